This design comes from an exercise in tuning for a short achievable clock period and few clock cycles per item on the open sky130 flow, not from production work. RTL that was checked went through simulation tests only; none was proved equivalent to the original. Runs are listed by start time; runs that overlapped did not see each other's results, and the first one shown may already differ from the original design. Some runs may be left out. An edit can pass the tests and still lose a function that they never use. Only the layout flow was run in runs 2 to 7 and 9; the RTL was not checked for function there. Power is estimated from default activity; no workload was simulated.

$ cat design/flow/run.sh
#!/bin/bash
# synth_recipe.tcl (not shown) runs the flow's synth.tcl, then flattens the netlist and writes it again
# the make line also repeats each setting of config.mk as NAME=value (left out here)
make -C /OpenROAD-flow-scripts/flow DESIGN_CONFIG=/design/flow/config.mk WORK_HOME=/design/flow/orfs CLKGATE_MAP_FILE= SYNTH_SCRIPT=/design/flow/synth_recipe.tcl finish
$ cat design/flow/config.mk
export PLATFORM = sky130hd
export DESIGN_NAME = tcp_engine
export DESIGN_NICKNAME = tcp_engine
export VERILOG_FILES = /design/flow/design.v
export SDC_FILE = /design/flow/constraint.sdc
export NUM_CORES = 4
export LEC_CHECK = 0
export CAP_MARGIN = 20
export CORE_MARGIN = 2
export CORE_UTILIZATION = 40
export SLEW_MARGIN = 20
$ cat design/flow/design.v
`timescale 1ns/1ps
package tcp_pkg;
    localparam int NUM_FLOWS = 4;
    localparam int FLOWID_W  = 2;
    localparam int SEQ_W     = 32;
    localparam int LEN_W     = 16;
    localparam int MAX_SEG   = 64;
    typedef logic [FLOWID_W-1:0]  flowid_t;
    typedef logic [SEQ_W-1:0]     seq_t;
    typedef logic [LEN_W-1:0]     len_t;
    typedef logic [NUM_FLOWS-1:0] flow_mask_t;
    typedef struct packed {
        logic ack;
        logic data;
    } tcp_flags_t;
    typedef struct packed {
        flowid_t flowid;
        seq_t    seq;
        len_t    len;
    } rx_hdr_t;
    typedef struct packed {
        seq_t       seq;
        seq_t       ack;
        tcp_flags_t flags;
    } tcp_hdr_t;
    typedef struct packed {
        flowid_t  flowid;
        tcp_hdr_t hdr;
        len_t     len;
    } send_pkt_t;
    typedef enum logic {
        TX_IDLE,
        TX_SEND
    } tx_state_e;
endpackage
`timescale 1ns/1ps
module tcp_rx (
     input                          clk
    ,input                          rst
    ,input                          rx_hdr_val
    ,input  tcp_pkg::rx_hdr_t       rx_hdr
    ,output logic                   rx_hdr_rdy
    ,output tcp_pkg::flowid_t       rx_flowid
    ,input  tcp_pkg::seq_t          rx_exp_seq
    ,input  tcp_pkg::seq_t          rx_head_seq
    ,output logic                   exp_wr_val
    ,output tcp_pkg::flowid_t       exp_wr_flowid
    ,output tcp_pkg::seq_t          exp_wr_seq
    ,output logic                   ack_val
    ,output tcp_pkg::send_pkt_t     ack_pkt
    ,input                          ack_rdy
);
    logic           hdr_xfer;
    logic           in_order;
    tcp_pkg::seq_t  next_exp;
    assign rx_hdr_rdy = ~ack_val | ack_rdy;
    assign hdr_xfer   = rx_hdr_val & rx_hdr_rdy;
    assign rx_flowid = rx_hdr.flowid;
    assign in_order  = rx_hdr.seq == rx_exp_seq;
    assign next_exp  = in_order ? rx_exp_seq + tcp_pkg::seq_t'(rx_hdr.len) : rx_exp_seq;
    assign exp_wr_val    = hdr_xfer & in_order;
    assign exp_wr_flowid = rx_hdr.flowid;
    assign exp_wr_seq    = next_exp;
    always_ff @(posedge clk) begin
        if (rst) begin
            ack_val <= 1'b0;
        end else if (hdr_xfer) begin
            ack_val <= 1'b1;
        end else if (ack_rdy) begin
            ack_val <= 1'b0;
        end
    end
    always_ff @(posedge clk) begin
        if (hdr_xfer) begin
            ack_pkt.flowid         <= rx_hdr.flowid;
            ack_pkt.hdr.seq        <= rx_head_seq;
            ack_pkt.hdr.ack        <= next_exp;
            ack_pkt.hdr.flags.ack  <= 1'b1;
            ack_pkt.hdr.flags.data <= 1'b0;
            ack_pkt.len            <= '0;
        end
    end
endmodule
`timescale 1ns/1ps
module tcp_tx (
     input                          clk
    ,input                          rst
    ,input                          grant_val
    ,input  tcp_pkg::flowid_t       grant_flowid
    ,output logic                   grant_rdy
    ,output tcp_pkg::flowid_t       tx_flowid
    ,input  tcp_pkg::seq_t          tx_head_seq
    ,input  tcp_pkg::seq_t          tx_tail_seq
    ,input  tcp_pkg::seq_t          tx_exp_seq
    ,output logic                   head_adv_val
    ,output tcp_pkg::flowid_t       head_adv_flowid
    ,output tcp_pkg::len_t          head_adv_len
    ,output logic                   data_val
    ,output tcp_pkg::send_pkt_t     data_pkt
    ,input                          data_rdy
);
    tcp_pkg::tx_state_e state_q;
    tcp_pkg::tx_state_e state_d;
    logic               grant_xfer;
    tcp_pkg::seq_t      avail;
    tcp_pkg::len_t      seg_len;
    assign grant_rdy  = state_q == tcp_pkg::TX_IDLE;
    assign grant_xfer = grant_val & grant_rdy;
    assign data_val   = state_q == tcp_pkg::TX_SEND;
    assign tx_flowid = grant_flowid;
    assign avail   = tx_tail_seq - tx_head_seq;
    assign seg_len = (avail > tcp_pkg::seq_t'(tcp_pkg::MAX_SEG))
                   ? tcp_pkg::len_t'(tcp_pkg::MAX_SEG)
                   : tcp_pkg::len_t'(avail);
    assign head_adv_val    = grant_xfer;
    assign head_adv_flowid = grant_flowid;
    assign head_adv_len    = seg_len;
    always_comb begin
        state_d = state_q;
        unique case (state_q)
            tcp_pkg::TX_IDLE: begin
                if (grant_xfer) begin
                    state_d = tcp_pkg::TX_SEND;
                end
            end
            tcp_pkg::TX_SEND: begin
                if (data_rdy) begin
                    state_d = tcp_pkg::TX_IDLE;
                end
            end
            default: begin
                state_d = tcp_pkg::TX_IDLE;
            end
        endcase
    end
    always_ff @(posedge clk) begin
        if (rst) begin
            state_q <= tcp_pkg::TX_IDLE;
        end else begin
            state_q <= state_d;
        end
    end
    always_ff @(posedge clk) begin
        if (grant_xfer) begin
            data_pkt.flowid         <= grant_flowid;
            data_pkt.hdr.seq        <= tx_head_seq;
            data_pkt.hdr.ack        <= tx_exp_seq;
            data_pkt.hdr.flags.ack  <= 1'b1;
            data_pkt.hdr.flags.data <= 1'b1;
            data_pkt.len            <= seg_len;
        end
    end
endmodule
`timescale 1ns/1ps
module flow_state_regs (
     input                          clk
    ,input                          rst
    ,input                          tail_wr_val
    ,input  tcp_pkg::flowid_t       tail_wr_flowid
    ,input  tcp_pkg::seq_t          tail_wr_ptr
    ,input                          exp_wr_val
    ,input  tcp_pkg::flowid_t       exp_wr_flowid
    ,input  tcp_pkg::seq_t          exp_wr_seq
    ,input                          head_adv_val
    ,input  tcp_pkg::flowid_t       head_adv_flowid
    ,input  tcp_pkg::len_t          head_adv_len
    ,input  tcp_pkg::flowid_t       rx_flowid
    ,input  tcp_pkg::flowid_t       tx_flowid
    ,output tcp_pkg::seq_t          rx_exp_seq
    ,output tcp_pkg::seq_t          rx_head_seq
    ,output tcp_pkg::seq_t          tx_head_seq
    ,output tcp_pkg::seq_t          tx_tail_seq
    ,output tcp_pkg::seq_t          tx_exp_seq
    ,output tcp_pkg::flow_mask_t    pending
);
    tcp_pkg::seq_t exp_q  [tcp_pkg::NUM_FLOWS];
    tcp_pkg::seq_t head_q [tcp_pkg::NUM_FLOWS];
    tcp_pkg::seq_t tail_q [tcp_pkg::NUM_FLOWS];
    always_ff @(posedge clk) begin
        if (rst) begin
            for (int i = 0; i < tcp_pkg::NUM_FLOWS; i++) begin
                exp_q[i]  <= '0;
                head_q[i] <= '0;
                tail_q[i] <= '0;
            end
        end else begin
            if (exp_wr_val) begin
                exp_q[exp_wr_flowid] <= exp_wr_seq;
            end
            if (head_adv_val) begin
                head_q[head_adv_flowid] <= head_q[head_adv_flowid]
                                         + tcp_pkg::seq_t'(head_adv_len);
            end
            if (tail_wr_val) begin
                tail_q[tail_wr_flowid] <= tail_wr_ptr;
            end
        end
    end
    assign rx_exp_seq  = exp_q[rx_flowid];
    assign rx_head_seq = head_q[rx_flowid];
    assign tx_head_seq = head_q[tx_flowid];
    assign tx_tail_seq = tail_q[tx_flowid];
    assign tx_exp_seq  = exp_q[tx_flowid];
    always_comb begin
        for (int i = 0; i < tcp_pkg::NUM_FLOWS; i++) begin
            pending[i] = head_q[i] != tail_q[i];
        end
    end
endmodule
`timescale 1ns/1ps
module rr_sched (
     input                          clk
    ,input                          rst
    ,input  tcp_pkg::flow_mask_t    pending
    ,output logic                   grant_val
    ,output tcp_pkg::flowid_t       grant_flowid
    ,input                          grant_rdy
);
    tcp_pkg::flowid_t last_q;
    tcp_pkg::flowid_t cand;
    tcp_pkg::flowid_t pick_flowid;
    logic             pick_val;
    always_comb begin
        pick_val    = 1'b0;
        pick_flowid = last_q;
        cand        = last_q;
        for (int i = 1; i <= tcp_pkg::NUM_FLOWS; i++) begin
            cand = last_q + tcp_pkg::flowid_t'(i);
            if (!pick_val && pending[cand]) begin
                pick_val    = 1'b1;
                pick_flowid = cand;
            end
        end
    end
    always_ff @(posedge clk) begin
        if (rst) begin
            grant_val    <= 1'b0;
            grant_flowid <= '0;
            last_q       <= '1;
        end else if (grant_val && grant_rdy) begin
            grant_val <= 1'b0;
            last_q    <= grant_flowid;
        end else if (!grant_val) begin
            grant_val    <= pick_val;
            grant_flowid <= pick_flowid;
        end
    end
endmodule
`timescale 1ns/1ps
module send_pkt_mux (
     input                          clk
    ,input                          rst
    ,input                          ack_val
    ,input  tcp_pkg::send_pkt_t     ack_pkt
    ,output logic                   ack_rdy
    ,input                          data_val
    ,input  tcp_pkg::send_pkt_t     data_pkt
    ,output logic                   data_rdy
    ,output logic                   tx_pkt_val
    ,output tcp_pkg::send_pkt_t     tx_pkt
    ,input                          tx_pkt_rdy
);
    logic out_free;
    assign out_free = ~tx_pkt_val | tx_pkt_rdy;
    assign ack_rdy  = out_free;
    assign data_rdy = out_free & ~ack_val;
    always_ff @(posedge clk) begin
        if (rst) begin
            tx_pkt_val <= 1'b0;
        end else if (out_free) begin
            tx_pkt_val <= ack_val | data_val;
        end
    end
    always_ff @(posedge clk) begin
        if (out_free) begin
            if (ack_val) begin
                tx_pkt <= ack_pkt;
            end else if (data_val) begin
                tx_pkt <= data_pkt;
            end
        end
    end
endmodule
`timescale 1ns/1ps
module tcp_engine (
     input                          clk
    ,input                          rst
    ,input                          rx_hdr_val
    ,input  logic [49:0]            rx_hdr       
    ,output logic                   rx_hdr_rdy
    ,input                          tail_wr_val
    ,input  logic [1:0]             tail_wr_flowid
    ,input  logic [31:0]            tail_wr_ptr
    ,output logic                   tx_pkt_val
    ,output logic [83:0]            tx_pkt       
    ,input                          tx_pkt_rdy
);
    tcp_pkg::rx_hdr_t       rx_hdr_s;
    tcp_pkg::send_pkt_t     tx_pkt_s;
    assign rx_hdr_s = rx_hdr;
    assign tx_pkt   = tx_pkt_s;
    tcp_pkg::flowid_t       rx_flowid;
    tcp_pkg::seq_t          rx_exp_seq;
    tcp_pkg::seq_t          rx_head_seq;
    logic                   exp_wr_val;
    tcp_pkg::flowid_t       exp_wr_flowid;
    tcp_pkg::seq_t          exp_wr_seq;
    tcp_pkg::flowid_t       tx_flowid;
    tcp_pkg::seq_t          tx_head_seq;
    tcp_pkg::seq_t          tx_tail_seq;
    tcp_pkg::seq_t          tx_exp_seq;
    logic                   head_adv_val;
    tcp_pkg::flowid_t       head_adv_flowid;
    tcp_pkg::len_t          head_adv_len;
    tcp_pkg::flow_mask_t    pending;
    logic                   grant_val;
    tcp_pkg::flowid_t       grant_flowid;
    logic                   grant_rdy;
    logic                   ack_val;
    tcp_pkg::send_pkt_t     ack_pkt;
    logic                   ack_rdy;
    logic                   data_val;
    tcp_pkg::send_pkt_t     data_pkt;
    logic                   data_rdy;
    tcp_rx rx_engine (
         .clk           (clk            )
        ,.rst           (rst            )
        ,.rx_hdr_val    (rx_hdr_val     )
        ,.rx_hdr        (rx_hdr_s       )
        ,.rx_hdr_rdy    (rx_hdr_rdy     )
        ,.rx_flowid     (rx_flowid      )
        ,.rx_exp_seq    (rx_exp_seq     )
        ,.rx_head_seq   (rx_head_seq    )
        ,.exp_wr_val    (exp_wr_val     )
        ,.exp_wr_flowid (exp_wr_flowid  )
        ,.exp_wr_seq    (exp_wr_seq     )
        ,.ack_val       (ack_val        )
        ,.ack_pkt       (ack_pkt        )
        ,.ack_rdy       (ack_rdy        )
    );
    tcp_tx tx_engine (
         .clk               (clk                )
        ,.rst               (rst                )
        ,.grant_val         (grant_val          )
        ,.grant_flowid      (grant_flowid       )
        ,.grant_rdy         (grant_rdy          )
        ,.tx_flowid         (tx_flowid          )
        ,.tx_head_seq       (tx_head_seq        )
        ,.tx_tail_seq       (tx_tail_seq        )
        ,.tx_exp_seq        (tx_exp_seq         )
        ,.head_adv_val      (head_adv_val       )
        ,.head_adv_flowid   (head_adv_flowid    )
        ,.head_adv_len      (head_adv_len       )
        ,.data_val          (data_val           )
        ,.data_pkt          (data_pkt           )
        ,.data_rdy          (data_rdy           )
    );
    flow_state_regs flow_regs (
         .clk               (clk                )
        ,.rst               (rst                )
        ,.tail_wr_val       (tail_wr_val        )
        ,.tail_wr_flowid    (tail_wr_flowid     )
        ,.tail_wr_ptr       (tail_wr_ptr        )
        ,.exp_wr_val        (exp_wr_val         )
        ,.exp_wr_flowid     (exp_wr_flowid      )
        ,.exp_wr_seq        (exp_wr_seq         )
        ,.head_adv_val      (head_adv_val       )
        ,.head_adv_flowid   (head_adv_flowid    )
        ,.head_adv_len      (head_adv_len       )
        ,.rx_flowid         (rx_flowid          )
        ,.tx_flowid         (tx_flowid          )
        ,.rx_exp_seq        (rx_exp_seq         )
        ,.rx_head_seq       (rx_head_seq        )
        ,.tx_head_seq       (tx_head_seq        )
        ,.tx_tail_seq       (tx_tail_seq        )
        ,.tx_exp_seq        (tx_exp_seq         )
        ,.pending           (pending            )
    );
    rr_sched tx_scheduler (
         .clk           (clk            )
        ,.rst           (rst            )
        ,.pending       (pending        )
        ,.grant_val     (grant_val      )
        ,.grant_flowid  (grant_flowid   )
        ,.grant_rdy     (grant_rdy      )
    );
    send_pkt_mux tx_mux (
         .clk           (clk            )
        ,.rst           (rst            )
        ,.ack_val       (ack_val        )
        ,.ack_pkt       (ack_pkt        )
        ,.ack_rdy       (ack_rdy        )
        ,.data_val      (data_val       )
        ,.data_pkt      (data_pkt       )
        ,.data_rdy      (data_rdy       )
        ,.tx_pkt_val    (tx_pkt_val     )
        ,.tx_pkt        (tx_pkt_s       )
        ,.tx_pkt_rdy    (tx_pkt_rdy     )
    );
endmodule
$ cat design/flow/constraint.sdc
create_clock -name core_clock -period 8.5 [get_ports {clk}]
set_input_delay 1.7000 -clock core_clock [delete_from_list [all_inputs] [get_ports {clk}]]
set_output_delay 1.7000 -clock core_clock [all_outputs]
set_load 0.01 [all_outputs]
==> results of run 1 <==
per-stage QoR:
step / hold slack [ns] / cell area (um2)
finish: 0.501 / 37600
global route: 0.512 / 37600
CTS: 0.503 / 37600
detailed placement: 0.496 / 35400
global placement: 0.509 / 35400
floorplan: 0.422 / 32400
cells by family (layout without fill, tap and decap cells):
| kind of cell | Yosys count | after routing | synth area share (%) |
|---|---|---|---|
| xor gates and xnor gates | 224 | 224 | 6.09 |
| buffers and inverters | 213 | 440 | 2.70 |
| other | 2 | 19 | 0.0232 |
| and+or+nand+nor | 773 | 773 | 12.1 |
| muxes | 241 | 241 | 13.9 |
| DFF | 625 | 625 | 57.7 |
| AOI/OAI and AO/OA | 242 | 242 | 4.87 |
| adders and majority gates | 65 | 65 | 2.58 |
cell usage in the layout, fill, tap and decap left out, drive strengths merged, types with 9 or more instances in the layout:
cell           netlist  routed
or3                 16      16
inv                 97     105
xor2                80      80
buf                 51      44
nor4                32      32
edfxtp             615     615
mux4               160     160
ha                  62      62
dfxtp               10      10
o21ai               39      39
nand4               54      54
clkbuf              65      84
nand2b              17      17
nor3b                9       9
a21oi               98      98
nor3                50      50
xnor2              144     144
o211ai               9       9
clkdlybuf4s50        0     171
mux2                67      67
nor2b               31      31
nand2               85      85
o21a                19      19
clkinv               0      28
and2               131     131
and3                11      11
a21o                15      15
mux2i               14      14
nand3               21      21
conb                 2      19
nor2               294     294
how the worst max path moves through the flow:
stage               start                 endpoint  slack (ns)  cells past startpoint
floorplan            flop  flow_regs.head_q[1][20]        0.38                     31
global placement     flop  flow_regs.head_q[0][22]        0.58                     27
detailed placement   flop  flow_regs.head_q[0][22]        0.51                     27
CTS                  flop  flow_regs.head_q[0][22]        0.47                     27
global route         flop  flow_regs.head_q[2][22]      0.0002                     27
finish               flop  flow_regs.head_q[2][22]        0.47                     27
metal layers:
| metal | share of wire [%] | wire [um] | up-vias | track usage, % |
|---|---|---|---|---|
| met5 | 0 | 0 | - | 0 |
| met4 | 4.0 | 4080 | 0 | 10.0 |
| met3 | 7.9 | 8170 | 172 | 4.12 |
| met2 | 46 | 47600 | 1104 | 39.5 |
| met1 | 42 | 43200 | 10800 | 34.2 |
| li1 | - | - | 9307 | - |
worst reg2reg max path: cells and delay by family (launching register included):
kind	cells	cell delay [ns]
simple gates	10	2.37
xor+xnor	1	0.31
buf+inv	2	0.49
flops	1	0.47
mux	1	0.65
compound gates	11	2.78
fa+ha+maj	2	0.68
flip-flops by register name, summed over array words and instances, names as in the netlist, named ones only:
| signal | count |
|---|---|
| tx_engine.data_pkt | 82 |
| flow_regs.tail_q | 128 |
| tx_engine.state_q | 1 |
| tx_scheduler.grant_val | 1 |
| flow_regs.exp_q | 128 |
| rx_engine.ack_pkt | 66 |
| flow_regs.head_q | 128 |
| tx_scheduler.last_q | 2 |
| tx_mux.tx_pkt_val | 1 |
| tx_scheduler.grant_flowid | 2 |
| tx_mux.tx_pkt | 83 |
| rx_engine.ack_val | 1 |
layout make-up:
class                           count  area, um2  share of cell area, %
Sequential cell                   625      18700                   49.7
Multi-Input combinational cell   1564      12900                   34.3
Timing Repair Buffer              215       2090                   5.56
Clock buffer                       84       1820                   4.85
Tap cell                         1060       1330                   3.53
Clock inverter                     44        423                   1.12
Inverter                           97        368                  0.978
power by group through the flow:
stage | clock (uW) | sequential (uW) | combinational (uW)
after floorplan | 0 | 3810 | 1130
after global placement | 0 | 3850 | 1760
after detailed placement | 0 | 3860 | 1760
after CTS | 3070 | 3800 | 1770
after global routing | 3180 | 3820 | 1910
final | 3010 | 3800 | 1790
what timing repair did:
| action | 4_1_cts | 5_1_grt |
|---|---|---|
| gates resized for setup | 0 | 2 |
| hold buffers | 0 | 0 |
| endpoints found under the setup margin | 0 | 12 |
| hold endpoints to repair | 0 | 0 |
==> results.txt, run 1 <==
- The floorplan core area is 80300 um2.
- Entering global routing, the biggest net connects 53 pins.
- The H-tree was split into 3 levels.
- The worst min-delay path startpoint is tx_scheduler.grant_flowid[0].
- The width of the chip is 288 um.
- The worst setup path is of the flop to flop kind.
- The worst clock skew on the final layout is 0.0306 ns.
- The number of cells in the finished layout apart from fillers is 3689.
- The maximum frequency from static timing analysis is 0.125 GHz.
- Net switching is 29.6% of the power.
- Clock latency on the worst-skew pair, taken at its later pin, is 0.64 ns.
- The gate count after technology mapping is 2385.
- After synthesis, flip-flops and latches occupy 57.7% of the total area.
- The number of core rows is 104.
- The total of fill cells in the finished design is 7078.
- The startpoint kind of the worst setup timing path is a flop.
- The slack of the worst reg-to-reg path is 0.47 ns.
- The area overhead of the layout relative to synthesis is 16.3%.
- In this run the power spent charging and discharging nets is 2550 uW.
- The CTS tree is built.
- Internal power comes to 6050 uW.
- Setup repair after global routing left no endpoint under its margin.
- The path with the worst hold slack has its endpoint at tx_engine.data_pkt[82].
- Measured against its own limit, the worst slew margin works out to 34.9%.
- The capturing point of the worst reg2reg path is flow_regs.head_q[2][22].
- The final layout contains 2727 nets.
- Counting instances in the post-synthesis netlist gives the leading cell types as 615 x sky130_fd_sc_hd__edfxtp_1, 289 x sky130_fd_sc_hd__nor2_1, 160 x sky130_fd_sc_hd__mux4_2.
- From bottom edge to top edge, the die measures 288 um.
- The count of buffers inserted at the top-level ports is 173.
- Clock-pin slew was measured on the worst setup and hold paths at 0.07 ns.
- The wire length of the first global-routing pass is 150000 um.
- The worst-case IR drop observed on VDD is 0.147 mV.
- Counting tap cells, the placed design contains a total of 3561 instances.
- The worst reg-to-reg path cell count is 27.
- At the worst endpoint, the arrival time is 8.37 ns.
- Setup violations remaining at the end of the flow were counted as 0.
- In the post-synthesis netlist, the cell with the most instances is sky130_fd_sc_hd__edfxtp_1.
- The fraction of post-synthesis cell area in the top cell type by area is 57.1%.
- The mean cell area of the mapped netlist is 13.6 um2.
- The via count of the first global-routing pass was 21700.
- The max capacitance violation total is 0.
- In the synthesized netlist the dominant register cell turns out to be sky130_fd_sc_hd__edfxtp_1.
- After detailed routing, the average wire length per cell comes to 27.9 um.
- Of the available clock period, the critical path in the final layout requires 94.4%.
- In the routed layout, each cell is associated on average with a via count of 5.81.
- The final worst setup slack is 0.473 ns.
- The critical path contains buffers and inverters numbering 2 combined.
- The number of slew-limit violations in the final report was 0.
- The cell occurring most often along the worst timing path is sky130_fd_sc_hd__a21oi_1.
- The number of sinks on the clock net is 625.
- The number of antenna violations at the first check in global routing was 1.
- In this run, the combinational gates consume 20.8% of the power.
- For this design the top-level I/O count stands at 175.
- The final global-route overflow total is 0.
- The diode insertion count for antenna repair is 0.
- Along the worst hold path, the cell count comes to 0.
- The starting density of the core is 40.3%.
- The number of hold violations in the final report is 0.
- The minimum period implied by the final worst setup slack is 8.03 ns.
- The run finished with no timing, DRC or antenna violations.
- The tree is rooted in a sky130_fd_sc_hd__clkbuf_16.
- Global routing consumed, over all layers together, 24.9% of the routing resources.
- Routability-driven placement finished with a final weighted congestion of 0.976.
- In this run the worst hold path is classified as flop to flop.
- Total power for the finished layout comes to 8600 uW.
- Adding up every negative setup slack in the final design gives 0 ns.
- The overall die area is 83100 um2.
- In this run the post-CTS setup repair buffer count came out at 0.
- The count of antenna-violating nets left after detailed routing is 0.
- In the routed design, unresolved DRC markers number 0.
- Among all stages on the critical path, the largest delay is contributed by sky130_fd_sc_hd__mux4_2.
- The highest net fanout along the worst path is 27.
- For this block, the routed nets add up to 103000 um of wire.
- Sequential cells account for 44.2% of the total power.
- The number of buffers created by CTS is 70.
- STA classifies the critical path endpoint as a flop.
- The post-route netlist has 16.3% of its cells at a drive strength greater than 1.
- The clock power share is 35.0%.
- At the placement stage, the worst setup path has a slack of 0.510 ns.
- The largest area contributor in the synthesized netlist is sky130_fd_sc_hd__edfxtp_1.
- The number of enable-type register cells in the synthesized netlist is 615.
- Summed over all nets, the half-perimeter wirelength after detailed placement is 72000 um.
- The cell family contributing the most delay on the critical path is compound AO/OA/AOI/OAI gates.
- Summed over all cells, the static leakage comes to 0.0132 uW.
- The total of warnings raised by yosys is 5.
- The vias after detailed routing is 21400.
- The starting DRC count in detailed routing is 2343.
- The first detailed-routing pass took 6 iterations.
- Of all flip-flops after synthesis, the portion carrying an async set or reset was 0%.
- The maximum cell stage delay along the critical path is 0.60 ns.
- The synthesized flop and latch total is 625.
- The transition at the pin with the smallest max-transition slack is 0.977 ns.
- Sorting the synthesized cells by area gives the leading types as sky130_fd_sc_hd__edfxtp_1 57%, sky130_fd_sc_hd__mux4_2 11%, sky130_fd_sc_hd__xnor2_1 3.9%.
- Cells fill 46.9% of the core in the end.
- The netlist area before placement is 32300 um2.
- Counting distinct cell types in the post-synthesis netlist gives 79.
- At the worst endpoint, the required time is 8.84 ns.
- The power density of the placed cells is 229 nW/um2.
- The clock passes through at most 3 buffers.
Testbench counts, summed over its fixed seeds: cycles 3,032, packets 1,793.
==> inputs of run 2 (changes only) <==
==> design/flow/design.v (replaced) <==
`timescale 1ns/1ps
package tcp_pkg;
    localparam int NUM_FLOWS = 4;
    localparam int FLOWID_W  = 2;
    localparam int SEQ_W     = 32;
    localparam int LEN_W     = 16;
    localparam int MAX_SEG   = 64;
    typedef logic [FLOWID_W-1:0]  flowid_t;
    typedef logic [SEQ_W-1:0]     seq_t;
    typedef logic [LEN_W-1:0]     len_t;
    typedef logic [NUM_FLOWS-1:0] flow_mask_t;
    typedef struct packed {
        logic ack;
        logic data;
    } tcp_flags_t;
    typedef struct packed {
        flowid_t flowid;
        seq_t    seq;
        len_t    len;
    } rx_hdr_t;
    typedef struct packed {
        seq_t       seq;
        seq_t       ack;
        tcp_flags_t flags;
    } tcp_hdr_t;
    typedef struct packed {
        flowid_t  flowid;
        tcp_hdr_t hdr;
        len_t     len;
    } send_pkt_t;
    typedef enum logic {
        TX_IDLE,
        TX_SEND
    } tx_state_e;
endpackage
`timescale 1ns/1ps
module tcp_rx #(
     parameter int DEPTH = 4
) (
     input                          clk
    ,input                          rst
    ,input                          rx_hdr_val
    ,input  tcp_pkg::rx_hdr_t       rx_hdr
    ,output logic                   rx_hdr_rdy
    ,input  logic [tcp_pkg::NUM_FLOWS-1:0][31:0] head_seq
    ,output logic [tcp_pkg::NUM_FLOWS-1:0][31:0] exp_seq
    ,output logic                   ack_val
    ,output tcp_pkg::send_pkt_t     ack_pkt
    ,input                          ack_rdy
);
    localparam int PW = $clog2(DEPTH);
    logic               rdy_q;
    logic [PW:0]        occ_q;       
    logic               hdr_xfer;
    logic               h1_val;
    tcp_pkg::rx_hdr_t   h1;
    tcp_pkg::seq_t      sum;
    tcp_pkg::flow_mask_t eq;
    logic               in_order;
    tcp_pkg::seq_t      cur_exp;
    tcp_pkg::flowid_t   fifo_flowid [DEPTH];
    tcp_pkg::seq_t      fifo_seq    [DEPTH];
    tcp_pkg::seq_t      fifo_ack    [DEPTH];
    logic [PW-1:0]      wr_q;
    logic [PW-1:0]      rd_q;
    logic [PW:0]        cnt_q;
    logic               ack_pop;
    assign rx_hdr_rdy = rdy_q;
    assign hdr_xfer   = rx_hdr_val & rdy_q;
    assign ack_pop    = ack_val & ack_rdy;
    always_ff @(posedge clk) begin
        if (rst) begin
            occ_q  <= '0;
            rdy_q  <= 1'b1;
            h1_val <= 1'b0;
        end else begin
            occ_q  <= occ_q + (PW+1)'(hdr_xfer) - (PW+1)'(ack_pop);
            rdy_q  <= (occ_q + (PW+1)'(hdr_xfer) - (PW+1)'(ack_pop)) < (PW+1)'(DEPTH);
            h1_val <= hdr_xfer;
        end
    end
    always_ff @(posedge clk) begin
        h1 <= rx_hdr;
    end
    assign sum = h1.seq + tcp_pkg::seq_t'(h1.len);
    always_comb begin
        for (int i = 0; i < tcp_pkg::NUM_FLOWS; i++) begin
            eq[i] = h1.seq == exp_seq[i];
        end
    end
    assign in_order = eq[h1.flowid];
    assign cur_exp  = exp_seq[h1.flowid];
    always_ff @(posedge clk) begin
        if (rst) begin
            for (int i = 0; i < tcp_pkg::NUM_FLOWS; i++) begin
                exp_seq[i] <= '0;
            end
        end else begin
            for (int i = 0; i < tcp_pkg::NUM_FLOWS; i++) begin
                if (h1_val && h1.flowid == tcp_pkg::flowid_t'(i) && eq[i]) begin
                    exp_seq[i] <= sum;
                end
            end
        end
    end
    always_ff @(posedge clk) begin
        if (rst) begin
            wr_q  <= '0;
            rd_q  <= '0;
            cnt_q <= '0;
        end else begin
            if (h1_val) begin
                wr_q <= wr_q + 1'b1;
            end
            if (ack_pop) begin
                rd_q <= rd_q + 1'b1;
            end
            cnt_q <= cnt_q + (PW+1)'(h1_val) - (PW+1)'(ack_pop);
        end
    end
    always_ff @(posedge clk) begin
        for (int i = 0; i < DEPTH; i++) begin
            if (h1_val && wr_q == PW'(i)) begin
                fifo_flowid[i] <= h1.flowid;
                fifo_seq[i]    <= head_seq[h1.flowid];
                fifo_ack[i]    <= in_order ? sum : cur_exp;
            end
        end
    end
    assign ack_val                = cnt_q != '0;
    assign ack_pkt.flowid         = fifo_flowid[rd_q];
    assign ack_pkt.hdr.seq        = fifo_seq[rd_q];
    assign ack_pkt.hdr.ack        = fifo_ack[rd_q];
    assign ack_pkt.hdr.flags.ack  = 1'b1;
    assign ack_pkt.hdr.flags.data = 1'b0;
    assign ack_pkt.len            = '0;
endmodule
`timescale 1ns/1ps
module tcp_tx #(
     parameter int FLOW = 0
) (
     input                          clk
    ,input                          rst
    ,input                          ap_val
    ,input  tcp_pkg::flowid_t       ap_flowid
    ,input  tcp_pkg::seq_t          ap_delta
    ,input  tcp_pkg::seq_t          exp_seq
    ,output tcp_pkg::seq_t          head_seq
    ,output logic                   seg_val
    ,output tcp_pkg::send_pkt_t     seg_pkt
    ,input                          seg_take
);
    tcp_pkg::seq_t  head_q;
    tcp_pkg::seq_t  avail_q;
    logic           apply;
    logic           full;
    logic           cut;
    logic [6:0]     seg_len;
    logic [6:0]     len_q;
    tcp_pkg::seq_t  seq_q;
    tcp_pkg::seq_t  ack_q;
    assign apply   = ap_val && ap_flowid == tcp_pkg::flowid_t'(FLOW);
    assign full    = avail_q[31:6] != '0;
    assign seg_len = full ? 7'd64 : {1'b0, avail_q[5:0]};
    assign cut     = !apply && avail_q != '0 && (!seg_val || seg_take);
    assign head_seq = head_q;
    always_ff @(posedge clk) begin
        if (rst) begin
            head_q  <= '0;
            avail_q <= '0;
            seg_val <= 1'b0;
        end else begin
            if (apply) begin
                avail_q <= avail_q + ap_delta;
            end else if (cut) begin
                avail_q <= full ? {avail_q[31:6] - 26'd1, avail_q[5:0]} : '0;
                head_q  <= head_q + tcp_pkg::seq_t'(seg_len);
            end
            if (cut) begin
                seg_val <= 1'b1;
            end else if (seg_take) begin
                seg_val <= 1'b0;
            end
        end
    end
    always_ff @(posedge clk) begin
        if (cut) begin
            seq_q <= head_q;
            len_q <= seg_len;
            ack_q <= exp_seq;
        end
    end
    assign seg_pkt.flowid         = tcp_pkg::flowid_t'(FLOW);
    assign seg_pkt.hdr.seq        = seq_q;
    assign seg_pkt.hdr.ack        = ack_q;
    assign seg_pkt.hdr.flags.ack  = 1'b1;
    assign seg_pkt.hdr.flags.data = 1'b1;
    assign seg_pkt.len            = tcp_pkg::len_t'(len_q);
endmodule
`timescale 1ns/1ps
module flow_state_regs (
     input                          clk
    ,input                          rst
    ,input                          tail_wr_val
    ,input  tcp_pkg::flowid_t       tail_wr_flowid
    ,input  tcp_pkg::seq_t          tail_wr_ptr
    ,output logic                   ap_val
    ,output tcp_pkg::flowid_t       ap_flowid
    ,output tcp_pkg::seq_t          ap_delta
);
    logic             tw_val;
    tcp_pkg::flowid_t tw_flowid;
    tcp_pkg::seq_t    tw_ptr;
    tcp_pkg::seq_t    tail_q [tcp_pkg::NUM_FLOWS];
    always_ff @(posedge clk) begin
        tw_flowid <= tail_wr_flowid;
        tw_ptr    <= tail_wr_ptr;
        ap_flowid <= tw_flowid;
        ap_delta  <= tw_ptr - tail_q[tw_flowid];
    end
    always_ff @(posedge clk) begin
        if (rst) begin
            tw_val <= 1'b0;
            ap_val <= 1'b0;
            for (int i = 0; i < tcp_pkg::NUM_FLOWS; i++) begin
                tail_q[i] <= '0;
            end
        end else begin
            tw_val <= tail_wr_val;
            ap_val <= tw_val;
            if (tw_val) begin
                tail_q[tw_flowid] <= tw_ptr;
            end
        end
    end
endmodule
`timescale 1ns/1ps
module rr_sched (
     input                          clk
    ,input                          rst
    ,input                          push_rdy
    ,input                          ack_val
    ,input  tcp_pkg::send_pkt_t     ack_pkt
    ,output logic                   ack_rdy
    ,input  tcp_pkg::flow_mask_t    seg_val
    ,input  logic [tcp_pkg::NUM_FLOWS-1:0][83:0] seg_pkt
    ,output tcp_pkg::flow_mask_t    seg_take
    ,output logic                   push_val
    ,output tcp_pkg::send_pkt_t     push_pkt
);
    tcp_pkg::flowid_t last_q;
    tcp_pkg::flowid_t cand;
    tcp_pkg::flowid_t pick_flowid;
    logic             pick_val;
    always_comb begin
        pick_val    = 1'b0;
        pick_flowid = last_q;
        cand        = last_q;
        for (int i = 1; i <= tcp_pkg::NUM_FLOWS; i++) begin
            cand = last_q + tcp_pkg::flowid_t'(i);
            if (!pick_val && seg_val[cand]) begin
                pick_val    = 1'b1;
                pick_flowid = cand;
            end
        end
    end
    assign ack_rdy  = push_rdy;
    assign push_val = push_rdy & (ack_val | pick_val);
    assign push_pkt = ack_val ? ack_pkt : seg_pkt[pick_flowid];
    always_comb begin
        for (int i = 0; i < tcp_pkg::NUM_FLOWS; i++) begin
            seg_take[i] = push_rdy && !ack_val && pick_val
                       && pick_flowid == tcp_pkg::flowid_t'(i);
        end
    end
    always_ff @(posedge clk) begin
        if (rst) begin
            last_q <= '1;
        end else if (push_rdy && !ack_val && pick_val) begin
            last_q <= pick_flowid;
        end
    end
endmodule
`timescale 1ns/1ps
module send_pkt_mux (
     input                          clk
    ,input                          rst
    ,input                          push_val
    ,input  tcp_pkg::send_pkt_t     push_pkt
    ,output logic                   push_rdy
    ,output logic                   tx_pkt_val
    ,output tcp_pkg::send_pkt_t     tx_pkt
    ,input                          tx_pkt_rdy
);
    tcp_pkg::send_pkt_t q_pkt [2];
    logic               wr_q;
    logic               rd_q;
    logic [1:0]         cnt_q;
    logic               out_free;
    logic               q_nonempty;
    logic               bypass;
    logic               pop;
    assign push_rdy   = cnt_q != 2'd2;
    assign out_free   = ~tx_pkt_val | tx_pkt_rdy;
    assign q_nonempty = cnt_q != 2'd0;
    assign pop        = out_free & q_nonempty;
    assign bypass     = out_free & ~q_nonempty & push_val;
    always_ff @(posedge clk) begin
        if (rst) begin
            tx_pkt_val <= 1'b0;
            wr_q       <= 1'b0;
            rd_q       <= 1'b0;
            cnt_q      <= 2'd0;
        end else begin
            if (out_free) begin
                tx_pkt_val <= q_nonempty | push_val;
            end
            if (push_val && !bypass) begin
                wr_q <= ~wr_q;
            end
            if (pop) begin
                rd_q <= ~rd_q;
            end
            cnt_q <= cnt_q + 2'(push_val & ~bypass) - 2'(pop);
        end
    end
    always_ff @(posedge clk) begin
        if (push_val) begin
            q_pkt[wr_q] <= push_pkt;
        end
    end
    always_ff @(posedge clk) begin
        if (out_free) begin
            tx_pkt <= q_nonempty ? q_pkt[rd_q] : push_pkt;
        end
    end
endmodule
`timescale 1ns/1ps
module tcp_engine (
     input                          clk
    ,input                          rst
    ,input                          rx_hdr_val
    ,input  logic [49:0]            rx_hdr       
    ,output logic                   rx_hdr_rdy
    ,input                          tail_wr_val
    ,input  logic [1:0]             tail_wr_flowid
    ,input  logic [31:0]            tail_wr_ptr
    ,output logic                   tx_pkt_val
    ,output logic [83:0]            tx_pkt       
    ,input                          tx_pkt_rdy
);
    tcp_pkg::rx_hdr_t       rx_hdr_s;
    tcp_pkg::send_pkt_t     tx_pkt_s;
    assign rx_hdr_s = rx_hdr;
    assign tx_pkt   = tx_pkt_s;
    logic [tcp_pkg::NUM_FLOWS-1:0][31:0] exp_seq;
    logic [tcp_pkg::NUM_FLOWS-1:0][31:0] head_seq;
    logic                   ap_val;
    tcp_pkg::flowid_t       ap_flowid;
    tcp_pkg::seq_t          ap_delta;
    logic                   ack_val;
    tcp_pkg::send_pkt_t     ack_pkt;
    logic                   ack_rdy;
    tcp_pkg::flow_mask_t    seg_val;
    logic [tcp_pkg::NUM_FLOWS-1:0][83:0] seg_pkt;
    tcp_pkg::flow_mask_t    seg_take;
    logic                   push_rdy;
    logic                   push_val;
    tcp_pkg::send_pkt_t     push_pkt;
    tcp_rx rx_engine (
         .clk           (clk            )
        ,.rst           (rst            )
        ,.rx_hdr_val    (rx_hdr_val     )
        ,.rx_hdr        (rx_hdr_s       )
        ,.rx_hdr_rdy    (rx_hdr_rdy     )
        ,.head_seq      (head_seq       )
        ,.exp_seq       (exp_seq        )
        ,.ack_val       (ack_val        )
        ,.ack_pkt       (ack_pkt        )
        ,.ack_rdy       (ack_rdy        )
    );
    flow_state_regs flow_regs (
         .clk               (clk                )
        ,.rst               (rst                )
        ,.tail_wr_val       (tail_wr_val        )
        ,.tail_wr_flowid    (tail_wr_flowid     )
        ,.tail_wr_ptr       (tail_wr_ptr        )
        ,.ap_val            (ap_val             )
        ,.ap_flowid         (ap_flowid          )
        ,.ap_delta          (ap_delta           )
    );
    for (genvar i = 0; i < tcp_pkg::NUM_FLOWS; i++) begin : g_flow
        tcp_tx #(.FLOW(i)) tx_engine (
             .clk           (clk                )
            ,.rst           (rst                )
            ,.ap_val        (ap_val             )
            ,.ap_flowid     (ap_flowid          )
            ,.ap_delta      (ap_delta           )
            ,.exp_seq       (exp_seq[i]         )
            ,.head_seq      (head_seq[i]        )
            ,.seg_val       (seg_val[i]         )
            ,.seg_pkt       (seg_pkt[i]         )
            ,.seg_take      (seg_take[i]        )
        );
    end
    rr_sched tx_scheduler (
         .clk           (clk            )
        ,.rst           (rst            )
        ,.push_rdy      (push_rdy       )
        ,.ack_val       (ack_val        )
        ,.ack_pkt       (ack_pkt        )
        ,.ack_rdy       (ack_rdy        )
        ,.seg_val       (seg_val        )
        ,.seg_pkt       (seg_pkt        )
        ,.seg_take      (seg_take       )
        ,.push_val      (push_val       )
        ,.push_pkt      (push_pkt       )
    );
    send_pkt_mux tx_mux (
         .clk           (clk            )
        ,.rst           (rst            )
        ,.push_val      (push_val       )
        ,.push_pkt      (push_pkt       )
        ,.push_rdy      (push_rdy       )
        ,.tx_pkt_val    (tx_pkt_val     )
        ,.tx_pkt        (tx_pkt_s       )
        ,.tx_pkt_rdy    (tx_pkt_rdy     )
    );
endmodule
==> run 2 against run 1 <==
Non-clock buffer count increased by 19. Sequential cell count increased by 655. Fmax increased by 72%. Sequential power increased by 140%. Final area increased by 89%. Highest routed layer is now met5.
==> results.txt, run 2 <==
- The run finished with no timing, DRC or antenna violations.
- The share of synthesized flip-flops with an asynchronous set or reset is 0% (unchanged).
- The maximum cell stage delay along the critical path was 0.51 ns (-0.09 ns).
- The number of H-tree branching levels was 4 (+1).
- The signal on the critical path passes through nor3_1, nand4_1, nor2_1, buf_4, and2_1, ha_1, inv_1, fa_1, nor2b_1, o21ai_0, a21boi_0, o21ai_0, a21oi_1, o2111ai_1, nor3_1, xnor2_1, nor2_1.
- The vias after detailed routing was 46900 (+120%).
- The diode insertion count for antenna repair is 0 (unchanged).
- The via count of the first global-routing pass was 45200 (+110%).
- The number of gates resized after cts is 0 (unchanged).
- The power density of the placed cells is 362 nW/um2 (+58%).
- The final worst setup slack was 3.85 ns (+3.37 ns).
- The area taken by multi-input logic gates was 27800 um2 (+120%).
- The area overhead of the layout relative to synthesis is 13.6%.
- The number of hold-repair buffers added at the cts stage is 0 (unchanged).
- The overall die area is 160000 um2 (+92%).
- The count of antenna-violating nets left after detailed routing is 0 (unchanged).
- The synthesized flop and latch total came to 1280 (+100%).
- The insertion delay to the later sink of the worst-skew pair is 0.80 ns (+0.16 ns).
- The met3 usage came to 3.23% (-0.88 points).
- The placed cell area was 66300 um2 (+87%).
- The global-route usage over all layers is 22.9% (-2.0 points).
- The floorplan core area is 156000 um2 (+94%).
- The final global-route overflow total is 0 (unchanged).
- The transition at the pin with the smallest max-transition slack was 1.12 ns (+0.147 ns).
- The worst clock skew on the final layout was 0.0665 ns (+0.0359 ns).
- The post-placement setup slack is 3.88 ns (+3.37 ns).
- The met1 capacity usage during global routing is 30.6% (-3.6 points).
- The final sum of negative setup slack is 0 ns (unchanged).
- The net count of the finished layout is 6302 (+130%).
- The met2 demand-to-capacity share in global routing is 37.9% (-1.6 points).
- The number of detailed-routing iterations run before antenna repair is 7 (+1).
- The critical path is of the flop to flop type.
- The number of antenna violations at the first check in global routing was 2 (+1).
- The global placement routability congestion came to 0.905 (-7.3%).
- By instance count, the leading cell after synthesis is sky130_fd_sc_hd__edfxtp_1.
- The HPWL after detailed placement is 123000 um (+70%).
- The largest area contributor in the synthesized netlist is sky130_fd_sc_hd__edfxtp_1.
- The worst reg2reg path startpoint is g_flow[3].tx_engine.avail_q[11].
- The worst setup path is launched from a flop.
- The share of synthesized area occupied by flip-flops and latches is 53.0% (-4.8 points).
- The data arrival time of the worst path is 5.29 ns (-3.08 ns).
- Tracing the worst setup path back leads to its startpoint at g_flow[3].tx_engine.avail_q[11].
- The number of buffers created by CTS was 143 (+100%).
- The number of enable-type register cells in the synthesized netlist was 753 (+22%).
- The total of fill cells in the finished design came to 14500 (+100%).
- The number of hold violations in the final report is 0 (unchanged).
- By area the synthesized netlist is led by sky130_fd_sc_hd__edfxtp_1 36%, sky130_fd_sc_hd__dfxtp_1 17%, sky130_fd_sc_hd__ha_1 4.4%.
- The cell area after layout is 71100 um2 (+89%).
- The kind of path behind the tightest hold check is flop to flop.
- The share of cells above drive strength 1 was 7.85% (-8.5 points).
- The final core utilization is 45.6% (-1.2 points).
- The DRC violation count after routing is 0 (unchanged).
- The worst slew margin relative to its limit is 24.3% (-11 points).
- The number of primary I/O pins is 175 (unchanged).
- The clock slew seen by the registers of the worst setup and hold paths is 0.06 ns (about the same).
- Setup repair after global routing left no endpoint under its margin.
- The worst setup path is captured at a flop.
- The netlist area before placement came to 62600 um2 (+94%).
- The width of the chip is 400 um (+39%).
- The largest buffer count on any clock path came to 3 (unchanged).
- The detailed-route vias per instance came to 5.75 (-1.0%).
- The starting DRC count in detailed routing was 4586 (+96%).
- The worst path required time was 9.14 ns (+0.30 ns).
- The minimum period implied by the final worst setup slack is 4.65 ns (-3.37 ns).
- The cell leakage power was 0.0262 uW (+98%).
- The library cell used most frequently in the layout, excluding fill and tap cells, is sky130_fd_sc_hd__edfxtp_1.
- The slack of the worst reg-to-reg path is 3.85 ns (+3.37 ns).
- The ratio of final minimum period to clock period is 54.8% (-40 points).
- The starting density of the core is 40.2% (-0.11 points).
- The max capacitance violation total is 0 (unchanged).
- In the layout the commonest cells are 753 x sky130_fd_sc_hd__edfxtp_1, 711 x sky130_fd_sc_hd__nand2_1, 523 x sky130_fd_sc_hd__dfxtp_1, 453 x sky130_fd_sc_hd__nor2_1, 363 x sky130_fd_sc_hd__a21oi_1.
- The maximum VDD drop is 0.271 mV (+85%).
- The aggregate routed wire length is 185000 um (+80%).
- The maximum frequency from static timing analysis is 0.215 GHz (+72%).
- The average wire length per cell after detail routing was 22.7 um (-19%).
- The number of core rows was 145 (+39%).
- The gate count after technology mapping was 5916 (+150%).
- The overall die height is 400 um (+39%).
- The capturing point of the worst reg2reg path is g_flow[3].tx_engine.head_q[22].
- The sequential standard cell area is 33200 um2 (+78%).
- The number of slew-limit violations in the final report is 0 (unchanged).
- The highest net fanout along the worst path is 13 (-52%).
- The commonest cells after synthesis are 753 x sky130_fd_sc_hd__edfxtp_1, 711 x sky130_fd_sc_hd__nand2_1, 527 x sky130_fd_sc_hd__dfxtp_1.
- The count of final setup violators is 0 (unchanged).
- The end of the critical path is g_flow[3].tx_engine.head_q[22].
- The most used flip-flop cell after synthesis is sky130_fd_sc_hd__edfxtp_1.
- The total of warnings raised by yosys is 11 (+6).
- The largest individual stage delay along the critical path comes from the cell sky130_fd_sc_hd__o2111ai_1.
- The mean cell area of the mapped netlist is 10.6 um2 (-22%).
- The clock tree root driver cell is sky130_fd_sc_hd__clkbuf_16.
- The count of buffers inserted at the top-level ports is 165 (-4.6%).
- The fraction of post-synthesis cell area in the top cell type by area came to 36.1% (-21 points).
- The largest net degree at the start of global routing is 90 (+70%).
- The count of buffers added by post-CTS timing repair for setup is 0 (unchanged).
- The wire length of the first global-routing pass came to 281000 um (+88%).
- The worst reg-to-reg path cell count is 17 (-37%).
- met2 is the most crowded layer.
- TritonCTS built the clock tree.
- The number of sinks on the clock net came to 1280 (+100%).
- The number of unique standard cell types used by synthesis was 93 (+18%).
## run 2: critical path, delay by kind of cell, from the launching register on
family	cells	cell delay [ns]
AND/OR/NAND/NOR	7	1.78
AO/OA/AOI/OAI	5	1.41
adder cells (fa/ha/maj)	2	0.57
flip-flops	1	0.35
buffers and inverters	2	0.27
XOR/XNOR	1	0.16
## run 2: layout make-up
type,count,area share (%)
flip-flops and latches,1280,46.6
repair buffers,234,3.06
clock inverters,68,1.12
multi-input cells,4171,39.0
inverters,150,0.807
clock buffers,198,5.73
well taps,2058,3.62
## run 2: worst min-delay path by stage
stage | startpoint | end | slack [ns] | depth (start not counted)
after global routing | rx_engine.exp_seq[12] | g_flow[0].tx_engine.ack_q[12] | 0.51 | 0
after global placement | g_flow[0].tx_engine.head_q[31] | g_flow[0].tx_engine.seq_q[31] | 0.47 | 0
final | g_flow[1].tx_engine.head_q[31] | g_flow[1].tx_engine.seq_q[31] | 0.50 | 0
after floorplan | flow_regs.tw_flowid[1] | flow_regs.ap_flowid[1] | 0.34 | 0
after CTS | rx_engine.exp_seq[10] | g_flow[0].tx_engine.ack_q[10] | 0.49 | 0
after detailed placement | g_flow[0].tx_engine.head_q[31] | g_flow[0].tx_engine.seq_q[31] | 0.47 | 0
## run 2: layer usage
metal	vias up	part of all wire, %
met5	-	0.0070
met4	2	3.4
met3	324	6.5
met2	1692	47
met1	23000	43
li1	21900	-
## run 2: cell families after synthesis
| group | share of synthesized area [%] |
|---|---|
| adders and majority gates | 4.80 |
| buffers and inverters | 2.97 |
| AOI/OAI and AO/OA | 12.6 |
| other | 0.00599 |
| and+or+nand+nor | 16.1 |
| xor gates and xnor gates | 5.34 |
| DFF | 53.0 |
| muxes | 5.24 |
## run 2: where the power goes
group          total, uW  internal [uW]  switching [uW]  leakage (uW)
Combinational      10300           3410            6860        0.0120
Clock               6330           3650            2680       0.00236
Sequential          9120           8180             934        0.0119
## run 2: through the flow
stage / total power [uW] / instances / hold WS, ns
4_1_cts: 25700 / 8159 / 0.490
3_5_place_dp: 19400 / 7893 / 0.467
2_1_floorplan: 15800 / 5924 / 0.342
3_3_place_gp: 19200 / 7892 / 0.473
6_report: 25700 / 8159 / 0.496
5_1_grt: 27200 / 8159 / 0.512
==> inputs of run 3 (changes only) <==
--- a/design/flow/design.v
+++ b/design/flow/design.v
@@ -53,2 +53,3 @@
     logic [PW:0]        occ_q;       
+    logic [PW:0]        occ_d;
     logic               hdr_xfer;
@@ -70,2 +71,3 @@
     assign ack_pop    = ack_val & ack_rdy;
+    assign occ_d      = occ_q + (PW+1)'(hdr_xfer) - (PW+1)'(ack_pop);
     always_ff @(posedge clk) begin
@@ -76,4 +78,4 @@
         end else begin
-            occ_q  <= occ_q + (PW+1)'(hdr_xfer) - (PW+1)'(ack_pop);
-            rdy_q  <= (occ_q + (PW+1)'(hdr_xfer) - (PW+1)'(ack_pop)) < (PW+1)'(DEPTH);
+            occ_q  <= occ_d;
+            rdy_q  <= occ_d < (PW+1)'(DEPTH);
             h1_val <= hdr_xfer;
@@ -94,5 +96,3 @@
         if (rst) begin
-            for (int i = 0; i < tcp_pkg::NUM_FLOWS; i++) begin
-                exp_seq[i] <= '0;
-            end
+            exp_seq <= '0;
         end else begin
@@ -107,5 +107,6 @@
         if (rst) begin
-            wr_q  <= '0;
-            rd_q  <= '0;
-            cnt_q <= '0;
+            wr_q    <= '0;
+            rd_q    <= '0;
+            cnt_q   <= '0;
+            ack_val <= 1'b0;
         end else begin
@@ -117,3 +118,4 @@
             end
-            cnt_q <= cnt_q + (PW+1)'(h1_val) - (PW+1)'(ack_pop);
+            cnt_q   <= cnt_q + (PW+1)'(h1_val) - (PW+1)'(ack_pop);
+            ack_val <= (cnt_q + (PW+1)'(h1_val) - (PW+1)'(ack_pop)) != '0;
         end
@@ -129,3 +131,2 @@
     end
-    assign ack_val                = cnt_q != '0;
     assign ack_pkt.flowid         = fifo_flowid[rd_q];
@@ -138,14 +139,10 @@
 `timescale 1ns/1ps
-module tcp_tx #(
-     parameter int FLOW = 0
-) (
+module tcp_tx (
      input                          clk
     ,input                          rst
-    ,input                          ap_val
-    ,input  tcp_pkg::flowid_t       ap_flowid
-    ,input  tcp_pkg::seq_t          ap_delta
-    ,input  tcp_pkg::seq_t          exp_seq
+    ,input                          tw_hit
+    ,input  tcp_pkg::seq_t          tw_ptr
     ,output tcp_pkg::seq_t          head_seq
     ,output logic                   seg_val
-    ,output tcp_pkg::send_pkt_t     seg_pkt
+    ,output logic [6:0]             seg_len
     ,input                          seg_take
@@ -154,14 +151,12 @@
     tcp_pkg::seq_t  avail_q;
-    logic           apply;
-    logic           full;
-    logic           cut;
-    logic [6:0]     seg_len;
-    logic [6:0]     len_q;
-    tcp_pkg::seq_t  seq_q;
-    tcp_pkg::seq_t  ack_q;
-    assign apply   = ap_val && ap_flowid == tcp_pkg::flowid_t'(FLOW);
-    assign full    = avail_q[31:6] != '0;
-    assign seg_len = full ? 7'd64 : {1'b0, avail_q[5:0]};
-    assign cut     = !apply && avail_q != '0 && (!seg_val || seg_take);
+    logic           full_q;      
+    logic           nz_q;        
+    logic           fresh_q;     
+    logic [25:0]    head_hi_inc;
+    logic [6:0]     head_lo_sum;
     assign head_seq = head_q;
+    assign seg_val  = nz_q;
+    assign seg_len  = full_q ? 7'd64 : {1'b0, avail_q[5:0]};
+    assign head_hi_inc = head_q[31:6] + 26'd1;
+    assign head_lo_sum = {1'b0, head_q[5:0]} + {1'b0, avail_q[5:0]};
     always_ff @(posedge clk) begin
@@ -170,14 +165,25 @@
             avail_q <= '0;
-            seg_val <= 1'b0;
-        end else begin
-            if (apply) begin
-                avail_q <= avail_q + ap_delta;
-            end else if (cut) begin
-                avail_q <= full ? {avail_q[31:6] - 26'd1, avail_q[5:0]} : '0;
-                head_q  <= head_q + tcp_pkg::seq_t'(seg_len);
-            end
-            if (cut) begin
-                seg_val <= 1'b1;
-            end else if (seg_take) begin
-                seg_val <= 1'b0;
+            full_q  <= 1'b0;
+            nz_q    <= 1'b0;
+            fresh_q <= 1'b0;
+        end else if (tw_hit) begin
+            avail_q <= tw_ptr - head_q;
+            full_q  <= 1'b0;
+            nz_q    <= 1'b0;
+            fresh_q <= 1'b1;
+        end else if (fresh_q) begin
+            full_q  <= avail_q[31:6] != '0;
+            nz_q    <= avail_q != '0;
+            fresh_q <= 1'b0;
+        end else if (seg_take) begin
+            if (full_q) begin
+                head_q  <= {head_hi_inc, head_q[5:0]};
+                avail_q <= {avail_q[31:6] - 26'd1, avail_q[5:0]};
+                full_q  <= avail_q[31:7] != '0;
+                nz_q    <= avail_q[31:7] != '0 || avail_q[5:0] != '0;
+            end else begin
+                head_q  <= {head_lo_sum[6] ? head_hi_inc : head_q[31:6], head_lo_sum[5:0]};
+                avail_q <= '0;
+                full_q  <= 1'b0;
+                nz_q    <= 1'b0;
             end
@@ -185,15 +191,2 @@
     end
-    always_ff @(posedge clk) begin
-        if (cut) begin
-            seq_q <= head_q;
-            len_q <= seg_len;
-            ack_q <= exp_seq;
-        end
-    end
-    assign seg_pkt.flowid         = tcp_pkg::flowid_t'(FLOW);
-    assign seg_pkt.hdr.seq        = seq_q;
-    assign seg_pkt.hdr.ack        = ack_q;
-    assign seg_pkt.hdr.flags.ack  = 1'b1;
-    assign seg_pkt.hdr.flags.data = 1'b1;
-    assign seg_pkt.len            = tcp_pkg::len_t'(len_q);
 endmodule
@@ -206,10 +199,7 @@
     ,input  tcp_pkg::seq_t          tail_wr_ptr
-    ,output logic                   ap_val
-    ,output tcp_pkg::flowid_t       ap_flowid
-    ,output tcp_pkg::seq_t          ap_delta
+    ,output logic                   tw_val
+    ,output tcp_pkg::flowid_t       tw_flowid
+    ,output tcp_pkg::seq_t          tw_ptr
+    ,output tcp_pkg::flow_mask_t    tw_hit
 );
-    logic             tw_val;
-    tcp_pkg::flowid_t tw_flowid;
-    tcp_pkg::seq_t    tw_ptr;
-    tcp_pkg::seq_t    tail_q [tcp_pkg::NUM_FLOWS];
     always_ff @(posedge clk) begin
@@ -217,4 +207,2 @@
         tw_ptr    <= tail_wr_ptr;
-        ap_flowid <= tw_flowid;
-        ap_delta  <= tw_ptr - tail_q[tw_flowid];
     end
@@ -223,12 +211,9 @@
             tw_val <= 1'b0;
-            ap_val <= 1'b0;
-            for (int i = 0; i < tcp_pkg::NUM_FLOWS; i++) begin
-                tail_q[i] <= '0;
-            end
         end else begin
             tw_val <= tail_wr_val;
-            ap_val <= tw_val;
-            if (tw_val) begin
-                tail_q[tw_flowid] <= tw_ptr;
-            end
+        end
+    end
+    always_comb begin
+        for (int i = 0; i < tcp_pkg::NUM_FLOWS; i++) begin
+            tw_hit[i] = tw_val && tw_flowid == tcp_pkg::flowid_t'(i);
         end
@@ -244,4 +229,7 @@
     ,output logic                   ack_rdy
+    ,input  tcp_pkg::flow_mask_t    tw_hit
     ,input  tcp_pkg::flow_mask_t    seg_val
-    ,input  logic [tcp_pkg::NUM_FLOWS-1:0][83:0] seg_pkt
+    ,input  logic [tcp_pkg::NUM_FLOWS-1:0][6:0]  seg_len
+    ,input  logic [tcp_pkg::NUM_FLOWS-1:0][31:0] head_seq
+    ,input  logic [tcp_pkg::NUM_FLOWS-1:0][31:0] exp_seq
     ,output tcp_pkg::flow_mask_t    seg_take
@@ -250,6 +238,10 @@
 );
-    tcp_pkg::flowid_t last_q;
-    tcp_pkg::flowid_t cand;
-    tcp_pkg::flowid_t pick_flowid;
-    logic             pick_val;
+    tcp_pkg::flowid_t    last_q;
+    tcp_pkg::flowid_t    cand;
+    tcp_pkg::flowid_t    pick_flowid;
+    logic                pick_val;
+    tcp_pkg::flow_mask_t ready;
+    logic                data_go;
+    tcp_pkg::send_pkt_t  data_pkt;
+    assign ready = seg_val & ~tw_hit;
     always_comb begin
@@ -260,3 +252,3 @@
             cand = last_q + tcp_pkg::flowid_t'(i);
-            if (!pick_val && seg_val[cand]) begin
+            if (!pick_val && ready[cand]) begin
                 pick_val    = 1'b1;
@@ -266,9 +258,15 @@
     end
+    assign data_pkt.flowid         = pick_flowid;
+    assign data_pkt.hdr.seq        = head_seq[pick_flowid];
+    assign data_pkt.hdr.ack        = exp_seq[pick_flowid];
+    assign data_pkt.hdr.flags.ack  = 1'b1;
+    assign data_pkt.hdr.flags.data = 1'b1;
+    assign data_pkt.len            = tcp_pkg::len_t'(seg_len[pick_flowid]);
     assign ack_rdy  = push_rdy;
+    assign data_go  = push_rdy & ~ack_val & pick_val;
     assign push_val = push_rdy & (ack_val | pick_val);
-    assign push_pkt = ack_val ? ack_pkt : seg_pkt[pick_flowid];
+    assign push_pkt = ack_val ? ack_pkt : data_pkt;
     always_comb begin
         for (int i = 0; i < tcp_pkg::NUM_FLOWS; i++) begin
-            seg_take[i] = push_rdy && !ack_val && pick_val
-                       && pick_flowid == tcp_pkg::flowid_t'(i);
+            seg_take[i] = data_go && pick_flowid == tcp_pkg::flowid_t'(i);
         end
@@ -278,3 +276,3 @@
             last_q <= '1;
-        end else if (push_rdy && !ack_val && pick_val) begin
+        end else if (data_go) begin
             last_q <= pick_flowid;
@@ -294,15 +292,7 @@
 );
-    tcp_pkg::send_pkt_t q_pkt [2];
-    logic               wr_q;
-    logic               rd_q;
-    logic [1:0]         cnt_q;
+    tcp_pkg::send_pkt_t skid_pkt;
+    logic               skid_val;
     logic               out_free;
-    logic               q_nonempty;
-    logic               bypass;
-    logic               pop;
-    assign push_rdy   = cnt_q != 2'd2;
-    assign out_free   = ~tx_pkt_val | tx_pkt_rdy;
-    assign q_nonempty = cnt_q != 2'd0;
-    assign pop        = out_free & q_nonempty;
-    assign bypass     = out_free & ~q_nonempty & push_val;
+    assign push_rdy = ~skid_val;
+    assign out_free = ~tx_pkt_val | tx_pkt_rdy;
     always_ff @(posedge clk) begin
@@ -310,16 +300,8 @@
             tx_pkt_val <= 1'b0;
-            wr_q       <= 1'b0;
-            rd_q       <= 1'b0;
-            cnt_q      <= 2'd0;
+            skid_val   <= 1'b0;
         end else begin
             if (out_free) begin
-                tx_pkt_val <= q_nonempty | push_val;
+                tx_pkt_val <= skid_val | push_val;
             end
-            if (push_val && !bypass) begin
-                wr_q <= ~wr_q;
-            end
-            if (pop) begin
-                rd_q <= ~rd_q;
-            end
-            cnt_q <= cnt_q + 2'(push_val & ~bypass) - 2'(pop);
+            skid_val <= ~out_free & (skid_val | push_val);
         end
@@ -328,3 +310,3 @@
         if (push_val) begin
-            q_pkt[wr_q] <= push_pkt;
+            skid_pkt <= push_pkt;
         end
@@ -333,3 +315,3 @@
         if (out_free) begin
-            tx_pkt <= q_nonempty ? q_pkt[rd_q] : push_pkt;
+            tx_pkt <= skid_val ? skid_pkt : push_pkt;
         end
@@ -351,2 +333,3 @@
 );
+    localparam int NF = tcp_pkg::NUM_FLOWS;
     tcp_pkg::rx_hdr_t       rx_hdr_s;
@@ -355,7 +338,11 @@
     assign tx_pkt   = tx_pkt_s;
-    logic [tcp_pkg::NUM_FLOWS-1:0][31:0] exp_seq;
-    logic [tcp_pkg::NUM_FLOWS-1:0][31:0] head_seq;
-    logic                   ap_val;
-    tcp_pkg::flowid_t       ap_flowid;
-    tcp_pkg::seq_t          ap_delta;
+    logic [NF-1:0][31:0]    exp_seq;
+    logic [NF-1:0][31:0]    head_seq;
+    logic [NF-1:0][6:0]     seg_len;
+    logic [NF-1:0]          seg_val;
+    logic [NF-1:0]          seg_take;
+    logic                   tw_val;
+    tcp_pkg::flowid_t       tw_flowid;
+    tcp_pkg::seq_t          tw_ptr;
+    logic [NF-1:0]          tw_hit;
     logic                   ack_val;
@@ -363,5 +350,2 @@
     logic                   ack_rdy;
-    tcp_pkg::flow_mask_t    seg_val;
-    logic [tcp_pkg::NUM_FLOWS-1:0][83:0] seg_pkt;
-    tcp_pkg::flow_mask_t    seg_take;
     logic                   push_rdy;
@@ -387,17 +371,16 @@
         ,.tail_wr_ptr       (tail_wr_ptr        )
-        ,.ap_val            (ap_val             )
-        ,.ap_flowid         (ap_flowid          )
-        ,.ap_delta          (ap_delta           )
+        ,.tw_val            (tw_val             )
+        ,.tw_flowid         (tw_flowid          )
+        ,.tw_ptr            (tw_ptr             )
+        ,.tw_hit            (tw_hit             )
     );
-    for (genvar i = 0; i < tcp_pkg::NUM_FLOWS; i++) begin : g_flow
-        tcp_tx #(.FLOW(i)) tx_engine (
+    for (genvar i = 0; i < NF; i++) begin : g_flow
+        tcp_tx tx_engine (
              .clk           (clk                )
             ,.rst           (rst                )
-            ,.ap_val        (ap_val             )
-            ,.ap_flowid     (ap_flowid          )
-            ,.ap_delta      (ap_delta           )
-            ,.exp_seq       (exp_seq[i]         )
+            ,.tw_hit        (tw_hit[i]          )
+            ,.tw_ptr        (tw_ptr             )
             ,.head_seq      (head_seq[i]        )
             ,.seg_val       (seg_val[i]         )
-            ,.seg_pkt       (seg_pkt[i]         )
+            ,.seg_len       (seg_len[i]         )
             ,.seg_take      (seg_take[i]        )
@@ -412,4 +395,7 @@
         ,.ack_rdy       (ack_rdy        )
+        ,.tw_hit        (tw_hit         )
         ,.seg_val       (seg_val        )
-        ,.seg_pkt       (seg_pkt        )
+        ,.seg_len       (seg_len        )
+        ,.head_seq      (head_seq       )
+        ,.exp_seq       (exp_seq        )
         ,.seg_take      (seg_take       )
--- a/design/flow/config.mk
+++ b/design/flow/config.mk
@@ -7,2 +7,3 @@
 export LEC_CHECK = 0
+export ABC_CLOCK_PERIOD_IN_PS = 2500
 export CAP_MARGIN = 20
@@ -10,2 +11,3 @@
 export CORE_UTILIZATION = 40
+export SETUP_SLACK_MARGIN = 5
 export SLEW_MARGIN = 20
==> run 3 against run 2 <==
Power fell by 47%. Hold slack got worse by 0.022 ns. Core utilization rose by 0.72 points. Clock power fell by 27%. First-iteration DRC count rose by 10%. Global-route usage rose by 3.4 points. Area after synthesis fell by 20%. Combinational power fell by 66%. Clock-buffer cell count fell by 68. Largest cell class is now multi-input combinational cells. Register-to-register slack improved by 1.2 ns. Final area fell by 19%. Still clean on timing, DRC and antenna. Critical endpoint is now rx_engine.fifo_ack[1][29]. Via count fell by 11%.
==> results.txt, run 3 <==
- The synthesized flop and latch total is 910 (-29%).
- The startpoint kind of the worst setup timing path is a flop.
- The detailed-route vias per instance is 6.07 (+5.7%).
- The number of sinks on the clock net was 910 (-29%).
- The minimum period implied by the final worst setup slack is 3.50 ns (-1.15 ns).
- The cell area after layout is 57300 um2 (-19%).
- The number of detailed-routing iterations run before antenna repair was 6 (-1).
- The final sum of negative setup slack is 0 ns (unchanged).
- The transition at the pin with the smallest max-transition slack was 1.13 ns (+0.00253 ns).
- The library cells used most frequently in the layout, excluding fill and tap cells, are 480 x sky130_fd_sc_hd__dfxtp_1, 474 x sky130_fd_sc_hd__nor2_1, 412 x sky130_fd_sc_hd__edfxtp_1, 341 x sky130_fd_sc_hd__a21oi_1, 328 x sky130_fd_sc_hd__nand2_1.
- The area overhead of the layout relative to synthesis is 14.9%.
- Of all cell types, the one taking the most synthesized area is sky130_fd_sc_hd__edfxtp_1.
- The net count of the finished layout is 5423 (-14%).
- The slowest cell on the critical path is sky130_fd_sc_hd__dfxtp_1.
- The maximum frequency from static timing analysis is 0.286 GHz (+33%).
- The maximum cell stage delay along the critical path is 0.52 ns (about the same).
- The number of unique standard cell types used by synthesis was 98 (+5.4%).
- Traced cell by cell, the critical path runs through ha_1, a21o_1, a21oi_1, o21ai_0, a21oi_1, o211a_1, o21ba_2, nor3_1, xnor2_1, mux2i_1.
- The maximum VDD drop is 0.188 mV (-31%).
- The number of buffers created by CTS came to 101 (-29%).
- The worst path required time is 8.92 ns (-0.22 ns).
- The HPWL after detailed placement was 121000 um (-1.2%).
- The slack of the worst reg-to-reg path was 5.00 ns (+1.15 ns).
- The sequential standard cell area came to 22400 um2 (-33%).
- The worst reg2reg path startpoint is rx_engine.h1[17].
- The dominant cell by count in the synthesized netlist is sky130_fd_sc_hd__dfxtp_1.
- By count the netlist is led by 498 x sky130_fd_sc_hd__dfxtp_1, 479 x sky130_fd_sc_hd__nor2_1, 412 x sky130_fd_sc_hd__edfxtp_1.
- The largest net degree at the start of global routing is 167 (+86%).
- The net switching share of the total power is 32.2% (-8.5 points).
- The ratio of final minimum period to clock period came to 41.2% (-14 points).
- The largest buffer count on any clock path is 3 (unchanged).
- The fraction of post-synthesis cell area in the top cell type by area is 24.8% (-11 points).
- The width of the chip is 357 um (-11%).
- The number of hold-repair buffers added at the cts stage came to 0 (unchanged).
- The global-route usage over all layers is 26.3% (+3.4 points).
- The netlist area before placement is 49900 um2 (-20%).
- The total of warnings raised by yosys is 8 (-3).
- The overall die area is 128000 um2 (-20%).
- The number of enable-type register cells in the synthesized netlist was 412 (-45%).
- The insertion delay to the later sink of the worst-skew pair came to 0.74 ns (-0.06 ns).
- The CTS tree is built.
- The most critical setup path has its startpoint at rx_engine.h1[17].
- The global placement routability congestion is 0.972 (+7.5%).
- Setup repair after global routing could not meet its margin everywhere.
- The count of final setup violators was 0 (unchanged).
- The most common flop cell mapped by yosys is sky130_fd_sc_hd__dfxtp_1.
- The overall die height is 357 um (-11%).
- The relative contribution of sequential cells to total power came to 40.4% (+5.0 points).
- The data arrival time of the worst path is 3.93 ns (-1.36 ns).
- Leaving out fill and tap cells, the most frequent cell in the layout is sky130_fd_sc_hd__dfxtp_1.
- The max capacitance violation total was 0 (unchanged).
- In this design, the critical path's most frequently occurring cell is sky130_fd_sc_hd__a21oi_1.
- The floorplan core area is 124000 um2 (-21%).
- The number of hold violations in the final report was 0 (unchanged).
- The vias after detailed routing is 41700 (-11%).
- The DRC violation count after routing came to 0 (unchanged).
- The number of primary I/O pins came to 175 (unchanged).
- The min-delay analysis places its worst path in the category flop to flop.
- The worst reg-to-reg path cell count is 10 (-7).
- The number of cells on the worst hold path is 2 (+2).
- The via count of the first global-routing pass is 38200 (-15%).
- The share of synthesized flip-flops with an asynchronous set or reset is 0% (unchanged).
- The final worst setup slack is 5.00 ns (+1.15 ns).
- The wire length of the first global-routing pass is 254000 um (-9.7%).
- The starting DRC count in detailed routing is 5061 (+10%).
- The worst slew margin relative to its limit came to 24.9% (+0.62 points).
- The internal power component is 9270 uW (-39%).
- The count of antenna-violating nets left after detailed routing was 0 (unchanged).
- The path with the worst hold slack has its endpoint at g_flow[1].tx_engine.avail_q[16].
- The placed cell area is 52900 um2 (-20%).
- The number of H-tree branching levels came to 3 (-1).
- The starting density of the core is 40.3% (+0.17 points).
- The mean cell area of the mapped netlist is 9.83 um2 (-7.1%).
- The clock tree root driver cell is sky130_fd_sc_hd__clkbuf_16.
- STA classifies the critical path endpoint as a flop.
- The highest net fanout along the worst path was 8 (-5).
- Sorting the synthesized cells by area gives the leading types as sky130_fd_sc_hd__edfxtp_1 25%, sky130_fd_sc_hd__dfxtp_1 20%, sky130_fd_sc_hd__ha_1 4.7%.
- The number of slew-limit violations in the final report is 0 (unchanged).
- The run finished with no timing, DRC or antenna violations.
- The gate count after technology mapping came to 5071 (-14%).
- The share of cells above drive strength 1 is 12.0% (+4.1 points).
- The power density of the placed cells is 238 nW/um2 (-34%).
- The final core utilization is 46.4% (+0.72 points).
- The number of core rows is 129 (-11%).
- The worst clock skew on the final layout is 0.0390 ns (-0.0275 ns).
- The area taken by multi-input logic gates came to 26100 um2 (-6.1%).
- The cell leakage power was 0.0204 uW (-22%).
- The final global-route overflow total was 0 (unchanged).
- The relative contribution of combinational cells to total power is 25.6% (-14 points).
- In this run the critical register-to-register path is captured at rx_engine.fifo_ack[1][29].
- The aggregate routed wire length is 173000 um (-6.6%).
- The clock power share is 34.1% (+9.5 points).
- The clock slew seen by the registers of the worst setup and hold paths is 0.06 ns (about the same).
- The critical path is of the flop to flop type.
- The post-placement setup slack is 4.30 ns (+0.416 ns).
- The average wire length per cell after detail routing was 25.2 um (+11%).
- The share of synthesized area occupied by flip-flops and latches came to 44.8% (-8.2 points).
- The number of antenna violations at the first check in global routing came to 7 (+5).
- The total of fill cells in the finished design came to 11600 (-20%).
- The switching power is 4400 uW (-58%).
- The worst min-delay path startpoint is g_flow[1].tx_engine.avail_q[16].
- The count of buffers inserted at the top-level ports was 164 (-0.61%).
-- run 3: cell types whose count changed after synthesis, moves of 32 or more --
cell	before	now
sky130_fd_sc_hd__o21ai_0	293	255
sky130_fd_sc_hd__inv_1	146	227
sky130_fd_sc_hd__mux4_2	96	64
sky130_fd_sc_hd__edfxtp_1	753	412
sky130_fd_sc_hd__ha_1	221	188
sky130_fd_sc_hd__nor3_1	105	138
sky130_fd_sc_hd__nand3_1	287	80
sky130_fd_sc_hd__and2_1	172	34
sky130_fd_sc_hd__a211oi_1	82	140
sky130_fd_sc_hd__nand2_1	711	333
sky130_fd_sc_hd__mux2_2	22	115
-- run 3: worst max-delay path, delay by kind of cell, from the launching register on --
family | cells | cell delay [ns]
simple gates | 1 | 0.11
fa+ha+maj | 1 | 0.30
xor+xnor | 1 | 0.46
flops | 1 | 0.52
mux | 1 | 0.25
compound gates | 6 | 1.56
-- run 3: worst max path at each step --
stage,end,slack (ns),depth (start not counted)
CTS,tx_mux.tx_pkt[0],4.94,10
detailed placement,g_flow[3].tx_engine.avail_q[31],4.30,6
floorplan,tx_mux.tx_pkt[0],5.39,1
global placement,g_flow[3].tx_engine.avail_q[31],4.33,6
global route,rx_engine.fifo_ack[1][29],4.86,10
finish,rx_engine.fifo_ack[1][29],5.00,10
-- run 3: metal layers --
layer  routed length, um  GRT usage (%)  vias up
li1                    -              -    19000
met1               78200           39.8    20400
met2               72600           38.0     1995
met3               16500           4.18      273
met4                5580           8.70        0
met5                   0              0        -
-- run 3: cells by family (layout without fill, tap and decap cells) --
family	Yosys count	count (layout)	synth area share (%)
simple gates	1486	1488	14.6
compound gates	1321	1322	17.8
flops	910	910	44.8
buf+inv	532	672	4.14
xor+xnor	359	359	6.30
mux	262	262	7.15
fa+ha+maj	199	199	5.16
other cells	2	12	0.0151
-- run 3: repair_timing --
item | 4_1_cts | 5_1_grt
pin swaps | 10 | 13
setup buffers | 14 | 27
setup endpoints to repair | 277 | 212
cloned | 1 | 3
gates resized for setup | 58 | 72
-- run 3: stage by stage --
step           total power (uW)  hold slack (ns)  instances
3_5_place_dp               8960            0.467       6624
2_1_floorplan              7550            0.445       5079
3_3_place_gp               8930            0.460       6624
6_report                  13700            0.474       6861
4_1_cts                   13600            0.476       6829
5_1_grt                   14300            0.504       6859
-- run 3: layout make-up --
class                      count  share of cell area, %
timing repair buffer         254                   4.28
tap                         1637                   3.57
sequential                   910                   39.0
clock buffer                 130                   4.76
multi-input combinational   3640                   45.5
inverter                     228                   1.50
antenna                        2                0.00873
clock inverter                60                   1.38
-- run 3: power groups by stage --
stage	Clock [uW]	Combinational, uW	Sequential [uW]
floorplan	0	2020	5530
global placement	0	3310	5620
detailed placement	0	3330	5630
CTS	4730	3370	5540
global route	4900	3800	5560
finish	4650	3490	5520
==> inputs of run 4 (changes only) <==
--- a/design/flow/config.mk
+++ b/design/flow/config.mk
@@ -7,6 +7,6 @@
 export LEC_CHECK = 0
-export ABC_CLOCK_PERIOD_IN_PS = 2500
+export ABC_CLOCK_PERIOD_IN_PS = 2000
 export CAP_MARGIN = 20
 export CORE_MARGIN = 2
-export CORE_UTILIZATION = 40
+export CORE_UTILIZATION = 60
 export SETUP_SLACK_MARGIN = 5
==> run 4 against run 3 <==
Still clean. Global-route usage rose by 12 points. Hold slack improved by 0.00053 ns. Critical endpoint is now tx_mux.tx_pkt[3]. Final cell count fell by 8.5%. Final area fell by 1.3%. Routed wire length fell by 1.9%. Critical path type unchanged. Clock skew rose by 0.023 ns. Sequential cell count did not move. Fmax fell by 4.7%. Die area fell by 33%.
==> results.txt, run 4 <==
- The overall die area is 85400 um2 (-33%).
- The worst slew margin relative to its limit is 18.2% (-6.7 points).
- The starting DRC count in detailed routing was 5973 (+18%).
- The xor-xnor portion of the synthesized cell area was 6.30% (unchanged).
- The total of fill cells in the finished design is 6476 (-44%).
- The aggregate routed wire length is 170000 um (-1.9%).
- The number of antenna violations at the first check in global routing is 4 (-3).
- The placed cell area is 52200 um2 (-1.3%).
- The worst path required time is 9.05 ns (+0.13 ns).
- The fraction of the mapped netlist area in simple logic gates was 14.6% (unchanged).
- The worst setup path is captured at a flop.
- The count of buffers inserted at the top-level ports is 164 (unchanged).
- The net count of the finished layout is 5407 (-0.30%).
- The area overhead of the layout relative to synthesis is 13.4%.
- The number of unique standard cell types used by synthesis is 98 (unchanged).
- The via count of the first global-routing pass came to 38100 (-0.23%).
- The starting density of the core is 60.6% (+20 points).
- The critical setup path kind is flop to flop.
- The kind of path behind the tightest hold check is flop to flop.
- Among all stages on the critical path, the largest delay is contributed by sky130_fd_sc_hd__nor2_2.
- The insertion delay to the later sink of the worst-skew pair is 0.70 ns (-0.04 ns).
- The gate count after technology mapping came to 5071 (unchanged).
- The total of warnings raised by yosys is 8 (unchanged).
- The final global-route overflow total is 0 (unchanged).
- The count of final setup violators is 0 (unchanged).
- The complex-gate fraction of the synthesized area is 17.8% (unchanged).
- The maximum cell stage delay along the critical path is 0.91 ns (+0.39 ns).
- By area, the combinational part of the netlist is dominated by compound AO/OA/AOI/OAI gates.
- The data arrival time of the worst path is 4.23 ns (+0.30 ns).
- The ratio of final minimum period to clock period is 43.2% (+2.0 points).
- The cell occurring most often along the worst timing path is sky130_fd_sc_hd__buf_4.
- The detailed-route vias per instance is 6.76 (+11%).
- The maximum frequency from static timing analysis came to 0.272 GHz (-4.7%).
- The largest buffer count on any clock path is 3 (unchanged).
- The number of enable-type register cells in the synthesized netlist was 412 (unchanged).
- The average wire length per cell after detail routing was 27.0 um (+7.2%).
- The number of H-tree branching levels is 3 (unchanged).
- The share of synthesized flip-flops with an asynchronous set or reset was 0% (unchanged).
- The tree is rooted in a sky130_fd_sc_hd__clkbuf_16.
- The maximum VDD drop came to 0.234 mV (+24%).
- The wire length of the first global-routing pass came to 246000 um (-3.1%).
- The most common flop cell mapped by yosys is sky130_fd_sc_hd__dfxtp_1.
- The final sum of negative setup slack is 0 ns (unchanged).
- The flow ran to the end and the layout has no timing, DRC or antenna violations.
- Walking the worst path, the cells encountered are and3b_1, buf_6, nor3b_4, buf_4, nor4_4, buf_4, nor2_2, o21ai_0, a21oi_1, mux2_2.
- The fraction of the mapped netlist area in adder cells is 5.16% (unchanged).
- The global-route usage over all layers is 38.0% (+12 points).
- The DRC violation count after routing is 0 (unchanged).
- In the synthesized netlist, the cells that appear most often are 498 x sky130_fd_sc_hd__dfxtp_1, 479 x sky130_fd_sc_hd__nor2_1, 412 x sky130_fd_sc_hd__edfxtp_1.
- The leading cell type in the layout, fill and taps excluded is sky130_fd_sc_hd__dfxtp_1.
- The fraction of post-synthesis cell area in the top cell type by area is 24.8% (unchanged).
- The synthesized flop and latch total came to 910 (unchanged).
- The transition at the pin with the smallest max-transition slack is 1.23 ns (+0.0992 ns).
- The largest net degree at the start of global routing was 168 (+0.60%).
- The vias after detailed routing is 42400 (+1.8%).
- The floorplan core area is 82200 um2 (-33%).
- The number of detailed-routing iterations run before antenna repair is 8 (+2).
- The startpoint kind of the worst setup timing path is a flop.
- The share of cells above drive strength 1 was 12.4% (+0.39 points).
- The global placement routability congestion is 1.03 (+5.9%).
- The share of synthesized area occupied by flip-flops and latches came to 44.8% (unchanged).
- The minimum period implied by the final worst setup slack is 3.67 ns (+0.171 ns).
- The power density of the placed cells came to 236 nW/um2 (-0.92%).
- The cell leakage power is 0.0202 uW (-1.3%).
- The count of antenna-violating nets left after detailed routing is 0 (unchanged).
- The number of primary I/O pins came to 175 (unchanged).
- The netlist area before placement was 49900 um2 (unchanged).
- The number of slew-limit violations in the final report is 0 (unchanged).
- The width of the chip was 292 um (-18%).
- The cell area after layout is 56600 um2 (-1.3%).
- The share of synthesized area spent on multiplexers is 7.15% (unchanged).
- The clock slew seen by the registers of the worst setup and hold paths is 0.06 ns (about the same).
- The number of sinks on the clock net is 910 (unchanged).
- The number of buffers created by CTS is 95 (-5.9%).
- The max capacitance violation total is 0 (unchanged).
- Yosys instantiated no cell more often than sky130_fd_sc_hd__dfxtp_1.
- The highest net fanout along the worst path is 33 (+25).
- The mean cell area of the mapped netlist is 9.83 um2 (unchanged).
- The overall die height is 292 um (-18%).
- In the layout the commonest cells are 482 x sky130_fd_sc_hd__dfxtp_1, 469 x sky130_fd_sc_hd__nor2_1, 412 x sky130_fd_sc_hd__edfxtp_1, 329 x sky130_fd_sc_hd__nand2_1, 324 x sky130_fd_sc_hd__a21oi_1.
- The CTS tree is built.
- The number of core rows is 105 (-19%).
- The largest area contributor in the synthesized netlist is sky130_fd_sc_hd__edfxtp_1.
- Setup repair after global routing could not meet its margin everywhere.
- The number of hold violations in the final report came to 0 (unchanged).
- The worst clock skew on the final layout is 0.0622 ns (+0.0232 ns).
- By area the synthesized netlist is led by sky130_fd_sc_hd__edfxtp_1 25%, sky130_fd_sc_hd__dfxtp_1 20%, sky130_fd_sc_hd__ha_1 4.7%.
- The HPWL after detailed placement is 119000 um (-2.0%).
==> run 4: cell counts after synthesis <==
No cell type changed its count.
==> run 4: final timing paths <==
kind | startpoint | end | slack [ns] | cells past startpoint
setup / recovery | flow_regs.tw_flowid[1] | tx_mux.tx_pkt[3] | 4.83 | 10
hold / removal | g_flow[1].tx_engine.avail_q[16] | g_flow[1].tx_engine.avail_q[16] | 0.47 | 2
setup reg to reg | flow_regs.tw_flowid[1] | tx_mux.tx_pkt[3] | 4.83 | 10
hold reg to reg | g_flow[1].tx_engine.avail_q[16] | g_flow[1].tx_engine.avail_q[16] | 0.47 | 2
==> run 4: repair_timing <==
action / 4_1_cts / 5_1_grt
gates cloned: 0 / 6
resized for setup: 69 / 128
pin swaps: 8 / 14
setup buffers: 11 / 17
hold buffers: 0 / 0
endpoints found under the setup margin: 481 / 354
==> run 4: per-stage QoR <==
stage	std cells	util (%)	hold WS [ns]	power [uW]	setup WS (ns)
2_1_floorplan	5079	-	0.445	7550	5.39
4_1_cts	6248	67.9	0.471	13200	4.84
3_3_place_gp	6058	63.4	0.457	8840	4.29
3_5_place_dp	6058	63.4	0.461	8900	4.16
5_1_grt	6271	68.8	0.510	13900	4.86
6_report	6276	68.8	0.475	13400	4.83
==> run 4: layout make-up <==
cell class	instances	area (um2)	area share, %
Multi-Input combinational cell	3643	26400	46.6
Clock inverter	54	669	1.18
Clock buffer	125	2630	4.65
Antenna cell	5	12.5	0.0221
Tap cell	1070	1340	2.37
Sequential cell	910	22400	39.5
Timing Repair Buffer	241	2320	4.11
Inverter	228	865	1.53
==> run 4: power breakdown <==
part	leakage (uW)	switching, uW	internal [uW]
logic	0.0105	2190	1330
registers	0.00808	265	5220
clock network	0.00158	1870	2480
total	0.0202	4330	9030
==> run 4: cell families after synthesis <==
group | after synthesis
xor+xnor | 359
compound gates | 1321
flops | 910
fa+ha+maj | 199
simple gates | 1486
mux | 262
buf+inv | 532
other cells | 2
==> run 4: per-layer routing <==
| layer | track usage [%] | part of all wire (%) | vias to the layer above |
|---|---|---|---|
| met5 | 0 | 0.014 | - |
| met4 | 10.7 | 3.1 | 4 |
| met3 | 9.64 | 13 | 341 |
| met2 | 53.8 | 41 | 2580 |
| met1 | 57.5 | 42 | 20500 |
| li1 | - | - | 19000 |
==> run 4: critical path: cells and delay by family (launching register included) <==
kind                   cells  cell delay (ns)
buffers and inverters      3             0.58
AOI/OAI and AO/OA          2             0.69
DFF                        1             0.51
and+or+nand+nor            4             1.50
muxes                      1             0.27
==> inputs of run 5 (changes only) <==
--- a/design/flow/design.v
+++ b/design/flow/design.v
@@ -41,2 +41,3 @@
     ,input                          rst
+    ,input                          rst_q
     ,input                          rx_hdr_val
@@ -57,2 +58,3 @@
     tcp_pkg::rx_hdr_t   h1;
+    tcp_pkg::seq_t      h1_sum;      
     tcp_pkg::seq_t      sum;
@@ -84,5 +86,6 @@
     always_ff @(posedge clk) begin
-        h1 <= rx_hdr;
+        h1     <= rx_hdr;
+        h1_sum <= rx_hdr.seq + tcp_pkg::seq_t'(rx_hdr.len);
     end
-    assign sum = h1.seq + tcp_pkg::seq_t'(h1.len);
+    assign sum = h1_sum;
     always_comb begin
@@ -95,3 +98,3 @@
     always_ff @(posedge clk) begin
-        if (rst) begin
+        if (rst_q) begin
             exp_seq <= '0;
@@ -106,3 +109,10 @@
     always_ff @(posedge clk) begin
-        if (rst) begin
+        if (rst || rst_q) begin
+            ack_val <= 1'b0;
+        end else begin
+            ack_val <= (cnt_q + (PW+1)'(h1_val) - (PW+1)'(ack_pop)) != '0;
+        end
+    end
+    always_ff @(posedge clk) begin
+        if (rst_q) begin
             wr_q    <= '0;
@@ -110,3 +120,2 @@
             cnt_q   <= '0;
-            ack_val <= 1'b0;
         end else begin
@@ -119,3 +128,2 @@
             cnt_q   <= cnt_q + (PW+1)'(h1_val) - (PW+1)'(ack_pop);
-            ack_val <= (cnt_q + (PW+1)'(h1_val) - (PW+1)'(ack_pop)) != '0;
         end
@@ -141,3 +149,3 @@
      input                          clk
-    ,input                          rst
+    ,input                          rst_q
     ,input                          tw_hit
@@ -162,3 +170,3 @@
     always_ff @(posedge clk) begin
-        if (rst) begin
+        if (rst_q) begin
             head_q  <= '0;
@@ -224,3 +232,3 @@
      input                          clk
-    ,input                          rst
+    ,input                          rst_q
     ,input                          push_rdy
@@ -274,3 +282,3 @@
     always_ff @(posedge clk) begin
-        if (rst) begin
+        if (rst_q) begin
             last_q <= '1;
@@ -285,2 +293,3 @@
     ,input                          rst
+    ,input                          rst_q
     ,input                          push_val
@@ -298,3 +307,3 @@
     always_ff @(posedge clk) begin
-        if (rst) begin
+        if (rst || rst_q) begin
             tx_pkt_val <= 1'b0;
@@ -334,2 +343,6 @@
     localparam int NF = tcp_pkg::NUM_FLOWS;
+    logic                   rst_q;
+    always_ff @(posedge clk) begin
+        rst_q <= rst;
+    end
     tcp_pkg::rx_hdr_t       rx_hdr_s;
@@ -356,2 +369,3 @@
         ,.rst           (rst            )
+        ,.rst_q         (rst_q          )
         ,.rx_hdr_val    (rx_hdr_val     )
@@ -379,3 +393,3 @@
              .clk           (clk                )
-            ,.rst           (rst                )
+            ,.rst_q         (rst_q              )
             ,.tw_hit        (tw_hit[i]          )
@@ -390,3 +404,3 @@
          .clk           (clk            )
-        ,.rst           (rst            )
+        ,.rst_q         (rst_q          )
         ,.push_rdy      (push_rdy       )
@@ -407,2 +421,3 @@
         ,.rst           (rst            )
+        ,.rst_q         (rst_q          )
         ,.push_val      (push_val       )
--- a/design/flow/config.mk
+++ b/design/flow/config.mk
@@ -7,6 +7,6 @@
 export LEC_CHECK = 0
-export ABC_CLOCK_PERIOD_IN_PS = 2000
+export ABC_CLOCK_PERIOD_IN_PS = 2500
 export CAP_MARGIN = 20
 export CORE_MARGIN = 2
-export CORE_UTILIZATION = 60
+export CORE_UTILIZATION = 40
 export SETUP_SLACK_MARGIN = 5
==> run 5 against run 4 <==
Final cell count rose by 5.5%. Still clean on timing, DRC and antenna. Via count fell by 6.3%. Die area is 50% higher. Clock skew rose by 0.0023 ns. Sequential share of layout area about the same. Sequential cell count grew 17. Largest power group unchanged. Clock power rose by 4%. Sequential power is 2% lower. Final area grew 1.6%. Critical endpoint is now tx_pkt[42]. Worst setup slack gained 0.19 ns. Register-to-register slack better by 0.20 ns.
==> results.txt, run 5 <==
- TritonCTS built the clock tree.
- The kind of end point of the critical path is an output port.
- The average wire length per cell after detail routing was 25.0 um (-7.6%).
- The number of buffers created by CTS is 102 (+7.4%).
- The number of enable-type register cells in the synthesized netlist is 412 (unchanged).
- The wire length of the first global-routing pass is 242000 um (-1.3%).
- The insertion delay to the later sink of the worst-skew pair is 0.74 ns (+0.04 ns).
- The area taken by multi-input logic gates is 26100 um2 (-1.1%).
- By area, the combinational part of the netlist is dominated by compound AO/OA/AOI/OAI gates.
- The floorplan core area came to 124000 um2 (+51%).
- The share of synthesized area spent on multiplexers is 12.3% (+5.1 points).
- The global placement routability congestion is 0.969 (-5.9%).
- The starting density of the core came to 40.4% (-20 points).
- The critical setup path kind is flop to output port.
- The power density of the placed cells is 209 nW/um2 (-11%).
- The aggregate routed wire length is 165000 um (-2.5%).
- The largest buffer count on any clock path is 3 (unchanged).
- The final sum of negative setup slack is 0 ns (unchanged).
- The starting DRC count in detailed routing came to 4765 (-20%).
- The overall die area came to 128000 um2 (+50%).
- The share of synthesized area occupied by flip-flops and latches is 45.3% (+0.51 points).
- The share of cells above drive strength 1 was 13.8% (+1.5 points).
- The largest net degree at the start of global routing is 82 (-51%).
- The number of detailed-routing iterations run before antenna repair is 8 (unchanged).
- The number of cells in the finished layout apart from fillers is 6624 (+5.5%).
- The worst clock skew on the final layout came to 0.0645 ns (+0.00234 ns).
- The total of warnings raised by yosys was 9 (+1).
- The number of slew-limit violations in the final report was 0 (unchanged).
- The netlist area before placement came to 50100 um2 (+0.39%).
- The kind of path behind the tightest hold check is flop to flop.
- The number of hold violations in the final report is 0 (unchanged).
- The global-route usage over all layers is 25.1% (-13 points).
- sky130_fd_sc_hd__dfxtp_1 is the most common cell in the netlist.
- The maximum frequency from static timing analysis is 0.287 GHz (+5.5%).
- The max capacitance violation total came to 0 (unchanged).
- The cell area after layout is 57500 um2 (+1.6%).
- The total of fill cells in the finished design is 11500 (+78%).
- The width of the chip is 358 um (+22%).
- The vias after detailed routing is 39700 (-6.3%).
- By area the synthesized netlist is led by sky130_fd_sc_hd__edfxtp_1 25%, sky130_fd_sc_hd__dfxtp_1 21%, sky130_fd_sc_hd__mux4_2 5.8%.
- The number of sinks on the clock net was 927 (+1.9%).
- The critical path goes through clkdlybuf4s50_1.
- The fraction of post-synthesis cell area in the top cell type by area is 24.7% (-0.095 points).
- The number of core rows was 129 (+23%).
- The sequential standard cell area was 22700 um2 (+1.6%).
- The slowest stage of the critical path is the sky130_fd_sc_hd__clkdlybuf4s50_1 cell.
- The fraction of the mapped netlist area in simple logic gates came to 13.3% (-1.3 points).
- The net count of the finished layout is 5183 (-4.1%).
- The slack of the worst reg-to-reg path is 5.03 ns (+0.20 ns).
- The count of buffers inserted at the top-level ports is 164 (unchanged).
- Setup repair after global routing could not meet its margin everywhere.
- The minimum period implied by the final worst setup slack came to 3.48 ns (-0.193 ns).
- The count of final setup violators is 0 (unchanged).
- The number of antenna violations at the first check in global routing was 8 (+4).
- The clock tree root driver cell is sky130_fd_sc_hd__clkbuf_16.
- The synthesized flop and latch total is 927 (+1.9%).
- The worst path required time is 6.80 ns (-2.25 ns).
- The kind of cell adding the most delay to the critical path is buffers and inverters.
- The area growth from synthesis to layout is 14.8%.
- The number of primary I/O pins is 175 (unchanged).
- The detailed-route vias per instance is 6.00 (-11%).
- In the layout the commonest cells are 493 x sky130_fd_sc_hd__dfxtp_1, 412 x sky130_fd_sc_hd__edfxtp_1, 410 x sky130_fd_sc_hd__nor2_1, 286 x sky130_fd_sc_hd__o21ai_0, 269 x sky130_fd_sc_hd__nand2_1.
- After synthesis, the most frequently instantiated cells are 515 x sky130_fd_sc_hd__dfxtp_1, 413 x sky130_fd_sc_hd__nor2_1, 412 x sky130_fd_sc_hd__edfxtp_1.
- The data arrival time of the worst path is 1.78 ns (-2.45 ns).
- The most common flop cell mapped by yosys is sky130_fd_sc_hd__dfxtp_1.
- The largest area contributor in the synthesized netlist is sky130_fd_sc_hd__edfxtp_1.
- The HPWL after detailed placement is 116000 um (-2.2%).
- The number of unique standard cell types used by synthesis is 100 (+2.0%).
- The number of H-tree branching levels came to 3 (unchanged).
- The post-placement cell count is 6391 (+5.5%).
- The number of hold-repair buffers added at the cts stage is 0 (unchanged).
- The ratio of final minimum period to clock period is 40.9% (-2.3 points).
- The via count of the first global-routing pass is 37000 (-2.8%).
- The gate count after technology mapping is 4782 (-5.7%).
- The placed cell area is 53300 um2 (+2.2%).
- The cell leakage power is 0.0219 uW (+8.6%).
- The DRC violation count after routing is 0 (unchanged).
- The number of buffers and inverters on the critical path is 1 (-2).
- The fraction of the mapped netlist area in adder cells is 5.14% (-0.020 points).
- The run finished with no timing, DRC or antenna violations.
- The leading cell type in the layout, fill and taps excluded is sky130_fd_sc_hd__dfxtp_1.
- The overall die height is 358 um (+22%).
- The maximum cell stage delay along the critical path came to 0.59 ns (-0.32 ns).
- The complex-gate fraction of the synthesized area is 14.1% (-3.7 points).
- The final global-route overflow total is 0 (unchanged).
- The clock slew seen by the registers of the worst setup and hold paths is 0.06 ns (about the same).
- The count of antenna-violating nets left after detailed routing is 0 (unchanged).
- The share of synthesized flip-flops with an asynchronous set or reset is 0% (unchanged).
- The maximum VDD drop is 0.175 mV (-25%).
- The worst slew margin relative to its limit is 26.3% (+8.1 points).
- The transition at the pin with the smallest max-transition slack is 1.11 ns (-0.119 ns).
- STA classifies the critical path startpoint as a flop.
- The mean cell area of the mapped netlist is 10.5 um2 (+6.5%).
- The highest net fanout along the worst path is 1 (-97%).
- The xor-xnor portion of the synthesized cell area is 6.12% (-0.18 points).
[run 5: changes by cell type after synthesis, moves of 24 or more]
| cell | before | now |
|---|---|---|
| sky130_fd_sc_hd__mux2_2 | 115 | 164 |
| sky130_fd_sc_hd__mux2i_1 | 83 | 142 |
| sky130_fd_sc_hd__a211oi_1 | 140 | 56 |
| sky130_fd_sc_hd__nor2_1 | 479 | 413 |
| sky130_fd_sc_hd__o221a_2 | 29 | 0 |
| sky130_fd_sc_hd__nand2_1 | 333 | 273 |
| sky130_fd_sc_hd__o21ai_0 | 255 | 293 |
| sky130_fd_sc_hd__a21oi_1 | 354 | 245 |
| sky130_fd_sc_hd__o211ai_1 | 40 | 14 |
| sky130_fd_sc_hd__xnor2_1 | 222 | 198 |
| sky130_fd_sc_hd__clkbuf_1 | 240 | 171 |
| sky130_fd_sc_hd__mux4_2 | 64 | 128 |
| sky130_fd_sc_hd__a221o_1 | 32 | 6 |
[run 5: routing by layer]
layer | track usage (%) | wire length [um] | vias to the layer above
li1 | - | - | 18100
met5 | 0 | 13 | -
met4 | 6.97 | 4740 | 2
met1 | 36.3 | 73100 | 19700
met2 | 38.7 | 73300 | 1653
met3 | 4.36 | 14200 | 253
[run 5: area by class of cell]
type	instances	share of cell area, %
Timing Repair Buffer	246	4.11
Antenna cell	3	0.0131
Clock buffer	144	5.05
Sequential cell	927	39.5
Tap cell	1637	3.56
Clock inverter	49	0.925
Multi-Input combinational cell	3401	45.4
Inverter	217	1.42
[run 5: power breakdown]
group	internal, uW	total, uW	switching (uW)
Sequential	5070	5360	295
Combinational	840	2150	1310
Clock	2590	4530	1950
[run 5: worst reg2reg max path, cell delays in order (launching register included)]
cell and delay [ns]:
sky130_fd_sc_hd__dfxtp_1 0.69, sky130_fd_sc_hd__ha_1 0.42, sky130_fd_sc_hd__a21oi_1 0.16, sky130_fd_sc_hd__o21ai_0 0.16
sky130_fd_sc_hd__a311oi_2 0.50, sky130_fd_sc_hd__a21boi_0 0.30, sky130_fd_sc_hd__a311oi_1 0.09, sky130_fd_sc_hd__o21a_1 0.20
sky130_fd_sc_hd__o311ai_1 0.53, sky130_fd_sc_hd__a21o_1 0.19, sky130_fd_sc_hd__a21oi_1 0.06
[run 5: kinds of logic after synthesis]
| logic type | after synthesis |
|---|---|
| adder cells (fa/ha/maj) | 199 |
| AO/OA/AOI/OAI | 1071 |
| XOR/XNOR | 350 |
| buffers and inverters | 464 |
| AND/OR/NAND/NOR | 1335 |
| multiplexers | 434 |
| other | 2 |
| flip-flops | 927 |
[run 5: what timing repair did]
item,CTS,global route
setup buffers,22,11
gates cloned,2,2
resized for setup,81,55
pin swaps,14,25
endpoints found under the setup margin,360,192
[run 5: final timing paths]
path	startpoint	endpoint	depth (start not counted)
max	tx_mux.tx_pkt[42]	tx_pkt[42]	1
max reg2reg	flow_regs.tw_ptr[14]	g_flow[3].tx_engine.avail_q[23]	10
min	tx_mux.skid_pkt[5]	tx_mux.tx_pkt[5]	2
min reg2reg	tx_mux.skid_pkt[5]	tx_mux.tx_pkt[5]	2
[run 5: per-stage QoR]
stage	util, %	hold WS (ns)	total power (uW)	setup slack (ns)
after floorplan	-	0.445	6610	4.72
after global routing	46.4	0.505	12500	4.99
after detailed placement	43.0	0.471	7540	3.73
final	46.4	0.474	12000	5.02
after global placement	43.0	0.455	7530	3.77
after CTS	46.1	0.478	12100	4.83
==> inputs of run 6 (changes only) <==
--- a/design/flow/design.v
+++ b/design/flow/design.v
@@ -58,6 +58,9 @@
     tcp_pkg::rx_hdr_t   h1;
-    tcp_pkg::seq_t      h1_sum;      
+    logic [16:0]        h1_lo;       
+    logic               h1_in_order;
     tcp_pkg::seq_t      sum;
-    tcp_pkg::flow_mask_t eq;
-    logic               in_order;
+    tcp_pkg::flow_mask_t eq_exp;
+    logic               eq_sum;
+    logic               fwd;
+    logic               in_order_d;
     tcp_pkg::seq_t      cur_exp;
@@ -85,14 +88,25 @@
     end
-    always_ff @(posedge clk) begin
-        h1     <= rx_hdr;
-        h1_sum <= rx_hdr.seq + tcp_pkg::seq_t'(rx_hdr.len);
-    end
-    assign sum = h1_sum;
+    assign sum = {h1.seq[31:16] + 16'(h1_lo[16]), h1_lo[15:0]};
     always_comb begin
         for (int i = 0; i < tcp_pkg::NUM_FLOWS; i++) begin
-            eq[i] = h1.seq == exp_seq[i];
+            eq_exp[i] = rx_hdr.seq == exp_seq[i];
         end
     end
-    assign in_order = eq[h1.flowid];
-    assign cur_exp  = exp_seq[h1.flowid];
+    assign eq_sum = rx_hdr.seq == sum;
+    assign fwd    = h1_val && h1_in_order && h1.flowid == rx_hdr.flowid;
+    always_comb begin
+        if (rst_q) begin
+            in_order_d = rx_hdr.seq == '0;
+        end else if (fwd) begin
+            in_order_d = eq_sum;
+        end else begin
+            in_order_d = eq_exp[rx_hdr.flowid];
+        end
+    end
+    always_ff @(posedge clk) begin
+        h1          <= rx_hdr;
+        h1_lo       <= {1'b0, rx_hdr.seq[15:0]} + {1'b0, rx_hdr.len};
+        h1_in_order <= in_order_d;
+    end
+    assign cur_exp = exp_seq[h1.flowid];
     always_ff @(posedge clk) begin
@@ -102,3 +116,3 @@
             for (int i = 0; i < tcp_pkg::NUM_FLOWS; i++) begin
-                if (h1_val && h1.flowid == tcp_pkg::flowid_t'(i) && eq[i]) begin
+                if (h1_val && h1_in_order && h1.flowid == tcp_pkg::flowid_t'(i)) begin
                     exp_seq[i] <= sum;
@@ -135,3 +149,3 @@
                 fifo_seq[i]    <= head_seq[h1.flowid];
-                fifo_ack[i]    <= in_order ? sum : cur_exp;
+                fifo_ack[i]    <= h1_in_order ? sum : cur_exp;
             end
==> design/flow/flow/run.sh (new file) <==
#!/bin/bash
# Standard ORFS layout (standard.sh), with timing repair aimed
# below the clock period. ORFS writes each step's log under orfs/logs.
bash standard.sh SETUP_SLACK_MARGIN=5.7 finish > standard.log 2>&1
==> design/flow/standard.sh (new file) <==
#!/bin/bash
# synth_recipe.tcl (not shown) runs the flow's synth.tcl, then flattens the netlist and writes it again
# the make line also repeats each setting of config.mk as NAME=value (left out here)
make -C /OpenROAD-flow-scripts/flow DESIGN_CONFIG=/design/flow/config.mk WORK_HOME=/design/flow/orfs CLKGATE_MAP_FILE= SYNTH_SCRIPT=/design/flow/synth_recipe.tcl "${@:-finish}"
--- a/design/flow/config.mk
+++ b/design/flow/config.mk
@@ -11,3 +11,2 @@
 export CORE_UTILIZATION = 40
-export SETUP_SLACK_MARGIN = 5
 export SLEW_MARGIN = 20
removed: design/flow/run.sh
==> run 6 against run 5 <==
Clock power decreased by 2%. Sequential share of layout area is 5.0 points lower. Core utilization is 6.0 points higher. Combinational power grew about 60%. Hold slack improved by 0.00052 ns. Register-to-register slack better by 0.33 ns. Worst setup slack better by 0.30 ns. Critical endpoint is now tx_pkt[55].
==> results.txt, run 6 <==
- Ranked by instance count, the synthesized netlist is headed by 580 x sky130_fd_sc_hd__nand2_1, 485 x sky130_fd_sc_hd__dfxtp_1, 461 x sky130_fd_sc_hd__nor2_1.
- The global placement routability congestion is 1.04 (+7.9%).
- The number of detailed-routing iterations run before antenna repair is 8 (unchanged).
- The number of antenna violations at the first check in global routing was 3 (-5).
- STA classifies the critical path endpoint as an output port.
- The DRC violation count after routing is 0 (unchanged).
- The share of synthesized area occupied by flip-flops and latches is 44.3% (-0.97 points).
- The detailed-route vias per instance is 6.25 (+4.1%).
- The maximum cell stage delay along the critical path is 0.53 ns (-0.06 ns).
- The largest buffer count on any clock path was 3 (unchanged).
- The final worst setup slack is 5.32 ns (+0.300 ns).
- The width of the chip is 357 um (-0.26%).
- The HPWL after detailed placement is 123000 um (+5.5%).
- The max capacitance violation total is 0 (unchanged).
- Yosys instantiated no cell more often than sky130_fd_sc_hd__nand2_1.
- The area overhead of the layout relative to synthesis is 29.9%.
- The minimum period implied by the final worst setup slack was 3.18 ns (-0.300 ns).
- The average wire length per cell after detail routing is 26.6 um (+6.4%).
- The capturing point of the worst reg2reg path is g_flow[1].tx_engine.avail_q[28].
- The starting density of the core came to 40.3% (-0.11 points).
- The flow ran to the end and the layout has no timing, DRC or antenna violations.
- The maximum VDD drop is 0.196 mV (+12%).
- Setup repair after global routing could not meet its margin everywhere.
- The fraction of the mapped netlist area in adder cells is 5.22% (+0.077 points).
- The mean cell area of the mapped netlist is 9.41 um2 (-10%).
- The number of slew-limit violations in the final report came to 0 (unchanged).
- The xor-xnor portion of the synthesized cell area was 6.96% (+0.84 points).
- The startpoint identified for the worst hold timing path is g_flow[0].tx_engine.avail_q[21].
- The data arrival time of the worst path was 1.48 ns (-0.30 ns).
- After synthesis, the cell types taking the most area are sky130_fd_sc_hd__edfxtp_1 25%, sky130_fd_sc_hd__dfxtp_1 19%, sky130_fd_sc_hd__ha_1 4.8%.
- The number of core rows was 129 (unchanged).
- The insertion delay to the later sink of the worst-skew pair is 0.75 ns (about the same).
- The largest net degree at the start of global routing was 156 (+90%).
- The complex-gate fraction of the synthesized area is 18.2% (+4.1 points).
- The signal on the critical path passes through buf_2.
- The number of H-tree branching levels was 3 (unchanged).
- The fraction of the mapped netlist area in simple logic gates is 16.3% (+3.0 points).
- The worst path required time is 6.80 ns (about the same).
- The critical setup path kind is flop to output port.
- The number of cells on the worst hold path is 2 (unchanged).
- The post-placement setup slack is 3.88 ns (+0.154 ns).
- The root buffer cell chosen for the clock tree is sky130_fd_sc_hd__clkbuf_16.
- The startpoint kind of the worst setup timing path is a flop.
- The overall die area is 127000 um2 (-0.52%).
- The gate count after technology mapping is 5293 (+11%).
- The synthesized flop and latch total is 897 (-3.2%).
- The number of sinks on the clock net is 897 (-3.2%).
- The total chip power is 13300 uW (+10%).
- TritonCTS built the clock tree.
- The highest net fanout along the worst path is 1 (unchanged).
- The worst reg-to-reg path cell count is 12 (+2).
- The final hold slack came to 0.475 ns (+0.000521 ns).
- The worst register-to-register path begins at g_flow[1].tx_engine.head_q[0].
- The maximum frequency from static timing analysis is 0.315 GHz (+9.5%).
- The net count of the finished layout came to 5933 (+14%).
- The number of hold violations in the final report is 0 (unchanged).
- The largest area contributor in the synthesized netlist is sky130_fd_sc_hd__edfxtp_1.
- The vias after detailed routing is 46000 (+16%).
- The transition at the pin with the smallest max-transition slack is 1.02 ns (-0.0890 ns).
- The number of unique standard cell types used by synthesis is 94 (-6.0%).
- For this run, the leading register cell type out of synthesis is sky130_fd_sc_hd__dfxtp_1.
- The worst slew margin relative to its limit is 32.2% (+5.9 points).
- The number of buffers created by CTS is 98 (-3.9%).
- The count of antenna-violating nets left after detailed routing was 0 (unchanged).
- The share of synthesized area spent on multiplexers came to 4.59% (-7.7 points).
- The clock slew seen by the registers of the worst setup and hold paths came to 0.06 ns (about the same).
- The number of buffers and inverters on the critical path is 1 (unchanged).
- The kind of cell adding the most delay to the critical path is flip-flops.
- The aggregate routed wire length is 196000 um (+18%).
- The final global-route overflow total came to 0 (unchanged).
- The worst hold path belongs to the class flop to flop.
- The overall die height is 357 um (-0.26%).
- The power density of the placed cells is 205 nW/um2 (-2.1%).
- The number of primary I/O pins was 175 (unchanged).
- The count of buffers inserted at the top-level ports is 164 (unchanged).
- The wire length of the first global-routing pass is 275000 um (+14%).
- The cell leakage power was 0.0236 uW (+7.5%).
- The library cells used most frequently in the layout, excluding fill and tap cells, are 536 x sky130_fd_sc_hd__nand2_1, 412 x sky130_fd_sc_hd__edfxtp_1, 399 x sky130_fd_sc_hd__nor2_1, 390 x sky130_fd_sc_hd__dfxtp_1, 348 x sky130_fd_sc_hd__a21oi_1.
- The final sum of negative setup slack is 0 ns (unchanged).
- The number of enable-type register cells in the synthesized netlist is 412 (unchanged).
- The share of synthesized flip-flops with an asynchronous set or reset is 0% (unchanged).
- The global-route usage over all layers is 28.6% (+3.5 points).
- The endpoint of the worst hold path is g_flow[0].tx_engine.avail_q[21].
- The via count of the first global-routing pass is 41400 (+12%).
- After synthesis, the largest family of logic cells by area is compound AO/OA/AOI/OAI gates.
- The count of final setup violators came to 0 (unchanged).
- The ratio of final minimum period to clock period was 37.4% (-3.5 points).
- The floorplan core area was 124000 um2 (-0.26%).
- The slowest cell on the critical path is sky130_fd_sc_hd__edfxtp_1.
- The number of hold-repair buffers added at the cts stage was 0 (unchanged).
- The total of warnings raised by yosys came to 9 (unchanged).
- The starting DRC count in detailed routing is 5964 (+25%).
- The worst clock skew on the final layout was 0.0456 ns (-0.0190 ns).
- The fraction of post-synthesis cell area in the top cell type by area is 24.8% (+0.13 points).
- Leaving out fill and tap cells, the most frequent cell in the layout is sky130_fd_sc_hd__nand2_1.
- The share of cells above drive strength 1 came to 28.0% (+14 points).
- The netlist area before placement was 49800 um2 (-0.53%).
- The slack of the worst reg-to-reg path is 5.36 ns (+0.33 ns).
==> run 6: final cells by class <==
cell class / count / area, um2
antenna: 3 / 7.51
tap: 1637 / 2050
clock inverter: 49 / 495
multi-input combinational: 3854 / 30200
sequential: 897 / 22300
timing repair buffer: 571 / 5910
inverter: 221 / 862
fill: 10800 / 58900
clock buffer: 137 / 2850
==> run 6: worst max path at each step <==
stage	start	endpoint	slack [ns]	cells after the start
after detailed placement	rx_hdr[17]	rx_engine.h1_lo[15]	3.88	11
final	tx_mux.tx_pkt[55]	tx_pkt[55]	5.32	1
after global routing	flow_regs.tw_ptr[0]	g_flow[1].tx_engine.avail_q[28]	5.26	13
after global placement	rx_hdr[17]	rx_engine.h1_lo[15]	3.89	11
after floorplan	rx_hdr[25]	rx_engine.h1_in_order	5.05	9
after CTS	tx_mux.tx_pkt[26]	tx_pkt[26]	5.30	1
==> run 6: kinds of logic (layout without fill, tap and decap cells) <==
| logic type | Yosys count | in the layout |
|---|---|---|
| AO/OA/AOI/OAI | 1358 | 1359 |
| buffers and inverters | 560 | 978 |
| multiplexers | 144 | 144 |
| other | 2 | 13 |
| XOR/XNOR | 396 | 396 |
| flip-flops | 897 | 897 |
| AND/OR/NAND/NOR | 1735 | 1744 |
| adder cells (fa/ha/maj) | 201 | 201 |
==> run 6: stage by stage <==
stage	area, um2	util (%)	std cells
after floorplan	50100	-	5301
after global placement	52800	42.7	6816
after detailed placement	52800	42.7	6816
after CTS	60300	48.8	7208
after global routing	64700	52.3	7366
final	64700	52.3	7369
==> run 6: layer usage <==
layer	routed length [um]	track usage, %	up-vias
met1	79900	40.6	22500
met3	22300	6.54	577
met5	0	0	-
met4	10300	12.3	0
li1	-	-	20200
met2	83300	41.6	2769
==> run 6: repair_timing <==
action | in CTS | in global routing
gates resized for setup | 1137 | 653
pin swaps | 227 | 371
gates cloned | 27 | 13
setup buffers | 179 | 145
endpoints found under the setup margin | 804 | 490
==> run 6: worst register-to-register path: stages, from the launching register on <==
cell and delay, ns:
sky130_fd_sc_hd__dfxtp_4 0.38, sky130_fd_sc_hd__ha_4 0.15, sky130_fd_sc_hd__inv_2 0.04, sky130_fd_sc_hd__fa_2 0.36, sky130_fd_sc_hd__a211oi_4 0.28, sky130_fd_sc_hd__nor2_4 0.09
sky130_fd_sc_hd__o41a_1 0.47, sky130_fd_sc_hd__a21o_1 0.24, sky130_fd_sc_hd__a31oi_4 0.24, sky130_fd_sc_hd__nor2b_4 0.08, sky130_fd_sc_hd__a2111oi_4 0.36, sky130_fd_sc_hd__o21ai_2 0.10
sky130_fd_sc_hd__a311oi_1 0.25
==> run 6: report_power, final <==
part           internal, uW  switching (uW)  total, uW
Clock                  2540            1920       4450
Sequential             5020             338       5360
Combinational          1370            2080       3450
Total                  8930            4330      13300
==> inputs of run 7 (changes only) <==
--- a/design/flow/design.v
+++ b/design/flow/design.v
@@ -59,2 +59,3 @@
     logic [16:0]        h1_lo;       
+    logic [15:0]        h1_hi_inc;   
     logic               h1_in_order;
@@ -73,2 +74,6 @@
     logic               ack_pop;
+    logic               fifo_val;
+    logic               fifo_pop;
+    logic               fifo_put;
+    tcp_pkg::send_pkt_t h1_ack;
     assign rx_hdr_rdy = rdy_q;
@@ -88,3 +93,3 @@
     end
-    assign sum = {h1.seq[31:16] + 16'(h1_lo[16]), h1_lo[15:0]};
+    assign sum = {h1_lo[16] ? h1_hi_inc : h1.seq[31:16], h1_lo[15:0]};
     always_comb begin
@@ -108,2 +113,3 @@
         h1_lo       <= {1'b0, rx_hdr.seq[15:0]} + {1'b0, rx_hdr.len};
+        h1_hi_inc   <= rx_hdr.seq[31:16] + 16'd1;
         h1_in_order <= in_order_d;
@@ -122,22 +128,24 @@
     end
+    assign h1_ack.flowid         = h1.flowid;
+    assign h1_ack.hdr.seq        = head_seq[h1.flowid];
+    assign h1_ack.hdr.ack        = h1_in_order ? sum : cur_exp;
+    assign h1_ack.hdr.flags.ack  = 1'b1;
+    assign h1_ack.hdr.flags.data = 1'b0;
+    assign h1_ack.len            = '0;
+    assign fifo_val = cnt_q != '0;
+    assign fifo_pop = fifo_val & ack_rdy;
+    assign fifo_put = h1_val & (fifo_val | ~ack_rdy);
     always_ff @(posedge clk) begin
         if (rst || rst_q) begin
-            ack_val <= 1'b0;
+            wr_q  <= '0;
+            rd_q  <= '0;
+            cnt_q <= '0;
         end else begin
-            ack_val <= (cnt_q + (PW+1)'(h1_val) - (PW+1)'(ack_pop)) != '0;
-        end
-    end
-    always_ff @(posedge clk) begin
-        if (rst_q) begin
-            wr_q    <= '0;
-            rd_q    <= '0;
-            cnt_q   <= '0;
-        end else begin
-            if (h1_val) begin
+            if (fifo_put) begin
                 wr_q <= wr_q + 1'b1;
             end
-            if (ack_pop) begin
+            if (fifo_pop) begin
                 rd_q <= rd_q + 1'b1;
             end
-            cnt_q   <= cnt_q + (PW+1)'(h1_val) - (PW+1)'(ack_pop);
+            cnt_q <= cnt_q + (PW+1)'(fifo_put) - (PW+1)'(fifo_pop);
         end
@@ -147,5 +155,5 @@
             if (h1_val && wr_q == PW'(i)) begin
-                fifo_flowid[i] <= h1.flowid;
-                fifo_seq[i]    <= head_seq[h1.flowid];
-                fifo_ack[i]    <= h1_in_order ? sum : cur_exp;
+                fifo_flowid[i] <= h1_ack.flowid;
+                fifo_seq[i]    <= h1_ack.hdr.seq;
+                fifo_ack[i]    <= h1_ack.hdr.ack;
             end
@@ -153,8 +161,11 @@
     end
-    assign ack_pkt.flowid         = fifo_flowid[rd_q];
-    assign ack_pkt.hdr.seq        = fifo_seq[rd_q];
-    assign ack_pkt.hdr.ack        = fifo_ack[rd_q];
-    assign ack_pkt.hdr.flags.ack  = 1'b1;
-    assign ack_pkt.hdr.flags.data = 1'b0;
-    assign ack_pkt.len            = '0;
+    assign ack_val = fifo_val | h1_val;
+    always_comb begin
+        ack_pkt = h1_ack;
+        if (fifo_val) begin
+            ack_pkt.flowid  = fifo_flowid[rd_q];
+            ack_pkt.hdr.seq = fifo_seq[rd_q];
+            ack_pkt.hdr.ack = fifo_ack[rd_q];
+        end
+    end
 endmodule
@@ -233,9 +244,8 @@
             tw_val <= 1'b0;
+            tw_hit <= '0;
         end else begin
             tw_val <= tail_wr_val;
-        end
-    end
-    always_comb begin
-        for (int i = 0; i < tcp_pkg::NUM_FLOWS; i++) begin
-            tw_hit[i] = tw_val && tw_flowid == tcp_pkg::flowid_t'(i);
+            for (int i = 0; i < tcp_pkg::NUM_FLOWS; i++) begin
+                tw_hit[i] <= tail_wr_val && tail_wr_flowid == tcp_pkg::flowid_t'(i);
+            end
         end
--- a/design/flow/config.mk
+++ b/design/flow/config.mk
@@ -7,3 +7,3 @@
 export LEC_CHECK = 0
-export ABC_CLOCK_PERIOD_IN_PS = 2500
+export ABC_CLOCK_PERIOD_IN_PS = 1500
 export CAP_MARGIN = 20
==> run 7 against run 6 <==
Power grew 11%. Hold slack lost 0.0014 ns. Non-clock buffer count shrank 23. Sequential share of layout area grew 0.16 points. Critical path type is now input port to flop. Largest power group unchanged.
==> results.txt, run 7 <==
- The number of hold-repair buffers added at the cts stage is 0 (unchanged).
- The number of cells on the worst hold path is 2 (unchanged).
- The number of buffers created by CTS was 104 (+6.1%).
- The width of the chip was 361 um (+1.2%).
- The wire length of the first global-routing pass came to 272000 um (-1.3%).
- The share of synthesized area occupied by flip-flops and latches was 43.9% (-0.47 points).
- The final hold slack was 0.473 ns (-0.00144 ns).
- Setup repair after global routing could not meet its margin everywhere.
- The fraction of post-synthesis cell area in the top cell type by area is 24.2% (-0.61 points).
- The capturing point of the worst reg2reg path is g_flow[3].tx_engine.avail_q[28].
- The count of buffers inserted at the top-level ports was 164 (unchanged).
- The total of fill cells in the finished design is 11400 (+4.9%).
- The number of primary I/O pins was 175 (unchanged).
- The worst hold path begins at g_flow[2].tx_engine.avail_q[14].
- The maximum cell stage delay along the critical path is 0.37 ns (-0.16 ns).
- The dominant cell by count in the synthesized netlist is sky130_fd_sc_hd__nand2_1.
- The leading cell type in the layout, fill and taps excluded is sky130_fd_sc_hd__nand2_1.
- The vias after detailed routing is 45800 (-0.45%).
- The commonest cells after synthesis are 719 x sky130_fd_sc_hd__nand2_1, 501 x sky130_fd_sc_hd__dfxtp_1, 412 x sky130_fd_sc_hd__edfxtp_1.
- Traced cell by cell, the critical path runs through buf_12, ha_4, fa_2, a21o_1, a21oi_2, nor2b_1, o21a_1, a21oi_2, o21ai_2, o41ai_2, o21a_1, xnor2_1.
- The number of slew-limit violations in the final report was 0 (unchanged).
- In this run the worst hold path is classified as flop to flop.
- By startpoint and endpoint, the worst setup path is classified as input port to flop.
- The starting DRC count in detailed routing is 5642 (-5.4%).
- The most common flop cell mapped by yosys is sky130_fd_sc_hd__dfxtp_1.
- The biggest area contributor in the post-synthesis netlist is sky130_fd_sc_hd__edfxtp_1.
- The gate count after technology mapping is 5408 (+2.2%).
- The HPWL after detailed placement came to 122000 um (-0.43%).
- The area taken by multi-input logic gates is 30400 um2 (+0.73%).
- The worst reg2reg path startpoint is flow_regs.tw_ptr[1].
- The overall die height was 361 um (+1.2%).
- The count of final setup violators was 0 (unchanged).
- The highest net fanout along the worst path came to 2 (+1).
- The worst clock skew on the final layout is 0.0551 ns (+0.00957 ns).
- The total of warnings raised by yosys was 9 (unchanged).
- The startpoint kind of the worst setup timing path is an input port.
- By area the synthesized netlist is led by sky130_fd_sc_hd__edfxtp_1 24%, sky130_fd_sc_hd__dfxtp_1 20%, sky130_fd_sc_hd__nand2_1 5.3%.
- The ratio of final minimum period to clock period is 37.9% (+0.47 points).
- The worst reg-to-reg path cell count came to 14 (+2).
- The power density of the placed cells is 225 nW/um2 (+9.8%).
- The floorplan core area is 127000 um2 (+2.9%).
- The number of unique standard cell types used by synthesis is 107 (+14%).
- The via count of the first global-routing pass is 41400 (-0.072%).
- The insertion delay to the later sink of the worst-skew pair is 0.77 ns (+0.02 ns).
- The cell leakage power is 0.0240 uW (+2.0%).
- The number of antenna violations at the first check in global routing is 11 (+8).
- The worst slew margin relative to its limit was 23.1% (-9.1 points).
- The run finished with no timing, DRC or antenna violations.
- The average wire length per cell after detail routing is 25.9 um (-2.5%).
- The data arrival time of the worst path was 3.90 ns (+2.42 ns).
- The net count of the finished layout is 6024 (+1.5%).
- The worst setup path is captured at a flop.
- The share of cells above drive strength 1 is 25.8% (-2.1 points).
- The detailed-route vias per instance is 6.12 (-2.0%).
- The total chip power is 14700 uW (+11%).
- The sequential standard cell area is 22600 um2 (+1.3%).
- The starting density of the core is 40.1% (-0.14 points).
- The share of synthesized flip-flops with an asynchronous set or reset is 0% (unchanged).
- The number of hold violations in the final report is 0 (unchanged).
- The number of core rows is 131 (+1.6%).
- The maximum frequency from static timing analysis is 0.311 GHz (-1.2%).
- The global placement routability congestion came to 0.938 (-10%).
- The global-route usage over all layers is 27.4% (-1.2 points).
- The mean cell area of the mapped netlist came to 9.44 um2 (+0.35%).
- The number of enable-type register cells in the synthesized netlist is 412 (unchanged).
- The maximum VDD drop is 0.229 mV (+17%).
- The overall die area is 131000 um2 (+2.5%).
- The largest buffer count on any clock path is 3 (unchanged).
- The number of detailed-routing iterations run before antenna repair is 8 (unchanged).
- The root buffer cell chosen for the clock tree is sky130_fd_sc_hd__clkbuf_16.
- The number of buffers and inverters on the critical path is 1 (unchanged).
- The final global-route overflow total was 0 (unchanged).
- The area overhead of the layout relative to synthesis is 27.8%.
- The minimum period implied by the final worst setup slack is 3.22 ns (+0.0402 ns).
- The max capacitance violation total is 0 (unchanged).
- The worst hold path terminates at g_flow[2].tx_engine.avail_q[14].
- The final sum of negative setup slack is 0 ns (unchanged).
- The clock slew seen by the registers of the worst setup and hold paths is 0.06 ns (about the same).
- The slack of the worst reg-to-reg path is 5.41 ns (+0.05 ns).
- The transition at the pin with the smallest max-transition slack is 1.15 ns (+0.133 ns).
- The synthesized flop and latch total is 913 (+1.8%).
- The kind of cell adding the most delay to the critical path is compound AO/OA/AOI/OAI gates.
- The aggregate routed wire length was 194000 um (-0.92%).
- The worst path required time is 9.18 ns (+2.38 ns).
- The netlist area before placement is 51100 um2 (+2.5%).
- The number of H-tree branching levels is 3 (unchanged).
- In the layout the commonest cells are 680 x sky130_fd_sc_hd__nand2_1, 412 x sky130_fd_sc_hd__edfxtp_1, 411 x sky130_fd_sc_hd__dfxtp_1, 373 x sky130_fd_sc_hd__nor2_1, 269 x sky130_fd_sc_hd__a21oi_1.
- The largest net degree at the start of global routing is 149 (-4.5%).
- The count of antenna-violating nets left after detailed routing came to 0 (unchanged).
- The number of sinks on the clock net came to 913 (+1.8%).
- TritonCTS built the clock tree.
- The slowest cell on the critical path is sky130_fd_sc_hd__o41ai_2.
- The DRC violation count after routing was 0 (unchanged).
## run 7: logic make-up after synthesis
kind of cell               count (synthesis)  synth area share, %
buffers and inverters                    557                 4.26
xor gates and xnor gates                 392                 6.72
AOI/OAI and AO/OA                       1394                 18.5
muxes                                    182                 5.37
and+or+nand+nor                         1767                 16.2
other                                      2               0.0147
DFF                                      913                 43.9
adders and majority gates                201                 5.09
## run 7: timing repair
action | in CTS | in global routing
pin swaps | 205 | 339
resized for setup | 1053 | 564
setup buffers | 161 | 131
endpoints found under the setup margin | 814 | 393
cloned | 21 | 22
## run 7: final cells by class
type / count / share of cell area [%]
multi-input cells: 3953 / 46.6
flip-flops and latches: 913 / 34.7
repair buffers: 548 / 8.75
clock buffers: 149 / 4.57
well taps: 1662 / 3.19
inverters: 214 / 1.32
clock inverters: 47 / 0.878
diodes: 1 / 0.00383
## run 7: metrics by stage
step	utilization, %	cell area (um2)	std cells	setup slack (ns)
2_1_floorplan	-	51400	5416	4.81
3_3_place_gp	42.5	54100	6954	3.20
3_5_place_dp	42.6	54100	6955	3.06
4_1_cts	48.4	61600	7333	5.23
5_1_grt	51.3	65300	7486	5.18
6_report	51.3	65300	7487	5.28
## run 7: power by group
part | internal (uW) | switching, uW
Sequential | 5270 | 274
Clock | 2680 | 1980
Combinational | 1800 | 2680
## run 7: worst max path at each step
stage / startpoint / cells past startpoint / endpoint
floorplan: rx_hdr[0] / 11 / rx_engine.h1_lo[14]
global placement: rx_engine.cnt_q[1] / 13 / g_flow[0].tx_engine.head_q[13]
detailed placement: rx_engine.cnt_q[1] / 13 / g_flow[0].tx_engine.head_q[19]
CTS: tx_mux.tx_pkt[51] / 1 / tx_pkt[51]
global route: rx_hdr[16] / 12 / rx_engine.h1_lo[14]
finish: rx_hdr[16] / 12 / rx_engine.h1_lo[14]
## run 7: worst min-delay path: cells and delay by family, from the launching register on
family          cells  cell delay (ns)
compound gates      2             0.12
flops               1             0.30
## run 7: layer usage
layer  vias up  share of wire, %  track usage, %
met5         -             0.027               0
met4         8               3.6            8.40
met3       420                11            4.83
met2      2392                44            41.6
met1     22500                42            39.6
li1      20500                 -               -
==> inputs of run 8 (changes only) <==
--- a/design/flow/design.v
+++ b/design/flow/design.v
@@ -37,3 +37,4 @@
 module tcp_rx #(
-     parameter int DEPTH = 4
+     parameter int PW    = 2             
+    ,parameter int DEPTH = 1 << PW
 ) (
@@ -51,3 +52,2 @@
 );
-    localparam int PW = $clog2(DEPTH);
     logic               rdy_q;
@@ -59,3 +59,2 @@
     logic [16:0]        h1_lo;       
-    logic [15:0]        h1_hi_inc;   
     logic               h1_in_order;
@@ -74,6 +73,2 @@
     logic               ack_pop;
-    logic               fifo_val;
-    logic               fifo_pop;
-    logic               fifo_put;
-    tcp_pkg::send_pkt_t h1_ack;
     assign rx_hdr_rdy = rdy_q;
@@ -93,3 +88,3 @@
     end
-    assign sum = {h1_lo[16] ? h1_hi_inc : h1.seq[31:16], h1_lo[15:0]};
+    assign sum = {h1.seq[31:16] + 16'(h1_lo[16]), h1_lo[15:0]};
     always_comb begin
@@ -113,3 +108,2 @@
         h1_lo       <= {1'b0, rx_hdr.seq[15:0]} + {1'b0, rx_hdr.len};
-        h1_hi_inc   <= rx_hdr.seq[31:16] + 16'd1;
         h1_in_order <= in_order_d;
@@ -128,24 +122,22 @@
     end
-    assign h1_ack.flowid         = h1.flowid;
-    assign h1_ack.hdr.seq        = head_seq[h1.flowid];
-    assign h1_ack.hdr.ack        = h1_in_order ? sum : cur_exp;
-    assign h1_ack.hdr.flags.ack  = 1'b1;
-    assign h1_ack.hdr.flags.data = 1'b0;
-    assign h1_ack.len            = '0;
-    assign fifo_val = cnt_q != '0;
-    assign fifo_pop = fifo_val & ack_rdy;
-    assign fifo_put = h1_val & (fifo_val | ~ack_rdy);
     always_ff @(posedge clk) begin
         if (rst || rst_q) begin
-            wr_q  <= '0;
-            rd_q  <= '0;
-            cnt_q <= '0;
+            ack_val <= 1'b0;
         end else begin
-            if (fifo_put) begin
+            ack_val <= (cnt_q + (PW+1)'(h1_val) - (PW+1)'(ack_pop)) != '0;
+        end
+    end
+    always_ff @(posedge clk) begin
+        if (rst_q) begin
+            wr_q    <= '0;
+            rd_q    <= '0;
+            cnt_q   <= '0;
+        end else begin
+            if (h1_val) begin
                 wr_q <= wr_q + 1'b1;
             end
-            if (fifo_pop) begin
+            if (ack_pop) begin
                 rd_q <= rd_q + 1'b1;
             end
-            cnt_q <= cnt_q + (PW+1)'(fifo_put) - (PW+1)'(fifo_pop);
+            cnt_q   <= cnt_q + (PW+1)'(h1_val) - (PW+1)'(ack_pop);
         end
@@ -155,5 +147,5 @@
             if (h1_val && wr_q == PW'(i)) begin
-                fifo_flowid[i] <= h1_ack.flowid;
-                fifo_seq[i]    <= h1_ack.hdr.seq;
-                fifo_ack[i]    <= h1_ack.hdr.ack;
+                fifo_flowid[i] <= h1.flowid;
+                fifo_seq[i]    <= head_seq[h1.flowid];
+                fifo_ack[i]    <= h1_in_order ? sum : cur_exp;
             end
@@ -161,11 +153,8 @@
     end
-    assign ack_val = fifo_val | h1_val;
-    always_comb begin
-        ack_pkt = h1_ack;
-        if (fifo_val) begin
-            ack_pkt.flowid  = fifo_flowid[rd_q];
-            ack_pkt.hdr.seq = fifo_seq[rd_q];
-            ack_pkt.hdr.ack = fifo_ack[rd_q];
-        end
-    end
+    assign ack_pkt.flowid         = fifo_flowid[rd_q];
+    assign ack_pkt.hdr.seq        = fifo_seq[rd_q];
+    assign ack_pkt.hdr.ack        = fifo_ack[rd_q];
+    assign ack_pkt.hdr.flags.ack  = 1'b1;
+    assign ack_pkt.hdr.flags.data = 1'b0;
+    assign ack_pkt.len            = '0;
 endmodule
@@ -244,8 +233,9 @@
             tw_val <= 1'b0;
-            tw_hit <= '0;
         end else begin
             tw_val <= tail_wr_val;
-            for (int i = 0; i < tcp_pkg::NUM_FLOWS; i++) begin
-                tw_hit[i] <= tail_wr_val && tail_wr_flowid == tcp_pkg::flowid_t'(i);
-            end
+        end
+    end
+    always_comb begin
+        for (int i = 0; i < tcp_pkg::NUM_FLOWS; i++) begin
+            tw_hit[i] = tw_val && tw_flowid == tcp_pkg::flowid_t'(i);
         end
--- a/design/flow/config.mk
+++ b/design/flow/config.mk
@@ -7,3 +7,3 @@
 export LEC_CHECK = 0
-export ABC_CLOCK_PERIOD_IN_PS = 1500
+export ABC_CLOCK_PERIOD_IN_PS = 2500
 export CAP_MARGIN = 20
==> run 8 against run 7 <==
First-iteration DRC count increased by 5.7%. Sequential cell count fell by 16. Final area fell by 0.86%. Power decreased by 9.7%. Core utilization up 1.0 points. Clock power is 4.5% lower. Clock skew shrank 0.0096 ns. Synthesized cell count is 2.1% lower.
==> results.txt, run 8 <==
- The run finished with no timing, DRC or antenna violations.
- The DRC violation count after routing is 0 (unchanged).
- By instance count, the leading cell after synthesis is sky130_fd_sc_hd__nand2_1.
- The gate count after technology mapping is 5293 (-2.1%).
- The floorplan core area is 124000 um2 (-2.8%).
- The xor-xnor portion of the synthesized cell area is 6.96% (+0.24 points).
- The worst slew margin relative to its limit is 32.2% (+9.1 points).
- The worst reg2reg path startpoint is g_flow[1].tx_engine.head_q[0].
- In the layout the commonest cells are 536 x sky130_fd_sc_hd__nand2_1, 412 x sky130_fd_sc_hd__edfxtp_1, 399 x sky130_fd_sc_hd__nor2_1, 390 x sky130_fd_sc_hd__dfxtp_1, 348 x sky130_fd_sc_hd__a21oi_1.
- The end of the critical path is tx_pkt[55].
- The total chip power is 13300 uW (-9.7%).
- The detailed-route vias per instance is 6.25 (+2.1%).
- The slowest stage of the critical path is the sky130_fd_sc_hd__edfxtp_1 cell.
- The via count of the first global-routing pass is 41400 (+0.072%).
- The fraction of the mapped netlist area in simple logic gates is 16.3% (+0.13 points).
- The number of H-tree branching levels came to 3 (unchanged).
- The transition at the pin with the smallest max-transition slack is 1.02 ns (-0.133 ns).
- The starting density of the core is 40.3% (+0.14 points).
- The worst path required time is 6.80 ns (-2.38 ns).
- The global placement routability congestion is 1.04 (+11%).
- The overall die area is 127000 um2 (-2.4%).
- The number of slew-limit violations in the final report is 0 (unchanged).
- The wire length of the first global-routing pass is 275000 um (+1.3%).
- The starting DRC count in detailed routing is 5964 (+5.7%).
- The vias after detailed routing is 46000 (+0.45%).
- The net switching share of the total power is 32.7% (-0.97 points).
- The number of detailed-routing iterations run before antenna repair came to 8 (unchanged).
- The relative contribution of combinational cells to total power is 26.0% (-4.5 points).
- The ratio of final minimum period to clock period is 37.4% (-0.47 points).
- The relative contribution of sequential cells to total power is 40.4% (+2.7 points).
- The logic depth of the worst path, buffers included is 1 (-11).
- The CTS tree is built.
- The HPWL after detailed placement came to 123000 um (+0.44%).
- The overall die height was 357 um (-1.2%).
- The critical path starts at tx_mux.tx_pkt[55].
- The share of synthesized flip-flops with an asynchronous set or reset is 0% (unchanged).
- The max capacitance violation total is 0 (unchanged).
- The cell leakage power was 0.0236 uW (-1.9%).
- The data arrival time of the worst path is 1.48 ns (-2.42 ns).
- The leading cell type in the layout, fill and taps excluded is sky130_fd_sc_hd__nand2_1.
- The share of synthesized area occupied by flip-flops and latches is 44.3% (+0.47 points).
- The clock slew seen by the registers of the worst setup and hold paths is 0.06 ns (about the same).
- The global-route usage over all layers is 28.6% (+1.2 points).
- The startpoint kind of the worst setup timing path is a flop.
- Setup repair after global routing could not meet its margin everywhere.
- The worst clock skew on the final layout was 0.0456 ns (-0.00957 ns).
- The number of primary I/O pins came to 175 (unchanged).
- The number of sinks on the clock net was 897 (-1.8%).
- The total of warnings raised by yosys was 9 (unchanged).
- The number of enable-type register cells in the synthesized netlist is 412 (unchanged).
- The complex-gate fraction of the synthesized area was 18.2% (-0.34 points).
- STA classifies the critical path endpoint as an output port.
- The largest buffer count on any clock path is 3 (unchanged).
- The maximum VDD drop is 0.196 mV (-15%).
- The count of buffers inserted at the top-level ports was 164 (unchanged).
- Compared with the post-synthesis result, the final layout area differs by 29.9%.
- The final global-route overflow total is 0 (unchanged).
- The placed cell area was 52800 um2 (-2.5%).
- The aggregate routed wire length was 196000 um (+0.93%).
- The largest area contributor in the synthesized netlist is sky130_fd_sc_hd__edfxtp_1.
- The number of unique standard cell types used by synthesis came to 94 (-12%).
- The largest net degree at the start of global routing is 156 (+4.7%).
- The average wire length per cell after detail routing is 26.6 um (+2.5%).
- The share of synthesized area spent on multiplexers is 4.59% (-0.78 points).
- The synthesized flop and latch total is 897 (-1.8%).
- In the post-synthesis netlist, the biggest area contributors are sky130_fd_sc_hd__edfxtp_1 25%, sky130_fd_sc_hd__dfxtp_1 19%, sky130_fd_sc_hd__ha_1 4.8%.
- The share of cells above drive strength 1 was 28.0% (+2.1 points).
- The endpoint identified for the worst register-to-register timing path is g_flow[1].tx_engine.avail_q[28].
- The final sum of negative setup slack was 0 ns (unchanged).
- The kind of cell adding the most delay to the critical path is flip-flops.
- The critical setup path kind is flop to output port.
- The clock power share was 33.6% (+1.9 points).
- The internal power component is 8930 uW (-8.4%).
- The minimum period implied by the final worst setup slack is 3.18 ns (-0.0402 ns).
- The fraction of post-synthesis cell area in the top cell type by area is 24.8% (+0.61 points).
- The number of antenna violations at the first check in global routing is 3 (-8).
- The fraction of the mapped netlist area in adder cells is 5.22% (+0.13 points).
- The number of buffers and inverters on the critical path is 1 (unchanged).
- The count of final setup violators is 0 (unchanged).
- The clock tree root driver cell is sky130_fd_sc_hd__clkbuf_16.
- The highest net fanout along the worst path was 1 (-1).
- The switching power was 4330 uW (-12%).
- The worst reg-to-reg path cell count is 12 (-2).
- The netlist area before placement is 49800 um2 (-2.5%).
- The net count of the finished layout is 5933 (-1.5%).
- The power density of the placed cells was 205 nW/um2 (-8.9%).
- The dominant combinational cell family by area after synthesis is compound AO/OA/AOI/OAI gates.
- Counting instances in the post-synthesis netlist gives the leading cell types as 580 x sky130_fd_sc_hd__nand2_1, 485 x sky130_fd_sc_hd__dfxtp_1, 461 x sky130_fd_sc_hd__nor2_1.
- The maximum cell stage delay along the critical path came to 0.53 ns (+0.16 ns).
- The slack of the worst reg-to-reg path was 5.36 ns (-0.05 ns).
- The kind of path behind the tightest hold check is flop to flop.
- The number of buffers created by CTS was 98 (-5.8%).
- In the synthesized netlist the dominant register cell turns out to be sky130_fd_sc_hd__dfxtp_1.
- The insertion delay to the later sink of the worst-skew pair is 0.75 ns (-0.02 ns).
- The width of the chip is 357 um (-1.2%).
- The mean cell area of the mapped netlist is 9.41 um2 (-0.35%).
- The number of core rows came to 129 (-1.5%).
- The count of antenna-violating nets left after detailed routing is 0 (unchanged).
- The cell area after layout is 64700 um2 (-0.86%).
- Traced cell by cell, the critical path runs through buf_2.
- The maximum frequency from static timing analysis came to 0.315 GHz (+1.3%).
- The number of hold violations in the final report was 0 (unchanged).
==> run 8: changes by cell type in the layout (fill, tap and decap cells not counted), moves of 26 or more <==
| cell | change |
|---|---|
| sky130_fd_sc_hd__a21o_1 | -34 |
| sky130_fd_sc_hd__a21oi_1 | +79 |
| sky130_fd_sc_hd__mux2_2 | -57 |
| sky130_fd_sc_hd__nand2_1 | -144 |
| sky130_fd_sc_hd__nand2b_1 | +43 |
| sky130_fd_sc_hd__nor2_1 | +26 |
| sky130_fd_sc_hd__nor2_2 | +28 |
| sky130_fd_sc_hd__o211a_1 | -62 |
| sky130_fd_sc_hd__o21ai_0 | -44 |
| sky130_fd_sc_hd__o21ai_1 | -31 |
| sky130_fd_sc_hd__xnor2_1 | -57 |
| sky130_fd_sc_hd__xor2_1 | +83 |
==> run 8: power groups by stage <==
stage / combinational, uW / clock [uW] / sequential [uW]
after floorplan: 1610 / 0 / 5330
after global placement: 2720 / 0 / 5440
after detailed placement: 2750 / 0 / 5440
after CTS: 3030 / 4500 / 5350
after global routing: 3670 / 4670 / 5380
final: 3450 / 4450 / 5360
==> run 8: logic make-up (layout without fill, tap and decap cells) <==
family          count (synthesis)  count (layout)
simple gates                 1735            1744
flops                         897             897
xor+xnor                      396             396
other cells                     2              13
buf+inv                       560             978
compound gates               1358            1359
fa+ha+maj                     201             201
mux                           144             144
==> run 8: worst min-delay path by stage <==
stage | to | start | cells after the start
6_report | g_flow[0].tx_engine.avail_q[21] | g_flow[0].tx_engine.avail_q[21] | 2
5_1_grt | g_flow[2].tx_engine.head_q[3] | g_flow[2].tx_engine.head_q[3] | 2
4_1_cts | g_flow[1].tx_engine.avail_q[11] | g_flow[1].tx_engine.avail_q[11] | 2
3_5_place_dp | g_flow[0].tx_engine.avail_q[21] | g_flow[0].tx_engine.avail_q[21] | 2
3_3_place_gp | g_flow[0].tx_engine.avail_q[21] | g_flow[0].tx_engine.avail_q[21] | 2
2_1_floorplan | g_flow[0].tx_engine.avail_q[21] | g_flow[0].tx_engine.avail_q[21] | 2
==> run 8: worst reg2reg max path, stage by stage (launching register included) <==
cell and delay (ns):
sky130_fd_sc_hd__dfxtp_4 0.38, sky130_fd_sc_hd__ha_4 0.15, sky130_fd_sc_hd__inv_2 0.04, sky130_fd_sc_hd__fa_2 0.36, sky130_fd_sc_hd__a211oi_4 0.28, sky130_fd_sc_hd__nor2_4 0.09, sky130_fd_sc_hd__o41a_1 0.47, sky130_fd_sc_hd__a21o_1 0.24
sky130_fd_sc_hd__a31oi_4 0.24, sky130_fd_sc_hd__nor2b_4 0.08, sky130_fd_sc_hd__a2111oi_4 0.36, sky130_fd_sc_hd__o21ai_2 0.10, sky130_fd_sc_hd__a311oi_1 0.25
==> run 8: stage by stage <==
stage          cells  hold WS (ns)  setup WS, ns  util, %
2_1_floorplan   5301         0.445          5.05        -
3_3_place_gp    6816         0.458          3.89     42.7
3_5_place_dp    6816         0.473          3.88     42.7
4_1_cts         7208         0.480          5.30     48.8
5_1_grt         7366         0.494          5.26     52.3
6_report        7369         0.475          5.32     52.3
==> run 8: timing repair <==
item	in CTS	in global routing
hold buffers	0	0
endpoints found under the setup margin	804	490
setup buffers	179	145
hold endpoints to repair	0	0
cloned	27	13
resized for setup	1137	653
pin swaps	227	371
==> run 8: layer usage <==
| metal | global-route usage [%] | vias up | share of wire [%] |
|---|---|---|---|
| li1 | - | 20200 | - |
| met5 | 0 | - | 0 |
| met4 | 12.3 | 0 | 5.2 |
| met3 | 6.54 | 577 | 11 |
| met2 | 41.6 | 2769 | 43 |
| met1 | 40.6 | 22500 | 41 |
==> run 8: layout make-up <==
cell class                 instances  area [um2]
antenna                            3        7.51
clock buffer                     137        2850
clock inverter                    49         495
fill                           10800       58900
inverter                         221         862
multi-input combinational       3854       30200
sequential                       897       22300
tap                             1637        2050
timing repair buffer             571        5910
Testbench counts for the RTL of run 8, summed over its fixed seeds: cycles 2,067, packets 1,793.
==> inputs of run 9 (changes only) <==
--- a/design/flow/design.v
+++ b/design/flow/design.v
@@ -30,2 +30,30 @@
     } send_pkt_t;
+    function automatic logic [31:0] add32(input logic [31:0] a,
+                                          input logic [31:0] b,
+                                          input logic        cin);
+        logic [31:0] p;
+        logic [31:0] gg;
+        logic [31:0] pp;
+        logic [31:0] gn;
+        logic [31:0] pn;
+        logic [31:0] c;
+        p  = a ^ b;
+        gg = a & b;
+        pp = p;
+        for (int d = 1; d < 32; d = d * 2) begin
+            gn = gg;
+            pn = pp;
+            for (int i = d; i < 32; i++) begin
+                gn[i] = gg[i] | (pp[i] & gg[i-d]);
+                pn[i] = pp[i] & pp[i-d];
+            end
+            gg = gn;
+            pp = pn;
+        end
+        c[0] = cin;
+        for (int i = 1; i < 32; i++) begin
+            c[i] = gg[i-1] | (pp[i-1] & cin);
+        end
+        add32 = p ^ c;
+    endfunction
     typedef enum logic {
@@ -58,5 +86,6 @@
     tcp_pkg::rx_hdr_t   h1;
-    logic [16:0]        h1_lo;       
+    tcp_pkg::seq_t      h1_sum;      
+    tcp_pkg::seq_t      h1_exp;      
+    tcp_pkg::seq_t      h1_head;     
     logic               h1_in_order;
-    tcp_pkg::seq_t      sum;
     tcp_pkg::flow_mask_t eq_exp;
@@ -65,3 +94,4 @@
     logic               in_order_d;
-    tcp_pkg::seq_t      cur_exp;
+    tcp_pkg::seq_t      exp_d;
+    tcp_pkg::seq_t      head_d;
     tcp_pkg::flowid_t   fifo_flowid [DEPTH];
@@ -88,3 +118,2 @@
     end
-    assign sum = {h1.seq[31:16] + 16'(h1_lo[16]), h1_lo[15:0]};
     always_comb begin
@@ -94,3 +123,3 @@
     end
-    assign eq_sum = rx_hdr.seq == sum;
+    assign eq_sum = rx_hdr.seq == h1_sum;
     assign fwd    = h1_val && h1_in_order && h1.flowid == rx_hdr.flowid;
@@ -99,6 +128,8 @@
             in_order_d = rx_hdr.seq == '0;
-        end else if (fwd) begin
-            in_order_d = eq_sum;
+            exp_d      = '0;
+            head_d     = '0;
         end else begin
-            in_order_d = eq_exp[rx_hdr.flowid];
+            in_order_d = fwd ? eq_sum : eq_exp[rx_hdr.flowid];
+            exp_d      = fwd ? h1_sum : exp_seq[rx_hdr.flowid];
+            head_d     = head_seq[rx_hdr.flowid];
         end
@@ -107,6 +138,7 @@
         h1          <= rx_hdr;
-        h1_lo       <= {1'b0, rx_hdr.seq[15:0]} + {1'b0, rx_hdr.len};
+        h1_sum      <= tcp_pkg::add32(rx_hdr.seq, tcp_pkg::seq_t'(rx_hdr.len), 1'b0);
+        h1_exp      <= exp_d;
+        h1_head     <= head_d;
         h1_in_order <= in_order_d;
     end
-    assign cur_exp = exp_seq[h1.flowid];
     always_ff @(posedge clk) begin
@@ -117,3 +149,3 @@
                 if (h1_val && h1_in_order && h1.flowid == tcp_pkg::flowid_t'(i)) begin
-                    exp_seq[i] <= sum;
+                    exp_seq[i] <= h1_sum;
                 end
@@ -148,4 +180,4 @@
                 fifo_flowid[i] <= h1.flowid;
-                fifo_seq[i]    <= head_seq[h1.flowid];
-                fifo_ack[i]    <= h1_in_order ? sum : cur_exp;
+                fifo_seq[i]    <= h1_head;
+                fifo_ack[i]    <= h1_in_order ? h1_sum : h1_exp;
             end
@@ -181,3 +213,3 @@
     assign seg_len  = full_q ? 7'd64 : {1'b0, avail_q[5:0]};
-    assign head_hi_inc = head_q[31:6] + 26'd1;
+    assign head_hi_inc = 26'(tcp_pkg::add32({6'd0, head_q[31:6]}, 32'd0, 1'b1));
     assign head_lo_sum = {1'b0, head_q[5:0]} + {1'b0, avail_q[5:0]};
@@ -191,3 +223,3 @@
         end else if (tw_hit) begin
-            avail_q <= tw_ptr - head_q;
+            avail_q <= tcp_pkg::add32(tw_ptr, ~head_q, 1'b1);
             full_q  <= 1'b0;
@@ -202,3 +234,3 @@
                 head_q  <= {head_hi_inc, head_q[5:0]};
-                avail_q <= {avail_q[31:6] - 26'd1, avail_q[5:0]};
+                avail_q <= {26'(tcp_pkg::add32({6'd0, avail_q[31:6]}, '1, 1'b0)), avail_q[5:0]};
                 full_q  <= avail_q[31:7] != '0;
@@ -233,9 +265,8 @@
             tw_val <= 1'b0;
+            tw_hit <= '0;
         end else begin
             tw_val <= tail_wr_val;
-        end
-    end
-    always_comb begin
-        for (int i = 0; i < tcp_pkg::NUM_FLOWS; i++) begin
-            tw_hit[i] = tw_val && tw_flowid == tcp_pkg::flowid_t'(i);
+            for (int i = 0; i < tcp_pkg::NUM_FLOWS; i++) begin
+                tw_hit[i] <= tail_wr_val && tail_wr_flowid == tcp_pkg::flowid_t'(i);
+            end
         end
--- a/design/flow/config.mk
+++ b/design/flow/config.mk
@@ -10,3 +10,3 @@
 export CORE_MARGIN = 2
-export CORE_UTILIZATION = 40
+export CORE_UTILIZATION = 50
 export SLEW_MARGIN = 20
==> run 9 against run 8 <==
Global-route usage increased by 5.7 points. Critical endpoint is now rx_engine.h1_sum[19]. Core utilization grew 14 points. Combinational power fell by 11%. Fmax shrank 8.8%. First-iteration DRC count shrank 4.0%.
==> results.txt, run 9 <==
- The flow ran to the end and the layout has no timing, DRC or antenna violations.
- The number of H-tree branching levels is 3 (unchanged).
- The count of final setup violators came to 0 (unchanged).
- The number of antenna violations at the first check in global routing is 9 (+6).
- The total of warnings raised by yosys was 9 (unchanged).
- The CTS tree is built.
- The worst reg2reg path startpoint is flow_regs.tw_hit[2].
- The mean cell area of the mapped netlist is 9.48 um2 (+0.71%).
- The overall die height came to 320 um (-10%).
- The data arrival time of the worst path came to 4.08 ns (+2.60 ns).
- The share of synthesized area spent on multiplexers is 5.42% (+0.83 points).
- The number of slew-limit violations in the final report came to 0 (unchanged).
- The fraction of the mapped netlist area in adder cells is 5.08% (-0.13 points).
- The signal on the critical path passes through dlygate4sd2_1, ha_4, o21a_1, o21a_1, nand3_1, o211ai_1, and3_1, o31a_1, o41a_1, buf_6, nand4_1, xnor2_1.
- The cell occurring most often along the worst timing path is sky130_fd_sc_hd__o21a_1.
- The floorplan core area is 99600 um2 (-19%).
- The final core utilization was 66.6% (+14 points).
- The complex-gate fraction of the synthesized area is 15.3% (-2.8 points).
- The netlist area before placement is 50000 um2 (+0.41%).
- Setup repair after global routing could not meet its margin everywhere.
- The final sum of negative setup slack is 0 ns (unchanged).
- The maximum VDD drop is 0.169 mV (-14%).
- The fraction of the mapped netlist area in simple logic gates is 16.0% (-0.25 points).
- The starting density of the core came to 50.2% (+9.9 points).
- The kind of path behind the tightest hold check is flop to flop.
- The fraction of post-synthesis cell area in the top cell type by area is 24.7% (-0.10 points).
- The share of synthesized flip-flops with an asynchronous set or reset is 0% (unchanged).
- The final global-route overflow total came to 0 (unchanged).
- The largest buffer count on any clock path is 3 (unchanged).
- The number of sinks on the clock net is 961 (+7.1%).
- STA classifies the critical path endpoint as a flop.
- The worst path required time is 9.09 ns (+2.29 ns).
- The width of the chip is 320 um (-10%).
- The switching power is 4110 uW (-5.2%).
- Counting instances in the post-synthesis netlist gives the leading cell types as 704 x sky130_fd_sc_hd__nand2_1, 549 x sky130_fd_sc_hd__dfxtp_1, 429 x sky130_fd_sc_hd__nor2_1.
- The number of primary I/O pins is 175 (unchanged).
- The clock power share is 36.1% (+2.5 points).
- The number of buffers and inverters on the critical path was 2 (+1).
- The vias after detailed routing is 44900 (-2.4%).
- The worst slew margin relative to its limit came to 16.9% (-15 points).
- The number of core rows is 116 (-10%).
- The number of enable-type register cells in the synthesized netlist is 412 (unchanged).
- Among all flip-flop cells after synthesis, the most frequent one is sky130_fd_sc_hd__dfxtp_1.
- The count of buffers inserted at the top-level ports is 164 (unchanged).
- The cell leakage power was 0.0245 uW (+4.2%).
- The number of detailed-routing iterations run before antenna repair was 8 (unchanged).
- The average wire length per cell after detail routing is 26.6 um (about the same).
- The count of antenna-violating nets left after detailed routing is 0 (unchanged).
- The maximum frequency from static timing analysis is 0.287 GHz (-8.8%).
- The DRC violation count after routing is 0 (unchanged).
- The number of hold-repair buffers added at the cts stage was 0 (unchanged).
- The wire length of the first global-routing pass is 265000 um (-3.8%).
- The number of unique standard cell types used by synthesis is 80 (-15%).
- The insertion delay to the later sink of the worst-skew pair came to 0.72 ns (-0.03 ns).
- The aggregate routed wire length is 188000 um (-4.2%).
- The number of cells in the finished layout apart from fillers was 7065 (-4.1%).
- The net switching share of the total power is 30.4% (-2.2 points).
- The max capacitance violation total came to 0 (unchanged).
- The internal power component is 9390 uW (+5.2%).
- The final worst setup slack is 5.01 ns (-0.309 ns).
- The largest area contributor in the synthesized netlist is sky130_fd_sc_hd__edfxtp_1.
- The relative contribution of combinational cells to total power came to 22.8% (-3.2 points).
- The starting DRC count in detailed routing is 5726 (-4.0%).
- The overall die area is 103000 um2 (-19%).
- The clock slew seen by the registers of the worst setup and hold paths is 0.06 ns (about the same).
- The HPWL after detailed placement was 114000 um (-6.6%).
- The xor-xnor portion of the synthesized cell area is 7.08% (+0.11 points).
- The gate count after technology mapping is 5277 (-0.30%).
- The worst clock skew on the final layout is 0.0247 ns (-0.0209 ns).
- The critical path is of the input port to flop type.
- The maximum cell stage delay along the critical path is 0.40 ns (-0.13 ns).
- The worst hold path begins at rx_engine.h1_head[14].
- The power density of the placed cells came to 203 nW/um2 (-0.74%).
- The kind of cell adding the most delay to the critical path is compound AO/OA/AOI/OAI gates.
- The global placement routability congestion is 0.975 (-6.7%).
- By area, the combinational part of the netlist is dominated by simple AND/OR/NAND/NOR gates.
- The via count of the first global-routing pass came to 40100 (-3.3%).
- The post-placement setup slack was 3.26 ns (-0.627 ns).
- The synthesized flop and latch total is 961 (+7.1%).
- The relative contribution of sequential cells to total power was 41.1% (+0.7 points).
- The ratio of final minimum period to clock period came to 41.0% (+3.6 points).
- The start point of the critical path is rx_hdr[4].
- The tree is rooted in a sky130_fd_sc_hd__clkbuf_16.
- The share of synthesized area occupied by flip-flops and latches was 46.7% (+2.4 points).
- The share of cells above drive strength 1 was 30.1% (+2.1 points).
- The number of hold violations in the final report is 0 (unchanged).
- The leading cell type in the layout, fill and taps excluded is sky130_fd_sc_hd__nand2_1.
- Ranked by total cell area, the synthesized netlist is headed by sky130_fd_sc_hd__edfxtp_1 25%, sky130_fd_sc_hd__dfxtp_1 22%, sky130_fd_sc_hd__nand2_1 5.3%.
- In the layout the commonest cells are 649 x sky130_fd_sc_hd__nand2_1, 469 x sky130_fd_sc_hd__dfxtp_1, 412 x sky130_fd_sc_hd__edfxtp_1, 380 x sky130_fd_sc_hd__nor2_1, 344 x sky130_fd_sc_hd__a21oi_1.
- The detailed-route vias per instance is 6.36 (+1.8%).
- The global-route usage over all layers came to 34.3% (+5.7 points).
- The startpoint kind of the worst setup timing path is an input port.
- From synthesis to final layout, the design area changed by 32.7%.
- The minimum period implied by the final worst setup slack is 3.49 ns (+0.309 ns).
- The post-placement cell count is 6436 (-5.6%).
- On the critical path, the stage with the largest delay is an instance of sky130_fd_sc_hd__o41a_1.
- The net count of the finished layout is 5962 (+0.49%).
- The largest net degree at the start of global routing is 174 (+12%).
- The highest net fanout along the worst path came to 6 (+5).
- The dominant cell by count in the synthesized netlist is sky130_fd_sc_hd__nand2_1.
- The number of buffers created by CTS is 104 (+6.1%).
- The transition at the pin with the smallest max-transition slack came to 1.25 ns (+0.229 ns).
[run 9: power groups by stage]
| stage | registers [uW] | logic, uW | clock network (uW) |
|---|---|---|---|
| final | 5550 | 3080 | 4870 |
| after floorplan | 5590 | 1410 | 0 |
| after global placement | 5650 | 2260 | 0 |
| after global routing | 5580 | 3280 | 5110 |
| after CTS | 5540 | 2620 | 4910 |
| after detailed placement | 5670 | 2270 | 0 |
[run 9: area by class of cell]
cell class                      count  area (um2)
Timing Repair Buffer              617        6610
Inverter                          209         807
Antenna cell                        1        2.50
Fill cell                        7571       33200
Tap cell                         1298        1620
Clock buffer                      149        3040
Multi-Input combinational cell   3781       30000
Sequential cell                   961       23600
Clock inverter                     49         692
[run 9: final timing paths]
path	to	depth (start not counted)	slack, ns
worst max-delay path	rx_engine.h1_sum[19]	12	5.01
worst min register to register	rx_engine.fifo_seq[3][14]	0	0.47
worst min-delay path	rx_engine.fifo_seq[3][14]	0	0.47
worst max register to register	tx_mux.tx_pkt[43]	9	5.05
[run 9: logic make-up after synthesis]
kind of cell / after synthesis
AO/OA/AOI/OAI: 1214
multiplexers: 177
other: 2
buffers and inverters: 561
adder cells (fa/ha/maj): 199
flip-flops: 961
AND/OR/NAND/NOR: 1759
XOR/XNOR: 404
[run 9: repair_timing]
item                                    in CTS  in global routing
hold endpoints to repair                     0                  0
endpoints found under the setup margin     704                525
setup buffers                              251                129
pin swaps                                  279                356
cloned                                      40                  7
resized for setup                         1281                729
[run 9: layer usage]
layer  part of all wire [%]  wire, um  track usage, %  vias up
met5                  0.035        65               0        -
met2                     41     77800            47.3     2640
met4                    3.6      6690            10.5       10
met1                     42     79600            51.8    22000
met3                     13     23500            9.40      452
li1                       -         -               -    19900
[run 9: metrics by stage]
step	hold slack [ns]	power, uW	instance area [um2]
2_1_floorplan	0.438	7000	50700
3_3_place_gp	0.456	7910	52600
3_5_place_dp	0.464	7940	52600
4_1_cts	0.467	13100	62100
5_1_grt	0.495	14000	66300
6_report	0.474	13500	66300
==> inputs of run 10 (changes only) <==
--- a/design/flow/design.v
+++ b/design/flow/design.v
@@ -86,2 +86,7 @@
     tcp_pkg::rx_hdr_t   h1;
+    logic [8:0]         h1_b0;       
+    logic [8:0]         h1_b1;       
+    logic [8:0]         h1_b1c;      
+    logic [15:0]        h1_hi_inc;   
+    logic [16:0]        h1_lo;       
     tcp_pkg::seq_t      h1_sum;      
@@ -123,2 +128,4 @@
     end
+    assign h1_lo  = {h1_b0[8] ? h1_b1c : h1_b1, h1_b0[7:0]};
+    assign h1_sum = {h1_lo[16] ? h1_hi_inc : h1.seq[31:16], h1_lo[15:0]};
     assign eq_sum = rx_hdr.seq == h1_sum;
@@ -138,3 +145,6 @@
         h1          <= rx_hdr;
-        h1_sum      <= tcp_pkg::add32(rx_hdr.seq, tcp_pkg::seq_t'(rx_hdr.len), 1'b0);
+        h1_b0       <= {1'b0, rx_hdr.seq[7:0]}  + {1'b0, rx_hdr.len[7:0]};
+        h1_b1       <= {1'b0, rx_hdr.seq[15:8]} + {1'b0, rx_hdr.len[15:8]};
+        h1_b1c      <= {1'b0, rx_hdr.seq[15:8]} + {1'b0, rx_hdr.len[15:8]} + 9'd1;
+        h1_hi_inc   <= 16'(tcp_pkg::add32({16'd0, rx_hdr.seq[31:16]}, 32'd0, 1'b1));
         h1_exp      <= exp_d;
--- a/design/flow/config.mk
+++ b/design/flow/config.mk
@@ -10,3 +10,3 @@
 export CORE_MARGIN = 2
-export CORE_UTILIZATION = 50
+export CORE_UTILIZATION = 40
 export SLEW_MARGIN = 20
==> run 10 against run 9 <==
Core utilization decreased by 17 points. Clock skew grew 0.050 ns. Register-to-register slack improved by 0.44 ns. Fmax increased by 7.2%. Power decreased by 0.25%. Sequential power grew 2%. Routed wire length fell by 0.59%. Non-clock buffer count shrank 181. Still clean. Critical path type is now flop to output port.
==> results.txt, run 10 <==
- The flow ran to the end and the layout has no timing, DRC or antenna violations.
- The worst clock skew on the final layout came to 0.0745 ns (+0.0498 ns).
- The met2 demand-to-capacity share in global routing is 42.7% (-4.6 points).
- The clock slew seen by the registers of the worst setup and hold paths is 0.06 ns (about the same).
- The slowest cell on the critical path is sky130_fd_sc_hd__edfxtp_1.
- The number of antenna violations at the first check in global routing is 8 (-1).
- The global-route usage over all layers is 26.8% (-7.5 points).
- The count of buffers inserted at the top-level ports came to 164 (unchanged).
- The diode insertion count for antenna repair is 0 (-1).
- The worst path required time was 6.80 ns (-2.29 ns).
- The worst reg-to-reg path cell count was 10 (+1).
- The number of buffers and inverters on the critical path is 1 (-1).
- The floorplan core area is 128000 um2 (+28%).
- The average wire length per cell after detail routing is 25.2 um (-5.2%).
- Traced cell by cell, the critical path runs through buf_2.
- The highest net fanout along the worst path is 1 (-5).
- The slack of the worst reg-to-reg path is 5.49 ns (+0.44 ns).
- The HPWL after detailed placement came to 120000 um (+5.1%).
- In the synthesized netlist the dominant register cell turns out to be sky130_fd_sc_hd__dfxtp_1.
- The wire length of the first global-routing pass was 268000 um (+1.1%).
- The width of the chip was 363 um (+13%).
- The vias after detailed routing is 44400 (-1.1%).
- The largest buffer count on any clock path is 3 (unchanged).
- The largest area contributor in the synthesized netlist is sky130_fd_sc_hd__edfxtp_1.
- Relative to the synthesized area, the layout overhead comes to 23.6%.
- The critical setup path kind is flop to output port.
- The total of warnings raised by yosys came to 9 (unchanged).
- The ratio of final minimum period to clock period was 38.3% (-2.8 points).
- The count of final setup violators is 0 (unchanged).
- The maximum cell stage delay along the critical path is 0.56 ns (+0.16 ns).
- The transition at the pin with the smallest max-transition slack is 1.09 ns (-0.160 ns).
- The met3 usage is 5.03% (-4.4 points).
- The number of buffers created by CTS came to 107 (+2.9%).
- The minimum period implied by the final worst setup slack is 3.25 ns (-0.234 ns).
- The maximum frequency from static timing analysis is 0.307 GHz (+7.2%).
- The final sum of negative setup slack is 0 ns (unchanged).
- The number of core rows was 131 (+13%).
- The library cells used most frequently in the layout, excluding fill and tap cells, are 615 x sky130_fd_sc_hd__nand2_1, 506 x sky130_fd_sc_hd__nor2_1, 497 x sky130_fd_sc_hd__dfxtp_1, 412 x sky130_fd_sc_hd__edfxtp_1, 285 x sky130_fd_sc_hd__o21ai_0.
- The worst slew margin relative to its limit came to 27.6% (+11 points).
- The layer with the highest usage after global routing is met2.
- The number of slew-limit violations in the final report is 0 (unchanged).
- The via count of the first global-routing pass is 41500 (+3.6%).
- The maximum VDD drop came to 0.185 mV (+9.8%).
- The data arrival time of the worst path was 1.55 ns (-2.53 ns).
- TritonCTS built the clock tree.
- The starting DRC count in detailed routing is 5322 (-7.1%).
- The share of synthesized flip-flops with an asynchronous set or reset is 0% (unchanged).
- The tightest min-delay check is of the flop to flop type.
- The number of unique standard cell types used by synthesis is 92 (+15%).
- The fraction of post-synthesis cell area in the top cell type by area was 24.1% (-0.69 points).
- The detailed-route vias per instance is 6.00 (-5.7%).
- The share of cells above drive strength 1 is 22.6% (-7.5 points).
- The number of hold-repair buffers added at the cts stage is 0 (unchanged).
- The overall die height was 363 um (+13%).
- Setup repair after global routing could not meet its margin everywhere.
- Ranked by total cell area, the synthesized netlist is headed by sky130_fd_sc_hd__edfxtp_1 24%, sky130_fd_sc_hd__dfxtp_1 22%, sky130_fd_sc_hd__ha_1 4.7%.
- The share of synthesized area occupied by flip-flops and latches is 46.5% (-0.24 points).
- The number of detailed-routing iterations run before antenna repair is 9 (+1).
- The number of enable-type register cells in the synthesized netlist is 412 (unchanged).
- The largest net degree at the start of global routing was 95 (-45%).
- The starting density of the core is 40.3% (-9.9 points).
- The count of antenna-violating nets left after detailed routing is 0 (unchanged).
- The most critical setup path has its endpoint at tx_pkt[52].
- The net count of the finished layout is 5949 (-0.22%).
- The max capacitance violation total is 0 (unchanged).
- The worst reg2reg path startpoint is flow_regs.tw_ptr[18].
- The met1 capacity usage during global routing is 35.9% (-16 points).
- The aggregate routed wire length is 187000 um (-0.59%).
- Sorting the synthesized cells by how often they occur yields 634 x sky130_fd_sc_hd__nand2_1, 576 x sky130_fd_sc_hd__dfxtp_1, 543 x sky130_fd_sc_hd__nor2_1.
- The number of hold violations in the final report is 0 (unchanged).
- The number of primary I/O pins came to 175 (unchanged).
- The overall die area is 131000 um2 (+28%).
- The global placement routability congestion came to 0.990 (+1.6%).
- The clock tree root driver cell is sky130_fd_sc_hd__clkbuf_16.
- The cell leakage power was 0.0231 uW (-6.0%).
- The total chip power came to 13500 uW (-0.25%).
- The worst setup path is launched from a flop.
- The gate count after technology mapping is 5429 (+2.9%).
- The insertion delay to the later sink of the worst-skew pair was 0.78 ns (+0.06 ns).
- The netlist area before placement is 51400 um2 (+2.8%).
- In this run the critical register-to-register path is captured at g_flow[1].tx_engine.avail_q[31].
- The synthesized flop and latch total is 988 (+2.8%).
- The number of cells in the finished layout apart from fillers was 7412 (+4.9%).
- The worst setup path is captured at an output port.
- The logic depth of the worst path, buffers included is 1 (-11).
- The cell family contributing the most delay on the critical path is flip-flops.
- In this run the worst setup path begins at tx_mux.tx_pkt[52].
- The mean cell area of the mapped netlist is 9.47 um2 (about the same).
- The post-placement cell count is 6984 (+8.5%).
- Among all cell types in the netlist, the one instantiated most often is sky130_fd_sc_hd__nand2_1.
- The power density of the placed cells was 212 nW/um2 (+4.1%).
- The number of H-tree branching levels is 3 (unchanged).
- The final global-route overflow total was 0 (unchanged).
- The DRC violation count after routing is 0 (unchanged).
- The leading cell type in the layout, fill and taps excluded is sky130_fd_sc_hd__nand2_1.
- The number of sinks on the clock net is 988 (+2.8%).
==> run 10: cell type report <==
type / count / area [um2]
Clock buffer: 151 / 3040
Timing Repair inverter: 1 / 5.00
Sequential cell: 988 / 24100
Clock inverter: 51 / 722
Timing Repair Buffer: 436 / 4200
Multi-Input combinational cell: 3896 / 28600
Fill cell: 11500 / 64000
Inverter: 227 / 867
Tap cell: 1662 / 2080
==> run 10: per-stage QoR <==
stage          util, %  area, um2  setup WS, ns  hold WS, ns
2_1_floorplan        -      52100          5.15        0.438
3_3_place_gp      42.8      54600          4.22        0.455
3_5_place_dp      42.8      54600          4.17        0.467
4_1_cts           47.9      61100          5.19        0.461
5_1_grt           49.9      63600          5.23        0.474
6_report          49.9      63600          5.25        0.453
==> run 10: cell families after synthesis <==
logic type | count (synthesis) | share of synthesized area [%]
DFF | 988 | 46.5
and+or+nand+nor | 1843 | 16.4
other | 2 | 0.0146
muxes | 190 | 5.47
adders and majority gates | 203 | 5.06
xor gates and xnor gates | 400 | 6.81
AOI/OAI and AO/OA | 1242 | 15.5
buffers and inverters | 561 | 4.28
==> run 10: what timing repair did <==
action / 4_1_cts / 5_1_grt
gates resized for setup: 882 / 395
setup endpoints to repair: 740 / 349
setup buffers: 115 / 80
cloned: 18 / 13
pin swaps: 135 / 201
==> run 10: worst register-to-register path, delay by kind of cell (launching register included) <==
kind,cells,cell delay (ns)
compound gates,8,1.85
fa+ha+maj,1,0.29
mux,1,0.33
flops,1,0.48
==> run 10: how the worst min path moves through the flow <==
stage,start,end,slack (ns),cells past startpoint
global placement,rx_engine.h1_head[19],rx_engine.fifo_seq[1][19],0.45,0
CTS,rx_engine.h1_head[4],rx_engine.fifo_seq[2][4],0.46,0
finish,rx_engine.h1_head[4],rx_engine.fifo_seq[2][4],0.45,0
global route,rx_engine.h1_head[4],rx_engine.fifo_seq[2][4],0.47,0
detailed placement,rx_engine.h1_head[31],rx_engine.fifo_seq[0][31],0.47,0
floorplan,rx_engine.h1_head[0],rx_engine.fifo_seq[0][0],0.44,0
==> run 10: layer usage <==
layer,up-vias,routed length (um)
li1,20100,-
met1,21600,75400
met2,2288,85300
met3,468,17500
met4,8,8260
met5,-,112
==> run 10: report_power, final <==
part | switching [uW] | internal [uW]
registers | 254 | 5420
logic | 1780 | 1030
clock network | 2070 | 2900
Testbench counts for the RTL of run 10, summed over its fixed seeds: cycles 2,067, packets 1,793.
==> inputs of run 11 (changes only) <==
--- a/design/flow/config.mk
+++ b/design/flow/config.mk
@@ -10,3 +10,3 @@
 export CORE_MARGIN = 2
-export CORE_UTILIZATION = 40
+export CORE_UTILIZATION = 50
 export SLEW_MARGIN = 20
==> run 11 against run 10 <==
Still clean. Via count rose by 1.1%. Hold slack improved by 0.025 ns. Final cell count fell by 3.2%. First-iteration DRC count fell by 13%. Critical endpoint is now tx_pkt[50]. Largest cell class unchanged.
==> results.txt, run 11 <==
- The flow ran to the end and the layout has no timing, DRC or antenna violations.
- The relative contribution of sequential cells to total power came to 41.7% (-0.5 points).
- STA classifies the critical path startpoint as a flop.
- The average wire length per cell after detail routing came to 27.0 um (+7.2%).
- The share of synthesized area occupied by flip-flops and latches is 46.5% (unchanged).
- The area overhead of the layout relative to synthesis is 24.8%.
- The width of the chip came to 325 um (-10%).
- The library cell used most frequently in the layout, excluding fill and tap cells, is sky130_fd_sc_hd__nand2_1.
- The final sum of negative setup slack is 0 ns (unchanged).
- The post-placement cell count is 6690 (-4.2%).
- The cell leakage power came to 0.0235 uW (+1.7%).
- The highest net fanout along the worst path is 1 (unchanged).
- The global placement routability congestion is 0.945 (-4.5%).
- The number of core rows is 117 (-11%).
- The largest buffer count on any clock path came to 3 (unchanged).
- The number of unique standard cell types used by synthesis is 92 (unchanged).
- The number of hold violations in the final report is 0 (unchanged).
- STA classifies the critical path endpoint as an output port.
- The maximum frequency from static timing analysis is 0.301 GHz (-2.2%).
- The DRC violation count after routing is 0 (unchanged).
- The total of fill cells in the finished design is 8337 (-27%).
- The internal power component is 9430 uW (+0.86%).
- The maximum VDD drop was 0.165 mV (-11%).
- The maximum cell stage delay along the critical path is 0.67 ns (+0.11 ns).
- The most used flip-flop cell after synthesis is sky130_fd_sc_hd__dfxtp_1.
- The total of warnings raised by yosys was 9 (unchanged).
- The netlist area before placement is 51400 um2 (unchanged).
- The count of antenna-violating nets left after detailed routing came to 0 (unchanged).
- The share of cells above drive strength 1 was 23.8% (+1.1 points).
- The cell sitting at the root of the clock tree is a sky130_fd_sc_hd__clkbuf_16.
- The number of antenna violations at the first check in global routing is 7 (-1).
- The via count of the first global-routing pass came to 41500 (-0.065%).
- The aggregate routed wire length is 194000 um (+3.7%).
- The library cells used most frequently in the layout, excluding fill and tap cells, are 600 x sky130_fd_sc_hd__nand2_1, 516 x sky130_fd_sc_hd__dfxtp_1, 507 x sky130_fd_sc_hd__nor2_1, 412 x sky130_fd_sc_hd__edfxtp_1, 247 x sky130_fd_sc_hd__o21ai_0.
- The number of H-tree branching levels is 3 (unchanged).
- The starting density of the core came to 50.5% (+10 points).
- The overall die height is 325 um (-10%).
- Ranked by instance count, the synthesized netlist is headed by 634 x sky130_fd_sc_hd__nand2_1, 576 x sky130_fd_sc_hd__dfxtp_1, 543 x sky130_fd_sc_hd__nor2_1.
- The worst hold path belongs to the class flop to flop.
- The worst reg-to-reg path cell count was 15 (+5).
- The count of final setup violators is 0 (unchanged).
- The wire length of the first global-routing pass is 270000 um (+0.69%).
- The switching power is 4220 uW (+2.7%).
- The global-route usage over all layers came to 33.8% (+6.9 points).
- The number of enable-type register cells in the synthesized netlist came to 412 (unchanged).
- The max capacitance violation total is 0 (unchanged).
- The capturing point of the worst reg2reg path is g_flow[1].tx_engine.avail_q[20].
- The gate count after technology mapping is 5429 (unchanged).
- The count of buffers inserted at the top-level ports is 164 (unchanged).
- In the post-synthesis netlist, the biggest area contributors are sky130_fd_sc_hd__edfxtp_1 24%, sky130_fd_sc_hd__dfxtp_1 22%, sky130_fd_sc_hd__ha_1 4.7%.
- The net switching share of the total power is 30.9% (+0.38 points).
- The vias after detailed routing was 44900 (+1.1%).
- The number of cells in the finished layout apart from fillers is 7173 (-3.2%).
- The worst slew margin relative to its limit is 28.8% (+1.2 points).
- The kind of cell adding the most delay to the critical path is flip-flops.
- The number of buffers and inverters on the critical path is 1 (unchanged).
- The number of buffers created by CTS is 109 (+1.9%).
- The worst reg2reg path startpoint is flow_regs.tw_ptr[0].
- The transition at the pin with the smallest max-transition slack is 1.07 ns (-0.0185 ns).
- The number of cells on the worst hold path is 0 (unchanged).
- The endpoint of the worst hold path is rx_engine.fifo_seq[0][30].
- The number of hold-repair buffers added at the cts stage is 0 (unchanged).
- The largest net degree at the start of global routing is 134 (+41%).
- The synthesized flop and latch total is 988 (unchanged).
- The share of synthesized flip-flops with an asynchronous set or reset is 0% (unchanged).
- The data arrival time of the worst path came to 1.63 ns (+0.08 ns).
- The biggest area contributor in the post-synthesis netlist is sky130_fd_sc_hd__edfxtp_1.
- The power density of the placed cells is 213 nW/um2 (+0.47%).
- The CTS tree is built.
- The starting DRC count in detailed routing came to 4617 (-13%).
- The detailed-route vias per instance is 6.27 (+4.5%).
- The dominant cell by count in the synthesized netlist is sky130_fd_sc_hd__nand2_1.
- Setup repair after global routing could not meet its margin everywhere.
- The relative contribution of combinational cells to total power is 22.0% (+1.1 points).
- The insertion delay to the later sink of the worst-skew pair is 0.72 ns (-0.06 ns).
- The worst clock skew on the final layout is 0.0251 ns (-0.0494 ns).
- The slack of the worst reg-to-reg path was 5.45 ns (-0.04 ns).
- The HPWL after detailed placement is 121000 um (+0.24%).
- The ratio of final minimum period to clock period came to 39.1% (+0.86 points).
- The number of detailed-routing iterations run before antenna repair is 8 (-1).
- The critical setup path kind is flop to output port.
- The fraction of post-synthesis cell area in the top cell type by area is 24.1% (unchanged).
- The net count of the finished layout is 6003 (+0.91%).
- The signal on the critical path passes through buf_2.
- The clock power share is 36.3% (-0.6 points).
- The floorplan core area is 102000 um2 (-20%).
- The minimum period implied by the final worst setup slack came to 3.33 ns (+0.0734 ns).
- The number of sinks on the clock net is 988 (unchanged).
- The number of primary I/O pins was 175 (unchanged).
- The worst min-delay path startpoint is rx_engine.h1_head[30].
- The worst path required time is 6.80 ns (about the same).
- The number of slew-limit violations in the final report is 0 (unchanged).
- The final global-route overflow total is 0 (unchanged).
- The clock slew seen by the registers of the worst setup and hold paths is 0.06 ns (about the same).
- The mean cell area of the mapped netlist is 9.47 um2 (unchanged).
- The overall die area is 105000 um2 (-20%).
- The slowest cell on the critical path is sky130_fd_sc_hd__edfxtp_1.
## run 11: final cells by class
type                            instances  area (um2)  area share, %
Multi-Input combinational cell       3896       28800           45.0
Sequential cell                       988       24000           37.4
Timing Repair Buffer                  488        4950           7.72
Clock buffer                          147        3090           4.82
Tap cell                             1368        1710           2.67
Inverter                              227         863           1.35
Clock inverter                         55         662           1.03
Antenna cell                            3        7.51         0.0117
Timing Repair inverter                  1        5.00        0.00780
## run 11: repair_timing
item / 4_1_cts / 5_1_grt
gates cloned: 23 / 22
pin swaps: 130 / 269
endpoints found under the setup margin: 699 / 513
hold endpoints to repair: 0 / 0
resized for setup: 890 / 491
setup buffers: 98 / 135
## run 11: worst max-delay path by stage
stage / from / to / slack, ns / cells after the start
after global placement: rx_hdr[24] / rx_engine.h1_b1c[8] / 4.17 / 11
after floorplan: rx_hdr[8] / rx_engine.h1_b1c[8] / 5.15 / 10
after global routing: tx_mux.tx_pkt[51] / tx_pkt[51] / 5.22 / 1
after CTS: tx_mux.tx_pkt[51] / tx_pkt[51] / 5.17 / 1
final: tx_mux.tx_pkt[50] / tx_pkt[50] / 5.17 / 1
after detailed placement: rx_hdr[49] / rx_engine.h1_in_order / 4.06 / 8
## run 11: metrics by stage
stage / util [%] / total power (uW) / setup slack [ns] / hold WS, ns / instance area [um2]
detailed placement: 53.3 / 8230 / 4.06 / 0.469 / 54300
floorplan: - / 7170 / 5.15 / 0.438 / 52100
finish: 63.0 / 13700 / 5.17 / 0.478 / 64200
CTS: 59.6 / 13300 / 5.17 / 0.479 / 60700
global placement: 53.3 / 8200 / 4.17 / 0.459 / 54300
global route: 63.0 / 14100 / 5.22 / 0.502 / 64200
## run 11: routing by layer
metal | up-vias | share of wire, % | GRT usage [%]
li1 | 20200 | - | -
met5 | - | 0.013 | 0
met3 | 702 | 7.8 | 4.63
met2 | 2298 | 46 | 55.7
met1 | 21800 | 36 | 40.6
met4 | 4 | 9.6 | 24.5
## run 11: cells by family after synthesis
family | count (synthesis) | share of synthesized area [%]
compound gates | 1242 | 15.5
xor+xnor | 400 | 6.81
fa+ha+maj | 203 | 5.06
buf+inv | 561 | 4.28
flops | 988 | 46.5
mux | 190 | 5.47
other cells | 2 | 0.0146
simple gates | 1843 | 16.4
## run 11: power groups by stage
stage	combinational, uW	sequential, uW	clock, uW
finish	3010	5690	4960
global route	3190	5710	5180
CTS	2600	5680	4990
detailed placement	2450	5780	0
global placement	2430	5770	0
floorplan	1460	5710	0
==> inputs of run 12 (changes only) <==
==> design/flow/design.v: back to that of run 8 <==
==> run 12 against run 11 <==
Power decreased by 0.53%. Worst setup slack improved by 0.050 ns. Routed wire length increased by 4.9%. Clock power decreased by 8.1%. Area after synthesis decreased by 3.2%. Sequential cell count decreased by 91. Non-clock buffer count increased by 126. Critical path depth unchanged. Register-to-register slack got worse by 0.14 ns. Fmax increased by 1.5%. Clock skew increased by 0.028 ns. Global-route usage increased by 3.6 points. Critical path type unchanged. Largest cell class unchanged. Largest power group unchanged.
==> results.txt, run 12 <==
- The DRC violation count after routing was 0 (unchanged).
- The starting density of the core came to 50.5% (+0.052 points).
- The final sum of negative setup slack is 0 ns (unchanged).
- The mean cell area of the mapped netlist was 9.41 um2 (-0.67%).
- The endpoint identified for the worst register-to-register timing path is g_flow[2].tx_engine.head_q[30].
- The path with the worst hold slack has its endpoint at g_flow[2].tx_engine.head_q[2].
- The worst reg-to-reg path cell count came to 8 (-7).
- The largest total area in the synthesized netlist belongs to sky130_fd_sc_hd__edfxtp_1.
- The number of sinks on the clock net is 897 (-9.2%).
- The starting DRC count in detailed routing is 6551 (+42%).
- The maximum VDD drop is 0.195 mV (+18%).
- The global-route usage over all layers is 37.4% (+3.6 points).
- The start point of the critical path is tx_mux.tx_pkt[51].
- The startpoint kind of the worst setup timing path is a flop.
- For this run, the leading register cell type out of synthesis is sky130_fd_sc_hd__dfxtp_1.
- The ratio of final minimum period to clock period is 38.5% (-0.59 points).
- The net switching share of the total power is 33.0% (+2.1 points).
- The floorplan core area is 98600 um2 (-3.3%).
- The relative contribution of sequential cells to total power is 39.3% (-2.4 points).
- The synthesized flop and latch total is 897 (-9.2%).
- The number of enable-type register cells in the synthesized netlist is 412 (unchanged).
- The CTS tree is built.
- The total of warnings raised by yosys came to 9 (unchanged).
- The total of fill cells in the finished design is 7530 (-9.7%).
- The share of synthesized flip-flops with an asynchronous set or reset is 0% (unchanged).
- The width of the chip is 320 um (-1.6%).
- The area growth from synthesis to layout is 33.0%.
- The number of slew-limit violations in the final report came to 0 (unchanged).
- The number of buffers created by CTS was 98 (-10%).
- The maximum frequency from static timing analysis came to 0.305 GHz (+1.5%).
- The number of antenna violations at the first check in global routing is 6 (-1).
- In this run the most critical hold path is launched from g_flow[2].tx_engine.head_q[2].
- The cell leakage power is 0.0243 uW (+3.3%).
- The kind of cell adding the most delay to the critical path is flip-flops.
- The largest net degree at the start of global routing came to 163 (+22%).
- The number of primary I/O pins came to 175 (unchanged).
- The number of hold violations in the final report is 0 (unchanged).
- The netlist area before placement is 49800 um2 (-3.2%).
- The wire length of the first global-routing pass was 285000 um (+5.7%).
- The slack of the worst reg-to-reg path is 5.31 ns (-0.14 ns).
- The average wire length per cell after detail routing is 28.7 um (+6.5%).
- The maximum cell stage delay along the critical path is 0.65 ns (-0.02 ns).
- In the synthesized netlist, the cells that appear most often are 580 x sky130_fd_sc_hd__nand2_1, 485 x sky130_fd_sc_hd__dfxtp_1, 461 x sky130_fd_sc_hd__nor2_1.
- The count of final setup violators is 0 (unchanged).
- The number of H-tree branching levels is 3 (unchanged).
- The largest buffer count on any clock path is 3 (unchanged).
- The data arrival time of the worst path is 1.58 ns (-0.05 ns).
- Leaving out fill and tap cells, the most frequent cells in the layout are 524 x sky130_fd_sc_hd__nand2_1, 412 x sky130_fd_sc_hd__edfxtp_1, 403 x sky130_fd_sc_hd__dfxtp_1, 382 x sky130_fd_sc_hd__nor2_1, 325 x sky130_fd_sc_hd__a21oi_1.
- The kind of path behind the tightest hold check is flop to flop.
- The power density of the placed cells is 205 nW/um2 (-3.6%).
- The net count of the finished layout is 5982 (-0.35%).
- The switching power is 4480 uW (+6.1%).
- The count of buffers inserted at the top-level ports is 164 (unchanged).
- The number of unique standard cell types used by synthesis came to 94 (+2.2%).
- The number of cells on the worst hold path was 2 (+2).
- Among all cell types in the netlist, the one instantiated most often is sky130_fd_sc_hd__nand2_1.
- The slowest cell on the critical path is sky130_fd_sc_hd__edfxtp_1.
- The worst path required time came to 6.80 ns (about the same).
- The worst slew margin relative to its limit is 25.6% (-3.2 points).
- The worst clock skew on the final layout is 0.0532 ns (+0.0281 ns).
- Setup repair after global routing could not meet its margin everywhere.
- The vias after detailed routing was 46700 (+3.8%).
- The max capacitance violation total is 0 (unchanged).
- The transition at the pin with the smallest max-transition slack is 1.10 ns (+0.0368 ns).
- The via count of the first global-routing pass was 41800 (+0.68%).
- The number of core rows is 115 (-1.7%).
- The highest net fanout along the worst path is 1 (unchanged).
- The number of buffers and inverters on the critical path is 1 (unchanged).
- The share of cells above drive strength 1 was 30.8% (+7.1 points).
- The critical path is of the flop to output port type.
- The final hold slack is 0.482 ns (+0.00363 ns).
- The tree is rooted in a sky130_fd_sc_hd__clkbuf_16.
- The count of antenna-violating nets left after detailed routing is 0 (unchanged).
- The library cell used most frequently in the layout, excluding fill and tap cells, is sky130_fd_sc_hd__nand2_1.
- The final global-route overflow total is 0 (unchanged).
- The kind of end point of the critical path is an output port.
- The fraction of post-synthesis cell area in the top cell type by area is 24.8% (+0.79 points).
- The share of synthesized area occupied by flip-flops and latches is 44.3% (-2.1 points).
- The overall die height came to 320 um (-1.6%).
- The aggregate routed wire length is 203000 um (+4.9%).
- The detailed-route vias per instance was 6.60 (+5.4%).
- The minimum period implied by the final worst setup slack was 3.28 ns (-0.0504 ns).
- In this run the critical register-to-register path is launched from g_flow[2].tx_engine.head_q[10].
- The number of detailed-routing iterations run before antenna repair came to 9 (+1).
- The flow ran to the end and the layout has no timing, DRC or antenna violations.
- The number of hold-repair buffers added at the cts stage is 0 (unchanged).
- The insertion delay to the later sink of the worst-skew pair is 0.71 ns (about the same).
- The clock power share was 33.6% (-2.7 points).
- The global placement routability congestion was 1.01 (+6.8%).
- The HPWL after detailed placement is 126000 um (+4.8%).
- The internal power component is 9100 uW (-3.5%).
- The overall die area is 102000 um2 (-3.1%).
- Yosys attributes the largest share of cell area to sky130_fd_sc_hd__edfxtp_1 25%, sky130_fd_sc_hd__dfxtp_1 19%, sky130_fd_sc_hd__ha_1 4.8%.
- The relative contribution of combinational cells to total power was 27.1% (+5.1 points).
- The gate count after technology mapping is 5293 (-2.5%).
- The signal on the critical path passes through buf_2.
- The clock slew seen by the registers of the worst setup and hold paths came to 0.07 ns (about the same).
run 12: power by group through the flow:
stage / logic (uW) / clock network (uW) / registers (uW)
finish: 3680 / 4560 / 5340
global route: 3860 / 4760 / 5370
CTS: 3240 / 4580 / 5340
detailed placement: 2770 / 0 / 5440
global placement: 2770 / 0 / 5440
floorplan: 1610 / 0 / 5330
run 12: logic make-up (layout without fill, tap and decap cells):
kind of cell,Yosys count,after routing,synth area share (%)
and+or+nand+nor,1735,1749,16.3
other,2,15,0.0151
DFF,897,897,44.3
muxes,144,144,4.59
AOI/OAI and AO/OA,1358,1360,18.2
xor gates and xnor gates,396,396,6.96
adders and majority gates,201,201,5.22
buffers and inverters,560,1015,4.41
run 12: through the flow:
stage	worst slack (ns)	utilization [%]	area [um2]	std cells	total power [uW]
global route	5.18	67.2	66200	7059	14000
detailed placement	3.97	53.1	52400	6468	8210
finish	5.22	67.2	66200	7064	13600
CTS	5.24	62.8	61900	6940	13200
global placement	4.01	53.1	52400	6468	8200
floorplan	5.05	-	50100	5301	6950
run 12: layout make-up:
cell class	instances	area [um2]	share of cell area [%]
Inverter	221	856	1.29
Antenna cell	5	12.5	0.0189
Multi-Input combinational cell	3860	31500	47.6
Clock buffer	126	2700	4.08
Timing Repair Buffer	614	6530	9.86
Tap cell	1287	1610	2.43
Sequential cell	897	22300	33.6
Clock inverter	54	711	1.07
run 12: per-layer routing:
| layer | vias up | track usage, % | routed length, um |
|---|---|---|---|
| met4 | 2 | 14.5 | 9750 |
| met5 | - | 0 | 11 |
| met1 | 22700 | 54.8 | 83200 |
| met2 | 3030 | 51.5 | 82200 |
| met3 | 585 | 10.8 | 27800 |
| li1 | 20300 | - | - |
run 12: worst register-to-register path, stage by stage (launching register included):
cell,delay [ns]
sky130_fd_sc_hd__dfxtp_1,0.46
sky130_fd_sc_hd__and4_1,0.35
sky130_fd_sc_hd__and3_1,0.37
sky130_fd_sc_hd__and3_2,0.34
sky130_fd_sc_hd__and3_1,0.25
sky130_fd_sc_hd__and3_1,0.33
sky130_fd_sc_hd__nand3_1,0.23
sky130_fd_sc_hd__or4_4,0.57
sky130_fd_sc_hd__a21o_1,0.18
run 12: worst max-delay path by stage:
stage,endpoint,slack [ns],cells past startpoint
floorplan,rx_engine.h1_in_order,5.05,9
finish,tx_pkt[51],5.22,1
CTS,tx_pkt[50],5.24,1
global route,tx_pkt[51],5.18,1
global placement,rx_engine.h1_lo[14],4.01,13
detailed placement,tx_mux.tx_pkt[34],3.97,9
run 12: repair_timing:
item,4_1_cts,5_1_grt
setup endpoints to repair,703,498
hold endpoints to repair,0,0
pin swaps,316,445
cloned,43,11
resized for setup,1398,691
setup buffers,249,108
Testbench counts for the RTL of run 12, summed over its fixed seeds: cycles 2,067, packets 1,793.
==> inputs of run 13 (changes only) <==
==> design/flow/design.v: back to that of run 10 <==
--- a/design/flow/config.mk
+++ b/design/flow/config.mk
@@ -8,5 +8,5 @@
 export ABC_CLOCK_PERIOD_IN_PS = 2500
-export CAP_MARGIN = 20
+export CAP_MARGIN = 70
 export CORE_MARGIN = 2
-export CORE_UTILIZATION = 50
+export CORE_UTILIZATION = 40
 export SLEW_MARGIN = 20
==> run 13 against run 12 <==
Still clean on timing, DRC and antenna. Die area is 29% higher. Via count fell by 3.3%. Final cell count increased by 8.6%. Area after synthesis increased by 3.3%. Critical path type unchanged. Largest cell class unchanged. Largest power group unchanged.
==> results.txt, run 13 <==
- The number of enable-type register cells in the synthesized netlist came to 412 (unchanged).
- The largest net degree at the start of global routing is 87 (-47%).
- After synthesis, the cell types taking the most area are sky130_fd_sc_hd__edfxtp_1 24%, sky130_fd_sc_hd__dfxtp_1 22%, sky130_fd_sc_hd__ha_1 4.7%.
- The library cell used most frequently in the layout, excluding fill and tap cells, is sky130_fd_sc_hd__nand2_1.
- The floorplan core area was 128000 um2 (+29%).
- Yosys instantiated no cell more often than sky130_fd_sc_hd__nand2_1.
- The number of primary I/O pins was 175 (unchanged).
- The average wire length per cell after detail routing is 23.9 um (-17%).
- The critical setup path kind is flop to output port.
- The number of slew-limit violations in the final report is 0 (unchanged).
- The number of antenna violations at the first check in global routing is 5 (-1).
- The commonest cells after synthesis are 634 x sky130_fd_sc_hd__nand2_1, 576 x sky130_fd_sc_hd__dfxtp_1, 543 x sky130_fd_sc_hd__nor2_1.
- The mean cell area of the mapped netlist is 9.47 um2 (+0.68%).
- The ratio of final minimum period to clock period is 37.9% (-0.62 points).
- The final global-route overflow total is 0 (unchanged).
- The number of detailed-routing iterations run before antenna repair is 8 (-1).
- The power density of the placed cells is 208 nW/um2 (+1.4%).
- In the synthesized netlist the dominant register cell turns out to be sky130_fd_sc_hd__dfxtp_1.
- Walking the worst path, the cells encountered are buf_2.
- The maximum VDD drop came to 0.193 mV (-0.72%).
- The area overhead of the layout relative to synthesis is 28.4%.
- Setup repair after global routing could not meet its margin everywhere.
- The via count of the first global-routing pass is 42900 (+2.7%).
- The max capacitance violation total is 0 (unchanged).
- The number of buffers and inverters on the critical path is 1 (unchanged).
- The number of hold violations in the final report is 0 (unchanged).
- The clock slew seen by the registers of the worst setup and hold paths is 0.06 ns (about the same).
- The cell leakage power was 0.0245 uW (+0.97%).
- The total of warnings raised by yosys is 9 (unchanged).
- The global-route usage over all layers is 26.6% (-11 points).
- The kind of cell adding the most delay to the critical path is flip-flops.
- The number of H-tree branching levels is 3 (unchanged).
- The number of hold-repair buffers added at the cts stage is 0 (unchanged).
- The wire length of the first global-routing pass is 268000 um (-5.8%).
- The highest net fanout along the worst path is 2 (+1).
- The worst slew margin relative to its limit is 61.5% (+36 points).
- The number of unique standard cell types used by synthesis came to 92 (-2.1%).
- The CTS tree is built.
- The transition at the pin with the smallest max-transition slack came to 0.578 ns (-0.526 ns).
- The overall die height is 363 um (+13%).
- The final sum of negative setup slack is 0 ns (unchanged).
- The startpoint kind of the worst setup timing path is a flop.
- The maximum frequency from static timing analysis is 0.310 GHz (+1.6%).
- The width of the chip is 363 um (+13%).
- Clock tree synthesis selected as its root buffer the cell sky130_fd_sc_hd__clkbuf_16.
- The starting DRC count in detailed routing is 5032 (-23%).
- The DRC violation count after routing is 0 (unchanged).
- The aggregate routed wire length is 183000 um (-9.6%).
- The worst path required time came to 6.80 ns (about the same).
- The kind of end point of the critical path is an output port.
- The share of synthesized flip-flops with an asynchronous set or reset is 0% (unchanged).
- The library cells used most frequently in the layout, excluding fill and tap cells, are 612 x sky130_fd_sc_hd__nand2_1, 507 x sky130_fd_sc_hd__nor2_1, 504 x sky130_fd_sc_hd__dfxtp_1, 412 x sky130_fd_sc_hd__edfxtp_1, 294 x sky130_fd_sc_hd__o21ai_0.
- The final hold slack is 0.476 ns (-0.00562 ns).
- The net count of the finished layout came to 6203 (+3.7%).
- The insertion delay to the later sink of the worst-skew pair is 0.78 ns (+0.07 ns).
- The data arrival time of the worst path is 1.52 ns (-0.06 ns).
- The gate count after technology mapping was 5429 (+2.6%).
- The share of cells above drive strength 1 was 25.0% (-5.9 points).
- The HPWL after detailed placement is 128000 um (+1.2%).
- The vias after detailed routing is 45100 (-3.3%).
- The number of core rows is 131 (+14%).
- The count of antenna-violating nets left after detailed routing was 0 (unchanged).
- The number of sinks on the clock net is 988 (+10%).
- The netlist area before placement is 51400 um2 (+3.3%).
- The share of synthesized area occupied by flip-flops and latches is 46.5% (+2.1 points).
- The number of cells in the finished layout apart from fillers is 7669 (+8.6%).
- The run finished with no timing, DRC or antenna violations.
- The synthesized flop and latch total is 988 (+10%).
- The count of buffers inserted at the top-level ports is 164 (unchanged).
- The count of final setup violators was 0 (unchanged).
- The worst clock skew on the final layout is 0.0821 ns (+0.0288 ns).
- The fraction of post-synthesis cell area in the top cell type by area is 24.1% (-0.79 points).
- The largest buffer count on any clock path is 3 (unchanged).
- The largest area contributor in the synthesized netlist is sky130_fd_sc_hd__edfxtp_1.
- The starting density of the core is 40.3% (-10 points).
- The post-placement cell count was 7227 (+12%).
- The maximum cell stage delay along the critical path was 0.55 ns (-0.10 ns).
- The minimum period implied by the final worst setup slack is 3.22 ns (-0.0531 ns).
- The global placement routability congestion is 0.990 (-1.9%).
- The overall die area is 131000 um2 (+29%).
- The slowest cell on the critical path is sky130_fd_sc_hd__edfxtp_1.
- The worst hold path belongs to the class flop to flop.
- The detailed-route vias per instance is 5.88 (-11%).
- The number of buffers created by CTS is 107 (+9.2%).
[run 13: cell types whose count changed after synthesis, sizes merged, moves of 53 or more]
cell | previous run | this run
o31ai | 67 | 14
a21oi | 413 | 310
nor2 | 461 | 543
dfxtp | 485 | 576
mux2 | 33 | 87
a221oi | 72 | 18
o21ai | 239 | 371
nand2 | 580 | 636
nand2b | 82 | 28
[run 13: power breakdown]
part / switching [uW] / total [uW] / internal [uW]
registers: 220 / 5640 / 5420
clock network: 2080 / 5070 / 2980
logic: 1830 / 3030 / 1200
[run 13: final timing paths]
kind	from	endpoint	slack [ns]	depth (start not counted)
worst max-delay path	tx_mux.tx_pkt[52]	tx_pkt[52]	5.28	1
worst min-delay path	rx_engine.h1_head[21]	rx_engine.fifo_seq[0][21]	0.48	0
worst max register to register	flow_regs.tw_ptr[0]	g_flow[3].tx_engine.avail_q[17]	5.33	16
worst min register to register	rx_engine.h1_head[21]	rx_engine.fifo_seq[0][21]	0.48	0
[run 13: layer usage]
metal,global-route usage (%),wire length [um]
met3,5.01,16200
met2,43.4,85000
met4,9.54,7800
met5,0,34
met1,35.2,74400
[run 13: cells by family after synthesis]
| logic type | synth area share (%) |
|---|---|
| other | 0.0146 |
| buffers and inverters | 4.28 |
| DFF | 46.5 |
| and+or+nand+nor | 16.4 |
| AOI/OAI and AO/OA | 15.5 |
| adders and majority gates | 5.06 |
| muxes | 5.47 |
| xor gates and xnor gates | 6.81 |
[run 13: metrics by stage]
step / power, uW / util [%] / worst slack (ns) / cell area, um2
2_1_floorplan: 7170 / - / 5.15 / 52100
3_3_place_gp: 8210 / 42.8 / 4.22 / 54600
3_5_place_dp: 8470 / 44.7 / 4.18 / 57000
4_1_cts: 13600 / 49.8 / 5.22 / 63500
5_1_grt: 14200 / 51.8 / 5.24 / 66000
6_report: 13700 / 51.8 / 5.28 / 66000
[run 13: final cells by class]
| type | instances | area [um2] |
|---|---|---|
| Antenna cell | 1 | 2.50 |
| Clock buffer | 157 | 3080 |
| Clock inverter | 47 | 759 |
| Fill cell | 11300 | 61500 |
| Inverter | 227 | 875 |
| Multi-Input combinational cell | 3890 | 28500 |
| Sequential cell | 988 | 24100 |
| Tap cell | 1662 | 2080 |
| Timing Repair Buffer | 697 | 6690 |
[run 13: timing repair]
item | 4_1_cts | 5_1_grt
gates cloned | 10 | 8
gates resized for setup | 839 | 429
setup endpoints to repair | 531 | 385
endpoints found under the hold margin | 0 | 0
pin swaps | 179 | 248
setup buffers | 125 | 86
Testbench counts for the RTL of run 13, summed over its fixed seeds: cycles 2,067, packets 1,793.
==> inputs of run 14 (changes only) <==
--- a/design/flow/config.mk
+++ b/design/flow/config.mk
@@ -8,3 +8,3 @@
 export ABC_CLOCK_PERIOD_IN_PS = 2500
-export CAP_MARGIN = 70
+export CAP_MARGIN = 50
 export CORE_MARGIN = 2
==> run 14 against run 13 <==
Still clean. Sequential share of layout area up 1.2 points. Power down 2.4%. Register-to-register slack better by 0.15 ns. Clock skew about the same. Sequential power about the same. Global-route usage up 0.44 points. Critical path depth unchanged. Highest routed layer unchanged.
==> results.txt, run 14 <==
- The vias after detailed routing is 44400 (-1.6%).
- The starting density of the core came to 40.3% (unchanged).
- The number of core rows is 131 (unchanged).
- The aggregate routed wire length is 185000 um (+0.64%).
- The highest net fanout along the worst path is 1 (-1).
- The number of sinks on the clock net is 988 (unchanged).
- The internal power component came to 9290 uW (-3.2%).
- The width of the chip is 363 um (unchanged).
- The power density of the placed cells came to 210 nW/um2 (+0.85%).
- The insertion delay to the later sink of the worst-skew pair was 0.77 ns (about the same).
- The floorplan core area is 128000 um2 (unchanged).
- The final sum of negative setup slack is 0 ns (unchanged).
- The dominant cell by count in the synthesized netlist is sky130_fd_sc_hd__nand2_1.
- The HPWL after detailed placement was 123000 um (-3.7%).
- Setup repair after global routing could not meet its margin everywhere.
- The share of cells above drive strength 1 is 23.3% (-1.6 points).
- The worst path required time came to 6.80 ns (about the same).
- The starting DRC count in detailed routing is 4962 (-1.4%).
- The total of fill cells in the finished design is 11500 (+1.6%).
- The number of buffers created by CTS is 107 (unchanged).
- The number of hold violations in the final report was 0 (unchanged).
- The number of buffers and inverters on the critical path is 1 (unchanged).
- The maximum VDD drop was 0.172 mV (-11%).
- The cell leakage power was 0.0233 uW (-4.7%).
- The maximum frequency from static timing analysis is 0.308 GHz (-0.63%).
- The kind of end point of the critical path is an output port.
- The detailed-route vias per instance was 5.96 (+1.2%).
- The DRC violation count after routing is 0 (unchanged).
- The total of warnings raised by yosys is 9 (unchanged).
- The number of antenna violations at the first check in global routing is 11 (+6).
- The kind of cell adding the most delay to the critical path is flip-flops.
- The largest buffer count on any clock path is 3 (unchanged).
- The max capacitance violation total was 0 (unchanged).
- The clock slew seen by the registers of the worst setup and hold paths came to 0.06 ns (about the same).
- The data arrival time of the worst path is 1.54 ns (+0.02 ns).
- The largest net degree at the start of global routing came to 87 (unchanged).
- The average wire length per cell after detail routing is 24.8 um (+3.6%).
- Among all stages on the critical path, the largest delay is contributed by sky130_fd_sc_hd__edfxtp_1.
- The relative contribution of sequential cells to total power is 42.3% (+1.2 points).
- Sorting the synthesized cells by how often they occur yields 634 x sky130_fd_sc_hd__nand2_1, 576 x sky130_fd_sc_hd__dfxtp_1, 543 x sky130_fd_sc_hd__nor2_1.
- The wire length of the first global-routing pass is 270000 um (+0.71%).
- The net count of the finished layout is 5988 (-3.5%).
- The fraction of post-synthesis cell area in the top cell type by area is 24.1% (unchanged).
- The critical setup path kind is flop to output port.
- The number of cells in the finished layout apart from fillers is 7452 (-2.8%).
- The number of detailed-routing iterations run before antenna repair is 9 (+1).
- The tightest min-delay check is of the flop to flop type.
- The leading cell type in the layout, fill and taps excluded is sky130_fd_sc_hd__nand2_1.
- The net switching share of the total power was 30.7% (+0.61 points).
- The number of hold-repair buffers added at the cts stage is 0 (unchanged).
- The count of antenna-violating nets left after detailed routing came to 0 (unchanged).
- The fraction of the mapped netlist area in adder cells is 5.06% (unchanged).
- The post-placement cell count is 7033 (-2.7%).
- The maximum cell stage delay along the critical path is 0.58 ns (+0.03 ns).
- The library cells used most frequently in the layout, excluding fill and tap cells, are 605 x sky130_fd_sc_hd__nand2_1, 504 x sky130_fd_sc_hd__nor2_1, 496 x sky130_fd_sc_hd__dfxtp_1, 412 x sky130_fd_sc_hd__edfxtp_1, 280 x sky130_fd_sc_hd__o21ai_0.
- The switching power was 4120 uW (-0.39%).
- The via count of the first global-routing pass is 41900 (-2.3%).
- The count of buffers inserted at the top-level ports came to 164 (unchanged).
- The global placement routability congestion was 0.990 (unchanged).
- The xor-xnor portion of the synthesized cell area is 6.81% (unchanged).
- The number of enable-type register cells in the synthesized netlist is 412 (unchanged).
- The most common flop cell mapped by yosys is sky130_fd_sc_hd__dfxtp_1.
- The clock power share is 36.4% (-0.5 points).
- The overall die area was 131000 um2 (unchanged).
- The number of H-tree branching levels is 3 (unchanged).
- The minimum period implied by the final worst setup slack is 3.24 ns (+0.0204 ns).
- The ratio of final minimum period to clock period is 38.2% (+0.24 points).
- The fraction of the mapped netlist area in simple logic gates is 16.4% (unchanged).
- The share of synthesized flip-flops with an asynchronous set or reset is 0% (unchanged).
- The mean cell area of the mapped netlist is 9.47 um2 (unchanged).
- The global-route usage over all layers is 27.0% (+0.44 points).
- The CTS tree is built.
- The share of synthesized area occupied by flip-flops and latches is 46.5% (unchanged).
- STA classifies the critical path startpoint as a flop.
- By area, the combinational part of the netlist is dominated by simple AND/OR/NAND/NOR gates.
- The complex-gate fraction of the synthesized area is 15.5% (unchanged).
- Yosys attributes the largest share of cell area to sky130_fd_sc_hd__edfxtp_1 24%, sky130_fd_sc_hd__dfxtp_1 22%, sky130_fd_sc_hd__ha_1 4.7%.
- The share of synthesized area spent on multiplexers came to 5.47% (unchanged).
- The number of unique standard cell types used by synthesis came to 92 (unchanged).
- The transition at the pin with the smallest max-transition slack came to 0.827 ns (+0.249 ns).
- The flow ran to the end and the layout has no timing, DRC or antenna violations.
- The synthesized flop and latch total is 988 (unchanged).
- The final global-route overflow total was 0 (unchanged).
- The worst clock skew on the final layout was 0.0818 ns (-0.000255 ns).
- The final core utilization was 50.1% (-1.7 points).
- The critical path goes through buf_2.
- The count of final setup violators was 0 (unchanged).
- Of all cell types, the one taking the most synthesized area is sky130_fd_sc_hd__edfxtp_1.
- The area overhead of the layout relative to synthesis is 24.3%.
- The gate count after technology mapping is 5429 (unchanged).
- The clock tree root driver cell is sky130_fd_sc_hd__clkbuf_16.
- The number of slew-limit violations in the final report is 0 (unchanged).
- The number of primary I/O pins is 175 (unchanged).
- The relative contribution of combinational cells to total power is 21.4% (-0.7 points).
- The worst slew margin relative to its limit is 44.8% (-17 points).
- The overall die height was 363 um (unchanged).
- The netlist area before placement is 51400 um2 (unchanged).
run 14: power groups by stage:
stage	Sequential (uW)	Clock (uW)	Combinational, uW
2_1_floorplan	5710	0	1460
3_3_place_gp	5800	0	2410
3_5_place_dp	5800	0	2530
4_1_cts	5680	4930	2670
5_1_grt	5700	5120	3070
6_report	5670	4880	2860
run 14: cells by family (layout without fill, tap and decap cells):
group / Yosys count / in the layout
and+or+nand+nor: 1843 / 1849
muxes: 190 / 190
AOI/OAI and AO/OA: 1242 / 1244
other: 2 / 13
adders and majority gates: 203 / 203
DFF: 988 / 988
buffers and inverters: 561 / 903
xor gates and xnor gates: 400 / 400
run 14: per-stage QoR:
stage | hold slack, ns | total power, uW | instance area, um2 | setup WS, ns
final | 0.478 | 13400 | 63900 | 5.26
after global routing | 0.484 | 13900 | 63900 | 5.26
after CTS | 0.473 | 13300 | 61600 | 5.22
after detailed placement | 0.468 | 8320 | 55300 | 4.18
after global placement | 0.455 | 8210 | 54600 | 4.22
after floorplan | 0.438 | 7170 | 52100 | 5.15
run 14: repair_timing:
item                       CTS  global route
cloned                      20             3
gates resized for setup    880           404
setup endpoints to repair  664           379
pin swaps                  136           203
hold endpoints to repair     0             0
setup buffers              105            86
run 14: area by class of cell:
class	instances	area (um2)	share of cell area, %
Multi-Input combinational cell	3896	28600	44.8
Sequential cell	988	24100	37.7
Timing Repair Buffer	476	4620	7.22
Clock buffer	142	2920	4.57
Tap cell	1662	2080	3.25
Inverter	227	867	1.36
Clock inverter	58	742	1.16
Antenna cell	3	7.51	0.0117
run 14: final timing paths:
kind                        startpoint                              end  slack, ns  depth (start not counted)
setup reg to reg   flow_regs.tw_ptr[0]  g_flow[1].tx_engine.avail_q[31]       5.48                         15
hold reg to reg   rx_engine.h1_head[4]         rx_engine.fifo_seq[2][4]       0.48                          0
hold / removal    rx_engine.h1_head[4]         rx_engine.fifo_seq[2][4]       0.48                          0
setup / recovery     tx_mux.tx_pkt[52]                       tx_pkt[52]       5.26                          1
run 14: routing by layer:
metal / up-vias / track usage (%) / share of wire (%)
li1: 20200 / - / -
met5: - / 0 / 0.0070
met2: 2082 / 44.0 / 47
met1: 21700 / 36.0 / 41
met4: 2 / 9.57 / 3.9
met3: 399 / 4.96 / 9.0
==> inputs of run 15 (changes only) <==
--- a/design/flow/config.mk
+++ b/design/flow/config.mk
@@ -11,2 +11,2 @@
 export CORE_UTILIZATION = 40
-export SLEW_MARGIN = 20
+export SLEW_MARGIN = 40
==> run 15 against run 14 <==
Synthesized cell count stayed put. Clock-buffer cell count rose by 3. Final area decreased by 0.25%. Core utilization decreased by 0.12 points. Via count about the same. Fmax barely moved. Clock power fell by 0.8%. Non-clock buffer count is 3 lower. First-iteration DRC count fell by 1.4%. Die area is the same. Critical path depth is the same. Hold slack worse by 0.015 ns. Critical path type unchanged. Largest power group unchanged.
==> results.txt, run 15 <==
- The vias after detailed routing is 44400 (+0.036%).
- STA classifies the critical path endpoint as an output port.
- The synthesized flop and latch total is 988 (unchanged).
- The average wire length per cell after detail routing is 24.9 um (+0.49%).
- The library cell used most frequently in the layout, excluding fill and tap cells, is sky130_fd_sc_hd__nand2_1.
- The net switching share of the total power is 31.1% (+0.38 points).
- Relative to the synthesized area, the layout overhead comes to 24.0%.
- The kind of path behind the tightest hold check is flop to flop.
- The ratio of final minimum period to clock period came to 38.2% (about the same).
- The overall die area is 131000 um2 (unchanged).
- The maximum frequency from static timing analysis is 0.308 GHz (about the same).
- The insertion delay to the later sink of the worst-skew pair is 0.78 ns (about the same).
- The data arrival time of the worst path is 1.54 ns (about the same).
- The most common cell in the synthesized netlist is sky130_fd_sc_hd__nand2_1.
- In this run the critical register-to-register path is captured at g_flow[1].tx_engine.avail_q[24].
- The share of synthesized flip-flops with an asynchronous set or reset is 0% (unchanged).
- The switching power is 4160 uW (+1.1%).
- The number of detailed-routing iterations run before antenna repair is 8 (-1).
- The detailed-route vias per instance was 5.96 (about the same).
- The cell leakage power was 0.0232 uW (-0.74%).
- The final global-route overflow total is 0 (unchanged).
- The diode insertion count for antenna repair was 0 (-3).
- The logic depth of the worst path, buffers included is 1 (unchanged).
- The number of buffers and inverters on the critical path is 1 (unchanged).
- The largest buffer count on any clock path is 3 (unchanged).
- The highest net fanout along the worst path came to 1 (unchanged).
- The floorplan core area is 128000 um2 (unchanged).
- The number of hold violations in the final report is 0 (unchanged).
- The count of buffers inserted at the top-level ports was 164 (unchanged).
- The number of primary I/O pins is 175 (unchanged).
- Setup repair after global routing could not meet its margin everywhere.
- The number of core rows was 131 (unchanged).
- The largest net degree at the start of global routing was 95 (+9.2%).
- The relative contribution of combinational cells to total power is 21.5% (about the same).
- The netlist area before placement was 51400 um2 (unchanged).
- The power density of the placed cells is 210 nW/um2 (about the same).
- The total chip power was 13400 uW (-0.15%).
- TritonCTS built the clock tree.
- The worst path required time is 6.80 ns (about the same).
- The kind of cell adding the most delay to the critical path is flip-flops.
- The worst clock skew on the final layout is 0.0705 ns (-0.0113 ns).
- Traced cell by cell, the critical path runs through buf_2.
- The startpoint kind of the worst setup timing path is a flop.
- The total of warnings raised by yosys is 9 (unchanged).
- The overall die height came to 363 um (unchanged).
- The count of final setup violators is 0 (unchanged).
- The maximum cell stage delay along the critical path is 0.54 ns (-0.04 ns).
- The global placement routability congestion is 0.990 (unchanged).
- The relative contribution of sequential cells to total power was 42.4% (about the same).
- The worst slew margin relative to its limit is 48.0% (+3.2 points).
- The critical setup path kind is flop to output port.
- The library cells used most frequently in the layout, excluding fill and tap cells, are 615 x sky130_fd_sc_hd__nand2_1, 511 x sky130_fd_sc_hd__nor2_1, 501 x sky130_fd_sc_hd__dfxtp_1, 412 x sky130_fd_sc_hd__edfxtp_1, 271 x sky130_fd_sc_hd__o21ai_0.
- The clock tree root driver cell is sky130_fd_sc_hd__clkbuf_16.
- The number of sinks on the clock net came to 988 (unchanged).
- The net count of the finished layout was 5985 (-0.050%).
- The run finished with no timing, DRC or antenna violations.
- The clock slew seen by the registers of the worst setup and hold paths is 0.07 ns (about the same).
- Ranked by instance count, the synthesized netlist is headed by 634 x sky130_fd_sc_hd__nand2_1, 576 x sky130_fd_sc_hd__dfxtp_1, 543 x sky130_fd_sc_hd__nor2_1.
- The start point of the critical path is tx_mux.tx_pkt[52].
- The number of slew-limit violations in the final report is 0 (unchanged).
- The global-route usage over all layers is 27.1% (+0.029 points).
- The count of antenna-violating nets left after detailed routing was 0 (unchanged).
- The number of buffers created by CTS is 107 (unchanged).
- The share of cells above drive strength 1 is 23.0% (-0.32 points).
- The slowest cell on the critical path is sky130_fd_sc_hd__edfxtp_1.
- The wire length of the first global-routing pass is 270000 um (about the same).
- The number of unique standard cell types used by synthesis is 92 (unchanged).
- The DRC violation count after routing was 0 (unchanged).
- The max capacitance violation total is 0 (unchanged).
- The most common flop cell mapped by yosys is sky130_fd_sc_hd__dfxtp_1.
- The share of synthesized area occupied by flip-flops and latches is 46.5% (unchanged).
- The starting DRC count in detailed routing was 4895 (-1.4%).
- Sorting the synthesized cells by area gives the leading types as sky130_fd_sc_hd__edfxtp_1 24%, sky130_fd_sc_hd__dfxtp_1 22%, sky130_fd_sc_hd__ha_1 4.7%.
- In this run the worst setup path terminates at tx_pkt[52].
- The gate count after technology mapping is 5429 (unchanged).
- The via count of the first global-routing pass came to 41600 (-0.64%).
- The largest area contributor in the synthesized netlist is sky130_fd_sc_hd__edfxtp_1.
- The width of the chip is 363 um (unchanged).
- The transition at the pin with the smallest max-transition slack came to 0.779 ns (-0.0480 ns).
- The starting density of the core is 40.3% (unchanged).
- The minimum period implied by the final worst setup slack was 3.24 ns (+0.000300 ns).
- The worst reg-to-reg path cell count came to 17 (+2).
- The mean cell area of the mapped netlist was 9.47 um2 (unchanged).
- The final sum of negative setup slack was 0 ns (unchanged).
- The clock power share is 36.2% (-0.2 points).
- The aggregate routed wire length came to 185000 um (+0.47%).
- The worst reg2reg path startpoint is flow_regs.tw_ptr[0].
- The number of H-tree branching levels came to 3 (unchanged).
- The number of antenna violations at the first check in global routing is 10 (-1).
- The slack of the worst reg-to-reg path came to 5.40 ns (-0.08 ns).
- The number of enable-type register cells in the synthesized netlist is 412 (unchanged).
- The fraction of post-synthesis cell area in the top cell type by area was 24.1% (unchanged).
- The maximum VDD drop was 0.168 mV (-2.6%).
- The HPWL after detailed placement was 122000 um (-0.97%).
- The internal power component is 9230 uW (-0.70%).
run 15: worst min-delay path by stage:
stage                                end                   from  cells past startpoint  slack, ns
6_report       rx_engine.fifo_seq[1][31]  rx_engine.h1_head[31]                      0       0.46
5_1_grt         rx_engine.fifo_seq[2][4]   rx_engine.h1_head[4]                      0       0.47
4_1_cts        rx_engine.fifo_seq[1][31]  rx_engine.h1_head[31]                      0       0.45
3_5_place_dp   rx_engine.fifo_seq[0][31]  rx_engine.h1_head[31]                      0       0.47
3_3_place_gp   rx_engine.fifo_seq[1][19]  rx_engine.h1_head[19]                      0       0.45
2_1_floorplan   rx_engine.fifo_seq[0][0]   rx_engine.h1_head[0]                      0       0.44
run 15: cell families (layout without fill, tap and decap cells):
logic type	Yosys count	after routing	share of synthesized area, %
buffers and inverters	561	904	4.28
and+or+nand+nor	1843	1849	16.4
DFF	988	988	46.5
xor gates and xnor gates	400	400	6.81
muxes	190	190	5.47
AOI/OAI and AO/OA	1242	1244	15.5
adders and majority gates	203	203	5.06
other	2	10	0.0146
run 15: per-layer routing:
layer | track usage [%] | vias up | wire length, um
li1 | - | 20200 | -
met1 | 35.8 | 21700 | 74700
met2 | 43.7 | 2160 | 85200
met3 | 6.02 | 425 | 18100
met4 | 9.16 | 6 | 7380
met5 | 0 | - | 53
run 15: stage by stage:
stage	setup slack, ns	utilization [%]	hold WS (ns)	instance area (um2)	cells
3_3_place_gp	4.22	42.8	0.455	54600	6984
4_1_cts	5.17	48.3	0.452	61600	7359
5_1_grt	5.22	50.0	0.475	63800	7450
3_5_place_dp	4.19	43.2	0.467	55000	7014
2_1_floorplan	5.15	-	0.438	52100	5437
6_report	5.26	50.0	0.463	63800	7450
run 15: repair_timing:
action                                  CTS  global route
setup buffers                           121            70
hold buffers                              0             0
endpoints found under the setup margin  687           350
cloned                                   20             7
pin swaps                               146           201
resized for setup                       901           359
run 15: worst register-to-register path: cells and delay by family, from the launching register on:
family / cells / cell delay (ns)
buffers and inverters: 7 / 1.00
AO/OA/AOI/OAI: 6 / 0.95
flip-flops: 1 / 0.38
XOR/XNOR: 1 / 0.26
adder cells (fa/ha/maj): 1 / 0.23
AND/OR/NAND/NOR: 2 / 0.17
run 15: power groups by stage:
stage	Combinational, uW	Sequential, uW	Clock, uW
detailed placement	2480	5800	0
finish	2880	5670	4840
CTS	2670	5680	4900
global placement	2410	5800	0
floorplan	1460	5710	0
global route	3080	5700	5080
run 15: layout make-up:
class	instances	area, um2
flip-flops and latches	988	24100
clock buffers	145	2950
inverters	227	860
well taps	1662	2080
repair buffers	473	4570
clock inverters	59	684
multi-input cells	3896	28600
fillers	11500	63800
==> inputs of run 16 (changes only) <==
--- a/design/flow/config.mk
+++ b/design/flow/config.mk
@@ -8,5 +8,5 @@
 export ABC_CLOCK_PERIOD_IN_PS = 2500
-export CAP_MARGIN = 50
+export CAP_MARGIN = 60
 export CORE_MARGIN = 2
 export CORE_UTILIZATION = 40
-export SLEW_MARGIN = 40
+export SLEW_MARGIN = 20
==> run 16 against run 15 <==
Die area did not move. Core utilization rose by 0.44 points. Routed wire length fell by 2.1%. Clock-buffer cell count did not move. Clock power rose by 1%. Non-clock buffer count rose by 44. Combinational power barely moved. Critical path type unchanged.
==> results.txt, run 16 <==
- The run finished with no timing, DRC or antenna violations.
- The aggregate routed wire length is 182000 um (-2.1%).
- The number of enable-type register cells in the synthesized netlist is 412 (unchanged).
- The wire length of the first global-routing pass came to 265000 um (-1.9%).
- The highest net fanout along the worst path came to 1 (unchanged).
- The final worst setup slack is 5.25 ns (-0.0103 ns).
- The count of buffers inserted at the top-level ports is 164 (unchanged).
- The placed cell area is 55900 um2 (+1.5%).
- The startpoint kind of the worst setup timing path is a flop.
- The gate count after technology mapping is 5429 (unchanged).
- The slowest cell on the critical path is sky130_fd_sc_hd__edfxtp_1.
- The average wire length per cell after detail routing came to 24.2 um (-2.7%).
- The number of core rows is 131 (unchanged).
- The final sum of negative setup slack is 0 ns (unchanged).
- The number of antenna violations at the first check in global routing is 11 (+1).
- The number of buffers and inverters on the critical path was 1 (unchanged).
- Setup repair after global routing could not meet its margin everywhere.
- The tree is rooted in a sky130_fd_sc_hd__clkbuf_16.
- The fraction of post-synthesis cell area in the top cell type by area is 24.1% (unchanged).
- The number of slew-limit violations in the final report came to 0 (unchanged).
- The synthesized flop and latch total is 988 (unchanged).
- The overall die height is 363 um (unchanged).
- Walking the worst path, the cells encountered are buf_2.
- In the synthesized netlist the dominant register cell turns out to be sky130_fd_sc_hd__dfxtp_1.
- The number of H-tree branching levels is 3 (unchanged).
- The number of cells in the finished layout apart from fillers came to 7492 (+0.56%).
- The maximum cell stage delay along the critical path is 0.59 ns (+0.05 ns).
- The number of detailed-routing iterations run before antenna repair was 8 (unchanged).
- The number of primary I/O pins is 175 (unchanged).
- The share of cells above drive strength 1 is 23.9% (+0.85 points).
- The cell area after layout came to 64300 um2 (+0.88%).
- The number of unique standard cell types used by synthesis came to 92 (unchanged).
- The mean cell area of the mapped netlist is 9.47 um2 (unchanged).
- The number of hold violations in the final report is 0 (unchanged).
- The vias after detailed routing is 44200 (-0.37%).
- The cell leakage power was 0.0236 uW (+1.9%).
- The total of warnings raised by yosys is 9 (unchanged).
- By area the synthesized netlist is led by sky130_fd_sc_hd__edfxtp_1 24%, sky130_fd_sc_hd__dfxtp_1 22%, sky130_fd_sc_hd__ha_1 4.7%.
- The number of buffers created by CTS is 108 (+0.93%).
- The overall die area came to 131000 um2 (unchanged).
- The fraction of the mapped netlist area in adder cells came to 5.06% (unchanged).
- The max capacitance violation total is 0 (unchanged).
- The post-placement setup slack was 4.19 ns (-0.00892 ns).
- The CTS tree is built.
- The power density of the placed cells is 209 nW/um2 (-0.25%).
- The share of synthesized area spent on multiplexers is 5.47% (unchanged).
- The critical path is of the flop to output port type.
- The share of synthesized flip-flops with an asynchronous set or reset was 0% (unchanged).
- The global placement routability congestion is 0.990 (unchanged).
- The xor-xnor portion of the synthesized cell area is 6.81% (unchanged).
- The post-placement cell count is 7094 (+1.1%).
- The transition at the pin with the smallest max-transition slack is 0.684 ns (-0.0952 ns).
- The detailed-route vias per instance is 5.90 (-0.93%).
- The worst setup path is captured at an output port.
- The insertion delay to the later sink of the worst-skew pair is 0.77 ns (about the same).
- The HPWL after detailed placement is 125000 um (+2.5%).
- The global-route usage over all layers is 26.3% (-0.73 points).
- The data arrival time of the worst path was 1.55 ns (about the same).
- The largest area contributor in the synthesized netlist is sky130_fd_sc_hd__edfxtp_1.
- The final global-route overflow total is 0 (unchanged).
- The worst path required time came to 6.80 ns (about the same).
- The floorplan core area came to 128000 um2 (unchanged).
- The library cell used most frequently in the layout, excluding fill and tap cells, is sky130_fd_sc_hd__nand2_1.
- The share of synthesized area occupied by flip-flops and latches is 46.5% (unchanged).
- The starting density of the core is 40.3% (unchanged).
- The netlist area before placement came to 51400 um2 (unchanged).
- The maximum frequency from static timing analysis was 0.307 GHz (-0.32%).
- In this run the worst hold path is classified as flop to flop.
- The worst slew margin relative to its limit came to 54.4% (+6.3 points).
- The largest net degree at the start of global routing is 172 (+81%).
- The via count of the first global-routing pass was 41800 (+0.51%).
- The worst clock skew on the final layout came to 0.0737 ns (+0.00323 ns).
- The ratio of final minimum period to clock period was 38.3% (+0.12 points).
- The minimum period implied by the final worst setup slack is 3.25 ns (+0.0103 ns).
- The top cell types in the final layout, fill and taps aside, are 601 x sky130_fd_sc_hd__nand2_1, 511 x sky130_fd_sc_hd__nor2_1, 499 x sky130_fd_sc_hd__dfxtp_1, 412 x sky130_fd_sc_hd__edfxtp_1, 280 x sky130_fd_sc_hd__o21ai_0.
- The number of sinks on the clock net was 988 (unchanged).
- The count of antenna-violating nets left after detailed routing was 0 (unchanged).
- By area, the combinational part of the netlist is dominated by simple AND/OR/NAND/NOR gates.
- The starting DRC count in detailed routing came to 4921 (+0.53%).
- The maximum VDD drop was 0.163 mV (-3.0%).
- The count of final setup violators is 0 (unchanged).
- The clock slew seen by the registers of the worst setup and hold paths is 0.06 ns (about the same).
- The largest buffer count on any clock path is 3 (unchanged).
- The total chip power is 13500 uW (+0.63%).
- Yosys instantiated no cell more often than sky130_fd_sc_hd__nand2_1.
- Among cell families on the critical path, the largest total delay comes from flip-flops.
- Sorting the synthesized cells by how often they occur yields 634 x sky130_fd_sc_hd__nand2_1, 576 x sky130_fd_sc_hd__dfxtp_1, 543 x sky130_fd_sc_hd__nor2_1.
- The complex-gate fraction of the synthesized area is 15.5% (unchanged).
- The width of the chip is 363 um (unchanged).
- The fraction of the mapped netlist area in simple logic gates is 16.4% (unchanged).
- The DRC violation count after routing was 0 (unchanged).
- The net count of the finished layout is 6025 (+0.67%).
- The area overhead of the layout relative to synthesis is 25.1%.
-- run 16: cell counts after synthesis --
Identical to the previous run, type by type.
-- run 16: logic make-up after synthesis --
| family | count (synthesis) |
|---|---|
| adders and majority gates | 203 |
| other | 2 |
| AOI/OAI and AO/OA | 1242 |
| and+or+nand+nor | 1843 |
| xor gates and xnor gates | 400 |
| buffers and inverters | 561 |
| muxes | 190 |
| DFF | 988 |
-- run 16: final timing paths --
| check | slack, ns | from | cells after the start | endpoint |
|---|---|---|---|---|
| setup / recovery | 5.25 | tx_mux.tx_pkt[52] | 1 | tx_pkt[52] |
| setup reg to reg | 5.49 | flow_regs.tw_ptr[0] | 16 | g_flow[3].tx_engine.avail_q[17] |
| hold / removal | 0.48 | rx_engine.h1_head[0] | 0 | rx_engine.fifo_seq[0][0] |
| hold reg to reg | 0.48 | rx_engine.h1_head[0] | 0 | rx_engine.fifo_seq[0][0] |
-- run 16: through the flow --
step / util [%] / hold slack, ns
after floorplan: - / 0.438
after global placement: 42.8 / 0.455
after detailed placement: 43.8 / 0.464
after CTS: 48.6 / 0.473
after global routing: 50.4 / 0.498
final: 50.4 / 0.476
-- run 16: cell type report --
| type | instances | area [um2] |
|---|---|---|
| clock inverters | 60 | 648 |
| fillers | 11400 | 63200 |
| inverters | 227 | 863 |
| flip-flops and latches | 988 | 24100 |
| clock buffers | 145 | 3080 |
| repair buffers | 517 | 5050 |
| diodes | 2 | 5.00 |
| well taps | 1662 | 2080 |
| multi-input cells | 3891 | 28500 |
-- run 16: where the power goes --
part | internal, uW | switching, uW | leakage (uW)
clock network | 2810 | 2090 | 0.00183
registers | 5420 | 238 | 0.00876
logic | 1120 | 1790 | 0.0130
-- run 16: per-layer routing --
| layer | part of all wire (%) | wire (um) | up-vias | global-route usage [%] |
|---|---|---|---|---|
| met5 | 0.025 | 45 | - | 0 |
| met4 | 4.1 | 7360 | 6 | 9.20 |
| met3 | 8.5 | 15300 | 400 | 4.71 |
| met2 | 46 | 84400 | 1996 | 42.8 |
| met1 | 41 | 74400 | 21600 | 35.2 |
| li1 | - | - | 20200 | - |
-- run 16: worst register-to-register path: stages (launching register included) --
cell and delay (ns):
sky130_fd_sc_hd__dfxtp_4 0.38, sky130_fd_sc_hd__clkinvlp_4 0.12, sky130_fd_sc_hd__buf_12 0.15, sky130_fd_sc_hd__buf_6 0.11
sky130_fd_sc_hd__ha_4 0.20, sky130_fd_sc_hd__o211ai_1 0.21, sky130_fd_sc_hd__buf_4 0.16, sky130_fd_sc_hd__nand3_2 0.07
sky130_fd_sc_hd__a41oi_2 0.25, sky130_fd_sc_hd__buf_6 0.16, sky130_fd_sc_hd__buf_6 0.12, sky130_fd_sc_hd__a21oi_4 0.06
sky130_fd_sc_hd__a21o_1 0.23, sky130_fd_sc_hd__a21o_1 0.21, sky130_fd_sc_hd__xor2_2 0.19, sky130_fd_sc_hd__a221oi_2 0.27
sky130_fd_sc_hd__nor2_1 0.06
-- run 16: what timing repair did --
action,CTS,global route
cloned,12,11
setup endpoints to repair,542,386
hold buffers,0,0
setup buffers,104,64
pin swaps,143,210
resized for setup,820,459

-- separate check: timing with driven ports --
How much do the figures lean on ideal ports? The routed layouts below were timed once more, with nothing changed but the port constraints.
Step 1, drivers: a clkbuf_16 drives clk and a buf_2 each remaining input, both assumed.
Step 2 also shifts input and output timing later by t, the mid clock arrival at the registers, as if the neighbouring blocks saw the same clock.
a / b / c = ideal / step 1 / step 2; a / b = the first two.
run | t, ns | setup WS [ns] | worst hold slack (ns) | worst data-port slew with drivers (ns)
run 1 | 0.683 | 0.473 / 0.473 / 0.473 | 0.501 / 0.501 / 0.501 | 0.05
run 2 | 0.843 | 3.845 / 3.845 / 3.845 | 0.496 / 0.496 / 0.496 | 0.06
run 3 | 0.790 | 4.999 / 4.986 / 4.466 | 0.474 / 0.474 / 0.474 | 0.06
run 4 | 0.746 | 4.828 / 4.828 / 4.603 | 0.475 / 0.475 / 0.475 | 0.06
run 5 | 0.783 | 5.021 / 4.947 / 4.331 | 0.474 / 0.474 / 0.474 | 0.08
run 6 | 0.796 | 5.321 / 5.249 / 4.668 | 0.475 / 0.475 / 0.475 | 0.06
run 7 | 0.820 | 5.281 / 5.216 / 4.491 | 0.473 / 0.473 / 0.473 | 0.07
run 8 | 0.796 | 5.321 / 5.249 / 4.668 | 0.475 / 0.475 / 0.475 | 0.06
run 9 | 0.788 | 5.013 / 5.048 / 4.261 | 0.474 / 0.474 / 0.474 | 0.08
run 10 | 0.817 | 5.247 / 5.170 / 4.809 | 0.453 / 0.453 / 0.453 | 0.37
run 11 | 0.785 | 5.174 / 5.100 / 4.905 | 0.478 / 0.478 / 0.478 | 0.08
run 12 | 0.766 | 5.224 / 5.145 / 4.786 | 0.482 / 0.482 / 0.482 | 0.11
run 13 | 0.820 | 5.277 / 5.195 / 4.863 | 0.476 / 0.476 / 0.476 | 0.06
run 14 | 0.812 | 5.257 / 5.177 / 4.903 | 0.478 / 0.478 / 0.478 | 0.19
run 15 | 0.824 | 5.256 / 5.181 / 4.869 | 0.463 / 0.463 / 0.463 | 0.09
run 16 | 0.809 | 5.246 / 5.171 / 4.905 | 0.476 / 0.476 / 0.476 | 0.09
After both steps every run listed still meets setup and hold. For run 7, which loses most, drivers alone change the setup slack by -0.065 ns; drivers and shift together by -0.790 ns.
